This is an optimization exercise on Yosys and OpenROAD, whose aim is small area, a short achievable clock period and few clock cycles per item, not a production implementation. At most, simulation tests tie the RTL to the original design; equivalence was not proved. Runs are listed by start time; runs that overlapped did not see each other's results, and the first one shown may already differ from the original design. The series may have gaps, and a smaller design here may also do less where the tests do not look. Function not checked in runs 3 and 21: the RTL went through the layout flow alone. Power and IR drop assume default switching activity.

--- flow/constraint.sdc ---
create_clock -name core_clock -period 6.0 [get_ports {clk}]
set_input_delay 1.2000 -clock core_clock [delete_from_list [all_inputs] [get_ports {clk}]]
set_output_delay 1.2000 -clock core_clock [all_outputs]
set_load 0.01 [all_outputs]
--- flow/run.sh ---
#!/bin/bash
# synth_recipe.tcl (not shown) runs the flow's synth.tcl, then flattens the netlist and writes it again
# the make line also repeats each setting of config.mk as NAME=value (left out here)
make -C /OpenROAD-flow-scripts/flow DESIGN_CONFIG=/design/flow/config.mk WORK_HOME=/design/flow/orfs CLKGATE_MAP_FILE= SYNTH_SCRIPT=/design/flow/synth_recipe.tcl finish
--- flow/design.v ---
`default_nettype none
package aes_pkg;
  localparam logic [7:0] RCON_INIT = 8'h01;
  localparam logic [2047:0] SBOX_TBL = {
    128'h637c777bf26b6fc53001672bfed7ab76,
    128'hca82c97dfa5947f0add4a2af9ca472c0,
    128'hb7fd9326363ff7cc34a5e5f171d83115,
    128'h04c723c31896059a071280e2eb27b275,
    128'h09832c1a1b6e5aa0523bd6b329e32f84,
    128'h53d100ed20fcb15b6acbbe394a4c58cf,
    128'hd0efaafb434d338545f9027f503c9fa8,
    128'h51a3408f929d38f5bcb6da2110fff3d2,
    128'hcd0c13ec5f974417c4a77e3d645d1973,
    128'h60814fdc222a908846eeb814de5e0bdb,
    128'he0323a0a4906245cc2d3ac629195e479,
    128'he7c8376d8dd54ea96c56f4ea657aae08,
    128'hba78252e1ca6b4c6e8dd741f4bbd8b8a,
    128'h703eb5664803f60e613557b986c11d9e,
    128'he1f8981169d98e949b1e87e9ce5528df,
    128'h8ca1890dbfe6426841992d0fb054bb16
  };
  typedef enum logic [1:0] {
    IDLE  = 2'd0,
    GEN   = 2'd1,
    DRAIN = 2'd2
  } state_t;
  function automatic logic [7:0] sbox(input logic [7:0] b);
    logic [10:0] idx;
    idx = {~b, 3'b000};
    sbox = SBOX_TBL[idx +: 8];
  endfunction
  function automatic logic [7:0] xtime(input logic [7:0] b);
    xtime = {b[6:0], 1'b0} ^ (b[7] ? 8'h1b : 8'h00);
  endfunction
  function automatic int nr_from_nk(input int nk);
    nr_from_nk = nk + 6;
  endfunction
endpackage
`default_nettype wire
`default_nettype none
module aes_subword
(
  input  logic [31:0] i_word,
  output logic [31:0] o_word
);
  for (genvar b = 0; b < 4; b++) begin : g_byte
    assign o_word[8*b +: 8] = aes_pkg::sbox(i_word[8*b +: 8]);
  end
endmodule
`default_nettype wire
`default_nettype none
module aes_key_expand
#(
  parameter int NK = 4
) (
  input  logic            clk,
  input  logic            reset,
  input  logic            start,
  input  logic [32*NK-1:0] key_in,
  output logic            busy,
  output logic            rk_valid,
  input  logic            rk_ready,
  output logic [3:0]      rk_round,
  output logic [31:0]     k0_out,
  output logic [31:0]     k1_out,
  output logic [31:0]     k2_out,
  output logic [31:0]     k3_out,
  output logic            done
);
  localparam int NR = aes_pkg::nr_from_nk(NK);
  localparam int NW = 4 * (NR + 1);
  aes_pkg::state_t            r_state;
  logic [32*NK-1:0]  r_win;
  logic [95:0]       r_asm;
  logic [5:0]        r_idx;
  logic [2:0]        r_mod;
  logic [3:0]        r_grp;
  logic [7:0]        r_rcon;
  logic [31:0] w_old, w_prev, w_sub_in, w_sub_out, w_temp, w_new;
  logic        w_copy, w_use_rcon, w_fourth, w_stall, w_adv;
  assign w_old      = r_win[32*NK-1 -: 32];
  assign w_prev     = r_win[31:0];
  assign w_copy     = (r_idx < 6'(NK));
  assign w_use_rcon = !w_copy && (r_mod == 3'd0);
  assign w_sub_in   = (r_mod == 3'd0) ? {w_prev[23:0], w_prev[31:24]} : w_prev;
  aes_subword u_subword (
    .i_word (w_sub_in),
    .o_word (w_sub_out)
  );
  always_comb begin
    w_temp = w_prev;
    if (w_use_rcon)
      w_temp = w_sub_out ^ {r_rcon, 24'h0};
    else if (NK == 8 && r_mod == 3'd4)
      w_temp = w_sub_out;
  end
  assign w_new    = w_copy ? w_old : (w_old ^ w_temp);
  assign w_fourth = (r_idx[1:0] == 2'd3);
  assign w_stall  = w_fourth && rk_valid && !rk_ready;
  assign w_adv    = (r_state == aes_pkg::GEN) && !w_stall;
  always_ff @(posedge clk) begin
    if (reset) begin
      r_state  <= aes_pkg::IDLE;
      r_win    <= '0;
      r_asm    <= '0;
      r_idx    <= '0;
      r_mod    <= '0;
      r_grp    <= '0;
      r_rcon   <= aes_pkg::RCON_INIT;
      busy     <= 1'b0;
      rk_valid <= 1'b0;
      rk_round <= '0;
      k0_out   <= '0;
      k1_out   <= '0;
      k2_out   <= '0;
      k3_out   <= '0;
      done     <= 1'b0;
    end else begin
      done <= 1'b0;
      if (rk_valid && rk_ready)
        rk_valid <= 1'b0;
      case (r_state)
        aes_pkg::IDLE: begin
          if (start) begin
            r_win   <= key_in;
            r_idx   <= '0;
            r_mod   <= '0;
            r_grp   <= '0;
            r_rcon  <= aes_pkg::RCON_INIT;
            busy    <= 1'b1;
            r_state <= aes_pkg::GEN;
          end
        end
        aes_pkg::GEN: begin
          if (w_adv) begin
            r_win <= {r_win[32*NK-33:0], w_new};
            r_idx <= r_idx + 6'd1;
            r_mod <= (r_mod == 3'(NK-1)) ? 3'd0 : r_mod + 3'd1;
            if (w_use_rcon)
              r_rcon <= aes_pkg::xtime(r_rcon);
            if (w_fourth) begin
              k0_out   <= r_asm[95:64];
              k1_out   <= r_asm[63:32];
              k2_out   <= r_asm[31:0];
              k3_out   <= w_new;
              rk_valid <= 1'b1;
              rk_round <= r_grp;
              r_grp    <= r_grp + 4'd1;
            end else begin
              r_asm <= {r_asm[63:0], w_new};
            end
            if (r_idx == 6'(NW-1))
              r_state <= aes_pkg::DRAIN;
          end
        end
        aes_pkg::DRAIN: begin
          if (rk_valid && rk_ready) begin
            busy    <= 1'b0;
            done    <= 1'b1;
            r_state <= aes_pkg::IDLE;
          end
        end
        default: r_state <= aes_pkg::IDLE;
      endcase
    end
  end
endmodule
`default_nettype wire
`default_nettype none
module aes256_key_expand (
  input  logic         clk,
  input  logic         reset,
  input  logic         start,
  input  logic [255:0] key_in,
  output logic         busy,
  output logic         rk_valid,
  input  logic         rk_ready,
  output logic [3:0]   rk_round,
  output logic [31:0]  k0_out,
  output logic [31:0]  k1_out,
  output logic [31:0]  k2_out,
  output logic [31:0]  k3_out,
  output logic         done
);
  aes_key_expand #(.NK(8)) u_core (
    .clk      (clk),
    .reset    (reset),
    .start    (start),
    .key_in   (key_in),
    .busy     (busy),
    .rk_valid (rk_valid),
    .rk_ready (rk_ready),
    .rk_round (rk_round),
    .k0_out   (k0_out),
    .k1_out   (k1_out),
    .k2_out   (k2_out),
    .k3_out   (k3_out),
    .done     (done)
  );
endmodule
`default_nettype wire
--- flow/config.mk ---
export PLATFORM = sky130hd
export DESIGN_NAME = aes256_key_expand
export DESIGN_NICKNAME = aes256_key_expand
export VERILOG_FILES = /design/flow/design.v
export SDC_FILE = /design/flow/constraint.sdc
export NUM_CORES = 4
export LEC_CHECK = 0
export CAP_MARGIN = 20
export CORE_MARGIN = 2
export CORE_UTILIZATION = 25
export PLACE_DENSITY = 0.5
export SLEW_MARGIN = 20
==> impl_metrics.env, run 1 <==
export IMPL_status="no timing/DRC/antenna violations"
export IMPL_finalSetupTns_ps=0
export IMPL_drc=0
export IMPL_async_flop_share_pct=0
export IMPL_maxCapViolCount=0
export IMPL_wl_mm=207
export IMPL_synth_yosys_warnings=2
export IMPL_clockPowerShare_pct=28.9
export IMPL_relSlewSlack_pct=21.1
export IMPL_ys_seq_area_share_pct=29.2
export IMPL_cp_end_kind="flop"
export IMPL_critPathLaunch="u_core.r_mod[0]"
export IMPL_cts_resized=0
export IMPL_hp_start="u_core.r_asm[73]"
export IMPL_cts_sinks=510
export IMPL_synth_cells=4988
export IMPL_hold_violations=0
export IMPL_netlist_area_um2=35000
export IMPL_tightest_slew_ps=1180
export IMPL_grt_max_degree=184
export IMPL_synth_nets=5285
export IMPL_dp_slack_ps=917
export IMPL_die_x_um=378
export IMPL_synth_compound_area_share_pct=33.4
export IMPL_synth_edf_count=0
export IMPL_syn_area_per_cell_um2=7.01
export IMPL_synth_simple_area_share_pct=24.2
export IMPL_io_buffers=394
export IMPL_ant_nets=0
export IMPL_viasPerCell=5.96
export IMPL_dieArea_um2=143000
export IMPL_post_route_period_util_pct=88.3
export IMPL_slew_violations=0
export IMPL_crit_path_max_fanout=23
export IMPL_p_leak_nw=14.7
export IMPL_synth_cell_types=98
export IMPL_grt_ovfl_total=0
export IMPL_placed_area_um2=41200
export IMPL_antenna_found_initial=10
export IMPL_grt_pass1_wl_mm=294
export IMPL_synth_mux_area_share_pct=3.18
export IMPL_post_route_cell_area_um2=43000
export IMPL_r2r_start="u_core.r_mod[0]"
export IMPL_grtUsageTotal_pct=27.6
export IMPL_firstDrtPassIters=6
export IMPL_power_mw=11.7
export IMPL_hold_buffers=0
export IMPL_cts_setup_buffers=0
export IMPL_worstSkewPairLatency_ps=640
export IMPL_cts_made_buffers=53
export IMPL_finalSetupViolCount=0
export IMPL_met3_usage_pct=5.00
export IMPL_grt_use_met2_pct=42.7
export IMPL_drive_gt1_share_pct=9.11
export IMPL_hpwl_mm=152
export IMPL_fp_row_count=137
export IMPL_hold_class="reg -> reg"
export IMPL_critPathArrivalTime_ps=5790
export IMPL_cp_required_ps=6490
export IMPL_die_y_um=378
export IMPL_clock_skew_ps=29.9
export IMPL_critPathKind="reg -> reg"
export IMPL_synth_fa_ha_area_share_pct=1.32
export IMPL_wire_per_inst_um=29.3
export IMPL_core_um2=139000
export IMPL_htree_levels=2
export IMPL_cts_root_buf="clkbuf_16"
export IMPL_clockBufferDepth=3
export IMPL_drt_iter0_drc=5655
export IMPL_initial_core_util_pct=25.1
export IMPL_pwr_density_cell_nw_per_um2=272
export IMPL_setup_slack_ps=699
export IMPL_startpoint_type="flop"
export IMPL_intPower_mw=6.87
export IMPL_rsz0062_at_grt="no"
export IMPL_gp_congestion=1.03
export IMPL_ir_drop_v=0.000185
export IMPL_cts_tree="done"
export IMPL_vias=42149
export IMPL_ys_flop_type="dfxtp_1"
export IMPL_combPwrFrac_pct=38.1
export IMPL_grt_busiest_layer="met2"
export IMPL_met1_usage_pct=37.7
export IMPL_io_pins=395
export IMPL_max_freq_mhz=189
export IMPL_nets=5446
export IMPL_seqPwrFrac_pct=33.0
export IMPL_period_minus_slack_ps=5300
export IMPL_synth_seq_cells=510
export IMPL_p_switching_mw=4.83
export IMPL_clk_pin_slew_ps=70
export IMPL_grt_pass1_vias=39259
export IMPL_yosys_area_share_xor_xnor_pct=1.48
export IMPL_switching_share_pct=41.3
export IMPL_area_growth_pct=22.8
export IMPL_synth_comb_area_leader="compound AO/OA/AOI/OAI gates"
## flip-flops by register name (all words and copies together) (netlist names)
register,count
u_core.r_win,256
u_core.r_rcon,8
u_core.r_idx,6
u_core.busy,1
u_core.r_grp,4
u_core.r_state,2
u_core.r_mod,3
u_core.done,1
u_core.r_asm,96
u_core.k2_out,32
u_core.rk_valid,1
u_core.rk_round,4
u_core.k1_out,32
u_core.k3_out,32
u_core.k0_out,32
## per-stage QoR
step | utilization (%) | hold slack (ps) | instances
6_report | 30.9 | 453 | 7071
5_1_grt | 30.9 | 468 | 7070
4_1_cts | 30.9 | 455 | 7069
3_5_place_dp | 29.6 | 446 | 6970
3_3_place_gp | 29.6 | 441 | 6969
2_1_floorplan | - | 432 | 4988
## power by group through the flow
stage,Sequential [mW],Combinational [mW],Clock (mW)
floorplan,3.77,2.53,0
global placement,3.92,4.36,0
detailed placement,3.93,4.26,0
CTS,3.85,4.27,3.45
global route,3.87,4.63,3.57
finish,3.86,4.46,3.39
## cells in the mapped netlist, drive strengths merged, types with 31 or more instances
| master | count | area (um2) |
|---|---|---|
| xor2 | 32 | 280 |
| mux2i | 61 | 677 |
| o311ai | 38 | 333 |
| ha | 37 | 463 |
| o2111ai | 33 | 289 |
| nor2 | 525 | 1980 |
| o221ai | 42 | 368 |
| clkbuf | 338 | 1270 |
| a211oi | 91 | 718 |
| a21oi | 473 | 2420 |
| mux2 | 31 | 368 |
| nand2 | 1086 | 4080 |
| a311oi | 261 | 2290 |
| nand3 | 107 | 536 |
| o21ai | 300 | 1510 |
| a221oi | 46 | 409 |
| o211ai | 92 | 691 |
| nand2b | 37 | 231 |
| buf | 199 | 1120 |
| nor3 | 72 | 385 |
| dfxtp | 510 | 10200 |
| inv | 38 | 143 |
| a31oi | 78 | 500 |
## cell families (layout without fill, tap and decap cells)
logic type               Yosys count  count (layout)
flip-flops                       510             510
buffers and inverters            576             781
adder cells (fa/ha/maj)           37              37
multiplexers                      95              95
other                              0               2
XOR/XNOR                          59              59
AO/OA/AOI/OAI                   1710            1710
AND/OR/NAND/NOR                 2001            2001
## path summary, 6_finish.rpt
kind | end | slack [ps] | cells after the start
setup / recovery | u_core.r_win[21] | 700 | 18
hold / removal | u_core.k0_out[9] | 450 | 2
setup reg to reg | u_core.r_win[21] | 700 | 18
hold reg to reg | u_core.k0_out[9] | 450 | 2
## layout make-up
cell class	count	area, um2
inverters	39	146
well taps	1876	2350
clock inverters	26	253
repair buffers	643	6040
multi-input cells	3902	22400
diodes	2	5.00
clock buffers	73	1510
fillers	15506	96200
flip-flops and latches	510	10200
## per-layer routing
layer | vias to the layer above | wire [um]
li1 | 18561 | -
met1 | 20568 | 87800
met2 | 2497 | 90900
met3 | 511 | 18500
met4 | 12 | 9970
met5 | - | 73
## layout by cell type (no fill, tap or decap), types with 36 or more instances in the layout
master           instances
a211oi_1                83
a21oi_1                459
a221oi_1                45
a311oi_1               260
a31oi_1                 75
buf_4                  232
clkbuf_16               53
clkdlybuf4s50_1        393
dfxtp_1                510
ha_1                    36
mux2i_1                 42
nand2_1               1084
nand3_1                107
nor2_1                 520
nor3_1                  67
o211ai_1                92
o21ai_0                270
o221ai_1                42
## worst max-delay path: stages (launching register included)
cell	delay (ps)
dfxtp_1	370
inv_1	60
ha_2	270
nand2b_4	350
buf_4	340
mux2_2	520
inv_2	190
buf_4	280
ha_1	410
o211ai_1	310
a21boi_0	270
o2111ai_1	240
o311ai_0	170
o2111ai_1	210
o311ai_1	210
xnor2_1	260
nor2_1	410
a2bb2oi_1	220
nor2_1	50
Testbench counts, summed over its fixed seeds: cycles 11,904, keys 192.
==> inputs of run 2 (changes only) <==
==> flow/design.v (replaced) <==
`default_nettype none
package aes_pkg;
  localparam logic [7:0] RCON_INIT = 8'h01;
  localparam logic [2047:0] SBOX_TBL = {
    128'h637c777bf26b6fc53001672bfed7ab76,
    128'hca82c97dfa5947f0add4a2af9ca472c0,
    128'hb7fd9326363ff7cc34a5e5f171d83115,
    128'h04c723c31896059a071280e2eb27b275,
    128'h09832c1a1b6e5aa0523bd6b329e32f84,
    128'h53d100ed20fcb15b6acbbe394a4c58cf,
    128'hd0efaafb434d338545f9027f503c9fa8,
    128'h51a3408f929d38f5bcb6da2110fff3d2,
    128'hcd0c13ec5f974417c4a77e3d645d1973,
    128'h60814fdc222a908846eeb814de5e0bdb,
    128'he0323a0a4906245cc2d3ac629195e479,
    128'he7c8376d8dd54ea96c56f4ea657aae08,
    128'hba78252e1ca6b4c6e8dd741f4bbd8b8a,
    128'h703eb5664803f60e613557b986c11d9e,
    128'he1f8981169d98e949b1e87e9ce5528df,
    128'h8ca1890dbfe6426841992d0fb054bb16
  };
  typedef enum logic [1:0] {
    IDLE  = 2'd0,
    GEN   = 2'd1,
    DRAIN = 2'd2
  } state_t;
  function automatic logic [7:0] sbox(input logic [7:0] b);
    logic [10:0] idx;
    idx = {~b, 3'b000};
    sbox = SBOX_TBL[idx +: 8];
  endfunction
  function automatic logic [7:0] xtime(input logic [7:0] b);
    xtime = {b[6:0], 1'b0} ^ (b[7] ? 8'h1b : 8'h00);
  endfunction
  function automatic int nr_from_nk(input int nk);
    nr_from_nk = nk + 6;
  endfunction
endpackage
`default_nettype wire
`default_nettype none
module aes_subword
(
  input  logic [31:0] i_word,
  output logic [31:0] o_word
);
  for (genvar b = 0; b < 4; b++) begin : g_byte
    assign o_word[8*b +: 8] = aes_pkg::sbox(i_word[8*b +: 8]);
  end
endmodule
`default_nettype wire
`default_nettype none
module aes_key_expand (
  input  logic         clk,
  input  logic         reset,
  input  logic         start,
  input  logic [255:0] key_in,
  output logic         busy,
  output logic         rk_valid,
  input  logic         rk_ready,
  output logic [3:0]   rk_round,
  output logic [31:0]  k0_out,
  output logic [31:0]  k1_out,
  output logic [31:0]  k2_out,
  output logic [31:0]  k3_out,
  output logic         done
);
  logic [127:0] r_a, r_b;
  logic [3:0]   r_rnd;
  logic         r_busy, r_done;
  logic [31:0]  w_sub, w_temp;
  logic [7:0]   w_rcon;
  logic [31:0]  a0, a1, a2, a3;
  logic [127:0] w_next;
  assign a0 = r_a[127:96];
  assign a1 = r_a[95:64];
  assign a2 = r_a[63:32];
  assign a3 = r_a[31:0];
  aes_subword u_subword (
    .i_word (r_b[31:0]),
    .o_word (w_sub)
  );
  assign w_rcon = 8'h01 << r_rnd[3:1];
  assign w_temp = r_rnd[0] ? w_sub
                           : ({w_sub[23:0], w_sub[31:24]} ^ {w_rcon, 24'h0});
  assign w_next[127:96] = a0 ^ w_temp;
  assign w_next[95:64]  = a0 ^ a1 ^ w_temp;
  assign w_next[63:32]  = a0 ^ a1 ^ a2 ^ w_temp;
  assign w_next[31:0]   = a0 ^ a1 ^ a2 ^ a3 ^ w_temp;
  always_ff @(posedge clk) begin
    if (!r_busy) begin
      r_a <= key_in[255:128];
      r_b <= key_in[127:0];
    end else if (rk_ready) begin
      r_a <= r_b;
      r_b <= w_next;
    end
  end
  always_ff @(posedge clk) begin
    if (reset) begin
      r_busy <= 1'b0;
      r_done <= 1'b0;
      r_rnd  <= '0;
    end else begin
      r_done <= 1'b0;
      if (!r_busy) begin
        r_rnd <= '0;
        if (start)
          r_busy <= 1'b1;
      end else if (rk_ready) begin
        r_rnd <= r_rnd + 4'd1;
        if (r_rnd == 4'd14) begin
          r_busy <= 1'b0;
          r_done <= 1'b1;
        end
      end
    end
  end
  assign busy     = r_busy;
  assign rk_valid = r_busy;
  assign rk_round = r_rnd;
  assign k0_out   = a0;
  assign k1_out   = a1;
  assign k2_out   = a2;
  assign k3_out   = a3;
  assign done     = r_done;
endmodule
`default_nettype wire
`default_nettype none
module aes256_key_expand (
  input  logic         clk,
  input  logic         reset,
  input  logic         start,
  input  logic [255:0] key_in,
  output logic         busy,
  output logic         rk_valid,
  input  logic         rk_ready,
  output logic [3:0]   rk_round,
  output logic [31:0]  k0_out,
  output logic [31:0]  k1_out,
  output logic [31:0]  k2_out,
  output logic [31:0]  k3_out,
  output logic         done
);
  aes_key_expand u_core (
    .clk      (clk),
    .reset    (reset),
    .start    (start),
    .key_in   (key_in),
    .busy     (busy),
    .rk_valid (rk_valid),
    .rk_ready (rk_ready),
    .rk_round (rk_round),
    .k0_out   (k0_out),
    .k1_out   (k1_out),
    .k2_out   (k2_out),
    .k3_out   (k3_out),
    .done     (done)
  );
endmodule
`default_nettype wire
==> run 2 against run 1 <==
Routed wire length fell by 39%. Sequential share of layout area shrank 1.0 points. Largest cell class unchanged. Clock skew about the same. Final cell count down 31%. Critical path type unchanged. Critical path depth shrank 6. First-iteration DRC count shrank 32%. Register-to-register slack got worse by 90 ps.
==> impl_metrics.env, run 2 <==
export IMPL_grtUsageTotal_pct=21.1
export IMPL_antenna_found_initial=7
export IMPL_cts_setup_buffers=0
export IMPL_grt_pass1_wl_mm=186
export IMPL_path_buf_inv=1
export IMPL_netlist_area_um2=27900
export IMPL_r2r_slack_ps=610
export IMPL_period_minus_slack_ps=5390
export IMPL_synth_seq_cells=262
export IMPL_cts_made_buffers=38
export IMPL_yosys_cell_count_top_type="edfxtp_1"
export IMPL_yosysTopAreaCell="edfxtp_1"
export IMPL_wl_mm=127
export IMPL_syn_area_per_cell_um2=8.82
export IMPL_rsz0062_at_grt="no"
export IMPL_area_growth_pct=23.1
export IMPL_synth_edf_count=256
export IMPL_synth_top_area_share_pct=27.5
export IMPL_tightest_slew_ps=1090
export IMPL_holdWs_ps=538
export IMPL_gp_congestion=1.00
export IMPL_hold_class="reg -> reg"
export IMPL_clk_pin_slew_ps=60
export IMPL_ant_nets=0
export IMPL_grt_max_degree=144
export IMPL_dieArea_um2=114000
export IMPL_critPathArrivalTime_ps=5730
export IMPL_grt_pass1_vias=26842
export IMPL_die_x_um=338
export IMPL_finalSetupViolCount=0
export IMPL_maxCapViolCount=0
export IMPL_nets=3684
export IMPL_synth_cells=3166
export IMPL_drive_gt1_share_pct=14.4
export IMPL_ys_seq_area_share_pct=28.0
export IMPL_synth_cell_types=112
export IMPL_worstSetupPathDepth=12
export IMPL_dp_cells=4810
export IMPL_htree_levels=2
export IMPL_async_flop_share_pct=0
export IMPL_cts_sinks=262
export IMPL_crit_path_top_delay_cell="a2111oi_0"
export IMPL_clockBufferDepth=3
export IMPL_fp_row_count=122
export IMPL_r2r_start="u_core.r_b[17]"
export IMPL_cp_end_kind="flop"
export IMPL_hp_start="u_core.r_b[45]"
export IMPL_synth_yosys_warnings=2
export IMPL_cp_required_ps=6340
export IMPL_synthTopCellsByCount="edfxtp_1 (256), nor2_1 (234), a21oi_1 (230)"
export IMPL_max_freq_mhz=185
export IMPL_instances_no_fill=4880
export IMPL_wire_per_inst_um=26.0
export IMPL_die_y_um=338
export IMPL_io_pins=395
export IMPL_drc=0
export IMPL_cp_top_family="compound AO/OA/AOI/OAI gates"
export IMPL_final_cell_mix="clkdlybuf4s50_1 (394), edfxtp_1 (256), nor2_1 (234)"
export IMPL_status="no timing/DRC/antenna violations"
export IMPL_hpwl_mm=90.6
export IMPL_worstSkewPairLatency_ps=610
export IMPL_crit_path_max_fanout=10
export IMPL_synth_nets=3488
export IMPL_ys_flop_type="edfxtp_1"
export IMPL_final_common_cell="clkdlybuf4s50_1"
export IMPL_firstDrtPassIters=8
export IMPL_vias=28000
export IMPL_cts_resized=0
export IMPL_drt_iter0_drc=3826
export IMPL_min_path_cells=1
export IMPL_post_route_period_util_pct=89.9
export IMPL_synthTopCellsByArea="edfxtp_1 (28%), mux2_2 (8.1%), mux4_2 (4.3%)"
export IMPL_grt_ovfl_total=0
export IMPL_hold_buffers=0
export IMPL_relSlewSlack_pct=27.0
export IMPL_min_to="u_core.r_a[45]"
export IMPL_cts_root_buf="clkbuf_16"
export IMPL_top_regs="u_core.r_a x128, u_core.r_b x128, u_core.r_rnd x4"
export IMPL_crit_path_cell_trace="inv_1 -> ha_1 -> nor2b_1 -> nor3_1 -> a2111oi_0 -> a21oi_1 -> a22oi_1 -> nor2b_1 -> mux2_2 -> a2111oi_4 -> xnor2_1 -> mux2_2"
export IMPL_rr_worst_depth=12
export IMPL_critPathKind="reg -> reg"
export IMPL_cts_tree="done"
export IMPL_viasPerCell=5.74
export IMPL_finalSetupTns_ps=0
export IMPL_rr_endpoint="u_core.r_b[93]"
export IMPL_initial_core_util_pct=25.2
export IMPL_startpoint_type="flop"
export IMPL_core_um2=111000
export IMPL_slew_violations=0
export IMPL_critPathLaunch="u_core.r_b[17]"
export IMPL_clock_skew_ps=29.8
export IMPL_io_buffers=394
export IMPL_final_util_pct=31.1
export IMPL_max_stage_delay_ps=890
export IMPL_hold_violations=0
-- run 2: logic make-up (layout without fill, tap and decap cells) --
group,after synthesis,in the layout,share of synthesized area [%]
multiplexers,312,312,14.6
buffers and inverters,389,613,6.18
other,0,2,0
XOR/XNOR,197,197,7.04
flip-flops,262,262,28.0
AO/OA/AOI/OAI,951,951,23.4
adder cells (fa/ha/maj),63,63,2.81
AND/OR/NAND/NOR,992,992,18.0
-- run 2: layer usage --
layer | global-route usage [%] | wire length (um) | share of wire, % | vias to the layer above
met3 | 4.73 | 12300 | 9.7 | 305
met5 | 0 | 55 | 0.043 | -
met4 | 8.36 | 5350 | 4.2 | 8
li1 | - | - | - | 12427
met1 | 29.0 | 54200 | 43 | 13556
met2 | 32.0 | 54900 | 43 | 1704
-- run 2: worst max-delay path by stage --
stage | end | slack (ps)
final | u_core.r_b[93] | 610
after global placement | u_core.r_b[29] | 780
after global routing | u_core.r_b[93] | 250
after CTS | u_core.r_b[93] | 790
after floorplan | u_core.r_a[0] | 790
after detailed placement | u_core.r_b[29] | 810
-- run 2: layout make-up --
cell class                      instances  area, um2
Antenna cell                            2       5.00
Clock buffer                           46       1000
Clock inverter                         22        245
Fill cell                           11608      76300
Inverter                               48        180
Multi-Input combinational cell       2515      18400
Sequential cell                       262       7810
Tap cell                             1488       1860
Timing Repair Buffer                  497       4870
-- run 2: per-stage QoR --
stage / instance area (um2) / setup WS (ps)
after floorplan: 27900 / 791
after global routing: 34400 / 247
after global placement: 33100 / 784
after detailed placement: 33100 / 813
after CTS: 34400 / 791
final: 34400 / 609
Testbench counts for the RTL of run 2, summed over its fixed seeds: cycles 3,072, keys 192.
Power of run 2 is not shown: the default activity estimate is doubtful for this run.
==> inputs of run 3 (changes only) <==
--- a/flow/design.v
+++ b/flow/design.v
@@ -38,13 +38,155 @@
 endpackage
 `default_nettype wire
 `default_nettype none
+module aes_sbox
+(
+  input  logic [7:0] i_byte,
+  output logic [7:0] o_byte
+);
+  logic U0, U1, U2, U3, U4, U5, U6, U7;
+  logic S0, S1, S2, S3, S4, S5, S6, S7;
+  logic T1, T2, T3, T4, T5, T6, T7, T8, T9, T10, T11, T12, T13, T14, T15, T16, T17, T18, T19, T20, T21, T22, T23, T24, T25, T26, T27, M1, M2, M3, M4, M5, M6, M7, M8, M9, M10, M11, M12, M13, M14, M15, M16, M17, M18, M19, M20, M21, M22, M23, M24, M25, M26, M27, M28, M29, M30, M31, M32, M33, M34, M35, M36, M37, M38, M39, M40, M41, M42, M43, M44, M45, M46, M47, M48, M49, M50, M51, M52, M53, M54, M55, M56, M57, M58, M59, M60, M61, M62, M63, L0, L1, L2, L3, L4, L5, L6, L7, L8, L9, L10, L11, L12, L13, L14, L15, L16, L17, L18, L19, L20, L21, L22, L23, L24, L25, L26, L27, L28, L29;
+  assign {U0, U1, U2, U3, U4, U5, U6, U7} = i_byte;
+  assign T1 = U0 ^ U3;
+  assign T2 = U0 ^ U5;
+  assign T3 = U0 ^ U6;
+  assign T4 = U3 ^ U5;
+  assign T5 = U4 ^ U6;
+  assign T6 = T1 ^ T5;
+  assign T7 = U1 ^ U2;
+  assign T8 = U7 ^ T6;
+  assign T9 = U7 ^ T7;
+  assign T10 = T6 ^ T7;
+  assign T11 = U1 ^ U5;
+  assign T12 = U2 ^ U5;
+  assign T13 = T3 ^ T4;
+  assign T14 = T6 ^ T11;
+  assign T15 = T5 ^ T11;
+  assign T16 = T5 ^ T12;
+  assign T17 = T9 ^ T16;
+  assign T18 = U3 ^ U7;
+  assign T19 = T7 ^ T18;
+  assign T20 = T1 ^ T19;
+  assign T21 = U6 ^ U7;
+  assign T22 = T7 ^ T21;
+  assign T23 = T2 ^ T22;
+  assign T24 = T2 ^ T10;
+  assign T25 = T20 ^ T17;
+  assign T26 = T3 ^ T16;
+  assign T27 = T1 ^ T12;
+  assign M1 = T13 & T6;
+  assign M2 = T23 & T8;
+  assign M3 = T14 ^ M1;
+  assign M4 = T19 & U7;
+  assign M5 = M4 ^ M1;
+  assign M6 = T3 & T16;
+  assign M7 = T22 & T9;
+  assign M8 = T26 ^ M6;
+  assign M9 = T20 & T17;
+  assign M10 = M9 ^ M6;
+  assign M11 = T1 & T15;
+  assign M12 = T4 & T27;
+  assign M13 = M12 ^ M11;
+  assign M14 = T2 & T10;
+  assign M15 = M14 ^ M11;
+  assign M16 = M3 ^ M2;
+  assign M17 = M5 ^ T24;
+  assign M18 = M8 ^ M7;
+  assign M19 = M10 ^ M15;
+  assign M20 = M16 ^ M13;
+  assign M21 = M17 ^ M15;
+  assign M22 = M18 ^ M13;
+  assign M23 = M19 ^ T25;
+  assign M24 = M22 ^ M23;
+  assign M25 = M22 & M20;
+  assign M26 = M21 ^ M25;
+  assign M27 = M20 ^ M21;
+  assign M28 = M23 ^ M25;
+  assign M29 = M28 & M27;
+  assign M30 = M26 & M24;
+  assign M31 = M20 & M23;
+  assign M32 = M27 & M31;
+  assign M33 = M27 ^ M25;
+  assign M34 = M21 & M22;
+  assign M35 = M24 & M34;
+  assign M36 = M24 ^ M25;
+  assign M37 = M21 ^ M29;
+  assign M38 = M32 ^ M33;
+  assign M39 = M23 ^ M30;
+  assign M40 = M35 ^ M36;
+  assign M41 = M38 ^ M40;
+  assign M42 = M37 ^ M39;
+  assign M43 = M37 ^ M38;
+  assign M44 = M39 ^ M40;
+  assign M45 = M42 ^ M41;
+  assign M46 = M44 & T6;
+  assign M47 = M40 & T8;
+  assign M48 = M39 & U7;
+  assign M49 = M43 & T16;
+  assign M50 = M38 & T9;
+  assign M51 = M37 & T17;
+  assign M52 = M42 & T15;
+  assign M53 = M45 & T27;
+  assign M54 = M41 & T10;
+  assign M55 = M44 & T13;
+  assign M56 = M40 & T23;
+  assign M57 = M39 & T19;
+  assign M58 = M43 & T3;
+  assign M59 = M38 & T22;
+  assign M60 = M37 & T20;
+  assign M61 = M42 & T1;
+  assign M62 = M45 & T4;
+  assign M63 = M41 & T2;
+  assign L0 = M61 ^ M62;
+  assign L1 = M50 ^ M56;
+  assign L2 = M46 ^ M48;
+  assign L3 = M47 ^ M55;
+  assign L4 = M54 ^ M58;
+  assign L5 = M49 ^ M61;
+  assign L6 = M62 ^ L5;
+  assign L7 = M46 ^ L3;
+  assign L8 = M51 ^ M59;
+  assign L9 = M52 ^ M53;
+  assign L10 = M53 ^ L4;
+  assign L11 = M60 ^ L2;
+  assign L12 = M48 ^ M51;
+  assign L13 = M50 ^ L0;
+  assign L14 = M52 ^ M61;
+  assign L15 = M55 ^ L1;
+  assign L16 = M56 ^ L0;
+  assign L17 = M57 ^ L1;
+  assign L18 = M58 ^ L8;
+  assign L19 = M63 ^ L4;
+  assign L20 = L0 ^ L1;
+  assign L21 = L1 ^ L7;
+  assign L22 = L3 ^ L12;
+  assign L23 = L18 ^ L2;
+  assign L24 = L15 ^ L9;
+  assign L25 = L6 ^ L10;
+  assign L26 = L7 ^ L9;
+  assign L27 = L8 ^ L10;
+  assign L28 = L11 ^ L14;
+  assign L29 = L11 ^ L17;
+  assign S0 = L6 ^ L24;
+  assign S1 = ~(L16 ^ L26);
+  assign S2 = ~(L19 ^ L28);
+  assign S3 = L6 ^ L21;
+  assign S4 = L20 ^ L22;
+  assign S5 = L25 ^ L29;
+  assign S6 = ~(L13 ^ L27);
+  assign S7 = ~(L6 ^ L23);
+  assign o_byte = {S0, S1, S2, S3, S4, S5, S6, S7};
+endmodule
 module aes_subword
 (
   input  logic [31:0] i_word,
   output logic [31:0] o_word
 );
   for (genvar b = 0; b < 4; b++) begin : g_byte
-    assign o_word[8*b +: 8] = aes_pkg::sbox(i_word[8*b +: 8]);
+    aes_sbox u_sbox (
+      .i_byte (i_word[8*b +: 8]),
+      .o_byte (o_word[8*b +: 8])
+    );
   end
 endmodule
 `default_nettype wire
@@ -70,7 +212,8 @@
   logic [31:0]  w_sub, w_temp;
   logic [7:0]   w_rcon;
   logic [31:0]  a0, a1, a2, a3;
-  logic [127:0] w_next;
+  logic         w_adv;
+  logic [127:0] w_pre, w_base, w_next;
   assign a0 = r_a[127:96];
   assign a1 = r_a[95:64];
   assign a2 = r_a[63:32];
@@ -79,21 +222,25 @@
     .i_word (r_b[31:0]),
     .o_word (w_sub)
   );
-  assign w_rcon = 8'h01 << r_rnd[3:1];
-  assign w_temp = r_rnd[0] ? w_sub
-                           : ({w_sub[23:0], w_sub[31:24]} ^ {w_rcon, 24'h0});
-  assign w_next[127:96] = a0 ^ w_temp;
-  assign w_next[95:64]  = a0 ^ a1 ^ w_temp;
-  assign w_next[63:32]  = a0 ^ a1 ^ a2 ^ w_temp;
-  assign w_next[31:0]   = a0 ^ a1 ^ a2 ^ a3 ^ w_temp;
+  assign w_rcon = r_rnd[0] ? 8'h00 : (8'h01 << r_rnd[3:1]);
+  assign w_adv = r_busy && rk_ready;
+  assign w_temp = (w_adv && !r_rnd[0]) ? {w_sub[23:0], w_sub[31:24]}
+                : (w_adv &&  r_rnd[0]) ? w_sub
+                : 32'h0;
+  assign w_pre[127:96] = a0 ^ {w_rcon, 24'h0};
+  assign w_pre[95:64]  = a0 ^ a1 ^ {w_rcon, 24'h0};
+  assign w_pre[63:32]  = a0 ^ a1 ^ a2 ^ {w_rcon, 24'h0};
+  assign w_pre[31:0]   = a0 ^ a1 ^ a2 ^ a3 ^ {w_rcon, 24'h0};
+  assign w_base = !r_busy ? key_in[127:0]
+                : rk_ready ? w_pre
+                : r_b;
+  assign w_next = w_base ^ {4{w_temp}};
   always_ff @(posedge clk) begin
-    if (!r_busy) begin
+    if (!r_busy)
       r_a <= key_in[255:128];
-      r_b <= key_in[127:0];
-    end else if (rk_ready) begin
+    else if (rk_ready)
       r_a <= r_b;
-      r_b <= w_next;
-    end
+    r_b <= w_next;
   end
   always_ff @(posedge clk) begin
     if (reset) begin
--- a/flow/config.mk
+++ b/flow/config.mk
@@ -7,6 +7,7 @@
 export LEC_CHECK = 0
 export CAP_MARGIN = 20
 export CORE_MARGIN = 2
-export CORE_UTILIZATION = 25
-export PLACE_DENSITY = 0.5
+export CORE_UTILIZATION = 40
+export PLACE_DENSITY = 0.6
+export SETUP_SLACK_MARGIN = 3.0
 export SLEW_MARGIN = 20
==> run 3 against run 2 <==
Critical path type unchanged. Global-route usage rose by 6.4 points. Cell area is 6.2% lower. Sequential cell count did not move. Still clean on timing, DRC and antenna. Critical path depth increased by 6. Count of clock-buffer cells in the layout increased by 3. Hold slack lost 38 ps. Final cell count shrank 27%. Synthesized cell count down 28%. Die area fell by 53%. Largest cell class unchanged.
==> impl_metrics.env, run 3 <==
export IMPL_max_freq_mhz=196
export IMPL_syn_area_per_cell_um2=9.15
export IMPL_rsz0062_at_grt="yes"
export IMPL_r2r_start="u_core.r_b[3]"
export IMPL_synth_nets=2562
export IMPL_slew_violations=0
export IMPL_cp_required_ps=6490
export IMPL_fp_row_count=83
export IMPL_period_minus_slack_ps=5100
export IMPL_r2r_slack_ps=900
export IMPL_gp_congestion=0.924
export IMPL_status="no timing/DRC/antenna violations"
export IMPL_synth_cell_types=91
export IMPL_critPathArrivalTime_ps=5590
export IMPL_htree_levels=1
export IMPL_cts_root_buf="clkbuf_16"
export IMPL_final_cell_mix="clkdlybuf4s50_1 (391), buf_4 (234), xnor2_1 (232)"
export IMPL_min_to="u_core.r_b[66]"
export IMPL_critPathLaunch="u_core.r_b[3]"
export IMPL_synth_yosys_warnings=1
export IMPL_fillers=4323
export IMPL_hp_start="u_core.r_b[66]"
export IMPL_hold_violations=0
export IMPL_wl_mm=77.2
export IMPL_core_um2=51600
export IMPL_cts_made_buffers=31
export IMPL_regArea_um2=6620
export IMPL_io_buffers=394
export IMPL_die_x_um=233
export IMPL_post_route_period_util_pct=85.0
export IMPL_final_common_cell="clkdlybuf4s50_1"
export IMPL_cts_tree="done"
export IMPL_startpoint_type="flop"
export IMPL_synthTopCellsByArea="edfxtp_1 (18%), xnor2_1 (15%), dfxtp_1 (13%)"
export IMPL_clk_pin_slew_ps=60
export IMPL_grt_max_degree=80
export IMPL_synth_seq_cells=262
export IMPL_hpwl_mm=54.8
export IMPL_clockBufferDepth=3
export IMPL_ant_nets=0
export IMPL_synthTopCellsByCount="xnor2_1 (364), nor2_1 (230), a21oi_1 (184)"
export IMPL_viasPerCell=5.45
export IMPL_io_pins=395
export IMPL_drt_iter0_drc=1203
export IMPL_clock_skew_ps=28.9
export IMPL_grt_pass1_wl_mm=117
export IMPL_grt_ovfl_total=0
export IMPL_dieArea_um2=54300
export IMPL_rr_endpoint="u_core.r_b[2]"
export IMPL_top_regs="u_core.r_a x128, u_core.r_b x128, u_core.r_rnd x4"
export IMPL_drive_gt1_share_pct=31.9
export IMPL_multi_input_area_um2=16800
export IMPL_tightest_slew_ps=1110
export IMPL_grt_pass1_vias=19651
export IMPL_nets=3146
export IMPL_post_route_cell_area_um2=32200
export IMPL_rr_worst_depth=18
export IMPL_drc=0
export IMPL_placed_area_um2=26600
export IMPL_maxCapViolCount=0
export IMPL_synth_top_area_share_pct=18.3
export IMPL_vias=19537
export IMPL_crit_path_max_fanout=6
export IMPL_ys_seq_area_share_pct=31.1
export IMPL_finalSetupViolCount=0
export IMPL_cts_sinks=262
export IMPL_synth_cells=2292
export IMPL_die_y_um=233
export IMPL_netlist_area_um2=21000
export IMPL_ys_flop_type="dfxtp_1"
export IMPL_hold_class="reg -> reg"
export IMPL_wire_per_inst_um=21.5
export IMPL_antenna_found_initial=1
export IMPL_yosysTopAreaCell="edfxtp_1"
export IMPL_cp_end_kind="flop"
export IMPL_grtUsageTotal_pct=27.5
export IMPL_relSlewSlack_pct=25.7
export IMPL_worstSkewPairLatency_ps=610
export IMPL_yosys_cell_count_top_type="xnor2_1"
export IMPL_synth_edf_count=128
export IMPL_area_growth_pct=53.7
export IMPL_async_flop_share_pct=0
export IMPL_initial_core_util_pct=40.6
export IMPL_min_path_cells=2
export IMPL_critPathKind="reg -> reg"
export IMPL_finalSetupTns_ps=0
export IMPL_firstDrtPassIters=5
## run 3: cells by family after synthesis
group / synth area share (%)
flip-flops: 31.1
adder cells (fa/ha/maj): 0.644
multiplexers: 14.1
buffers and inverters: 3.79
AO/OA/AOI/OAI: 14.9
XOR/XNOR: 23.3
AND/OR/NAND/NOR: 12.1
## run 3: worst max-delay path: stages, from the launching register on
cell      delay, ps
dfxtp_4         360
xor2_4          180
buf_12          140
xnor2_4         180
xnor2_2         140
ha_1            260
or3_4           350
and3_4          220
or2_4           300
a21oi_1         180
o22ai_1          90
o21ai_1         400
nor2_1          170
xor3_2          470
and3b_1         210
a2111o_1        460
a2111o_1        440
nand3_1          90
or3b_1          340
## run 3: layout make-up
type	instances	share of cell area [%]
diodes	1	0.00776
clock buffers	49	2.74
clock inverters	9	0.412
inverters	24	0.291
multi-input cells	1845	52.2
flip-flops and latches	262	20.5
well taps	680	2.64
repair buffers	712	21.2
## run 3: how the worst max path moves through the flow
stage | to | slack (ps) | depth (start not counted)
CTS | u_core.r_b[2] | 960 | 20
finish | u_core.r_b[2] | 900 | 18
global route | u_core.r_b[2] | 720 | 20
floorplan | u_core.r_b[2] | 890 | 21
global placement | u_core.r_b[2] | 310 | 19
detailed placement | u_core.r_b[2] | 190 | 19
## run 3: routing by layer
| metal | share of wire (%) | global-route usage (%) |
|---|---|---|
| met3 | 5.3 | 3.81 |
| met4 | 2.6 | 7.36 |
| met5 | 0 | 0 |
| met2 | 49 | 47.4 |
| met1 | 43 | 36.1 |
## run 3: repair_timing
| item | CTS | global route |
|---|---|---|
| pin swaps | 172 | 90 |
| hold buffers | 0 | 0 |
| gates resized for setup | 358 | 102 |
| hold endpoints to repair | 0 | 0 |
| setup buffers | 201 | 37 |
| cloned | 5 | 1 |
| endpoints found under the setup margin | 134 | 184 |
## run 3: through the flow
| stage | instances | hold slack, ps | setup WS [ps] | utilization (%) |
|---|---|---|---|---|
| 4_1_cts | 3543 | 508 | 961 | 60.7 |
| 3_3_place_gp | 3279 | 486 | 311 | 51.6 |
| 6_report | 3582 | 501 | 901 | 62.4 |
| 5_1_grt | 3582 | 535 | 724 | 62.4 |
| 3_5_place_dp | 3279 | 494 | 190 | 51.6 |
| 2_1_floorplan | 2292 | 459 | 891 | - |
Power of run 3 is not shown: default switching activity piles up to over one toggle a cycle in this logic, so the estimate is an artifact.
==> inputs of run 4 (changes only) <==
==> flow/design.v (replaced) <==
`default_nettype none
package aes_pkg;
  localparam logic [7:0] RCON_INIT = 8'h01;
  localparam logic [2047:0] SBOX_TBL = {
    128'h637c777bf26b6fc53001672bfed7ab76,
    128'hca82c97dfa5947f0add4a2af9ca472c0,
    128'hb7fd9326363ff7cc34a5e5f171d83115,
    128'h04c723c31896059a071280e2eb27b275,
    128'h09832c1a1b6e5aa0523bd6b329e32f84,
    128'h53d100ed20fcb15b6acbbe394a4c58cf,
    128'hd0efaafb434d338545f9027f503c9fa8,
    128'h51a3408f929d38f5bcb6da2110fff3d2,
    128'hcd0c13ec5f974417c4a77e3d645d1973,
    128'h60814fdc222a908846eeb814de5e0bdb,
    128'he0323a0a4906245cc2d3ac629195e479,
    128'he7c8376d8dd54ea96c56f4ea657aae08,
    128'hba78252e1ca6b4c6e8dd741f4bbd8b8a,
    128'h703eb5664803f60e613557b986c11d9e,
    128'he1f8981169d98e949b1e87e9ce5528df,
    128'h8ca1890dbfe6426841992d0fb054bb16
  };
  typedef enum logic [1:0] {
    IDLE  = 2'd0,
    GEN   = 2'd1,
    DRAIN = 2'd2
  } state_t;
  function automatic logic [7:0] sbox(input logic [7:0] b);
    logic [10:0] idx;
    idx = {~b, 3'b000};
    sbox = SBOX_TBL[idx +: 8];
  endfunction
  function automatic logic [7:0] xtime(input logic [7:0] b);
    xtime = {b[6:0], 1'b0} ^ (b[7] ? 8'h1b : 8'h00);
  endfunction
  function automatic int nr_from_nk(input int nk);
    nr_from_nk = nk + 6;
  endfunction
endpackage
`default_nettype wire
`default_nettype none
module aes_subword
(
  input  logic [31:0] i_word,
  output logic [31:0] o_word
);
  for (genvar b = 0; b < 4; b++) begin : g_byte
    assign o_word[8*b +: 8] = aes_pkg::sbox(i_word[8*b +: 8]);
  end
endmodule
`default_nettype wire
`default_nettype none
module aes_key_expand (
  input  logic         clk,
  input  logic         reset,
  input  logic         start,
  input  logic [255:0] key_in,
  output logic         busy,
  output logic         rk_valid,
  input  logic         rk_ready,
  output logic [3:0]   rk_round,
  output logic [31:0]  k0_out,
  output logic [31:0]  k1_out,
  output logic [31:0]  k2_out,
  output logic [31:0]  k3_out,
  output logic         done
);
  logic [127:0] r_a, r_b;
  logic [3:0]   r_rnd;
  logic         r_busy, r_done;
  logic [31:0]  w_sub, w_temp;
  logic [7:0]   w_rcon;
  logic [31:0]  a0, a1, a2, a3;
  logic         w_adv, w_sel_load, w_sel_adv, w_sel_hold;
  logic [127:0] w_pre, w_base, w_next;
  assign a0 = r_a[127:96];
  assign a1 = r_a[95:64];
  assign a2 = r_a[63:32];
  assign a3 = r_a[31:0];
  aes_subword u_subword (
    .i_word (r_b[31:0]),
    .o_word (w_sub)
  );
  assign w_rcon = r_rnd[0] ? 8'h00 : (8'h01 << r_rnd[3:1]);
  assign w_adv = r_busy && rk_ready;
  assign w_temp = (w_adv && !r_rnd[0]) ? {w_sub[23:0], w_sub[31:24]}
                : (w_adv &&  r_rnd[0]) ? w_sub
                : 32'h0;
  assign w_pre[127:96] = a0 ^ {w_rcon, 24'h0};
  assign w_pre[95:64]  = a0 ^ a1 ^ {w_rcon, 24'h0};
  assign w_pre[63:32]  = a0 ^ a1 ^ a2 ^ {w_rcon, 24'h0};
  assign w_pre[31:0]   = a0 ^ a1 ^ a2 ^ a3 ^ {w_rcon, 24'h0};
  assign w_sel_load = !r_busy;
  assign w_sel_adv  = r_busy && rk_ready;
  assign w_sel_hold = r_busy && !rk_ready;
  assign w_base = ({128{w_sel_load}} & key_in[127:0])
                | ({128{w_sel_adv}}  & w_pre)
                | ({128{w_sel_hold}} & r_b);
  assign w_next = w_base ^ {4{w_temp}};
  always_ff @(posedge clk) begin
    r_a <= ({128{w_sel_load}} & key_in[255:128])
         | ({128{w_sel_adv}}  & r_b)
         | ({128{w_sel_hold}} & r_a);
    r_b <= w_next;
  end
  always_ff @(posedge clk) begin
    if (reset) begin
      r_busy <= 1'b0;
      r_done <= 1'b0;
      r_rnd  <= '0;
    end else begin
      r_done <= 1'b0;
      if (!r_busy) begin
        r_rnd <= '0;
        if (start)
          r_busy <= 1'b1;
      end else if (rk_ready) begin
        r_rnd <= r_rnd + 4'd1;
        if (r_rnd == 4'd14) begin
          r_busy <= 1'b0;
          r_done <= 1'b1;
        end
      end
    end
  end
  assign busy     = r_busy;
  assign rk_valid = r_busy;
  assign rk_round = r_rnd;
  assign k0_out   = a0;
  assign k1_out   = a1;
  assign k2_out   = a2;
  assign k3_out   = a3;
  assign done     = r_done;
endmodule
`default_nettype wire
`default_nettype none
module aes256_key_expand (
  input  logic         clk,
  input  logic         reset,
  input  logic         start,
  input  logic [255:0] key_in,
  output logic         busy,
  output logic         rk_valid,
  input  logic         rk_ready,
  output logic [3:0]   rk_round,
  output logic [31:0]  k0_out,
  output logic [31:0]  k1_out,
  output logic [31:0]  k2_out,
  output logic [31:0]  k3_out,
  output logic         done
);
  aes_key_expand u_core (
    .clk      (clk),
    .reset    (reset),
    .start    (start),
    .key_in   (key_in),
    .busy     (busy),
    .rk_valid (rk_valid),
    .rk_ready (rk_ready),
    .rk_round (rk_round),
    .k0_out   (k0_out),
    .k1_out   (k1_out),
    .k2_out   (k2_out),
    .k3_out   (k3_out),
    .done     (done)
  );
endmodule
`default_nettype wire
==> flow/flow/run.sh (new file) <==
#!/bin/bash
# Layout flow: the standard ORFS flow, except that synthesis runs
# flow/my_synth.tcl (the standard synthesis script with a different ABC
# mapping script and without half/full-adder extraction). The registers are
# made by the same Yosys passes as in the standard synthesis.
# Every tool's output goes to a log file in this folder (and ORFS's own logs
# under orfs/logs).
set -euo pipefail
here=$(pwd)
bash standard.sh SYNTH_SCRIPT="$here/flow/my_synth.tcl" finish > "$here/flow_orfs.log" 2>&1
==> flow/flow/my_abc.script (new file) <==
strash
dch
map
topo
stime -c
buffer -c
upsize -c
dnsize -c
==> flow/flow/my_synth.tcl (new file) <==
set my_abc_script [file join [file dirname [file normalize [info script]]] my_abc.script]
proc synth {args} { yosys synth -nofsm -noshare {*}$args }
proc extract_fa {args} { puts "my_synth: extract_fa skipped" }
proc abc {args} {
  set i [lsearch -exact $args -script]
  if {$i >= 0} { lset args [expr {$i + 1}] $::my_abc_script }
  yosys abc {*}$args
}
source $::env(SCRIPTS_DIR)/synth.tcl
# left out here: clear keep_hierarchy, flatten, clean up, hide names made inside functions, write 1_2_yosys.v
==> flow/standard.sh (new file) <==
#!/bin/bash
# synth_recipe.tcl (not shown) runs the flow's synth.tcl, then flattens the netlist and writes it again
# the make line also repeats each setting of config.mk as NAME=value (left out here)
make -C /OpenROAD-flow-scripts/flow DESIGN_CONFIG=/design/flow/config.mk WORK_HOME=/design/flow/orfs CLKGATE_MAP_FILE= SYNTH_SCRIPT=/design/flow/synth_recipe.tcl "${@:-finish}"
--- a/flow/config.mk
+++ b/flow/config.mk
@@ -9,5 +9,4 @@
 export CORE_MARGIN = 2
 export CORE_UTILIZATION = 40
 export PLACE_DENSITY = 0.6
-export SETUP_SLACK_MARGIN = 3.0
 export SLEW_MARGIN = 20
removed: flow/run.sh
==> run 4 against run 3 <==
Still clean. Final cell count increased by 40%. Register-to-register slack gained 1000 ps. Clock skew fell by 1.6 ps. Global-route usage increased by 11 points. Sequential share of layout area decreased by 2.8 points. Core utilization is 13 points lower. Sequential cell count is the same. Critical path depth shrank 6. Non-clock buffer count down 250. Critical endpoint is now u_core.r_b[60]. Die area grew 16%.
==> impl_metrics.env, run 4 <==
export IMPL_post_route_cell_area_um2=29700
export IMPL_clock_skew_ps=27.3
export IMPL_vias=32828
export IMPL_firstDrtPassIters=14
export IMPL_syn_area_per_cell_um2=6.08
export IMPL_switching_share_pct=51.1
export IMPL_synth_cell_types=65
export IMPL_grt_pass1_vias=29703
export IMPL_rsz0062_at_grt="no"
export IMPL_clockBufferDepth=3
export IMPL_antenna_found_initial=9
export IMPL_r2r_slack_ps=1950
export IMPL_final_cell_mix="nand2_1 (960), nand3_1 (730), clkdlybuf4s50_1 (394)"
export IMPL_power_mw=11.0
export IMPL_core_um2=60400
export IMPL_seqPwrFrac_pct=21.3
export IMPL_final_common_cell="nand2_1"
export IMPL_finalSetupTns_ps=0
export IMPL_instances_no_fill=5004
export IMPL_netlist_area_um2=24400
export IMPL_post_route_period_util_pct=67.5
export IMPL_htree_levels=2
export IMPL_clockPowerShare_pct=20.2
export IMPL_cts_tree="done"
export IMPL_critPathArrivalTime_ps=4560
export IMPL_grt_ovfl_total=0
export IMPL_dieArea_um2=63000
export IMPL_async_flop_share_pct=0
export IMPL_intPower_mw=5.39
export IMPL_dp_cells=4940
export IMPL_p_leak_nw=12.4
export IMPL_wl_mm=128
export IMPL_drive_gt1_share_pct=4.77
export IMPL_ir_drop_v=0.000193
export IMPL_synth_cells=4019
export IMPL_ys_seq_area_share_pct=21.5
export IMPL_placed_area_um2=28500
export IMPL_io_buffers=394
export IMPL_io_pins=395
export IMPL_die_x_um=251
export IMPL_synth_yosys_warnings=2
export IMPL_initial_core_util_pct=40.5
export IMPL_fillers=6304
export IMPL_synth_compound_area_share_pct=29.0
export IMPL_crit_path_max_fanout=24
export IMPL_pwr_density_cell_nw_per_um2=372
export IMPL_grt_pass1_wl_mm=189
export IMPL_cts_sinks=262
export IMPL_cts_setup_buffers=0
export IMPL_yosysTopAreaCell="dfxtp_1"
export IMPL_tightest_slew_ps=1110
export IMPL_p_switching_mw=5.64
export IMPL_cp_required_ps=6510
export IMPL_synth_fa_ha_area_share_pct=0
export IMPL_grtUsageTotal_pct=38.6
export IMPL_ys_flop_type="dfxtp_1"
export IMPL_cts_resized=0
export IMPL_worstSkewPairLatency_ps=570
export IMPL_synth_comb_area_leader="simple AND/OR/NAND/NOR gates"
export IMPL_startpoint_type="flop"
export IMPL_viasPerCell=6.56
export IMPL_slew_violations=0
export IMPL_die_y_um=251
export IMPL_combPwrFrac_pct=58.4
export IMPL_status="no timing/DRC/antenna violations"
export IMPL_period_minus_slack_ps=4050
export IMPL_synth_seq_cells=262
export IMPL_wire_per_inst_um=25.6
export IMPL_synthTopCellsByArea="dfxtp_1 (21%), nand3_1 (15%), nand2_1 (15%)"
export IMPL_hpwl_mm=90.7
export IMPL_fp_row_count=90
export IMPL_hold_violations=0
export IMPL_hold_class="reg -> reg"
export IMPL_max_freq_mhz=247
export IMPL_cts_root_buf="clkbuf_16"
export IMPL_yosys_cell_count_top_type="nand2_1"
export IMPL_maxCapViolCount=0
export IMPL_gp_congestion=1.08
export IMPL_grt_max_degree=125
export IMPL_finalSetupViolCount=0
export IMPL_cp_end_kind="flop"
export IMPL_area_growth_pct=21.5
export IMPL_hold_buffers=0
export IMPL_synth_mux_area_share_pct=0.0410
export IMPL_synth_top_area_share_pct=21.5
export IMPL_nets=4454
export IMPL_synthTopCellsByCount="nand2_1 (960), nand3_1 (730), dfxtp_1 (262)"
export IMPL_drt_iter0_drc=5224
export IMPL_drc=0
export IMPL_yosys_area_share_xor_xnor_pct=2.69
export IMPL_synth_edf_count=0
export IMPL_cts_made_buffers=34
export IMPL_synth_nets=4279
export IMPL_relSlewSlack_pct=25.5
export IMPL_synth_simple_area_share_pct=38.2
export IMPL_clk_pin_slew_ps=60
export IMPL_top_regs="u_core.r_a x128, u_core.r_b x128, u_core.r_rnd x4"
export IMPL_critPathKind="reg -> reg"
export IMPL_ant_nets=0
run 4: cell types whose count changed after synthesis, moves of 130 or more:
cell     before  now
a22oi_1      13  166
inv_1        23  153
mux2_2      134    0
mux2i_1     143    1
nand2_1     140  960
nand3_1      34  730
o21ai_0     101  260
xnor2_1     364   55
run 4: path summary, 6_finish.rpt:
check                       start               to  depth (start not counted)
setup / recovery   u_core.r_b[25]   u_core.r_b[60]                         12
hold reg to reg   u_core.r_b[107]  u_core.r_a[107]                          2
setup reg to reg   u_core.r_b[25]   u_core.r_b[60]                         12
hold / removal    u_core.r_b[107]  u_core.r_a[107]                          2
run 4: final cells by class:
type	count	area [um2]	share of cell area, %
multi-input cells	3258	17100	57.6
flip-flops and latches	262	5250	17.7
repair buffers	462	4480	15.1
clock buffers	52	1050	3.55
well taps	782	978	3.30
inverters	176	671	2.26
clock inverters	7	138	0.464
diodes	5	12.5	0.0422
run 4: routing by layer:
layer / vias to the layer above / wire [um] / GRT usage [%] / part of all wire [%]
met5: - / 65 / 0 / 0.051
li1: 14770 / - / - / -
met3: 512 / 16800 / 12.3 / 13
met4: 10 / 6440 / 16.5 / 5.0
met1: 15070 / 51300 / 51.3 / 40
met2: 2466 / 53500 / 57.2 / 42
run 4: metrics by stage:
stage          utilization, %  hold slack [ps]  worst slack, ps
2_1_floorplan               -              421             3410
3_3_place_gp             47.1              437             1930
3_5_place_dp             47.1              438             1900
4_1_cts                  49.1              450             2220
5_1_grt                  49.1              469             2000
6_report                 49.1              448             1950
run 4: kinds of logic (layout without fill, tap and decap cells):
group                     count (synthesis)  in the layout
other                                     0              5
DFF                                     262            262
AOI/OAI and AO/OA                      1106           1106
muxes                                     1              1
buffers and inverters                   499            697
and+or+nand+nor                        2076           2076
xor gates and xnor gates                 75             75
run 4: critical path, cell delays in order (launching register included):
cell and delay, ps:
dfxtp_1 290, buf_4 220, inv_2 390, nand2_1 610
nand2_1 240, nand3_1 230, nand3_1 150, a21oi_1 80
o21ai_0 840, nand3_1 510, nand2_1 300, nand2_1 70
nand2_1 60
run 4: power groups by stage:
stage	clock network [mW]	logic, mW	registers (mW)
floorplan	0	4.11	2.28
global placement	0	6.22	2.38
detailed placement	0	6.09	2.37
CTS	2.26	6.12	2.35
global route	2.33	6.82	2.39
finish	2.23	6.45	2.36
Testbench counts for the RTL of run 4, summed over its fixed seeds: cycles 3,072, keys 192.
==> inputs of run 5 (changes only) <==
--- a/flow/design.v
+++ b/flow/design.v
@@ -70,7 +70,7 @@
   logic [31:0]  w_sub, w_temp;
   logic [7:0]   w_rcon;
   logic [31:0]  a0, a1, a2, a3;
-  logic         w_adv, w_sel_load, w_sel_adv, w_sel_hold;
+  logic         w_adv;
   logic [127:0] w_pre, w_base, w_next;
   assign a0 = r_a[127:96];
   assign a1 = r_a[95:64];
@@ -89,17 +89,15 @@
   assign w_pre[95:64]  = a0 ^ a1 ^ {w_rcon, 24'h0};
   assign w_pre[63:32]  = a0 ^ a1 ^ a2 ^ {w_rcon, 24'h0};
   assign w_pre[31:0]   = a0 ^ a1 ^ a2 ^ a3 ^ {w_rcon, 24'h0};
-  assign w_sel_load = !r_busy;
-  assign w_sel_adv  = r_busy && rk_ready;
-  assign w_sel_hold = r_busy && !rk_ready;
-  assign w_base = ({128{w_sel_load}} & key_in[127:0])
-                | ({128{w_sel_adv}}  & w_pre)
-                | ({128{w_sel_hold}} & r_b);
+  assign w_base = !r_busy ? key_in[127:0]
+                : rk_ready ? w_pre
+                : r_b;
   assign w_next = w_base ^ {4{w_temp}};
   always_ff @(posedge clk) begin
-    r_a <= ({128{w_sel_load}} & key_in[255:128])
-         | ({128{w_sel_adv}}  & r_b)
-         | ({128{w_sel_hold}} & r_a);
+    if (!r_busy)
+      r_a <= key_in[255:128];
+    else if (rk_ready)
+      r_a <= r_b;
     r_b <= w_next;
   end
   always_ff @(posedge clk) begin
==> flow/run.sh (new file) <==
#!/bin/bash
# synth_recipe.tcl (not shown) runs the flow's synth.tcl, then flattens the netlist and writes it again
# the make line also repeats each setting of config.mk as NAME=value (left out here)
make -C /OpenROAD-flow-scripts/flow DESIGN_CONFIG=/design/flow/config.mk WORK_HOME=/design/flow/orfs CLKGATE_MAP_FILE= SYNTH_SCRIPT=/design/flow/synth_recipe.tcl finish
--- a/flow/config.mk
+++ b/flow/config.mk
@@ -9,4 +9,5 @@
 export CORE_MARGIN = 2
 export CORE_UTILIZATION = 40
 export PLACE_DENSITY = 0.6
+export SETUP_SLACK_MARGIN = 3.0
 export SLEW_MARGIN = 20
removed: flow/flow/run.sh
removed: flow/flow/my_abc.script
removed: flow/flow/my_synth.tcl
removed: flow/standard.sh
==> run 5 against run 4 <==
Still clean on timing, DRC and antenna. Sequential cell count did not move. First-iteration DRC count shrank 5.6%. Synthesized cell count fell by 19%. Count of clock-buffer cells in the layout is 16 lower. Global-route usage decreased by 0.94 points. Die area grew 11%. Sequential share of layout area grew 0.24 points. Via count fell by 6.2%. Setup slack improved by 600 ps. Critical endpoint is now u_core.r_b[7].
==> impl_metrics.env, run 5 <==
export IMPL_wl_met1_mm=54.1
export IMPL_p_leak_nw=13.5
export IMPL_slew_violations=0
export IMPL_io_pins=395
export IMPL_syn_area_per_cell_um2=8.29
export IMPL_hp_start="u_core.r_b[115]"
export IMPL_cp_end_kind="flop"
export IMPL_grt_ovfl_total=0
export IMPL_cp_required_ps=6480
export IMPL_clock_skew_ps=14.5
export IMPL_fillers=6075
export IMPL_power_mw=21.3
export IMPL_final_common_cell="clkdlybuf4s50_1"
export IMPL_p_switching_mw=10.8
export IMPL_synth_yosys_warnings=2
export IMPL_dp_cells=4249
export IMPL_viasPerCell=6.75
export IMPL_netlist_area_um2=27000
export IMPL_r2r_slack_ps=2550
export IMPL_synth_nets=3585
export IMPL_rr_worst_depth=11
export IMPL_final_cell_mix="clkdlybuf4s50_1 (392), a21oi_1 (253), nor2_1 (234)"
export IMPL_critPathArrivalTime_ps=3940
export IMPL_htree_levels=1
export IMPL_crit_path_top_delay_cell="mux4_2"
export IMPL_setup_slack_ps=2550
export IMPL_cts_root_buf="clkbuf_16"
export IMPL_highest_layer="met5"
export IMPL_area_growth_pct=36.1
export IMPL_seqPwrFrac_pct=14.1
export IMPL_initial_core_util_pct=40.3
export IMPL_async_flop_share_pct=0
export IMPL_combPwrFrac_pct=76.1
export IMPL_grt_pass1_vias=29124
export IMPL_max_freq_mhz=290
export IMPL_status="no timing/DRC/antenna violations"
export IMPL_ys_flop_type="dfxtp_1"
export IMPL_crit_path_cell_trace="inv_8 -> ha_4 -> or2_2 -> and3_1 -> o32ai_1 -> a211o_1 -> mux4_2 -> a22o_4 -> xnor2_4 -> nor3_1 -> or3_1"
export IMPL_cp_top_family="simple AND/OR/NAND/NOR gates"
export IMPL_drc=0
export IMPL_cts_made_buffers=31
export IMPL_worstSkewPairLatency_ps=610
export IMPL_startpoint_type="flop"
export IMPL_gp_congestion=1.06
export IMPL_die_x_um=264
export IMPL_cts_sinks=262
export IMPL_maxCapViolCount=0
export IMPL_dieArea_um2=69700
export IMPL_hpwl_mm=91.5
export IMPL_io_buffers=394
export IMPL_synthTopCellsByArea="edfxtp_1 (14%), dfxtp_1 (9.9%), mux2_2 (6.2%)"
export IMPL_relSlewSlack_pct=20.0
export IMPL_path_buf_inv=1
export IMPL_post_route_period_util_pct=57.5
export IMPL_pwr_density_cell_nw_per_um2=579
export IMPL_max_stage_delay_ps=590
export IMPL_worstSetupPathDepth=11
export IMPL_tightest_slew_ps=1200
export IMPL_period_minus_slack_ps=3450
export IMPL_grtUsageTotal_pct=37.6
export IMPL_dr_wl_met2_mm=61.6
export IMPL_hold_violations=0
export IMPL_yosys_cell_count_top_type="a21oi_1"
export IMPL_min_to="u_core.r_b[115]"
export IMPL_synth_top_area_share_pct=14.2
export IMPL_ant_nets=0
export IMPL_met3RoutedLength_mm=15.6
export IMPL_top_regs="u_core.r_a x128, u_core.r_b x128, u_core.r_rnd x4"
export IMPL_core_um2=67000
export IMPL_finalSetupTns_ps=0
export IMPL_finalSetupViolCount=0
export IMPL_grt_max_degree=117
export IMPL_grt_pass1_wl_mm=200
export IMPL_crit_path_max_fanout=8
export IMPL_dp_slack_ps=1590
export IMPL_critPathKind="reg -> reg"
export IMPL_firstDrtPassIters=7
export IMPL_cts_tree="done"
export IMPL_switching_share_pct=50.6
export IMPL_ir_drop_v=0.000388
export IMPL_hold_class="reg -> reg"
export IMPL_synth_seq_cells=262
export IMPL_synthTopCellsByCount="a21oi_1 (263), nor2_1 (261), o21ai_0 (186)"
export IMPL_antenna_found_initial=11
export IMPL_synth_edf_count=128
export IMPL_intPower_mw=10.5
export IMPL_die_y_um=264
export IMPL_ys_seq_area_share_pct=24.1
export IMPL_clk_pin_slew_ps=60
export IMPL_synth_cell_types=106
export IMPL_fp_row_count=95
export IMPL_min_path_cells=2
export IMPL_wl_mm=140
export IMPL_rr_endpoint="u_core.r_b[7]"
export IMPL_rsz0062_at_grt="yes"
export IMPL_yosysTopAreaCell="edfxtp_1"
export IMPL_wire_per_inst_um=30.7
export IMPL_drive_gt1_share_pct=25.2
export IMPL_r2r_start="u_core.r_b[24]"
export IMPL_synth_cells=3263
export IMPL_instances_no_fill=4565
export IMPL_clockPowerShare_pct=9.8
export IMPL_vias=30804
export IMPL_clockBufferDepth=3
export IMPL_drt_iter0_drc=4934
export IMPL_nets=3980
## run 5: cell types whose count changed after synthesis, moves of 103 or more
cell and delta:
inv_1 -108, a22oi_1 -155, nand2b_1 +103, xnor2_1 +111
nand2_1 -777, mux2_2 +148, nand3_1 -654, mux2i_1 +117
dfxtp_1 -128, edfxtp_1 +128
## run 5: through the flow
stage               util, %  hold slack [ps]  instance area [um2]
finish                 54.9              488                36800
global route           54.9              510                36800
CTS                    52.6              485                35300
detailed placement     46.8              475                31300
global placement       46.8              473                31300
floorplan                 -              456                27500
## run 5: cell type report
class                   count  area (um2)  area share, %
inverters                  56         302          0.819
well taps                 873        1090           2.97
clock inverters            21         264          0.717
flip-flops and latches    262        6610           17.9
repair buffers            703        7120           19.3
multi-input cells        2602       20500           55.8
repair inverters            2        15.0         0.0408
diodes                     10        25.0         0.0680
clock buffers              36         845           2.29
## run 5: logic make-up (layout without fill, tap and decap cells)
logic type / after synthesis / after routing / share of synthesized area (%)
XOR/XNOR: 221 / 221 / 7.39
adder cells (fa/ha/maj): 62 / 62 / 2.87
other: 0 / 10 / 0
AO/OA/AOI/OAI: 1032 / 1032 / 25.8
flip-flops: 262 / 262 / 24.1
multiplexers: 324 / 324 / 15.3
buffers and inverters: 400 / 818 / 6.63
AND/OR/NAND/NOR: 962 / 963 / 17.8
## run 5: how the worst max path moves through the flow
stage | start | endpoint | slack [ps]
global route | u_core.r_b[24] | u_core.r_b[7] | 2550
detailed placement | u_core.r_b[17] | u_core.r_b[55] | 1590
floorplan | u_core.r_b[1] | u_core.r_b[14] | 2730
CTS | u_core.r_b[25] | u_core.r_b[7] | 2600
global placement | u_core.r_b[17] | u_core.r_b[23] | 1510
finish | u_core.r_b[24] | u_core.r_b[7] | 2550
## run 5: tightest hold or removal path: stages (launching register included)
cell     delay [ps]
dfxtp_1         300
nand2_1          70
a31oi_1          80
## run 5: per-layer routing
layer	track usage, %	vias to the layer above
li1	-	13043
met1	49.0	14698
met2	58.9	2417
met3	8.94	642
met4	17.5	4
met5	0	-
## run 5: power by group through the flow
stage,Clock [mW],Combinational [mW],Sequential [mW]
global route,2.19,16.7,3.06
floorplan,0,8.41,2.79
CTS,2.14,14.3,3.01
finish,2.09,16.2,3.01
global placement,0,12.0,3.33
detailed placement,0,11.7,3.35
## run 5: what timing repair did
action | in CTS | in global routing
resized for setup | 277 | 195
hold buffers | 0 | 0
setup buffers | 166 | 75
endpoints found under the setup margin | 183 | 128
cloned | 4 | 4
pin swaps | 59 | 69
Testbench counts for the RTL of run 5, summed over its fixed seeds: cycles 3,072, keys 192.
==> inputs of run 6 (changes only) <==
--- a/flow/design.v
+++ b/flow/design.v
@@ -70,7 +70,7 @@
   logic [31:0]  w_sub, w_temp;
   logic [7:0]   w_rcon;
   logic [31:0]  a0, a1, a2, a3;
-  logic         w_adv;
+  logic         w_adv, w_sel_load, w_sel_adv, w_sel_hold;
   logic [127:0] w_pre, w_base, w_next;
   assign a0 = r_a[127:96];
   assign a1 = r_a[95:64];
@@ -89,15 +89,17 @@
   assign w_pre[95:64]  = a0 ^ a1 ^ {w_rcon, 24'h0};
   assign w_pre[63:32]  = a0 ^ a1 ^ a2 ^ {w_rcon, 24'h0};
   assign w_pre[31:0]   = a0 ^ a1 ^ a2 ^ a3 ^ {w_rcon, 24'h0};
-  assign w_base = !r_busy ? key_in[127:0]
-                : rk_ready ? w_pre
-                : r_b;
+  assign w_sel_load = !r_busy;
+  assign w_sel_adv  = r_busy && rk_ready;
+  assign w_sel_hold = r_busy && !rk_ready;
+  assign w_base = ({128{w_sel_load}} & key_in[127:0])
+                | ({128{w_sel_adv}}  & w_pre)
+                | ({128{w_sel_hold}} & r_b);
   assign w_next = w_base ^ {4{w_temp}};
   always_ff @(posedge clk) begin
-    if (!r_busy)
-      r_a <= key_in[255:128];
-    else if (rk_ready)
-      r_a <= r_b;
+    r_a <= ({128{w_sel_load}} & key_in[255:128])
+         | ({128{w_sel_adv}}  & r_b)
+         | ({128{w_sel_hold}} & r_a);
     r_b <= w_next;
   end
   always_ff @(posedge clk) begin
==> flow/flow/run.sh (new file) <==
#!/bin/bash
# Layout flow: the standard ORFS flow, except that synthesis runs
# flow/my_synth.tcl (the standard synthesis script with a different ABC
# mapping script and without half/full-adder extraction). The registers are
# made by the same Yosys passes as in the standard synthesis.
# Every tool's output goes to a log file in this folder (and ORFS's own logs
# under orfs/logs).
set -euo pipefail
here=$(pwd)
bash standard.sh SYNTH_SCRIPT="$here/flow/my_synth.tcl" finish > "$here/flow_orfs.log" 2>&1
==> flow/flow/my_abc.script (new file) <==
strash
dch
map
topo
stime -c
buffer -c
upsize -c
dnsize -c
==> flow/flow/my_synth.tcl (new file) <==
set my_abc_script [file join [file dirname [file normalize [info script]]] my_abc.script]
proc synth {args} { yosys synth -nofsm -noshare {*}$args }
proc extract_fa {args} { puts "my_synth: extract_fa skipped" }
proc abc {args} {
  set i [lsearch -exact $args -script]
  if {$i >= 0} { lset args [expr {$i + 1}] $::my_abc_script }
  yosys abc {*}$args
}
source $::env(SCRIPTS_DIR)/synth.tcl
# left out here: clear keep_hierarchy, flatten, clean up, hide names made inside functions, write 1_2_yosys.v
==> flow/standard.sh (new file) <==
#!/bin/bash
# synth_recipe.tcl (not shown) runs the flow's synth.tcl, then flattens the netlist and writes it again
# the make line also repeats each setting of config.mk as NAME=value (left out here)
make -C /OpenROAD-flow-scripts/flow DESIGN_CONFIG=/design/flow/config.mk WORK_HOME=/design/flow/orfs CLKGATE_MAP_FILE= SYNTH_SCRIPT=/design/flow/synth_recipe.tcl "${@:-finish}"
--- a/flow/config.mk
+++ b/flow/config.mk
@@ -7,7 +7,7 @@
 export LEC_CHECK = 0
 export CAP_MARGIN = 20
 export CORE_MARGIN = 2
-export CORE_UTILIZATION = 40
-export PLACE_DENSITY = 0.6
-export SETUP_SLACK_MARGIN = 3.0
+export CORE_UTILIZATION = 55
+export PLACE_DENSITY = 0.7
+export SETUP_SLACK_MARGIN = 4.0
 export SLEW_MARGIN = 20
removed: flow/run.sh
==> run 6 against run 5 <==
Synthesized cell count up 23%. Synthesized area down 9.7%. The flow now stops in global routing.
==> impl_metrics.env, run 6 <==
export IMPL_status="aborted with a tool error"
export IMPL_lastStage="global routing"
export IMPL_error="[ERROR GRT-0232] Routing congestion too high. Check the congestion heatmap in the GUI."
export IMPL_ys_seq_area_share_pct=21.5
export IMPL_htree_levels=1
export IMPL_synth_compound_area_share_pct=29.0
export IMPL_cts_made_buffers=29
export IMPL_synth_yosys_warnings=2
export IMPL_synth_top_area_share_pct=21.5
export IMPL_yosys_cell_count_top_type="nand2_1"
export IMPL_ys_flop_type="dfxtp_1"
export IMPL_yosysTopAreaCell="dfxtp_1"
export IMPL_hpwl_mm=83.3
export IMPL_syn_area_per_cell_um2=6.08
export IMPL_synth_seq_cells=262
export IMPL_synth_nets=4279
export IMPL_dp_cells=4732
export IMPL_fp_row_count=77
export IMPL_synth_fa_ha_area_share_pct=0
export IMPL_synth_simple_area_share_pct=38.2
export IMPL_synth_cells=4019
export IMPL_grt_ovfl_total=22
export IMPL_clockBufferDepth=3
export IMPL_placed_area_um2=28200
export IMPL_cts_sinks=262
export IMPL_synth_comb_area_leader="simple AND/OR/NAND/NOR gates"
export IMPL_synth_mux_area_share_pct=0.0410
export IMPL_async_flop_share_pct=0
export IMPL_initial_core_util_pct=55.5
export IMPL_synth_cell_types=65
export IMPL_synth_edf_count=0
export IMPL_die_y_um=215
export IMPL_synthTopCellsByCount="nand2_1 (960), nand3_1 (730), dfxtp_1 (262)"
export IMPL_cts_root_buf="clkbuf_16"
export IMPL_gp_congestion=1.16
export IMPL_io_pins=395
export IMPL_io_buffers=394
export IMPL_netlist_area_um2=24400
export IMPL_yosys_area_share_xor_xnor_pct=2.69
export IMPL_grtUsageTotal_pct=75.5
export IMPL_grt_max_degree=108
export IMPL_die_x_um=215
export IMPL_synthTopCellsByArea="dfxtp_1 (21%), nand3_1 (15%), nand2_1 (15%)"
==> run 6: cell types whose count changed after synthesis, moves of 117 or more <==
cell	before	now
mux2i_1	118	1
edfxtp_1	128	0
nand3_1	76	730
nand2_1	183	960
mux2_2	148	0
dfxtp_1	134	262
a22oi_1	11	166
==> run 6: cells by family after synthesis <==
group | after synthesis
flops | 262
simple gates | 2076
buf+inv | 499
mux | 1
compound gates | 1106
xor+xnor | 75
==> run 6: worst max path at each step <==
stage / startpoint / depth (start not counted) / to
floorplan: rk_ready / 9 / u_core.r_b[102]
global placement: u_core.r_b[2] / 10 / u_core.r_b[67]
detailed placement: rk_ready / 9 / u_core.r_b[102]
CTS: u_core.r_busy / 2 / busy
==> run 6: through the flow <==
stage	util (%)	worst slack, ps
4_1_cts	89.2	3600
3_5_place_dp	64.1	1880
3_3_place_gp	64.1	1900
2_1_floorplan	-	3680
==> run 6: timing repair <==
action / CTS
pin swaps: 227
hold buffers: 0
gates resized for setup: 1994
gates cloned: 49
endpoints found under the setup margin: 395
setup buffers: 422
==> run 6: metal layers <==
metal | GRT overflow | global-route usage [%]
met3 | 0 | 61.4
met2 | 16 | 91.2
met1 | 0 | 76.4
met4 | 6 | 70.6
met5 | 0 | 39.4
Testbench counts for the RTL of run 6, summed over its fixed seeds: cycles 3,072, keys 192.
==> inputs of run 7 (changes only) <==
--- a/flow/config.mk
+++ b/flow/config.mk
@@ -7,7 +7,7 @@
 export LEC_CHECK = 0
 export CAP_MARGIN = 20
 export CORE_MARGIN = 2
-export CORE_UTILIZATION = 55
-export PLACE_DENSITY = 0.7
+export CORE_UTILIZATION = 40
+export PLACE_DENSITY = 0.6
 export SETUP_SLACK_MARGIN = 4.0
 export SLEW_MARGIN = 20
==> run 7 against run 6 <==
Now clean on timing, DRC and antenna. Synthesized area unchanged. Synthesized cell count unchanged.
==> impl_metrics.env, run 7 <==
export IMPL_wl_mm=165
export IMPL_switching_share_pct=51.7
export IMPL_viasPerCell=6.90
export IMPL_clock_skew_ps=18.1
export IMPL_slew_violations=0
export IMPL_cts_sinks=262
export IMPL_io_buffers=394
export IMPL_pwr_density_cell_nw_per_um2=360
export IMPL_die_y_um=251
export IMPL_core_um2=60400
export IMPL_ir_drop_v=0.000300
export IMPL_ys_flop_type="dfxtp_1"
export IMPL_synth_cell_types=65
export IMPL_seqPwrFrac_pct=15.8
export IMPL_grt_pass1_vias=35326
export IMPL_intPower_mw=7.50
export IMPL_min_path_cells=2
export IMPL_grt_max_degree=141
export IMPL_clk_pin_slew_ps=60
export IMPL_dieArea_um2=63000
export IMPL_placed_area_um2=28500
export IMPL_maxCapViolCount=0
export IMPL_p_switching_mw=8.02
export IMPL_cp_end_kind="flop"
export IMPL_yosys_cell_count_top_type="nand2_1"
export IMPL_nets=5034
export IMPL_cts_root_buf="clkbuf_16"
export IMPL_synth_top_area_share_pct=21.5
export IMPL_wire_per_inst_um=29.5
export IMPL_final_cell_mix="nand2_1 (766), nand3_1 (438), buf_4 (388)"
export IMPL_synth_yosys_warnings=2
export IMPL_synth_edf_count=0
export IMPL_area_growth_pct=76.6
export IMPL_critPathKind="reg -> reg"
export IMPL_synth_nets=4279
export IMPL_startpoint_type="flop"
export IMPL_synth_cells=4019
export IMPL_io_pins=395
export IMPL_final_util_pct=71.4
export IMPL_hold_violations=0
export IMPL_finalSetupTns_ps=0
export IMPL_cp_required_ps=6500
export IMPL_status="no timing/DRC/antenna violations"
export IMPL_grtUsageTotal_pct=47.1
export IMPL_fp_row_count=90
export IMPL_initial_core_util_pct=40.5
export IMPL_syn_area_per_cell_um2=6.08
export IMPL_synthTopCellsByArea="dfxtp_1 (21%), nand3_1 (15%), nand2_1 (15%)"
export IMPL_final_common_cell="nand2_1"
export IMPL_drc=0
export IMPL_clockBufferDepth=3
export IMPL_grt_ovfl_total=0
export IMPL_grt_pass1_wl_mm=228
export IMPL_p_leak_nw=17.7
export IMPL_synth_seq_cells=262
export IMPL_clockPowerShare_pct=12.8
export IMPL_htree_levels=1
export IMPL_drt_iter0_drc=7104
export IMPL_ys_seq_area_share_pct=21.5
export IMPL_yosysTopAreaCell="dfxtp_1"
export IMPL_max_freq_mhz=391
export IMPL_gp_congestion=1.07
export IMPL_crit_path_max_fanout=6
export IMPL_post_route_period_util_pct=42.6
export IMPL_die_x_um=251
export IMPL_relSlewSlack_pct=41.7
export IMPL_vias=38569
export IMPL_synthTopCellsByCount="nand2_1 (960), nand3_1 (730), dfxtp_1 (262)"
export IMPL_drive_gt1_share_pct=39.2
export IMPL_hpwl_mm=92.3
export IMPL_cts_made_buffers=31
export IMPL_rr_worst_depth=16
export IMPL_rsz0062_at_grt="yes"
export IMPL_post_route_cell_area_um2=43100
export IMPL_worstSkewPairLatency_ps=630
export IMPL_firstDrtPassIters=12
export IMPL_tightest_slew_ps=874
export IMPL_combPwrFrac_pct=71.4
export IMPL_ant_nets=0
export IMPL_cts_tree="done"
export IMPL_finalSetupViolCount=0
export IMPL_critPathArrivalTime_ps=3060
export IMPL_fillers=4660
export IMPL_top_regs="u_core.r_a x128, u_core.r_b x128, u_core.r_rnd x4"
export IMPL_netlist_area_um2=24400
export IMPL_period_minus_slack_ps=2560
export IMPL_antenna_found_initial=15
export IMPL_async_flop_share_pct=0
export IMPL_hold_class="reg -> reg"
export IMPL_hold_buffers=0
-- run 7: cell counts after synthesis --
No cell type changed its count.
-- run 7: kinds of logic (layout without fill, tap and decap cells) --
kind of cell	after synthesis	in the layout	share of synthesized area (%)
muxes	1	1	0.0410
DFF	262	262	21.5
xor gates and xnor gates	75	75	2.69
AOI/OAI and AO/OA	1106	1106	29.0
and+or+nand+nor	2076	2080	38.2
other	0	9	0
buffers and inverters	499	1274	8.67
-- run 7: power by group through the flow --
stage / Clock [mW] / Combinational (mW) / Sequential (mW)
floorplan: 0 / 4.15 / 2.28
global placement: 0 / 6.23 / 2.42
detailed placement: 0 / 6.12 / 2.41
CTS: 2.00 / 9.38 / 2.41
global route: 2.05 / 11.4 / 2.46
finish: 1.99 / 11.1 / 2.45
-- run 7: worst max-delay path: stages (launching register included) --
cell and delay, ps:
dfxtp_4 350, buf_12 130, clkinvlp_4 100, buf_12 150, nand2_4 60, buf_6 130, buf_12 120, buf_4 140
nand2_4 120, o311ai_4 120, a21oi_2 360, o211ai_1 150, buf_4 180, nand3_4 110, nand2_4 80, nand2_1 60
nand2_1 60
-- run 7: cell type report --
type	count	area, um2	share of cell area, %
Clock buffer	46	912	2.12
Clock inverter	11	114	0.264
Inverter	176	971	2.25
Tap cell	782	978	2.27
Timing Repair inverter	8	73.8	0.171
Multi-Input combinational cell	3262	23100	53.5
Sequential cell	262	5550	12.9
Timing Repair Buffer	1033	11400	26.5
Antenna cell	9	22.5	0.0522
-- run 7: metrics by stage --
step,power [mW],cells,setup slack (ps),hold WS [ps]
floorplan,6.43,4019,3680,421
global placement,8.65,4930,1870,436
detailed placement,8.53,4930,1830,437
CTS,13.8,5443,3610,441
global route,15.9,5586,3450,451
finish,15.5,5589,3440,444
-- run 7: layer usage --
layer / GRT usage, % / part of all wire [%] / vias up
met4: 27.7 / 9.2 / 16
met1: 58.6 / 35 / 17789
met2: 69.2 / 41 / 3529
met5: 0.309 / 0.11 / -
met3: 17.4 / 15 / 1199
li1: - / - / 16036
-- run 7: path summary, 6_finish.rpt --
| check | start | end | slack, ps |
|---|---|---|---|
| worst min-delay path | u_core.r_b[51] | u_core.r_a[51] | 440 |
| worst max register to register | u_core.r_b[2] | u_core.r_b[40] | 3440 |
| worst min register to register | u_core.r_b[51] | u_core.r_a[51] | 440 |
| worst max-delay path | u_core.r_b[2] | u_core.r_b[40] | 3440 |
-- run 7: what timing repair did --
action	4_1_cts	5_1_grt
pin swaps	289	311
resized for setup	2159	375
setup buffers	413	122
hold endpoints to repair	0	0
cloned	43	15
setup endpoints to repair	397	358
==> inputs of run 8 (changes only) <==
--- a/flow/config.mk
+++ b/flow/config.mk
@@ -9,5 +9,5 @@
 export CORE_MARGIN = 2
 export CORE_UTILIZATION = 40
 export PLACE_DENSITY = 0.6
-export SETUP_SLACK_MARGIN = 4.0
+export SETUP_SLACK_MARGIN = 3.0
 export SLEW_MARGIN = 20
==> run 8 against run 7 <==
Core utilization shrank 21 points. Via count decreased by 14%. Sequential cell count is the same. First-iteration DRC count fell by 29%. Clock skew up 9.6 ps. Synthesized cell count is the same. Cell area is 29% lower. Global-route usage down 8.0 points. Largest cell class unchanged.
==> impl_metrics.env, run 8 <==
export IMPL_synth_cells=4019
export IMPL_wl_met1_mm=52.0
export IMPL_hold_violations=0
export IMPL_combPwrFrac_pct=59.2
export IMPL_met3RoutedLength_mm=17.1
export IMPL_gp_congestion=1.08
export IMPL_fp_row_count=90
export IMPL_final_util_pct=50.6
export IMPL_vias=33071
export IMPL_die_y_um=251
export IMPL_cts_root_buf="clkbuf_16"
export IMPL_pwr_density_cell_nw_per_um2=370
export IMPL_holdWs_ps=448
export IMPL_drt_iter0_drc=5024
export IMPL_synth_edf_count=0
export IMPL_cp_required_ps=6450
export IMPL_final_common_cell="nand2_1"
export IMPL_clockPowerShare_pct=19.8
export IMPL_grt_pass1_vias=29764
export IMPL_ant_nets=0
export IMPL_finalSetupViolCount=0
export IMPL_cp_end_kind="flop"
export IMPL_ys_flop_type="dfxtp_1"
export IMPL_seqPwrFrac_pct=21.0
export IMPL_top_regs="u_core.r_a x128, u_core.r_b x128, u_core.r_rnd x4"
export IMPL_drc=0
export IMPL_yosys_cell_count_top_type="nand2_1"
export IMPL_intPower_mw=5.52
export IMPL_synth_seq_cells=262
export IMPL_critPathArrivalTime_ps=3530
export IMPL_switching_share_pct=51.2
export IMPL_slew_violations=0
export IMPL_rsz0062_at_grt="yes"
export IMPL_post_route_period_util_pct=51.3
export IMPL_io_buffers=394
export IMPL_status="no timing/DRC/antenna violations"
export IMPL_critPathKind="reg -> reg"
export IMPL_hold_buffers=0
export IMPL_dr_wl_met2_mm=54.6
export IMPL_synthTopCellsByCount="nand2_1 (960), nand3_1 (730), dfxtp_1 (262)"
export IMPL_crit_path_top_delay_cell="inv_2"
export IMPL_hpwl_mm=90.7
export IMPL_relSlewSlack_pct=30.2
export IMPL_viasPerCell=6.58
export IMPL_crit_path_cell_trace="buf_6 -> inv_2 -> nand2_2 -> nand3_1 -> o21ai_0 -> o21ai_0 -> o221ai_1 -> nand3_1 -> nand3_1 -> nand3_1 -> nand2_1"
export IMPL_post_route_cell_area_um2=30500
export IMPL_clock_skew_ps=27.7
export IMPL_highest_layer="met5"
export IMPL_area_growth_pct=25.1
export IMPL_p_switching_mw=5.79
export IMPL_die_x_um=251
export IMPL_cp_top_family="simple AND/OR/NAND/NOR gates"
export IMPL_path_buf_inv=2
export IMPL_max_stage_delay_ps=390
export IMPL_max_freq_mhz=325
export IMPL_clk_pin_slew_ps=60
export IMPL_cts_made_buffers=34
export IMPL_htree_levels=2
export IMPL_crit_top_cell="nand3_1"
export IMPL_clockBufferDepth=3
export IMPL_synth_cell_types=65
export IMPL_tightest_slew_ps=1040
export IMPL_startpoint_type="flop"
export IMPL_ir_drop_v=0.000194
export IMPL_crit_path_max_fanout=25
export IMPL_io_pins=395
export IMPL_ys_seq_area_share_pct=21.5
export IMPL_synth_yosys_warnings=2
export IMPL_wire_per_inst_um=26.0
export IMPL_grt_ovfl_total=0
export IMPL_synth_nets=4279
export IMPL_core_um2=60400
export IMPL_syn_area_per_cell_um2=6.08
export IMPL_dieArea_um2=63000
export IMPL_initial_core_util_pct=40.5
export IMPL_yosysTopAreaCell="dfxtp_1"
export IMPL_maxCapViolCount=0
export IMPL_synthTopCellsByArea="dfxtp_1 (21%), nand3_1 (15%), nand2_1 (15%)"
export IMPL_grtUsageTotal_pct=39.1
export IMPL_period_minus_slack_ps=3080
export IMPL_wl_mm=131
export IMPL_hold_class="reg -> reg"
export IMPL_grt_pass1_wl_mm=191
export IMPL_placed_area_um2=28500
export IMPL_final_cell_mix="nand2_1 (941), nand3_1 (699), clkdlybuf4s50_1 (394)"
export IMPL_worstSkewPairLatency_ps=580
export IMPL_async_flop_share_pct=0
export IMPL_antenna_found_initial=7
export IMPL_cts_tree="done"
export IMPL_r2r_slack_ps=2920
export IMPL_nets=4477
export IMPL_netlist_area_um2=24400
export IMPL_firstDrtPassIters=7
export IMPL_drive_gt1_share_pct=7.12
export IMPL_p_leak_nw=12.6
export IMPL_finalSetupTns_ps=0
export IMPL_grt_max_degree=116
export IMPL_cts_sinks=262
export IMPL_synth_top_area_share_pct=21.5
run 8: worst reg2reg max path, delay by kind of cell, from the launching register on:
family                 cells  cell delay (ps)
AND/OR/NAND/NOR            6             1290
AO/OA/AOI/OAI              3              760
buffers and inverters      2              610
flip-flops                 1              330
run 8: layout make-up:
| type | instances | area (um2) |
|---|---|---|
| Fill cell | 6234 | 29800 |
| Antenna cell | 2 | 5.00 |
| Sequential cell | 262 | 5270 |
| Timing Repair Buffer | 483 | 4930 |
| Tap cell | 782 | 978 |
| Inverter | 176 | 703 |
| Timing Repair inverter | 2 | 10.0 |
| Clock inverter | 7 | 138 |
| Clock buffer | 52 | 1050 |
| Multi-Input combinational cell | 3258 | 17500 |
run 8: power groups by stage:
stage | combinational [mW] | sequential (mW) | clock (mW)
floorplan | 4.11 | 2.28 | 0
global placement | 6.22 | 2.38 | 0
detailed placement | 6.09 | 2.37 | 0
CTS | 6.20 | 2.35 | 2.26
global route | 7.05 | 2.41 | 2.33
finish | 6.69 | 2.38 | 2.24
run 8: through the flow:
step | worst slack, ps | std cells | total power, mW
2_1_floorplan | 3410 | 4019 | 6.40
3_3_place_gp | 1930 | 4939 | 8.60
3_5_place_dp | 1900 | 4940 | 8.46
4_1_cts | 2940 | 5005 | 10.8
5_1_grt | 2940 | 5024 | 11.8
6_report | 2920 | 5024 | 11.3
run 8: metal layers:
layer | vias up | global-route usage (%)
li1 | 14828 | -
met2 | 2483 | 58.3
met1 | 15222 | 52.0
met5 | - | 0
met4 | 10 | 16.2
met3 | 528 | 12.1
run 8: what timing repair did:
| item | 4_1_cts | 5_1_grt |
|---|---|---|
| gates resized for setup | 60 | 105 |
| setup buffers | 4 | 14 |
| pin swaps | 2 | 2 |
| gates cloned | 2 | 3 |
| endpoints found under the setup margin | 170 | 128 |
run 8: path summary, 6_finish.rpt:
| kind | end | cells past startpoint | from |
|---|---|---|---|
| worst max-delay path | u_core.r_b[101] | 11 | u_core.r_b[24] |
| worst min-delay path | u_core.r_a[107] | 2 | u_core.r_b[107] |
| worst max register to register | u_core.r_b[101] | 11 | u_core.r_b[24] |
| worst min register to register | u_core.r_a[107] | 2 | u_core.r_b[107] |
run 8: cell families after synthesis:
kind of cell              count (synthesis)  share of synthesized area (%)
DFF                                     262                           21.5
muxes                                     1                         0.0410
buffers and inverters                   499                           8.67
xor gates and xnor gates                 75                           2.69
and+or+nand+nor                        2076                           38.2
AOI/OAI and AO/OA                      1106                           29.0
==> inputs of run 9 (changes only) <==
--- a/flow/config.mk
+++ b/flow/config.mk
@@ -9,5 +9,5 @@
 export CORE_MARGIN = 2
 export CORE_UTILIZATION = 40
 export PLACE_DENSITY = 0.6
-export SETUP_SLACK_MARGIN = 3.0
+export SETUP_SLACK_MARGIN = 3.3
 export SLEW_MARGIN = 20
==> run 9 against run 8 <==
Die area did not move. Total power rose by 3.5%. Sequential share of layout area fell by 0.57 points. Maximum frequency rose by 12%. Largest cell class unchanged. Setup slack improved by 330 ps.
==> impl_metrics.env, run 9 <==
export IMPL_io_buffers=394
export IMPL_crit_path_cell_trace="buf_4 -> a21boi_1 -> a21oi_2 -> nand2_1 -> a31oi_1 -> nand3b_1 -> a22oi_2 -> o211ai_1 -> nand2_1"
export IMPL_grt_pass1_vias=30179
export IMPL_synth_top_area_share_pct=21.5
export IMPL_die_y_um=251
export IMPL_hold_class="reg -> reg"
export IMPL_die_x_um=251
export IMPL_ir_drop_v=0.000199
export IMPL_fp_row_count=90
export IMPL_dieArea_um2=63000
export IMPL_max_stage_delay_ps=500
export IMPL_ant_nets=0
export IMPL_grtUsageTotal_pct=40.2
export IMPL_ys_seq_area_share_pct=21.5
export IMPL_final_cell_mix="nand2_1 (922), nand3_1 (660), clkdlybuf4s50_1 (272)"
export IMPL_gp_congestion=1.08
export IMPL_core_um2=60400
export IMPL_r2r_start="u_core.r_b[17]"
export IMPL_synth_yosys_warnings=2
export IMPL_p_leak_nw=13.5
export IMPL_firstDrtPassIters=12
export IMPL_final_common_cell="nand2_1"
export IMPL_synth_edf_count=0
export IMPL_clockBufferDepth=3
export IMPL_status="no timing/DRC/antenna violations"
export IMPL_rr_worst_depth=9
export IMPL_finalSetupTns_ps=0
export IMPL_viasPerCell=6.66
export IMPL_power_mw=11.7
export IMPL_nets=4501
export IMPL_rr_endpoint="u_core.r_b[95]"
export IMPL_period_minus_slack_ps=2750
export IMPL_clk_pin_slew_ps=60
export IMPL_crit_path_max_fanout=12
export IMPL_drive_gt1_share_pct=10.4
export IMPL_rsz0062_at_grt="yes"
export IMPL_tightest_slew_ps=980
export IMPL_slew_violations=0
export IMPL_netlist_area_um2=24400
export IMPL_synth_nets=4279
export IMPL_crit_top_cell="nand2_1"
export IMPL_io_pins=395
export IMPL_area_growth_pct=30.1
export IMPL_max_freq_mhz=363
export IMPL_cts_sinks=262
export IMPL_r2r_slack_ps=3250
export IMPL_cts_tree="done"
export IMPL_wire_per_inst_um=26.7
export IMPL_fillers=6143
export IMPL_critPathKind="reg -> reg"
export IMPL_yosysTopAreaCell="dfxtp_1"
export IMPL_grt_ovfl_total=0
export IMPL_ys_flop_type="dfxtp_1"
export IMPL_relSlewSlack_pct=34.6
export IMPL_vias=33604
export IMPL_drt_iter0_drc=5664
export IMPL_final_util_pct=52.6
export IMPL_hold_buffers=0
export IMPL_initial_core_util_pct=40.5
export IMPL_crit_path_top_delay_cell="dfxtp_4"
export IMPL_top_regs="u_core.r_a x128, u_core.r_b x128, u_core.r_rnd x4"
export IMPL_dp_slack_ps=1900
export IMPL_hold_violations=0
export IMPL_grt_max_degree=115
export IMPL_critPathLaunch="u_core.r_b[17]"
export IMPL_drc=0
export IMPL_cp_end_kind="flop"
export IMPL_post_route_period_util_pct=45.9
export IMPL_clock_skew_ps=24.3
export IMPL_setup_slack_ps=3250
export IMPL_async_flop_share_pct=0
export IMPL_antenna_found_initial=12
export IMPL_critPathArrivalTime_ps=3250
export IMPL_synthTopCellsByArea="dfxtp_1 (21%), nand3_1 (15%), nand2_1 (15%)"
export IMPL_synth_seq_cells=262
export IMPL_worstSkewPairLatency_ps=580
export IMPL_wl_mm=135
export IMPL_pwr_density_cell_nw_per_um2=368
export IMPL_startpoint_type="flop"
export IMPL_grt_pass1_wl_mm=195
export IMPL_syn_area_per_cell_um2=6.08
export IMPL_hpwl_mm=90.7
export IMPL_maxCapViolCount=0
export IMPL_cp_endpoint="u_core.r_b[95]"
export IMPL_synthTopCellsByCount="nand2_1 (960), nand3_1 (730), dfxtp_1 (262)"
export IMPL_synth_cell_types=65
export IMPL_cp_required_ps=6500
export IMPL_placed_area_um2=28500
export IMPL_htree_levels=2
export IMPL_cts_made_buffers=34
export IMPL_post_route_cell_area_um2=31800
export IMPL_synth_cells=4019
export IMPL_cts_root_buf="clkbuf_16"
export IMPL_finalSetupViolCount=0
export IMPL_yosys_cell_count_top_type="nand2_1"
## run 9: logic make-up (layout without fill, tap and decap cells)
group | Yosys count | in the layout | synth area share, %
muxes | 1 | 1 | 0.0410
and+or+nand+nor | 2076 | 2076 | 38.2
buffers and inverters | 499 | 744 | 8.67
DFF | 262 | 262 | 21.5
xor gates and xnor gates | 75 | 75 | 2.69
AOI/OAI and AO/OA | 1106 | 1106 | 29.0
other | 0 | 3 | 0
## run 9: repair_timing
action / CTS / global route
setup endpoints to repair: 275 / 148
setup buffers: 20 / 16
pin swaps: 7 / 17
gates resized for setup: 331 / 178
cloned: 8 / 3
## run 9: layout make-up
| class | count | area [um2] | area share, % |
|---|---|---|---|
| multi-input combinational | 3258 | 18200 | 57.2 |
| antenna | 3 | 7.51 | 0.0236 |
| timing repair buffer | 508 | 5400 | 17.0 |
| sequential | 262 | 5300 | 16.7 |
| clock buffer | 52 | 1050 | 3.31 |
| clock inverter | 7 | 138 | 0.433 |
| timing repair inverter | 1 | 5.00 | 0.0158 |
| inverter | 176 | 734 | 2.31 |
| tap | 782 | 978 | 3.08 |
## run 9: routing by layer
metal / GRT usage, % / vias to the layer above / share of wire [%]
met5: 0 / - / 0.15
met4: 17.6 / 14 / 5.6
met1: 53.1 / 15473 / 39
met2: 59.5 / 2651 / 41
met3: 12.9 / 587 / 14
li1: - / 14879 / -
## run 9: worst max-delay path: cells and delay by family, from the launching register on
kind	cells	cell delay (ps)
compound gates	5	1390
buf+inv	1	300
simple gates	3	470
flops	1	500
## run 9: worst min-delay path by stage
stage | from | endpoint | slack [ps] | cells after the start
after global routing | u_core.r_b[107] | u_core.r_a[107] | 460 | 2
after floorplan | u_core.r_b[100] | u_core.r_a[100] | 420 | 2
after CTS | u_core.r_b[107] | u_core.r_a[107] | 440 | 2
final | u_core.r_b[109] | u_core.r_a[109] | 440 | 2
after global placement | u_core.r_b[107] | u_core.r_a[107] | 440 | 2
after detailed placement | u_core.r_b[117] | u_core.r_a[117] | 440 | 2
## run 9: report_power, final
part	leakage, nW	internal (mW)	switching, mW	total (mW)
logic	10.7	2.24	4.84	7.08
registers	2.21	2.05	0.322	2.37
clock network	0.580	1.38	0.870	2.25
## run 9: metrics by stage
step / hold slack [ps] / cells
after global placement: 437 / 4939
final: 441 / 5049
after detailed placement: 438 / 4940
after CTS: 442 / 5027
after global routing: 462 / 5049
after floorplan: 421 / 4019
==> inputs of run 10 (changes only) <==
==> flow/flow/my_abc.script (replaced) <==
strash
dc2
dch
map
topo
stime -c
buffer -c
upsize -c
dnsize -c
--- a/flow/config.mk
+++ b/flow/config.mk
@@ -9,5 +9,5 @@
 export CORE_MARGIN = 2
 export CORE_UTILIZATION = 40
 export PLACE_DENSITY = 0.6
-export SETUP_SLACK_MARGIN = 3.3
+export SETUP_SLACK_MARGIN = 3.7
 export SLEW_MARGIN = 20
==> run 10 against run 9 <==
Cell area rose by 18%. Core utilization grew 11 points. Global-route usage up 3.4 points. Non-clock buffer count grew 323. Sequential share of layout area shrank 1.8 points. Critical path type unchanged. Critical path depth rose by 4. Final cell count increased by 3.5%. Largest cell class unchanged. Critical endpoint is now u_core.r_b[108]. Clock power shrank 12%. Count of clock-buffer cells in the layout decreased by 7. Combinational power rose by 41%. Setup slack improved by 150 ps.
==> impl_metrics.env, run 10 <==
export IMPL_ys_seq_area_share_pct=22.1
export IMPL_p_switching_mw=7.50
export IMPL_final_cell_mix="nand2_1 (857), nand3_1 (357), buf_4 (301)"
export IMPL_drive_gt1_share_pct=32.0
export IMPL_syn_area_per_cell_um2=6.17
export IMPL_wl_met1_mm=53.3
export IMPL_grt_ovfl_total=0
export IMPL_synth_seq_cells=262
export IMPL_io_pins=395
export IMPL_async_flop_share_pct=0
export IMPL_wl_mm=147
export IMPL_firstDrtPassIters=22
export IMPL_cts_sinks=262
export IMPL_drt_iter0_drc=5978
export IMPL_cp_required_ps=6540
export IMPL_hpwl_mm=90.4
export IMPL_intPower_mw=6.93
export IMPL_ys_flop_type="dfxtp_1"
export IMPL_worstSkewPairLatency_ps=600
export IMPL_netlist_area_um2=23800
export IMPL_synth_nets=4116
export IMPL_fp_row_count=89
export IMPL_maxCapViolCount=0
export IMPL_grt_max_degree=106
export IMPL_setup_slack_ps=3390
export IMPL_finalSetupTns_ps=0
export IMPL_hold_class="reg -> reg"
export IMPL_wire_per_inst_um=28.2
export IMPL_nets=4687
export IMPL_synth_top_area_share_pct=22.1
export IMPL_clockPowerShare_pct=13.7
export IMPL_tightest_slew_ps=844
export IMPL_cts_tree="done"
export IMPL_cts_made_buffers=31
export IMPL_yosysTopAreaCell="dfxtp_1"
export IMPL_power_mw=14.4
export IMPL_critPathKind="reg -> reg"
export IMPL_startpoint_type="flop"
export IMPL_top_regs="u_core.r_a x128, u_core.r_b x128, u_core.r_rnd x4"
export IMPL_dp_slack_ps=1660
export IMPL_crit_path_max_fanout=7
export IMPL_grt_pass1_vias=31524
export IMPL_synth_cell_types=74
export IMPL_cp_end_kind="flop"
export IMPL_clk_pin_slew_ps=60
export IMPL_vias=35488
export IMPL_rsz0062_at_grt="yes"
export IMPL_finalSetupViolCount=0
export IMPL_critPathArrivalTime_ps=3140
export IMPL_met3RoutedLength_mm=20.9
export IMPL_clockBufferDepth=3
export IMPL_pwr_density_cell_nw_per_um2=385
export IMPL_initial_core_util_pct=40.4
export IMPL_synthTopCellsByArea="dfxtp_1 (22%), nand2_1 (16%), nand3_1 (10%)"
export IMPL_htree_levels=1
export IMPL_hold_buffers=0
export IMPL_r2r_slack_ps=3390
export IMPL_die_y_um=248
export IMPL_max_freq_mhz=384
export IMPL_synth_edf_count=0
export IMPL_status="no timing/DRC/antenna violations"
export IMPL_p_leak_nw=15.6
export IMPL_synth_cells=3856
export IMPL_switching_share_pct=52.0
export IMPL_cts_root_buf="clkbuf_16"
export IMPL_drc=0
export IMPL_slew_violations=0
export IMPL_die_x_um=248
export IMPL_synth_yosys_warnings=2
export IMPL_grtUsageTotal_pct=43.6
export IMPL_relSlewSlack_pct=43.6
export IMPL_r2r_start="u_core.r_b[3]"
export IMPL_critPathLaunch="u_core.r_b[3]"
export IMPL_seqPwrFrac_pct=17.3
export IMPL_highest_layer="met5"
export IMPL_core_um2=58900
export IMPL_ant_nets=0
export IMPL_combPwrFrac_pct=69.0
export IMPL_ir_drop_v=0.000243
export IMPL_antenna_found_initial=11
export IMPL_synthTopCellsByCount="nand2_1 (1009), nand3_1 (486), dfxtp_1 (262)"
export IMPL_hp_start="u_core.r_b[52]"
export IMPL_yosys_cell_count_top_type="nand2_1"
export IMPL_clock_skew_ps=19.6
export IMPL_hold_violations=0
export IMPL_period_minus_slack_ps=2610
export IMPL_fillers=5222
export IMPL_viasPerCell=6.79
export IMPL_gp_congestion=1.08
export IMPL_dr_wl_met2_mm=59.7
export IMPL_final_common_cell="nand2_1"
export IMPL_area_growth_pct=57.5
export IMPL_io_buffers=394
export IMPL_post_route_period_util_pct=43.4
export IMPL_grt_pass1_wl_mm=204
export IMPL_dieArea_um2=61400
run 10: cell types whose count changed in the layout (fill, tap and decap cells not counted), moves of 48 or more:
cell,previous run,this run
nand3_1,660,357
buf_4,58,301
dfxtp_1,238,118
dlygate4sd2_1,102,0
buf_6,11,84
dfxtp_2,16,88
buf_2,0,69
nand2_1,922,857
nand2_2,34,99
o21ai_0,247,182
buf_12,19,73
dfxtp_4,8,56
run 10: final cells by class:
class | instances | area, um2 | area share [%]
antenna | 3 | 7.51 | 0.0200
clock buffer | 45 | 898 | 2.40
tap | 773 | 967 | 2.58
multi-input combinational | 3150 | 20300 | 54.1
inverter | 147 | 777 | 2.07
sequential | 262 | 5570 | 14.9
timing repair inverter | 4 | 26.3 | 0.0702
clock inverter | 11 | 143 | 0.381
timing repair buffer | 831 | 8810 | 23.5
run 10: cell families (layout without fill, tap and decap cells):
logic type | after synthesis | after routing | synth area share [%]
buffers and inverters | 446 | 1038 | 8.27
AO/OA/AOI/OAI | 1155 | 1155 | 31.4
flip-flops | 262 | 262 | 22.1
XOR/XNOR | 80 | 80 | 2.95
AND/OR/NAND/NOR | 1913 | 1915 | 35.3
other | 0 | 3 | 0
run 10: through the flow:
stage | cell area (um2) | utilization [%] | instances | hold slack [ps]
2_1_floorplan | 23900 | - | 3856 | 427
3_3_place_gp | 27800 | 47.3 | 4786 | 432
3_5_place_dp | 27800 | 47.3 | 4786 | 439
4_1_cts | 33500 | 56.9 | 5051 | 438
5_1_grt | 37500 | 63.6 | 5225 | 449
6_report | 37500 | 63.6 | 5226 | 440
run 10: final timing paths:
kind	endpoint	depth (start not counted)
setup / recovery	u_core.r_b[108]	13
hold / removal	u_core.r_a[52]	2
setup reg to reg	u_core.r_b[108]	13
hold reg to reg	u_core.r_a[52]	2
run 10: critical path: stages, from the launching register on:
cell and delay (ps):
dfxtp_4 430, buf_8 120, clkinvlp_4 140, buf_12 190, a21oi_4 230, nand2_1 190, o221ai_1 250, nand3_1 130
nand3_1 120, nand3_2 160, nand3_4 270, buf_4 170, nand3b_1 80, nand2_1 70
run 10: power by group through the flow:
stage          combinational [mW]  sequential [mW]  clock, mW
2_1_floorplan                4.22             2.31          0
3_3_place_gp                 6.52             2.46          0
3_5_place_dp                 6.32             2.45          0
4_1_cts                      7.97             2.42       1.99
5_1_grt                      10.2             2.51       2.06
6_report                     9.96             2.49       1.98
run 10: layer usage:
layer | track usage (%) | up-vias
met5 | 0 | -
met1 | 54.2 | 16294
met2 | 64.5 | 3123
li1 | - | 15020
met3 | 15.0 | 1037
met4 | 26.5 | 14
run 10: what timing repair did:
action | CTS | global route
gates cloned | 26 | 14
pin swaps | 62 | 146
setup buffers | 183 | 158
endpoints found under the setup margin | 393 | 254
resized for setup | 1362 | 539
==> inputs of run 11 (changes only) <==
--- a/flow/config.mk
+++ b/flow/config.mk
@@ -9,5 +9,5 @@
 export CORE_MARGIN = 2
 export CORE_UTILIZATION = 40
 export PLACE_DENSITY = 0.6
-export SETUP_SLACK_MARGIN = 3.7
+export SETUP_SLACK_MARGIN = 3.5
 export SLEW_MARGIN = 20
==> run 11 against run 10 <==
Still clean. Sequential power hardly changed. Register-to-register slack better by 70 ps. Routed wire length decreased by 2.7%. Global-route usage is 0.64 points lower. Critical path type unchanged.
==> impl_metrics.env, run 11 <==
export IMPL_rr_worst_depth=12
export IMPL_drive_gt1_share_pct=18.9
export IMPL_clockPowerShare_pct=15.4
export IMPL_firstDrtPassIters=9
export IMPL_crit_path_cell_trace="clkinvlp_4 -> buf_4 -> a31oi_2 -> o211ai_1 -> nand2_1 -> a21oi_1 -> o2bb2ai_2 -> nand2_4 -> buf_12 -> a21oi_4 -> o21bai_1 -> nand2_1"
export IMPL_p_switching_mw=7.05
export IMPL_ys_seq_area_share_pct=22.1
export IMPL_top_regs="u_core.r_a x128, u_core.r_b x128, u_core.r_rnd x4"
export IMPL_dr_wl_met2_mm=60.0
export IMPL_fp_row_count=89
export IMPL_area_growth_pct=41.9
export IMPL_crit_path_max_fanout=8
export IMPL_yosysTopAreaCell="dfxtp_1"
export IMPL_final_cell_mix="nand2_1 (914), nand3_1 (403), clkdlybuf4s50_1 (258)"
export IMPL_synthTopCellsByCount="nand2_1 (1009), nand3_1 (486), dfxtp_1 (262)"
export IMPL_rr_endpoint="u_core.r_b[105]"
export IMPL_switching_share_pct=53.1
export IMPL_cp_end_kind="flop"
export IMPL_critPathKind="reg -> reg"
export IMPL_synth_cells=3856
export IMPL_dp_cells=4793
export IMPL_cts_root_buf="clkbuf_16"
export IMPL_crit_top_cell="nand2_1"
export IMPL_grt_pass1_wl_mm=199
export IMPL_tightest_slew_ps=1210
export IMPL_p_leak_nw=14.1
export IMPL_critPathLaunch="u_core.r_b[2]"
export IMPL_slew_violations=0
export IMPL_synth_seq_cells=262
export IMPL_hold_class="reg -> reg"
export IMPL_yosys_cell_count_top_type="nand2_1"
export IMPL_min_to="u_core.r_a[52]"
export IMPL_grtUsageTotal_pct=42.9
export IMPL_cts_sinks=262
export IMPL_grt_ovfl_total=0
export IMPL_antenna_found_initial=6
export IMPL_wire_per_inst_um=28.4
export IMPL_path_buf_inv=3
export IMPL_syn_area_per_cell_um2=6.17
export IMPL_io_buffers=394
export IMPL_synth_comb_area_leader="simple AND/OR/NAND/NOR gates"
export IMPL_synth_edf_count=0
export IMPL_placed_area_um2=27900
export IMPL_final_common_cell="nand2_1"
export IMPL_hpwl_mm=95.1
export IMPL_cp_top_family="compound AO/OA/AOI/OAI gates"
export IMPL_ant_nets=0
export IMPL_synth_nets=4116
export IMPL_max_stage_delay_ps=460
export IMPL_yosys_area_share_xor_xnor_pct=2.95
export IMPL_period_minus_slack_ps=2540
export IMPL_nets=4508
export IMPL_wl_met1_mm=51.0
export IMPL_met3RoutedLength_mm=20.0
export IMPL_startpoint_type="flop"
export IMPL_cts_tree="done"
export IMPL_r2r_start="u_core.r_b[2]"
export IMPL_maxCapViolCount=0
export IMPL_combPwrFrac_pct=65.9
export IMPL_seqPwrFrac_pct=18.7
export IMPL_synth_fa_ha_area_share_pct=0
export IMPL_clk_pin_slew_ps=60
export IMPL_post_route_cell_area_um2=33700
export IMPL_r2r_slack_ps=3460
export IMPL_synthTopCellsByArea="dfxtp_1 (22%), nand2_1 (16%), nand3_1 (10%)"
export IMPL_grt_pass1_vias=30743
export IMPL_cts_made_buffers=34
export IMPL_pwr_density_cell_nw_per_um2=393
export IMPL_synth_cell_types=74
export IMPL_max_freq_mhz=394
export IMPL_htree_levels=2
export IMPL_drt_iter0_drc=4985
export IMPL_status="no timing/DRC/antenna violations"
export IMPL_dieArea_um2=61400
export IMPL_async_flop_share_pct=0
export IMPL_synth_mux_area_share_pct=0
export IMPL_crit_path_top_delay_cell="dfxtp_4"
export IMPL_rsz0062_at_grt="yes"
export IMPL_gp_congestion=1.09
export IMPL_hold_violations=0
export IMPL_finalSetupViolCount=0
export IMPL_clockBufferDepth=3
export IMPL_ys_flop_type="dfxtp_1"
export IMPL_viasPerCell=6.71
export IMPL_worstSkewPairLatency_ps=580
export IMPL_min_path_cells=2
export IMPL_intPower_mw=6.22
export IMPL_relSlewSlack_pct=18.8
export IMPL_drc=0
export IMPL_highest_layer="met5"
export IMPL_die_y_um=248
export IMPL_initial_core_util_pct=40.4
export IMPL_die_x_um=248
export IMPL_synth_compound_area_share_pct=31.4
export IMPL_core_um2=58900
export IMPL_post_route_period_util_pct=42.3
export IMPL_synth_yosys_warnings=2
export IMPL_clock_skew_ps=43.5
export IMPL_hp_start="u_core.r_b[52]"
export IMPL_io_pins=395
export IMPL_finalSetupTns_ps=0
export IMPL_fillers=5794
export IMPL_vias=33860
export IMPL_synth_simple_area_share_pct=35.3
export IMPL_instances_no_fill=5046
export IMPL_synth_top_area_share_pct=22.1
export IMPL_critPathArrivalTime_ps=3050
export IMPL_wl_mm=143
export IMPL_netlist_area_um2=23800
export IMPL_ir_drop_v=0.000200
export IMPL_cp_required_ps=6510
export IMPL_grt_max_degree=107
[run 11: layout make-up]
type	count	area [um2]	share of cell area [%]
antenna	2	5.00	0.0148
clock buffer	48	965	2.86
clock inverter	11	116	0.345
inverter	147	687	2.04
multi-input combinational	3150	18800	55.7
sequential	262	5360	15.9
tap	773	967	2.87
timing repair buffer	648	6790	20.1
timing repair inverter	5	36.3	0.108
[run 11: worst max-delay path by stage]
stage / endpoint / slack [ps] / depth (start not counted)
CTS: u_core.r_b[105] / 3490 / 12
detailed placement: u_core.r_b[106] / 1760 / 9
global route: u_core.r_b[37] / 3430 / 12
global placement: u_core.r_b[118] / 1840 / 9
finish: u_core.r_b[105] / 3460 / 12
floorplan: u_core.r_b[37] / 3490 / 9
[run 11: stage by stage]
| step | total power [mW] | worst slack, ps | hold WS [ps] | util [%] |
|---|---|---|---|---|
| finish | 13.3 | 3460 | 441 | 57.3 |
| global route | 13.7 | 3430 | 457 | 57.3 |
| floorplan | 6.52 | 3490 | 427 | - |
| CTS | 11.7 | 3490 | 441 | 52.8 |
| detailed placement | 8.92 | 1760 | 436 | 47.3 |
| global placement | 9.14 | 1840 | 435 | 47.3 |
[run 11: power groups by stage]
stage / logic, mW / clock network, mW / registers (mW)
3_3_place_gp: 6.66 / 0 / 2.47
5_1_grt: 9.05 / 2.12 / 2.50
2_1_floorplan: 4.20 / 0 / 2.31
3_5_place_dp: 6.46 / 0 / 2.46
4_1_cts: 7.25 / 2.06 / 2.44
6_report: 8.75 / 2.04 / 2.49
[run 11: logic make-up after synthesis]
| group | Yosys count |
|---|---|
| buffers and inverters | 446 |
| XOR/XNOR | 80 |
| AO/OA/AOI/OAI | 1155 |
| flip-flops | 262 |
| AND/OR/NAND/NOR | 1913 |
[run 11: worst min-delay path, cell delays in order, from the launching register on]
cell	delay [ps]
dfxtp_1	310
nand2_1	60
nand2_1	40
[run 11: per-layer routing]
metal,GRT usage [%],vias to the layer above
met1,52.0,15453
met5,0,-
li1,-,14620
met2,65.4,2934
met3,14.1,843
met4,27.0,10
[run 11: timing repair]
action                                  CTS  global route
endpoints found under the setup margin  331           141
setup buffers                            61           101
hold buffers                              0             0
pin swaps                                28            60
resized for setup                       552           334
gates cloned                             13            17
==> inputs of run 12 (changes only) <==
==> flow/flow/run.sh (replaced) <==
#!/bin/bash
# Layout flow: the standard ORFS flow with two changes.
#  - Synthesis runs flow/my_synth.tcl: the standard synthesis script with a
#    different ABC mapping script (flow/my_abc.script) and without Yosys's
#    half/full-adder extraction. The registers come from the same Yosys
#    passes as in the standard synthesis.
#  - Every input and output port still gets its own buffer, but buffer_ports
#    is told to use the plain buf_1 cell instead of the delay cells it picks
#    by itself.
# ORFS writes each step's full log under orfs/logs; make's own output goes to
# flow_orfs.log in this folder.
set -euo pipefail
here=$(pwd)
bash standard.sh \
  SYNTH_SCRIPT="$here/flow/my_synth.tcl" \
  BUFFER_PORTS_ARGS="-buffer_cell sky130_fd_sc_hd__buf_1" \
  finish > "$here/flow_orfs.log" 2>&1
==> flow/flow/my_abc.script (replaced) <==
strash
dc2
dch
map -D 1500
topo
stime -c
buffer -c
upsize -c
dnsize -c
==> run 12 against run 11 <==
Still clean on timing, DRC and antenna. Hold slack worse by 36 ps. Register-to-register slack worse by 950 ps. Synthesized cell count decreased by 16%. Via count fell by 9.5%. Sequential power up 9.6%. Critical path depth stayed put. Sequential share of layout area rose by 1.1 points. Clock skew is 8.7 ps higher. Combinational power increased by 46%. Cell area fell by 7.5%. Count of clock-buffer cells in the layout fell by 6.
==> impl_metrics.env, run 12 <==
export IMPL_crit_path_max_fanout=10
export IMPL_cp_end_kind="flop"
export IMPL_cts_sinks=262
export IMPL_dieArea_um2=55000
export IMPL_syn_area_per_cell_um2=6.56
export IMPL_final_common_cell="nand2_1"
export IMPL_ant_nets=0
export IMPL_clockPowerShare_pct=10.6
export IMPL_maxCapViolCount=0
export IMPL_yosys_cell_count_top_type="nand2_1"
export IMPL_wire_per_inst_um=30.5
export IMPL_p_switching_mw=9.76
export IMPL_firstDrtPassIters=19
export IMPL_post_route_period_util_pct=58.1
export IMPL_finalSetupViolCount=0
export IMPL_synth_top_area_share_pct=24.7
export IMPL_pwr_density_cell_nw_per_um2=556
export IMPL_fp_row_count=84
export IMPL_combPwrFrac_pct=73.7
export IMPL_synth_yosys_warnings=2
export IMPL_finalSetupTns_ps=0
export IMPL_grt_max_degree=197
export IMPL_fillers=4898
export IMPL_max_stage_delay_ps=820
export IMPL_synthTopCellsByCount="nand2_1 (705), o21ai_0 (269), dfxtp_1 (262)"
export IMPL_dp_slack_ps=2090
export IMPL_cts_made_buffers=28
export IMPL_hpwl_mm=87.8
export IMPL_setup_slack_ps=2510
export IMPL_cts_root_buf="clkbuf_16"
export IMPL_grt_ovfl_total=0
export IMPL_period_minus_slack_ps=3490
export IMPL_synthTopCellsByArea="dfxtp_1 (25%), nand2_1 (12%), a22oi_1 (8.7%)"
export IMPL_wl_met1_mm=46.6
export IMPL_tightest_slew_ps=1090
export IMPL_critPathArrivalTime_ps=3970
export IMPL_hold_class="reg -> reg"
export IMPL_max_freq_mhz=287
export IMPL_initial_core_util_pct=40.4
export IMPL_async_flop_share_pct=0
export IMPL_core_um2=52600
export IMPL_switching_share_pct=56.3
export IMPL_synth_seq_cells=262
export IMPL_critPathKind="reg -> reg"
export IMPL_p_leak_nw=12.2
export IMPL_io_buffers=394
export IMPL_drt_iter0_drc=5856
export IMPL_clockBufferDepth=3
export IMPL_status="no timing/DRC/antenna violations"
export IMPL_dr_wl_met2_mm=58.8
export IMPL_ys_seq_area_share_pct=24.7
export IMPL_drc=0
export IMPL_wl_mm=137
export IMPL_relSlewSlack_pct=27.2
export IMPL_netlist_area_um2=21200
export IMPL_crit_path_top_delay_cell="o21ai_0"
export IMPL_die_x_um=234
export IMPL_rsz0062_at_grt="yes"
export IMPL_seqPwrFrac_pct=15.7
export IMPL_cts_tree="done"
export IMPL_ir_drop_v=0.000251
export IMPL_top_regs="u_core.r_a x128, u_core.r_b x128, u_core.r_rnd x4"
export IMPL_intPower_mw=7.59
export IMPL_met3RoutedLength_mm=20.0
export IMPL_synth_nets=3498
export IMPL_grt_pass1_vias=27102
export IMPL_area_growth_pct=46.9
export IMPL_synth_cells=3238
export IMPL_clock_skew_ps=52.2
export IMPL_die_y_um=234
export IMPL_antenna_found_initial=21
export IMPL_hold_buffers=0
export IMPL_clk_pin_slew_ps=80
export IMPL_grtUsageTotal_pct=43.8
export IMPL_gp_congestion=1.06
export IMPL_startpoint_type="flop"
export IMPL_worstSkewPairLatency_ps=600
export IMPL_cp_required_ps=6480
export IMPL_drive_gt1_share_pct=29.4
export IMPL_synth_edf_count=0
export IMPL_crit_path_cell_trace="inv_4 -> nand2_8 -> nor2_1 -> o21ai_0 -> nand3_2 -> nand2_1 -> o32ai_2 -> nand2_1 -> nand2_4 -> buf_6 -> o21ai_4 -> xor2_1"
export IMPL_ys_flop_type="dfxtp_1"
export IMPL_viasPerCell=6.82
export IMPL_final_cell_mix="nand2_1 (552), buf_1 (390), a22oi_1 (241)"
export IMPL_crit_top_cell="nand2_1"
export IMPL_slew_violations=0
export IMPL_nets=4038
export IMPL_htree_levels=1
export IMPL_synth_cell_types=65
export IMPL_yosysTopAreaCell="dfxtp_1"
export IMPL_final_util_pct=59.4
export IMPL_io_pins=395
export IMPL_grt_pass1_wl_mm=180
export IMPL_vias=30648
export IMPL_highest_layer="met5"
export IMPL_hold_violations=0
-- run 12: cell count changes after synthesis, sizes merged, moves of 65 or more --
cell,previous run,this run
a22oi,169,246
xor2,46,118
inv,143,208
o211ai,117,49
buf,160,75
nand2,1022,721
nand3,492,126
-- run 12: timing repair --
item	4_1_cts	5_1_grt
pin swaps	105	248
setup buffers	139	139
resized for setup	614	569
gates cloned	7	9
endpoints found under the hold margin	0	0
endpoints found under the setup margin	130	133
-- run 12: per-layer routing --
metal,up-vias,global-route usage (%)
li1,12599,-
met1,14175,52.5
met2,2911,67.8
met3,927,16.1
met4,36,23.9
met5,-,0.446
-- run 12: power by group through the flow --
stage               combinational [mW]  sequential (mW)  clock (mW)
CTS                               9.68             2.66        1.85
detailed placement                7.66             2.65           0
global placement                  7.98             2.67           0
finish                            12.8             2.73        1.84
global route                      13.0             2.75        1.91
floorplan                         5.00             2.45           0
-- run 12: worst paths after layout --
check | slack [ps] | depth (start not counted) | to | start
worst max-delay path | 2510 | 12 | u_core.r_b[117] | u_core.r_b[16]
worst min register to register | 410 | 2 | u_core.r_a[117] | u_core.r_b[117]
worst min-delay path | 410 | 2 | u_core.r_a[117] | u_core.r_b[117]
worst max register to register | 2510 | 12 | u_core.r_b[117] | u_core.r_b[16]
-- run 12: kinds of logic (layout without fill, tap and decap cells) --
logic type                count (synthesis)  in the layout  share of synthesized area (%)
and+or+nand+nor                        1190           1191                           23.2
AOI/OAI and AO/OA                      1142           1142                           35.3
buffers and inverters                   439            997                           8.30
DFF                                     262            262                           24.7
xor gates and xnor gates                205            205                           8.45
other                                     0             11                              0
-- run 12: worst max-delay path: cells and delay by family (launching register included) --
family | cells | cell delay [ps]
AND/OR/NAND/NOR | 6 | 1190
AO/OA/AOI/OAI | 3 | 1150
flip-flops | 1 | 550
buffers and inverters | 2 | 320
XOR/XNOR | 1 | 150
-- run 12: area by class of cell --
| type | instances | area [um2] | area share (%) |
|---|---|---|---|
| repair buffers | 727 | 4960 | 15.9 |
| clock buffers | 42 | 843 | 2.70 |
| inverters | 215 | 1100 | 3.54 |
| flip-flops and latches | 262 | 5310 | 17.0 |
| diodes | 11 | 27.5 | 0.0882 |
| well taps | 688 | 861 | 2.76 |
| multi-input cells | 2538 | 17900 | 57.5 |
| repair inverters | 6 | 53.8 | 0.172 |
| clock inverters | 7 | 113 | 0.361 |
-- run 12: per-stage QoR --
step | area, um2 | cells | power [mW] | hold slack, ps
floorplan | 21300 | 3238 | 7.46 | 427
global placement | 23100 | 4142 | 10.6 | 438
detailed placement | 23100 | 4142 | 10.3 | 439
CTS | 27600 | 4337 | 14.2 | 421
global route | 31200 | 4492 | 17.7 | 444
finish | 31200 | 4496 | 17.4 | 405
==> inputs of run 13 (changes only) <==
==> flow/flow/my_abc.script (replaced) <==
strash
dc2
dch
map -D 1200
topo
stime -c
buffer -c
upsize -c
dnsize -c
==> run 13 against run 12 <==
Critical path type unchanged. Sequential power shrank 7.7%. Register-to-register slack gained 890 ps. Synthesized area grew 6.9%. Non-clock buffer count shrank 119. Largest power group unchanged. Still clean on timing, DRC and antenna. Critical path depth grew 1. Routed wire length shrank 4.8%.
==> impl_metrics.env, run 13 <==
export IMPL_async_flop_share_pct=0
export IMPL_synth_cell_types=68
export IMPL_cts_tree="done"
export IMPL_grt_pass1_wl_mm=186
export IMPL_drt_iter0_drc=4951
export IMPL_clk_pin_slew_ps=60
export IMPL_io_pins=395
export IMPL_tightest_slew_ps=878
export IMPL_final_common_cell="nand2_1"
export IMPL_synth_fa_ha_area_share_pct=0
export IMPL_crit_path_max_fanout=8
export IMPL_top_regs="u_core.r_a x128, u_core.r_b x128, u_core.r_rnd x4"
export IMPL_startpoint_type="flop"
export IMPL_wl_mm=130
export IMPL_die_x_um=242
export IMPL_grt_pass1_vias=28699
export IMPL_grtUsageTotal_pct=40.8
export IMPL_netlist_area_um2=22700
export IMPL_cts_root_buf="clkbuf_16"
export IMPL_ir_drop_v=0.000269
export IMPL_max_freq_mhz=384
export IMPL_ant_nets=0
export IMPL_status="no timing/DRC/antenna violations"
export IMPL_synth_mux_area_share_pct=0
export IMPL_gp_congestion=1.07
export IMPL_final_util_pct=52.9
export IMPL_viasPerCell=6.54
export IMPL_critPathKind="reg -> reg"
export IMPL_maxCapViolCount=0
export IMPL_antenna_found_initial=11
export IMPL_nets=4348
export IMPL_final_cell_mix="nand2_1 (890), buf_1 (389), nor2_1 (258)"
export IMPL_synth_compound_area_share_pct=31.4
export IMPL_clockBufferDepth=3
export IMPL_synth_comb_area_leader="simple AND/OR/NAND/NOR gates"
export IMPL_htree_levels=1
export IMPL_cp_required_ps=6520
export IMPL_cp_end_kind="flop"
export IMPL_instances_no_fill=4874
export IMPL_hold_class="reg -> reg"
export IMPL_firstDrtPassIters=14
export IMPL_multi_input_area_um2=17700
export IMPL_pwr_density_cell_nw_per_um2=423
export IMPL_grt_ovfl_total=0
export IMPL_drc=0
export IMPL_cts_made_buffers=31
export IMPL_yosys_cell_count_top_type="nand2_1"
export IMPL_dieArea_um2=58700
export IMPL_hold_buffers=0
export IMPL_rsz0062_at_grt="yes"
export IMPL_drive_gt1_share_pct=18.4
export IMPL_clock_skew_ps=28.1
export IMPL_ys_seq_area_share_pct=23.1
export IMPL_wire_per_inst_um=26.8
export IMPL_placed_area_um2=24500
export IMPL_finalSetupTns_ps=0
export IMPL_synth_yosys_warnings=2
export IMPL_fp_row_count=87
export IMPL_cts_sinks=262
export IMPL_synth_nets=3947
export IMPL_synthTopCellsByArea="dfxtp_1 (23%), nand2_1 (17%), nand3_1 (6.2%)"
export IMPL_rr_worst_depth=13
export IMPL_synthTopCellsByCount="nand2_1 (1003), nor2_1 (319), nand3_1 (281)"
export IMPL_die_y_um=242
export IMPL_fillers=5900
export IMPL_post_route_cell_area_um2=29800
export IMPL_area_growth_pct=31.1
export IMPL_yosys_area_share_xor_xnor_pct=3.39
export IMPL_power_mw=12.6
export IMPL_synth_top_area_share_pct=23.1
export IMPL_ys_flop_type="dfxtp_1"
export IMPL_core_um2=56300
export IMPL_io_buffers=394
export IMPL_worstSkewPairLatency_ps=630
export IMPL_regArea_um2=5310
export IMPL_synth_seq_cells=262
export IMPL_relSlewSlack_pct=41.5
export IMPL_min_path_cells=2
export IMPL_syn_area_per_cell_um2=6.16
export IMPL_finalSetupViolCount=0
export IMPL_hold_violations=0
export IMPL_dp_cells=4640
export IMPL_synth_simple_area_share_pct=33.8
export IMPL_yosysTopAreaCell="dfxtp_1"
export IMPL_initial_core_util_pct=40.3
export IMPL_slew_violations=0
export IMPL_synth_cells=3687
export IMPL_post_route_period_util_pct=43.3
export IMPL_synth_edf_count=0
export IMPL_vias=31859
export IMPL_critPathArrivalTime_ps=3120
export IMPL_hpwl_mm=91.0
export IMPL_p_leak_nw=12.2
export IMPL_period_minus_slack_ps=2600
export IMPL_grt_max_degree=187
## run 13: cell types whose count changed after synthesis, moves of 52 or more
| cell | change |
|---|---|
| a22oi_1 | -87 |
| nand2_1 | +298 |
| nand3_1 | +155 |
| nand3b_1 | +75 |
| nor2_1 | +68 |
| xnor2_1 | -52 |
| xor2_1 | -65 |
## run 13: path summary, 6_finish.rpt
kind,startpoint,end,slack (ps)
setup / recovery,u_core.r_b[1],u_core.r_b[45],3400
hold / removal,u_core.r_b[107],u_core.r_a[107],440
setup reg to reg,u_core.r_b[1],u_core.r_b[45],3400
hold reg to reg,u_core.r_b[107],u_core.r_a[107],440
## run 13: metrics by stage
step,worst slack (ps),hold WS (ps)
detailed placement,2000,434
finish,3400,444
global placement,2000,434
CTS,3450,444
global route,3400,469
floorplan,3510,426
## run 13: power by group
| part | total [mW] | switching, mW | internal (mW) |
|---|---|---|---|
| Sequential | 2.52 | 0.444 | 2.08 |
| Combinational | 8.17 | 5.55 | 2.62 |
| Clock | 1.92 | 0.836 | 1.08 |
| Total | 12.6 | 6.83 | 5.77 |
## run 13: layout make-up
type / instances / share of cell area (%)
antenna: 8 / 0.0672
sequential: 262 / 17.8
multi-input combinational: 2968 / 59.5
clock buffer: 48 / 3.19
clock inverter: 7 / 0.176
inverter: 212 / 3.24
timing repair inverter: 5 / 0.134
timing repair buffer: 608 / 12.7
tap: 756 / 3.18
## run 13: cells by family (layout without fill, tap and decap cells)
group	after synthesis	count (layout)
AND/OR/NAND/NOR	1792	1793
buffers and inverters	459	880
flip-flops	262	262
XOR/XNOR	88	88
other	0	8
AO/OA/AOI/OAI	1086	1087
## run 13: metal layers
metal	vias to the layer above	GRT usage (%)	share of wire, %
met3	756	10.6	13
met2	2649	61.9	42
met4	8	22.9	7.7
met5	-	0	0.034
li1	13861	-	-
met1	14585	52.4	38
## run 13: repair_timing
action                     4_1_cts  5_1_grt
setup endpoints to repair      202      135
pin swaps                       32       65
resized for setup              376      328
gates cloned                     7       13
setup buffers                   66       85
## run 13: critical path, stage by stage, from the launching register on
cell	delay (ps)
dfxtp_4	420
buf_4	170
nor2_4	230
inv_4	130
nand2_1	160
nand2_1	150
nand3_1	150
nand3_1	170
a32oi_4	310
buf_12	170
o211ai_2	110
buf_4	190
nand3b_1	70
nand2_1	60
==> inputs of run 14 (changes only) <==
--- a/flow/config.mk
+++ b/flow/config.mk
@@ -9,5 +9,5 @@
 export CORE_MARGIN = 2
 export CORE_UTILIZATION = 40
 export PLACE_DENSITY = 0.6
-export SETUP_SLACK_MARGIN = 3.5
+export SETUP_SLACK_MARGIN = 3.7
 export SLEW_MARGIN = 20
==> run 14 against run 13 <==
Clock power is 3% higher. Critical path depth is 2 lower. Largest cell class unchanged. Hold slack worse by 2.9 ps. Sequential power is 3% lower. Highest routed layer unchanged. Non-clock buffer count is 211 higher. Via count is 5.4% higher. Still clean on timing, DRC and antenna. Critical path type unchanged.
==> impl_metrics.env, run 14 <==
export IMPL_cts_sinks=262
export IMPL_intPower_mw=6.71
export IMPL_io_buffers=394
export IMPL_post_route_period_util_pct=42.1
export IMPL_core_um2=56300
export IMPL_synth_yosys_warnings=2
export IMPL_hp_start="u_core.r_b[112]"
export IMPL_path_buf_inv=2
export IMPL_period_minus_slack_ps=2520
export IMPL_netlist_area_um2=22700
export IMPL_clk_pin_slew_ps=70
export IMPL_hold_class="reg -> reg"
export IMPL_cts_root_buf="clkbuf_16"
export IMPL_grt_max_degree=152
export IMPL_pwr_density_cell_nw_per_um2=411
export IMPL_yosysTopAreaCell="dfxtp_1"
export IMPL_drc=0
export IMPL_synth_seq_cells=262
export IMPL_die_x_um=242
export IMPL_vias=33584
export IMPL_met3_usage_pct=13.6
export IMPL_htree_levels=1
export IMPL_nets=4557
export IMPL_critPathKind="reg -> reg"
export IMPL_syn_area_per_cell_um2=6.16
export IMPL_combPwrFrac_pct=69.1
export IMPL_min_to="u_core.r_a[112]"
export IMPL_rr_endpoint="u_core.r_b[121]"
export IMPL_async_flop_share_pct=0
export IMPL_clockBufferDepth=3
export IMPL_viasPerCell=6.60
export IMPL_finalSetupTns_ps=0
export IMPL_cts_tree="done"
export IMPL_max_stage_delay_ps=400
export IMPL_drt_iter0_drc=5267
export IMPL_cp_top_family="compound AO/OA/AOI/OAI gates"
export IMPL_dieArea_um2=58700
export IMPL_grt_pass1_vias=30704
export IMPL_grt_busiest_layer="met2"
export IMPL_synthTopCellsByArea="dfxtp_1 (23%), nand2_1 (17%), nand3_1 (6.2%)"
export IMPL_hpwl_mm=90.9
export IMPL_r2r_slack_ps=3480
export IMPL_synthTopCellsByCount="nand2_1 (1003), nor2_1 (319), nand3_1 (281)"
export IMPL_gp_congestion=1.10
export IMPL_clock_skew_ps=27.1
export IMPL_initial_core_util_pct=40.3
export IMPL_p_leak_nw=14.5
export IMPL_synth_edf_count=0
export IMPL_wire_per_inst_um=28.1
export IMPL_fp_row_count=87
export IMPL_met1_usage_pct=54.3
export IMPL_ys_flop_type="dfxtp_1"
export IMPL_clockPowerShare_pct=13.8
export IMPL_worstSetupPathDepth=11
export IMPL_yosys_cell_count_top_type="nand2_1"
export IMPL_synth_top_area_share_pct=23.1
export IMPL_cp_required_ps=6510
export IMPL_cts_made_buffers=31
export IMPL_min_path_cells=2
export IMPL_antenna_found_initial=12
export IMPL_instances_no_fill=5090
export IMPL_seqPwrFrac_pct=17.0
export IMPL_rsz0062_at_grt="yes"
export IMPL_crit_path_top_delay_cell="dfxtp_4"
export IMPL_final_common_cell="nand2_1"
export IMPL_relSlewSlack_pct=32.5
export IMPL_firstDrtPassIters=8
export IMPL_startpoint_type="flop"
export IMPL_critPathArrivalTime_ps=3040
export IMPL_dp_cells=4640
export IMPL_slew_violations=0
export IMPL_top_regs="u_core.r_a x128, u_core.r_b x128, u_core.r_rnd x4"
export IMPL_cp_end_kind="flop"
export IMPL_crit_path_max_fanout=6
export IMPL_worstSkewPairLatency_ps=630
export IMPL_synth_nets=3947
export IMPL_io_pins=395
export IMPL_maxCapViolCount=0
export IMPL_tightest_slew_ps=1010
export IMPL_r2r_start="u_core.r_b[18]"
export IMPL_crit_path_cell_trace="buf_6 -> buf_4 -> nand2_1 -> a21oi_1 -> o21ai_0 -> nand3_1 -> nand3_2 -> a32oi_4 -> nor2_4 -> o21ai_0 -> nand2_1"
export IMPL_hold_violations=0
export IMPL_area_growth_pct=53.2
export IMPL_rr_worst_depth=11
export IMPL_ys_seq_area_share_pct=23.1
export IMPL_die_y_um=242
export IMPL_final_cell_mix="nand2_1 (820), buf_4 (316), buf_1 (258)"
export IMPL_status="no timing/DRC/antenna violations"
export IMPL_max_freq_mhz=396
export IMPL_ant_nets=0
export IMPL_ir_drop_v=0.000285
export IMPL_wl_mm=143
export IMPL_grt_ovfl_total=0
export IMPL_synth_cell_types=68
export IMPL_finalSetupViolCount=0
export IMPL_grtUsageTotal_pct=44.0
export IMPL_grt_pass1_wl_mm=199
export IMPL_p_switching_mw=7.60
export IMPL_grt_use_met2_pct=66.8
export IMPL_drive_gt1_share_pct=33.7
export IMPL_switching_share_pct=53.1
export IMPL_synth_cells=3687
## run 14: cell counts after synthesis
Identical to the previous run, type by type.
## run 14: cells by family (layout without fill, tap and decap cells)
logic type | count (synthesis) | after routing | share of synthesized area [%]
flops | 262 | 262 | 23.1
xor+xnor | 88 | 88 | 3.39
other cells | 0 | 12 | 0
compound gates | 1086 | 1086 | 31.4
simple gates | 1792 | 1792 | 33.8
buf+inv | 459 | 1094 | 8.28
## run 14: how the worst max path moves through the flow
stage,startpoint,end
floorplan,rk_ready,u_core.r_b[21]
global placement,rk_ready,u_core.r_b[31]
detailed placement,rk_ready,u_core.r_b[31]
CTS,u_core.r_busy,rk_valid
global route,u_core.r_b[19],u_core.r_b[121]
finish,u_core.r_b[18],u_core.r_b[121]
## run 14: final cells by class
class,instances,area [um2]
clock inverter,12,104
timing repair inverter,5,41.3
multi-input combinational,2966,19400
tap,756,946
clock buffer,46,932
timing repair buffer,819,6680
inverter,212,1120
fill,5164,21500
antenna,12,30.0
sequential,262,5580
## run 14: tightest hold or removal path, stage by stage, from the launching register on
cell and delay, ps:
dfxtp_1 310, nand2_1 60, nand2_1 40
## run 14: through the flow
stage | total power [mW] | area (um2) | hold slack [ps] | utilization (%) | setup slack, ps
after detailed placement | 8.50 | 24600 | 439 | 43.6 | 1940
final | 14.3 | 34800 | 441 | 61.8 | 3480
after floorplan | 6.39 | 22900 | 426 | - | 3680
after CTS | 12.6 | 31800 | 441 | 56.5 | 3580
after global placement | 8.75 | 24600 | 435 | 43.6 | 2040
after global routing | 14.7 | 34800 | 446 | 61.8 | 3290
## run 14: what timing repair did
action | 4_1_cts | 5_1_grt
setup endpoints to repair | 357 | 183
gates cloned | 17 | 12
gates resized for setup | 1135 | 446
hold buffers | 0 | 0
pin swaps | 105 | 119
setup buffers | 240 | 111
## run 14: layer usage
layer	up-vias	routed length, um
met3	914	20000
met4	10	12300
met5	-	57
li1	14313	-
met2	2911	59500
met1	15436	50900
## run 14: power by group through the flow
stage               clock network (mW)  logic, mW  registers, mW
global placement                     0       6.32           2.43
global route                      2.06       10.2           2.46
finish                            1.97       9.89           2.44
floorplan                            0       4.07           2.32
CTS                               1.99       8.17           2.41
detailed placement                   0       6.08           2.42
==> inputs of run 15 (changes only) <==
--- a/flow/config.mk
+++ b/flow/config.mk
@@ -8,6 +8,7 @@
 export CAP_MARGIN = 20
 export CORE_MARGIN = 2
 export CORE_UTILIZATION = 40
+export CTS_BUF_LIST = sky130_fd_sc_hd__clkbuf_4 sky130_fd_sc_hd__clkbuf_8
 export PLACE_DENSITY = 0.6
-export SETUP_SLACK_MARGIN = 3.7
+export SETUP_SLACK_MARGIN = 3.5
 export SLEW_MARGIN = 20
==> run 15 against run 14 <==
Clock skew up 7.1 ps. Hold slack better by 3.8 ps. Sequential power up 3%. Critical path depth is 2 higher. Global-route usage is 3.2 points lower. Die area did not move. Core utilization is 7.9 points lower. Cell area is 13% lower. Sequential cell count unchanged. Synthesized area did not move. Largest power group unchanged. Highest routed layer unchanged.
==> impl_metrics.env, run 15 <==
export IMPL_area_growth_pct=33.6
export IMPL_tightest_slew_ps=922
export IMPL_hpwl_mm=91.0
export IMPL_clockBufferDepth=3
export IMPL_nets=4381
export IMPL_critPathKind="reg -> reg"
export IMPL_grt_use_met2_pct=62.0
export IMPL_synth_edf_count=0
export IMPL_period_minus_slack_ps=2640
export IMPL_clk_pin_slew_ps=60
export IMPL_crit_path_top_delay_cell="o311ai_1"
export IMPL_fp_row_count=87
export IMPL_worstSkewPairLatency_ps=660
export IMPL_cp_required_ps=6600
export IMPL_top_regs="u_core.r_a x128, u_core.r_b x128, u_core.r_rnd x4"
export IMPL_grtUsageTotal_pct=40.8
export IMPL_io_pins=395
export IMPL_synth_top_area_share_pct=23.1
export IMPL_seqPwrFrac_pct=19.4
export IMPL_post_route_period_util_pct=44.0
export IMPL_antenna_found_initial=12
export IMPL_post_route_cell_area_um2=30300
export IMPL_max_freq_mhz=379
export IMPL_switching_share_pct=53.8
export IMPL_synth_fa_ha_area_share_pct=0
export IMPL_intPower_mw=5.97
export IMPL_initial_core_util_pct=40.3
export IMPL_final_util_pct=53.9
export IMPL_gp_congestion=1.07
export IMPL_rsz0062_at_grt="yes"
export IMPL_synth_mux_area_share_pct=0
export IMPL_yosys_cell_count_top_type="nand2_1"
export IMPL_critPathArrivalTime_ps=3240
export IMPL_drive_gt1_share_pct=20.8
export IMPL_synth_compound_area_share_pct=31.4
export IMPL_min_path_cells=2
export IMPL_finalSetupViolCount=0
export IMPL_yosysTopAreaCell="dfxtp_1"
export IMPL_r2r_start="u_core.r_b[3]"
export IMPL_ir_drop_v=0.000196
export IMPL_maxCapViolCount=0
export IMPL_synth_nets=3947
export IMPL_grt_max_degree=187
export IMPL_syn_area_per_cell_um2=6.16
export IMPL_crit_path_max_fanout=12
export IMPL_relSlewSlack_pct=38.5
export IMPL_max_stage_delay_ps=400
export IMPL_cts_tree="done"
export IMPL_drt_iter0_drc=5047
export IMPL_synth_comb_area_leader="simple AND/OR/NAND/NOR gates"
export IMPL_startpoint_type="flop"
export IMPL_grt_pass1_wl_mm=186
export IMPL_hp_start="u_core.r_b[107]"
export IMPL_p_switching_mw=6.96
export IMPL_ys_flop_type="dfxtp_1"
export IMPL_synth_yosys_warnings=2
export IMPL_htree_levels=2
export IMPL_crit_path_cell_trace="buf_12 -> clkinvlp_4 -> buf_12 -> buf_12 -> nand2_1 -> nand2_1 -> o311ai_1 -> nand3_1 -> nand3_2 -> nand3_4 -> nand2_2 -> nand4_1 -> nand2_1"
export IMPL_fillers=5797
export IMPL_r2r_slack_ps=3360
export IMPL_grt_ovfl_total=0
export IMPL_wl_mm=132
export IMPL_die_y_um=242
export IMPL_hold_buffers=0
export IMPL_rr_endpoint="u_core.r_b[96]"
export IMPL_cp_top_family="simple AND/OR/NAND/NOR gates"
export IMPL_met1_usage_pct=52.6
export IMPL_core_um2=56300
export IMPL_synth_cells=3687
export IMPL_finalSetupTns_ps=0
export IMPL_clockPowerShare_pct=15.6
export IMPL_hold_violations=0
export IMPL_vias=32149
export IMPL_firstDrtPassIters=12
export IMPL_rr_worst_depth=13
export IMPL_clock_skew_ps=34.2
export IMPL_synth_simple_area_share_pct=33.8
export IMPL_met3_usage_pct=10.6
export IMPL_wire_per_inst_um=26.8
export IMPL_die_x_um=242
export IMPL_p_leak_nw=12.6
export IMPL_ys_seq_area_share_pct=23.1
export IMPL_synthTopCellsByCount="nand2_1 (1003), nor2_1 (319), nand3_1 (281)"
export IMPL_yosys_area_share_xor_xnor_pct=3.39
export IMPL_final_cell_mix="nand2_1 (878), buf_1 (375), nor2_1 (252)"
export IMPL_cp_end_kind="flop"
export IMPL_io_buffers=394
export IMPL_status="no timing/DRC/antenna violations"
export IMPL_cts_root_buf="clkbuf_8"
export IMPL_combPwrFrac_pct=64.9
export IMPL_hold_class="reg -> reg"
export IMPL_synthTopCellsByArea="dfxtp_1 (23%), nand2_1 (17%), nand3_1 (6.2%)"
export IMPL_netlist_area_um2=22700
export IMPL_grt_busiest_layer="met2"
export IMPL_slew_violations=0
export IMPL_pwr_density_cell_nw_per_um2=426
export IMPL_drc=0
export IMPL_min_to="u_core.r_a[107]"
export IMPL_dieArea_um2=58700
export IMPL_viasPerCell=6.53
export IMPL_synth_cell_types=68
export IMPL_cts_made_buffers=51
export IMPL_cts_sinks=262
export IMPL_synth_seq_cells=262
export IMPL_grt_pass1_vias=28747
export IMPL_placed_area_um2=24500
export IMPL_async_flop_share_pct=0
export IMPL_final_common_cell="nand2_1"
export IMPL_ant_nets=0
export IMPL_path_buf_inv=4
[run 15: changes by cell type in the layout (fill, tap and decap cells not counted), sizes merged]
| cell | previous run | this run |
|---|---|---|
| bufinv | 1 | 4 |
| bufbuf | 13 | 4 |
| buf | 794 | 599 |
| clkbuf | 58 | 99 |
| clkinvlp | 14 | 16 |
| a31oi | 70 | 71 |
| clkinv | 17 | 8 |
| diode | 12 | 8 |
[run 15: how the worst max path moves through the flow]
stage / cells past startpoint / slack [ps] / endpoint / start
after floorplan: 9 / 3510 / u_core.r_b[59] / rk_ready
after global placement: 9 / 2000 / u_core.r_b[66] / rk_ready
after detailed placement: 9 / 2000 / u_core.r_b[66] / rk_ready
after CTS: 10 / 3430 / u_core.r_b[100] / rk_ready
after global routing: 15 / 3370 / u_core.r_b[14] / u_core.r_b[1]
final: 13 / 3360 / u_core.r_b[96] / u_core.r_b[3]
[run 15: cell families after synthesis]
group | after synthesis
AOI/OAI and AO/OA | 1086
and+or+nand+nor | 1792
xor gates and xnor gates | 88
DFF | 262
buffers and inverters | 459
[run 15: cell type report]
class	count	area, um2	area share (%)
well taps	756	946	3.12
flip-flops and latches	262	5340	17.6
diodes	8	20.0	0.0660
multi-input cells	2967	17900	59.1
repair buffers	624	4020	13.2
inverters	212	961	3.17
clock inverters	10	170	0.561
repair inverters	3	22.5	0.0742
clock buffers	78	942	3.11
[run 15: repair_timing]
item,in CTS,in global routing
hold endpoints to repair,0,0
setup buffers,62,103
cloned,7,12
endpoints found under the setup margin,220,144
pin swaps,36,86
resized for setup,405,375
[run 15: metrics by stage]
stage / setup WS [ps] / power, mW / hold WS [ps] / std cells
after floorplan: 3510 / 6.36 / 426 / 3687
after global placement: 2000 / 8.74 / 434 / 4640
after detailed placement: 2000 / 8.49 / 434 / 4640
after CTS: 3430 / 11.4 / 446 / 4797
after global routing: 3370 / 13.4 / 459 / 4920
final: 3360 / 12.9 / 445 / 4920
[run 15: worst register-to-register path: cells and delay by family, from the launching register on]
family,cells,cell delay (ps)
flip-flops,1,350
buffers and inverters,4,690
AO/OA/AOI/OAI,1,400
AND/OR/NAND/NOR,8,1180
[run 15: power by group through the flow]
| stage | registers [mW] | logic [mW] | clock network [mW] |
|---|---|---|---|
| 2_1_floorplan | 2.32 | 4.04 | 0 |
| 3_3_place_gp | 2.48 | 6.26 | 0 |
| 3_5_place_dp | 2.47 | 6.02 | 0 |
| 4_1_cts | 2.47 | 6.87 | 2.05 |
| 5_1_grt | 2.53 | 8.71 | 2.13 |
| 6_report | 2.51 | 8.40 | 2.02 |
[run 15: metal layers]
metal | share of wire (%) | vias to the layer above | wire (um)
li1 | - | 13930 | -
met1 | 37 | 14722 | 49400
met2 | 42 | 2693 | 55400
met3 | 13 | 798 | 17100
met4 | 7.6 | 6 | 9960
met5 | 0.027 | - | 35
==> inputs of run 16 (changes only) <==
==> flow/flow/my_abc.script (replaced) <==
strash
dc2
dch
map -D 1350
topo
stime -c
buffer -c
upsize -c
dnsize -c
--- a/flow/config.mk
+++ b/flow/config.mk
@@ -8,7 +8,6 @@
 export CAP_MARGIN = 20
 export CORE_MARGIN = 2
 export CORE_UTILIZATION = 40
-export CTS_BUF_LIST = sky130_fd_sc_hd__clkbuf_4 sky130_fd_sc_hd__clkbuf_8
 export PLACE_DENSITY = 0.6
 export SETUP_SLACK_MARGIN = 3.5
 export SLEW_MARGIN = 20
==> run 16 against run 15 <==
Final cell count shrank 4.3%. Cell area rose by 0.88%. Still clean on timing, DRC and antenna. Setup slack worse by 80 ps. Highest routed layer is now met4. Global-route usage decreased by 0.37 points. Via count is 3.9% lower. Synthesized cell count fell by 5.0%. Hold slack worse by 8.4 ps. Combinational power is 9.8% higher. Core utilization increased by 2.6 points. Sequential share of layout area down 0.24 points. Clock skew is 12 ps lower.
==> impl_metrics.env, run 16 <==
export IMPL_status="no timing/DRC/antenna violations"
export IMPL_grt_ovfl_total=0
export IMPL_cts_root_buf="clkbuf_16"
export IMPL_dieArea_um2=56900
export IMPL_synth_edf_count=0
export IMPL_startpoint_type="flop"
export IMPL_critPathArrivalTime_ps=3160
export IMPL_met1_usage_pct=50.7
export IMPL_fp_row_count=85
export IMPL_drive_gt1_share_pct=24.5
export IMPL_period_minus_slack_ps=2720
export IMPL_grt_pass1_wl_mm=177
export IMPL_firstDrtPassIters=7
export IMPL_maxCapViolCount=0
export IMPL_wl_mm=125
export IMPL_synth_fa_ha_area_share_pct=0
export IMPL_top_regs="u_core.r_a x128, u_core.r_b x128, u_core.r_rnd x4"
export IMPL_viasPerCell=6.56
export IMPL_crit_path_cell_trace="buf_4 -> inv_4 -> nand2_1 -> nand2_1 -> nand2_2 -> o211ai_1 -> a31oi_2 -> a22oi_2 -> nand2_2 -> nand3_2 -> buf_12 -> nand2_2 -> nand2_1 -> nand2_1"
export IMPL_synth_top_area_share_pct=23.8
export IMPL_crit_top_cell="nand2_1"
export IMPL_ys_flop_type="dfxtp_1"
export IMPL_synth_comb_area_leader="compound AO/OA/AOI/OAI gates"
export IMPL_max_stage_delay_ps=380
export IMPL_synth_simple_area_share_pct=28.9
export IMPL_post_route_period_util_pct=45.3
export IMPL_htree_levels=2
export IMPL_drt_iter0_drc=4603
export IMPL_final_common_cell="nand2_1"
export IMPL_yosys_cell_count_top_type="nand2_1"
export IMPL_finalSetupTns_ps=0
export IMPL_synth_seq_cells=262
export IMPL_io_buffers=394
export IMPL_instances_no_fill=4709
export IMPL_initial_core_util_pct=40.6
export IMPL_yosys_area_share_xor_xnor_pct=4.90
export IMPL_hold_buffers=0
export IMPL_relSlewSlack_pct=24.2
export IMPL_netlist_area_um2=22000
export IMPL_die_y_um=238
export IMPL_ir_drop_v=0.000220
export IMPL_synth_nets=3764
export IMPL_critPathKind="reg -> reg"
export IMPL_synthTopCellsByArea="dfxtp_1 (24%), nand2_1 (14%), o21ai_0 (6.3%)"
export IMPL_grtUsageTotal_pct=40.5
export IMPL_cts_sinks=262
export IMPL_worstSkewPairLatency_ps=560
export IMPL_synth_cell_types=68
export IMPL_setup_slack_ps=3280
export IMPL_path_buf_inv=3
export IMPL_cts_tree="done"
export IMPL_cp_end_kind="flop"
export IMPL_area_growth_pct=39.2
export IMPL_dp_cells=4410
export IMPL_vias=30907
export IMPL_grt_use_met2_pct=62.5
export IMPL_gp_congestion=1.10
export IMPL_wire_per_inst_um=26.6
export IMPL_p_leak_nw=12.5
export IMPL_synth_yosys_warnings=2
export IMPL_synth_compound_area_share_pct=33.5
export IMPL_slew_violations=0
export IMPL_yosysTopAreaCell="dfxtp_1"
export IMPL_met3_usage_pct=11.0
export IMPL_max_freq_mhz=368
export IMPL_holdWs_ps=436
export IMPL_ant_nets=0
export IMPL_final_cell_mix="nand2_1 (679), buf_1 (392), dfxtp_1 (237)"
export IMPL_grt_busiest_layer="met2"
export IMPL_cp_required_ps=6440
export IMPL_clock_skew_ps=21.9
export IMPL_hpwl_mm=83.4
export IMPL_hold_class="reg -> reg"
export IMPL_crit_path_top_delay_cell="dfxtp_4"
export IMPL_core_um2=54100
export IMPL_pwr_density_cell_nw_per_um2=449
export IMPL_finalSetupViolCount=0
export IMPL_nets=4245
export IMPL_hold_violations=0
export IMPL_antenna_found_initial=5
export IMPL_crit_path_max_fanout=9
export IMPL_cp_top_family="simple AND/OR/NAND/NOR gates"
export IMPL_synth_cells=3504
export IMPL_cts_made_buffers=34
export IMPL_drc=0
export IMPL_io_pins=395
export IMPL_syn_area_per_cell_um2=6.28
export IMPL_die_x_um=238
export IMPL_synth_mux_area_share_pct=0
export IMPL_async_flop_share_pct=0
export IMPL_clk_pin_slew_ps=60
export IMPL_synthTopCellsByCount="nand2_1 (829), nor2_1 (295), o21ai_0 (279)"
export IMPL_clockBufferDepth=3
export IMPL_dp_slack_ps=2320
export IMPL_tightest_slew_ps=1140
export IMPL_ys_seq_area_share_pct=23.8
export IMPL_rsz0062_at_grt="yes"
export IMPL_grt_max_degree=170
export IMPL_grt_pass1_vias=28203
[run 16: final cells by class]
class                   instances  area, um2
diodes                          5       12.5
clock buffers                  52       1030
clock inverters                 7       37.5
fillers                      5265      23500
inverters                     255       1120
multi-input cells            2757      17800
flip-flops and latches        262       5310
well taps                     696        871
repair buffers                671       4400
repair inverters                4       30.0
[run 16: tightest hold or removal path, delay by kind of cell, from the launching register on]
family	cells	cell delay, ps
flops	1	310
simple gates	2	100
[run 16: cells by family after synthesis]
family / count (synthesis)
and+or+nand+nor: 1503
xor gates and xnor gates: 123
DFF: 262
buffers and inverters: 487
AOI/OAI and AO/OA: 1129
[run 16: what timing repair did]
action                     CTS  global route
setup endpoints to repair  147           130
gates cloned                 6             8
resized for setup          432           556
pin swaps                   54           152
setup buffers              114           107
[run 16: layer usage]
layer	wire, um	up-vias
li1	-	13358
met1	46200	14186
met2	53600	2595
met3	15800	768
met4	9730	0
met5	0	-
[run 16: worst paths after layout]
kind / slack, ps / start / endpoint / depth (start not counted)
setup / recovery: 3280 / u_core.r_b[17] / u_core.r_b[92] / 14
hold / removal: 440 / u_core.r_b[102] / u_core.r_a[102] / 2
setup reg to reg: 3280 / u_core.r_b[17] / u_core.r_b[92] / 14
hold reg to reg: 440 / u_core.r_b[102] / u_core.r_a[102] / 2
[run 16: report_power, final]
part | internal, mW | switching (mW)
clock | 1.18 | 0.850
sequential | 2.10 | 0.382
combinational | 3.14 | 6.07
[run 16: through the flow]
stage | area (um2) | utilization, % | power, mW
floorplan | 22000 | - | 6.46
global placement | 23800 | 43.9 | 8.84
detailed placement | 23800 | 43.9 | 8.57
CTS | 27500 | 50.7 | 11.8
global route | 30600 | 56.5 | 14.2
finish | 30600 | 56.5 | 13.7
==> inputs of run 17 (changes only) <==
==> flow/flow/my_abc.script (replaced) <==
strash
dc2
dch
map -D 1200
topo
stime -c
buffer -c
upsize -c
dnsize -c
--- a/flow/config.mk
+++ b/flow/config.mk
@@ -9,5 +9,6 @@
 export CORE_MARGIN = 2
 export CORE_UTILIZATION = 40
 export PLACE_DENSITY = 0.6
-export SETUP_SLACK_MARGIN = 3.5
+export SETUP_SLACK_MARGIN = 3.6
 export SLEW_MARGIN = 20
+export TNS_END_PERCENT = 0
==> run 17 against run 16 <==
Sequential power about the same. Count of clock-buffer cells in the layout down 4. Clock power about the same. Via count up 2.2%. Highest routed layer is now met5. Sequential cell count unchanged. Critical path type unchanged. Total power down 8.6%. Global-route usage up 1.8 points. Setup slack better by 91 ps. Largest power group unchanged. Routed wire length up 3.6%. Die area up 3.2%.
==> impl_metrics.env, run 17 <==
export IMPL_drive_gt1_share_pct=17.1
export IMPL_synth_cells=3687
export IMPL_dieArea_um2=58700
export IMPL_synth_compound_area_share_pct=31.4
export IMPL_critPathKind="reg -> reg"
export IMPL_fillers=5878
export IMPL_period_minus_slack_ps=2630
export IMPL_synth_comb_area_leader="simple AND/OR/NAND/NOR gates"
export IMPL_firstDrtPassIters=9
export IMPL_wire_per_inst_um=26.9
export IMPL_nets=4305
export IMPL_wl_mm=130
export IMPL_yosys_cell_count_top_type="nand2_1"
export IMPL_synth_seq_cells=262
export IMPL_viasPerCell=6.53
export IMPL_ant_nets=0
export IMPL_synth_top_area_share_pct=23.1
export IMPL_drt_iter0_drc=4637
export IMPL_fp_row_count=87
export IMPL_power_mw=12.6
export IMPL_cts_tree="done"
export IMPL_hold_buffers=0
export IMPL_finalSetupViolCount=0
export IMPL_max_freq_mhz=380
export IMPL_cp_end_kind="flop"
export IMPL_finalSetupTns_ps=0
export IMPL_ys_seq_area_share_pct=23.1
export IMPL_clk_pin_slew_ps=60
export IMPL_syn_area_per_cell_um2=6.16
export IMPL_crit_path_max_fanout=7
export IMPL_top_regs="u_core.r_a x128, u_core.r_b x128, u_core.r_rnd x4"
export IMPL_synth_simple_area_share_pct=33.8
export IMPL_final_cell_mix="nand2_1 (903), buf_1 (391), nor2_1 (261)"
export IMPL_grtUsageTotal_pct=42.3
export IMPL_regArea_um2=5310
export IMPL_cts_sinks=262
export IMPL_clock_skew_ps=28.6
export IMPL_relSlewSlack_pct=42.9
export IMPL_io_buffers=394
export IMPL_worstSkewPairLatency_ps=610
export IMPL_area_growth_pct=28.3
export IMPL_core_um2=56300
export IMPL_yosysTopAreaCell="dfxtp_1"
export IMPL_rsz0062_at_grt="yes"
export IMPL_slew_violations=0
export IMPL_cts_root_buf="clkbuf_16"
export IMPL_multi_input_area_um2=17400
export IMPL_holdWs_ps=444
export IMPL_drc=0
export IMPL_maxCapViolCount=0
export IMPL_status="no timing/DRC/antenna violations"
export IMPL_vias=31572
export IMPL_hpwl_mm=91.4
export IMPL_synth_fa_ha_area_share_pct=0
export IMPL_hold_violations=0
export IMPL_grt_ovfl_total=0
export IMPL_grt_pass1_wl_mm=191
export IMPL_p_leak_nw=12.0
export IMPL_cts_made_buffers=31
export IMPL_netlist_area_um2=22700
export IMPL_synth_edf_count=0
export IMPL_synth_mux_area_share_pct=0
export IMPL_synth_cell_types=68
export IMPL_grt_max_degree=79
export IMPL_synthTopCellsByArea="dfxtp_1 (23%), nand2_1 (17%), nand3_1 (6.2%)"
export IMPL_clockBufferDepth=3
export IMPL_htree_levels=1
export IMPL_synthTopCellsByCount="nand2_1 (1003), nor2_1 (319), nand3_1 (281)"
export IMPL_antenna_found_initial=11
export IMPL_critPathArrivalTime_ps=3180
export IMPL_pwr_density_cell_nw_per_um2=431
export IMPL_initial_core_util_pct=40.3
export IMPL_die_y_um=242
export IMPL_die_x_um=242
export IMPL_gp_congestion=1.11
export IMPL_hold_class="reg -> reg"
export IMPL_ys_flop_type="dfxtp_1"
export IMPL_synth_nets=3947
export IMPL_grt_pass1_vias=29227
export IMPL_io_pins=395
export IMPL_startpoint_type="flop"
export IMPL_cp_required_ps=6550
export IMPL_synth_yosys_warnings=2
export IMPL_post_route_period_util_pct=43.8
export IMPL_yosys_area_share_xor_xnor_pct=3.39
export IMPL_tightest_slew_ps=855
export IMPL_async_flop_share_pct=0
export IMPL_ir_drop_v=0.000244
export IMPL_final_common_cell="nand2_1"
run 17: path summary, 6_finish.rpt:
check                  startpoint         endpoint  slack [ps]  cells after the start
hold reg to reg   u_core.r_b[107]  u_core.r_a[107]         440                      2
setup reg to reg    u_core.r_b[1]    u_core.r_b[6]        3370                     11
hold / removal    u_core.r_b[107]  u_core.r_a[107]         440                      2
setup / recovery    u_core.r_b[1]    u_core.r_b[6]        3370                     11
run 17: layout make-up:
cell class	count	share of cell area, %
clock buffers	48	3.23
repair buffers	567	11.6
repair inverters	4	0.103
clock inverters	10	0.460
inverters	212	3.22
flip-flops and latches	262	18.2
diodes	7	0.0601
multi-input cells	2967	59.9
well taps	756	3.25
run 17: metal layers:
metal / GRT usage, % / up-vias / routed length [um]
li1: - / 13771 / -
met1: 54.7 / 14675 / 49700
met2: 62.5 / 2480 / 54000
met3: 11.1 / 636 / 16300
met4: 26.4 / 10 / 9820
met5: 0 / - / 69
run 17: report_power, final:
group	switching, mW	internal [mW]
Clock	0.818	1.20
Combinational	5.57	2.51
Sequential	0.384	2.08
run 17: cell families (layout without fill, tap and decap cells):
group,count (synthesis),count (layout)
flops,262,262
other cells,0,7
compound gates,1086,1087
xor+xnor,88,88
simple gates,1792,1792
buf+inv,459,841
run 17: critical path: stages, from the launching register on:
cell and delay (ps):
dfxtp_4 390, buf_4 220, nor2_4 230, inv_2 160, o21ai_2 220, a21oi_1 140, o31ai_2 420, o22ai_2 150
nand2_2 210, nand3_2 160, a21o_1 220, nand2_1 50
run 17: what timing repair did:
item	CTS	global route
setup endpoints to repair	287	192
pin swaps	55	38
gates resized for setup	478	149
gates cloned	12	0
setup buffers	93	25
run 17: through the flow:
step	instances	instance area, um2	utilization [%]	worst slack (ps)
global route	4830	29100	51.7	3340
CTS	4801	28300	50.3	3520
floorplan	3687	22800	-	3540
finish	4833	29100	51.8	3370
global placement	4638	24500	43.5	1800
detailed placement	4638	24500	43.5	1640
==> inputs of run 18 (changes only) <==
--- a/flow/config.mk
+++ b/flow/config.mk
@@ -9,6 +9,6 @@
 export CORE_MARGIN = 2
 export CORE_UTILIZATION = 40
 export PLACE_DENSITY = 0.6
-export SETUP_SLACK_MARGIN = 3.6
+export SETUP_SLACK_MARGIN = 3.5
 export SLEW_MARGIN = 20
 export TNS_END_PERCENT = 0
==> run 18 against run 17 <==
Synthesized area is the same. Die area unchanged. Critical endpoint is now u_core.r_b[77]. Combinational power is 0.6% higher. Final cell count grew 0.72%. Maximum frequency grew 3.3%. Non-clock buffer count increased by 33. Hold slack lost 8.8 ps. Synthesized cell count did not move.
==> impl_metrics.env, run 18 <==
export IMPL_syn_area_per_cell_um2=6.16
export IMPL_synth_edf_count=0
export IMPL_viasPerCell=6.49
export IMPL_cts_made_buffers=34
export IMPL_yosys_cell_count_top_type="nand2_1"
export IMPL_firstDrtPassIters=9
export IMPL_grtUsageTotal_pct=40.5
export IMPL_clock_skew_ps=22.4
export IMPL_dieArea_um2=58700
export IMPL_min_to="u_core.r_a[115]"
export IMPL_io_buffers=394
export IMPL_period_minus_slack_ps=2550
export IMPL_nets=4340
export IMPL_tightest_slew_ps=848
export IMPL_cp_required_ps=6450
export IMPL_io_pins=395
export IMPL_netlist_area_um2=22700
export IMPL_hold_violations=0
export IMPL_finalSetupViolCount=0
export IMPL_synthTopCellsByCount="nand2_1 (1003), nor2_1 (319), nand3_1 (281)"
export IMPL_slew_violations=0
export IMPL_synth_cells=3687
export IMPL_grt_use_met2_pct=61.7
export IMPL_rsz0062_at_grt="yes"
export IMPL_met1_usage_pct=52.2
export IMPL_antenna_found_initial=14
export IMPL_area_growth_pct=31.0
export IMPL_status="no timing/DRC/antenna violations"
export IMPL_met3_usage_pct=10.1
export IMPL_synthTopCellsByArea="dfxtp_1 (23%), nand2_1 (17%), nand3_1 (6.2%)"
export IMPL_gp_congestion=1.10
export IMPL_critPathLaunch="u_core.r_b[1]"
export IMPL_ant_nets=0
export IMPL_grt_ovfl_total=0
export IMPL_final_cell_mix="nand2_1 (900), buf_1 (393), nor2_1 (257)"
export IMPL_cts_root_buf="clkbuf_16"
export IMPL_p_leak_nw=12.2
export IMPL_async_flop_share_pct=0
export IMPL_grt_pass1_vias=28297
export IMPL_synth_nets=3947
export IMPL_fp_row_count=87
export IMPL_wl_mm=130
export IMPL_synth_yosys_warnings=2
export IMPL_yosysTopAreaCell="dfxtp_1"
export IMPL_crit_path_max_fanout=11
export IMPL_fillers=5848
export IMPL_clk_pin_slew_ps=60
export IMPL_hp_start="u_core.r_b[115]"
export IMPL_path_buf_inv=4
export IMPL_r2r_start="u_core.r_b[1]"
export IMPL_die_y_um=242
export IMPL_rr_endpoint="u_core.r_b[77]"
export IMPL_ys_seq_area_share_pct=23.1
export IMPL_min_path_cells=2
export IMPL_max_stage_delay_ps=340
export IMPL_hpwl_mm=90.0
export IMPL_drt_iter0_drc=4719
export IMPL_htree_levels=2
export IMPL_drive_gt1_share_pct=17.8
export IMPL_post_route_period_util_pct=42.4
export IMPL_ir_drop_v=0.000211
export IMPL_critPathArrivalTime_ps=3000
export IMPL_die_x_um=242
export IMPL_cp_end_kind="flop"
export IMPL_pwr_density_cell_nw_per_um2=423
export IMPL_rr_worst_depth=13
export IMPL_crit_path_top_delay_cell="o21ai_0"
export IMPL_initial_core_util_pct=40.3
export IMPL_hold_class="reg -> reg"
export IMPL_grt_max_degree=127
export IMPL_ys_flop_type="dfxtp_1"
export IMPL_cts_sinks=262
export IMPL_final_common_cell="nand2_1"
export IMPL_startpoint_type="flop"
export IMPL_top_regs="u_core.r_a x128, u_core.r_b x128, u_core.r_rnd x4"
export IMPL_maxCapViolCount=0
export IMPL_wire_per_inst_um=26.7
export IMPL_critPathKind="reg -> reg"
export IMPL_worstSkewPairLatency_ps=560
export IMPL_r2r_slack_ps=3450
export IMPL_cts_tree="done"
export IMPL_cp_top_family="compound AO/OA/AOI/OAI gates"
export IMPL_power_mw=12.6
export IMPL_crit_path_cell_trace="buf_12 -> buf_4 -> nor2_2 -> inv_1 -> o21ai_2 -> a21oi_1 -> o21ai_0 -> o311ai_1 -> nand3_2 -> o211ai_4 -> buf_4 -> nand3b_1 -> nand2_1"
export IMPL_grt_busiest_layer="met2"
export IMPL_crit_top_cell="buf_4"
export IMPL_synth_top_area_share_pct=23.1
export IMPL_synth_seq_cells=262
export IMPL_vias=31611
export IMPL_drc=0
export IMPL_synth_cell_types=68
export IMPL_clockBufferDepth=3
export IMPL_relSlewSlack_pct=43.4
export IMPL_finalSetupTns_ps=0
export IMPL_max_freq_mhz=393
export IMPL_grt_pass1_wl_mm=183
export IMPL_core_um2=56300
-- run 18: kinds of logic after synthesis --
logic type / synth area share (%)
compound gates: 31.4
xor+xnor: 3.39
buf+inv: 8.28
flops: 23.1
simple gates: 33.8
-- run 18: worst max-delay path by stage --
| stage | end | cells after the start |
|---|---|---|
| after floorplan | u_core.r_a[120] | 6 |
| after global placement | u_core.r_b[31] | 10 |
| after detailed placement | u_core.r_b[31] | 10 |
| after CTS | u_core.r_b[33] | 13 |
| after global routing | u_core.r_b[44] | 13 |
| final | u_core.r_b[77] | 13 |
-- run 18: layer usage --
metal,wire [um],share of wire [%]
met1,49100,38
met2,55100,42
met3,16000,12
met4,9640,7.4
met5,111,0.085
-- run 18: area by class of cell --
type	count	area (um2)	area share (%)
Timing Repair Buffer	600	3730	12.5
Antenna cell	10	25.0	0.0841
Timing Repair inverter	3	17.5	0.0589
Clock buffer	49	978	3.29
Sequential cell	262	5300	17.8
Tap cell	756	946	3.18
Clock inverter	9	88.8	0.299
Multi-Input combinational cell	2967	17700	59.5
Inverter	212	946	3.18
-- run 18: repair_timing --
action | in CTS | in global routing
pin swaps | 27 | 68
hold buffers | 0 | 0
endpoints found under the setup margin | 173 | 134
resized for setup | 322 | 353
gates cloned | 5 | 12
setup buffers | 47 | 89
-- run 18: power breakdown --
group	leakage [nW]	internal [mW]	total, mW	switching [mW]
Sequential	2.21	2.08	2.45	0.373
Clock	0.514	1.18	2.02	0.837
Combinational	9.47	2.57	8.13	5.56
Total	12.2	5.83	12.6	6.77
-- run 18: per-stage QoR --
stage | utilization [%] | std cells | area, um2 | setup slack (ps) | hold slack, ps
after floorplan | - | 3687 | 22700 | 3430 | 426
after global placement | 43.6 | 4646 | 24500 | 2020 | 433
after detailed placement | 43.6 | 4646 | 24500 | 1990 | 438
after CTS | 48.5 | 4756 | 27300 | 3430 | 448
after global routing | 52.8 | 4865 | 29700 | 3390 | 452
final | 52.9 | 4868 | 29700 | 3450 | 436
-- run 18: worst min-delay path, stage by stage (launching register included) --
cell	delay, ps
dfxtp_1	310
nand2_1	60
nand2_1	40
==> inputs of run 19 (changes only) <==
--- a/flow/config.mk
+++ b/flow/config.mk
@@ -8,7 +8,7 @@
 export CAP_MARGIN = 20
 export CORE_MARGIN = 2
 export CORE_UTILIZATION = 40
-export PLACE_DENSITY = 0.6
+export PLACE_DENSITY = 0.7
 export SETUP_SLACK_MARGIN = 3.5
 export SLEW_MARGIN = 20
 export TNS_END_PERCENT = 0
==> run 19 against run 18 <==
Maximum frequency decreased by 0.97%. Hold slack improved by 13 ps. Via count decreased by 0.43%. Register-to-register slack got worse by 20 ps. Critical endpoint is now u_core.r_b[86]. Synthesized cell count unchanged. Sequential cell count unchanged. Core utilization decreased by 0.87 points. Critical path depth decreased by 4. Final cell count decreased by 0.58%. Largest power group unchanged. Die area unchanged.
==> impl_metrics.env, run 19 <==
export IMPL_combPwrFrac_pct=64.9
export IMPL_final_cell_mix="nand2_1 (890), buf_1 (393), nor2_1 (257)"
export IMPL_hp_start="u_core.r_b[117]"
export IMPL_relSlewSlack_pct=37.3
export IMPL_startpoint_type="flop"
export IMPL_grt_pass1_wl_mm=185
export IMPL_clk_pin_slew_ps=60
export IMPL_cp_required_ps=6540
export IMPL_dp_slack_ps=2100
export IMPL_io_pins=395
export IMPL_path_buf_inv=2
export IMPL_gp_congestion=1.10
export IMPL_instances_no_fill=4840
export IMPL_finalSetupTns_ps=0
export IMPL_ir_drop_v=0.000239
export IMPL_holdWs_ps=448
export IMPL_post_route_period_util_pct=42.8
export IMPL_antenna_found_initial=8
export IMPL_p_leak_nw=12.0
export IMPL_regArea_um2=5310
export IMPL_clockPowerShare_pct=14.8
export IMPL_dp_cells=4642
export IMPL_hold_violations=0
export IMPL_die_x_um=242
export IMPL_crit_path_max_fanout=36
export IMPL_die_y_um=242
export IMPL_synth_nets=3947
export IMPL_crit_path_cell_trace="inv_1 -> buf_4 -> a21oi_1 -> a21oi_1 -> o21ai_1 -> nand3_2 -> a21oi_2 -> o21ai_0 -> nand2_1"
export IMPL_final_util_pct=52.0
export IMPL_synthTopCellsByCount="nand2_1 (1003), nor2_1 (319), nand3_1 (281)"
export IMPL_critPathArrivalTime_ps=3110
export IMPL_firstDrtPassIters=10
export IMPL_final_common_cell="nand2_1"
export IMPL_crit_path_top_delay_cell="dfxtp_4"
export IMPL_cp_end_kind="flop"
export IMPL_cts_sinks=262
export IMPL_drc=0
export IMPL_hold_class="reg -> reg"
export IMPL_cts_made_buffers=31
export IMPL_seqPwrFrac_pct=20.4
export IMPL_post_route_cell_area_um2=29300
export IMPL_max_stage_delay_ps=670
export IMPL_fp_row_count=87
export IMPL_drt_iter0_drc=4742
export IMPL_cts_root_buf="clkbuf_16"
export IMPL_r2r_start="u_core.r_b[13]"
export IMPL_multi_input_area_um2=17600
export IMPL_yosysTopAreaCell="dfxtp_1"
export IMPL_grt_ovfl_total=0
export IMPL_setup_slack_ps=3430
export IMPL_wire_per_inst_um=26.7
export IMPL_clockBufferDepth=3
export IMPL_synth_seq_cells=262
export IMPL_nets=4319
export IMPL_synthTopCellsByArea="dfxtp_1 (23%), nand2_1 (17%), nand3_1 (6.2%)"
export IMPL_async_flop_share_pct=0
export IMPL_grt_max_degree=159
export IMPL_worstSkewPairLatency_ps=610
export IMPL_ant_nets=0
export IMPL_clock_skew_ps=28.1
export IMPL_area_growth_pct=28.9
export IMPL_cp_top_family="compound AO/OA/AOI/OAI gates"
export IMPL_synth_cells=3687
export IMPL_p_switching_mw=6.69
export IMPL_slew_violations=0
export IMPL_top_regs="u_core.r_a x128, u_core.r_b x128, u_core.r_rnd x4"
export IMPL_netlist_area_um2=22700
export IMPL_rsz0062_at_grt="yes"
export IMPL_critPathKind="reg -> reg"
export IMPL_synth_top_area_share_pct=23.1
export IMPL_power_mw=12.2
export IMPL_syn_area_per_cell_um2=6.16
export IMPL_crit_top_cell="a21oi_1"
export IMPL_initial_core_util_pct=40.3
export IMPL_cts_tree="done"
export IMPL_placed_area_um2=24500
export IMPL_vias=31475
export IMPL_synth_yosys_warnings=2
export IMPL_hpwl_mm=92.2
export IMPL_pwr_density_cell_nw_per_um2=418
export IMPL_max_freq_mhz=389
export IMPL_fillers=5858
export IMPL_yosys_cell_count_top_type="nand2_1"
export IMPL_maxCapViolCount=0
export IMPL_wl_mm=129
export IMPL_dieArea_um2=58700
export IMPL_grt_pass1_vias=28607
export IMPL_drive_gt1_share_pct=17.0
export IMPL_ys_flop_type="dfxtp_1"
export IMPL_io_buffers=394
export IMPL_finalSetupViolCount=0
export IMPL_hold_buffers=0
export IMPL_ys_seq_area_share_pct=23.1
export IMPL_tightest_slew_ps=934
export IMPL_synth_cell_types=68
export IMPL_viasPerCell=6.50
export IMPL_status="no timing/DRC/antenna violations"
export IMPL_period_minus_slack_ps=2570
export IMPL_switching_share_pct=54.6
export IMPL_core_um2=56300
export IMPL_grtUsageTotal_pct=40.8
export IMPL_htree_levels=1
export IMPL_intPower_mw=5.55
export IMPL_synth_edf_count=0
export IMPL_critPathLaunch="u_core.r_b[13]"
run 19: cell counts after synthesis:
No cell type changed its count.
run 19: final timing paths:
check / to / slack [ps] / cells past startpoint
min reg2reg: u_core.r_a[117] / 450 / 2
max reg2reg: u_core.r_b[86] / 3430 / 9
max: u_core.r_b[86] / 3430 / 9
min: u_core.r_a[117] / 450 / 2
run 19: cell families (layout without fill, tap and decap cells):
logic type / after synthesis / count (layout) / share of synthesized area [%]
other cells: 0 / 5 / 0
flops: 262 / 262 / 23.1
buf+inv: 459 / 851 / 8.28
simple gates: 1792 / 1792 / 33.8
xor+xnor: 88 / 88 / 3.39
compound gates: 1086 / 1086 / 31.4
run 19: timing repair:
action	4_1_cts	5_1_grt
cloned	2	7
pin swaps	21	80
gates resized for setup	294	357
endpoints found under the hold margin	0	0
setup endpoints to repair	252	139
setup buffers	40	91
run 19: power by group through the flow:
stage          sequential, mW  combinational [mW]  clock, mW
5_1_grt                  2.52                8.28       1.90
3_3_place_gp             2.47                6.31          0
2_1_floorplan            2.32                4.04          0
4_1_cts                  2.47                6.67       1.83
3_5_place_dp             2.47                6.06          0
6_report                 2.49                7.94       1.81
run 19: layout make-up:
| cell class | instances | area share [%] |
|---|---|---|
| Timing Repair inverter | 1 | 0.0257 |
| Tap cell | 756 | 3.23 |
| Timing Repair Buffer | 585 | 12.0 |
| Sequential cell | 262 | 18.1 |
| Antenna cell | 5 | 0.0428 |
| Clock buffer | 43 | 2.94 |
| Inverter | 212 | 3.27 |
| Multi-Input combinational cell | 2966 | 60.1 |
| Clock inverter | 10 | 0.244 |
run 19: metal layers:
| layer | vias to the layer above | track usage [%] | wire length [um] |
|---|---|---|---|
| li1 | 13793 | - | - |
| met1 | 14609 | 54.2 | 50100 |
| met2 | 2452 | 61.4 | 54500 |
| met3 | 611 | 8.25 | 15200 |
| met4 | 10 | 22.9 | 9420 |
| met5 | - | 0 | 84 |
run 19: tightest hold or removal path, stage by stage (launching register included):
cell and delay, ps:
dfxtp_1 310, nand2_1 60, nand2_1 40
==> inputs of run 20 (changes only) <==
==> flow/flow/my_abc.script (replaced) <==
strash
dc2
dch
map -D 1100
topo
stime -c
buffer -c
upsize -c
dnsize -c
--- a/flow/config.mk
+++ b/flow/config.mk
@@ -8,7 +8,7 @@
 export CAP_MARGIN = 20
 export CORE_MARGIN = 2
 export CORE_UTILIZATION = 40
-export PLACE_DENSITY = 0.7
+export PLACE_DENSITY = 0.6
 export SETUP_SLACK_MARGIN = 3.5
 export SLEW_MARGIN = 20
 export TNS_END_PERCENT = 0
==> run 20 against run 19 <==
Core utilization fell by 1.2 points. Sequential cell count did not move. Total power rose by 0.90%. Register-to-register slack got worse by 60 ps. Cell area fell by 0.13%. Sequential power fell by 2%. Clock skew fell by 13 ps. Synthesized area rose by 2.4%. Critical endpoint is now u_core.r_b[35]. Critical path depth rose by 5. Critical path type unchanged.
==> impl_metrics.env, run 20 <==
export IMPL_status="no timing/DRC/antenna violations"
export IMPL_yosys_area_share_xor_xnor_pct=3.39
export IMPL_cts_made_buffers=34
export IMPL_met3RoutedLength_mm=16.5
export IMPL_dieArea_um2=60100
export IMPL_slew_violations=0
export IMPL_relSlewSlack_pct=39.7
export IMPL_cts_root_buf="clkbuf_16"
export IMPL_ir_drop_v=0.000194
export IMPL_drt_iter0_drc=5064
export IMPL_pwr_density_cell_nw_per_um2=423
export IMPL_synth_comb_area_leader="simple AND/OR/NAND/NOR gates"
export IMPL_post_route_period_util_pct=43.8
export IMPL_area_growth_pct=25.7
export IMPL_io_pins=395
export IMPL_synth_nets=4043
export IMPL_synth_seq_cells=262
export IMPL_nets=4360
export IMPL_critPathArrivalTime_ps=3060
export IMPL_netlist_area_um2=23300
export IMPL_gp_congestion=1.11
export IMPL_synth_simple_area_share_pct=35.4
export IMPL_rr_endpoint="u_core.r_b[35]"
export IMPL_critPathLaunch="u_core.r_b[1]"
export IMPL_clock_skew_ps=15.0
export IMPL_worstSkewPairLatency_ps=560
export IMPL_drive_gt1_share_pct=14.9
export IMPL_holdWs_ps=445
export IMPL_hold_violations=0
export IMPL_rsz0062_at_grt="yes"
export IMPL_period_minus_slack_ps=2630
export IMPL_ant_nets=0
export IMPL_core_um2=57600
export IMPL_yosysTopAreaCell="dfxtp_1"
export IMPL_syn_area_per_cell_um2=6.15
export IMPL_ys_seq_area_share_pct=22.6
export IMPL_grt_max_degree=132
export IMPL_cp_end_kind="flop"
export IMPL_grtUsageTotal_pct=40.2
export IMPL_drc=0
export IMPL_die_x_um=245
export IMPL_finalSetupViolCount=0
export IMPL_wire_per_inst_um=26.4
export IMPL_synthTopCellsByCount="nand2_1 (1045), nand3_1 (412), nor2_1 (263)"
export IMPL_synthTopCellsByArea="dfxtp_1 (23%), nand2_1 (17%), nand3_1 (8.9%)"
export IMPL_synth_cells=3783
export IMPL_antenna_found_initial=11
export IMPL_synth_edf_count=0
export IMPL_p_leak_nw=12.0
export IMPL_synth_cell_types=69
export IMPL_r2r_slack_ps=3370
export IMPL_wl_mm=129
export IMPL_grt_ovfl_total=0
export IMPL_synth_compound_area_share_pct=30.4
export IMPL_clockBufferDepth=3
export IMPL_die_y_um=245
export IMPL_maxCapViolCount=0
export IMPL_synth_top_area_share_pct=22.6
export IMPL_synth_fa_ha_area_share_pct=0
export IMPL_top_regs="u_core.r_a x128, u_core.r_b x128, u_core.r_rnd x4"
export IMPL_initial_core_util_pct=40.4
export IMPL_clk_pin_slew_ps=60
export IMPL_instances_no_fill=4898
export IMPL_synth_mux_area_share_pct=0
export IMPL_wl_met1_mm=48.7
export IMPL_firstDrtPassIters=10
export IMPL_async_flop_share_pct=0
export IMPL_rr_worst_depth=14
export IMPL_cp_endpoint="u_core.r_b[35]"
export IMPL_finalSetupTns_ps=0
export IMPL_io_buffers=394
export IMPL_htree_levels=2
export IMPL_final_cell_mix="nand2_1 (963), buf_1 (393), nand3_1 (348)"
export IMPL_synth_yosys_warnings=2
export IMPL_ys_flop_type="dfxtp_1"
export IMPL_critPathKind="reg -> reg"
export IMPL_crit_path_max_fanout=10
export IMPL_cp_required_ps=6430
export IMPL_placed_area_um2=24900
export IMPL_dr_wl_met2_mm=55.2
export IMPL_grt_pass1_wl_mm=185
export IMPL_fp_row_count=88
export IMPL_dp_cells=4734
export IMPL_final_common_cell="nand2_1"
export IMPL_startpoint_type="flop"
export IMPL_max_freq_mhz=381
export IMPL_vias=32048
export IMPL_cts_tree="done"
export IMPL_viasPerCell=6.54
export IMPL_r2r_start="u_core.r_b[1]"
export IMPL_hold_class="reg -> reg"
export IMPL_grt_pass1_vias=28653
export IMPL_hpwl_mm=89.9
export IMPL_highest_layer="met5"
export IMPL_post_route_cell_area_um2=29200
export IMPL_yosys_cell_count_top_type="nand2_1"
export IMPL_hp_start="u_core.r_b[75]"
export IMPL_cts_sinks=262
export IMPL_tightest_slew_ps=904
[run 20: cell count changes after synthesis, sizes merged, moves of 13 or more]
cell	delta
a31oi	+15
nand3	+127
nor2	-70
clkbuf	-25
nand2	+42
buf	+48
o311ai	-15
inv	-33
a221oi	-13
[run 20: repair_timing]
action                                  in CTS  in global routing
endpoints found under the setup margin     160                134
pin swaps                                   15                 49
hold buffers                                 0                  0
setup buffers                               33                 50
cloned                                       2                 10
gates resized for setup                    218                326
[run 20: metrics by stage]
| stage | utilization (%) | power, mW | worst slack (ps) |
|---|---|---|---|
| 6_report | 50.7 | 12.3 | 3370 |
| 5_1_grt | 50.7 | 12.8 | 3360 |
| 4_1_cts | 47.3 | 11.1 | 3380 |
| 3_5_place_dp | 43.3 | 8.61 | 2010 |
| 3_3_place_gp | 43.3 | 8.85 | 2090 |
| 2_1_floorplan | - | 6.49 | 3460 |
[run 20: area by class of cell]
class / count / area [um2]
Fill cell: 6063 / 28400
Multi-Input combinational cell: 3075 / 17800
Sequential cell: 262 / 5300
Timing Repair Buffer: 551 / 3260
Clock buffer: 53 / 1040
Tap cell: 765 / 957
Inverter: 176 / 776
Clock inverter: 6 / 66.3
Antenna cell: 10 / 25.0
[run 20: logic make-up (layout without fill, tap and decap cells)]
logic type,Yosys count,in the layout
other cells,0,10
buf+inv,446,786
compound gates,1084,1084
flops,262,262
xor+xnor,90,90
simple gates,1901,1901
[run 20: worst min-delay path by stage]
| stage | endpoint | slack (ps) | cells after the start |
|---|---|---|---|
| 3_3_place_gp | u_core.r_a[115] | 430 | 2 |
| 5_1_grt | u_core.r_a[107] | 470 | 2 |
| 3_5_place_dp | u_core.r_a[110] | 440 | 2 |
| 4_1_cts | u_core.r_a[75] | 450 | 2 |
| 6_report | u_core.r_a[75] | 450 | 2 |
| 2_1_floorplan | u_core.r_a[103] | 430 | 2 |
[run 20: metal layers]
metal  vias up  GRT usage (%)
met3       638           11.0
met5         -              0
met4         4           21.7
met2      2475           60.8
li1      14090              -
met1     14841           51.7
[run 20: power by group]
group	switching (mW)	internal [mW]	total, mW	leakage (nW)
sequential	0.358	2.07	2.43	2.21
clock	0.830	1.23	2.06	0.528
combinational	5.45	2.41	7.86	9.30
[run 20: worst max-delay path: stages (launching register included)]
cell        delay, ps
dfxtp_4           390
buf_12            170
clkinvlp_4        170
buf_4             190
nand2_8           100
nand3_2           120
o211ai_1          410
nand2_1           170
a21oi_2           140
a21oi_2            60
o22ai_4           150
buf_12            160
nand2_1           110
nand3b_1          110
nand2_1            60
==> inputs of run 21 (changes only) <==
--- a/flow/design.v
+++ b/flow/design.v
@@ -44,7 +44,10 @@
   output logic [31:0] o_word
 );
   for (genvar b = 0; b < 4; b++) begin : g_byte
-    assign o_word[8*b +: 8] = aes_pkg::sbox(i_word[8*b +: 8]);
+    logic [7:0] w_lo, w_hi;
+    assign w_lo = aes_pkg::sbox({1'b0, i_word[8*b +: 7]});
+    assign w_hi = aes_pkg::sbox({1'b1, i_word[8*b +: 7]});
+    assign o_word[8*b +: 8] = i_word[8*b+7] ? w_hi : w_lo;
   end
 endmodule
 `default_nettype wire
==> flow/flow/my_abc.script (replaced) <==
strash
dc2
dch
map -D 1200
topo
stime -c
buffer -c
upsize -c
dnsize -c
==> run 21 against run 20 <==
Still clean on timing, DRC and antenna. Setup slack got worse by 44 ps. Core utilization increased by 3.9 points. First-iteration DRC count decreased by 8.9%. Register-to-register slack got worse by 40 ps. Global-route usage increased by 2.9 points. Critical endpoint is now u_core.r_b[111]. Highest routed layer unchanged.
==> impl_metrics.env, run 21 <==
export IMPL_multi_input_area_um2=18000
export IMPL_crit_top_cell="nand2_1"
export IMPL_drc=0
export IMPL_ys_seq_area_share_pct=23.5
export IMPL_post_route_cell_area_um2=30100
export IMPL_synthTopCellsByCount="nand2_1 (994), nor2_1 (318), nand3_1 (305)"
export IMPL_grt_ovfl_total=0
export IMPL_initial_core_util_pct=40.5
export IMPL_max_stage_delay_ps=350
export IMPL_rr_worst_depth=12
export IMPL_fillers=5613
export IMPL_dp_cells=4597
export IMPL_area_growth_pct=34.8
export IMPL_io_pins=395
export IMPL_drive_gt1_share_pct=19.5
export IMPL_period_minus_slack_ps=2670
export IMPL_ys_flop_type="dfxtp_1"
export IMPL_io_buffers=394
export IMPL_fp_row_count=86
export IMPL_synth_cell_types=57
export IMPL_grtUsageTotal_pct=43.1
export IMPL_ant_nets=0
export IMPL_min_path_cells=2
export IMPL_cts_sinks=262
export IMPL_synth_edf_count=0
export IMPL_cts_tree="done"
export IMPL_synth_seq_cells=262
export IMPL_dieArea_um2=57700
export IMPL_netlist_area_um2=22300
export IMPL_worstSkewPairLatency_ps=630
export IMPL_crit_path_cell_trace="inv_4 -> nand2_2 -> nand2_1 -> nand2_1 -> nand4_1 -> nand3_1 -> a31oi_2 -> o21ai_4 -> nand2_4 -> nand2_1 -> o211ai_1 -> nand2_1"
export IMPL_regArea_um2=5310
export IMPL_gp_congestion=1.09
export IMPL_hold_class="reg -> reg"
export IMPL_hold_buffers=0
export IMPL_clockBufferDepth=3
export IMPL_wl_mm=132
export IMPL_hpwl_mm=90.6
export IMPL_grt_max_degree=183
export IMPL_async_flop_share_pct=0
export IMPL_synth_cells=3643
export IMPL_critPathArrivalTime_ps=3160
export IMPL_critPathKind="reg -> reg"
export IMPL_finalSetupViolCount=0
export IMPL_synth_nets=3903
export IMPL_crit_path_max_fanout=12
export IMPL_drt_iter0_drc=4614
export IMPL_nets=4329
export IMPL_cp_end_kind="flop"
export IMPL_vias=31792
export IMPL_htree_levels=1
export IMPL_post_route_period_util_pct=44.5
export IMPL_placed_area_um2=24200
export IMPL_max_freq_mhz=374
export IMPL_yosysTopAreaCell="dfxtp_1"
export IMPL_relSlewSlack_pct=30.4
export IMPL_final_common_cell="nand2_1"
export IMPL_wire_per_inst_um=27.1
export IMPL_die_x_um=240
export IMPL_pwr_density_cell_nw_per_um2=408
export IMPL_rsz0062_at_grt="yes"
export IMPL_viasPerCell=6.55
export IMPL_status="no timing/DRC/antenna violations"
export IMPL_top_regs="u_core.r_a x128, u_core.r_b x128, u_core.r_rnd x4"
export IMPL_tightest_slew_ps=1040
export IMPL_yosys_cell_count_top_type="nand2_1"
export IMPL_antenna_found_initial=19
export IMPL_cp_required_ps=6490
export IMPL_clock_skew_ps=27.6
export IMPL_crit_path_top_delay_cell="dfxtp_2"
export IMPL_final_cell_mix="nand2_1 (858), buf_1 (393), nand3_1 (241)"
export IMPL_core_um2=55100
export IMPL_clk_pin_slew_ps=60
export IMPL_power_mw=12.3
export IMPL_grt_pass1_wl_mm=188
export IMPL_synthTopCellsByArea="dfxtp_1 (24%), nand2_1 (17%), nand3_1 (6.8%)"
export IMPL_finalSetupTns_ps=0
export IMPL_cts_root_buf="clkbuf_16"
export IMPL_cts_made_buffers=31
export IMPL_hold_violations=0
export IMPL_grt_pass1_vias=28838
export IMPL_p_leak_nw=12.4
export IMPL_firstDrtPassIters=8
export IMPL_slew_violations=0
export IMPL_die_y_um=240
export IMPL_maxCapViolCount=0
export IMPL_instances_no_fill=4851
export IMPL_syn_area_per_cell_um2=6.13
export IMPL_ir_drop_v=0.000275
export IMPL_synth_top_area_share_pct=23.5
export IMPL_startpoint_type="flop"
export IMPL_synth_yosys_warnings=2
==> run 21: changes by cell type after synthesis, sizes merged, moves of 20 or more <==
cell / change
a31oi: -21
buf: -60
clkbuf: +29
inv: +20
nand2: -58
nand3: -110
nor2: +51
o311ai: +20
==> run 21: kinds of logic after synthesis <==
logic type	Yosys count	share of synthesized area, %
AND/OR/NAND/NOR	1756	33.1
AO/OA/AOI/OAI	1114	32.7
XOR/XNOR	75	2.94
flip-flops	262	23.5
buffers and inverters	436	7.75
==> run 21: stage by stage <==
step / util [%] / hold slack (ps) / worst slack (ps)
global route: 54.6 / 467 / 3270
finish: 54.6 / 452 / 3330
global placement: 43.9 / 435 / 2050
CTS: 50.1 / 456 / 3430
detailed placement: 43.9 / 444 / 1930
floorplan: - / 421 / 3410
==> run 21: final timing paths <==
kind                      to            start  slack [ps]
max reg2reg  u_core.r_b[111]   u_core.r_b[10]        3330
min          u_core.r_a[118]  u_core.r_b[118]         450
max          u_core.r_b[111]   u_core.r_b[10]        3330
min reg2reg  u_core.r_a[118]  u_core.r_b[118]         450
==> run 21: repair_timing <==
action                                  4_1_cts  5_1_grt
pin swaps                                    49      101
gates resized for setup                     400      395
endpoints found under the setup margin      251      140
setup buffers                                81       98
gates cloned                                  7        1
==> run 21: power breakdown <==
group / total (mW) / switching (mW) / internal, mW
registers: 2.50 / 0.432 / 2.07
logic: 7.79 / 5.28 / 2.50
clock network: 1.99 / 0.864 / 1.12
total: 12.3 / 6.58 / 5.70
==> run 21: area by class of cell <==
cell class | instances | area share [%]
diodes | 11 | 0.0915
clock buffers | 45 | 2.99
clock inverters | 11 | 0.432
inverters | 197 | 2.95
multi-input cells | 2947 | 59.7
flip-flops and latches | 262 | 17.7
well taps | 748 | 3.11
repair buffers | 630 | 13.1
==> run 21: critical path, delay by kind of cell, from the launching register on <==
family                 cells  cell delay, ps
buffers and inverters      1             190
flip-flops                 1             350
AO/OA/AOI/OAI              3             570
AND/OR/NAND/NOR            8            1430
==> run 21: layer usage <==
metal	wire, um	vias to the layer above	share of wire, %	track usage [%]
li1	-	13819	-	-
met2	55700	2653	42	66.1
met4	11000	22	8.4	25.7
met3	17000	702	13	11.9
met1	47800	14596	36	53.8
met5	153	-	0.12	0

## static timing again, ports no longer ideal
Ports are ideal in the flow. The routed layouts listed here were re-timed in OpenROAD.
Step 1 assumes that a clkbuf_16 drives the clock port and a buf_2 every other input.
Step 2 adds t to the input delays and takes it off the output delays; t is the mean of the earliest and latest rising clock arrival at the registers after step 1. Input paths then give back, and output paths get back, about the clock's delay inside the block.
Slacks: no drivers / after step 1 / after step 2; pairs: no drivers / after step 1.
| run | shift t [ns] | slack for setup (ns) | worst hold slack (ns) | cell pins on the clock port's net |
|---|---|---|---|---|
| run 1 | 0.692 | 0.699 / 0.699 / 0.699 | 0.453 / 0.453 / 0.453 | 1 |
| run 2 | 0.657 | 0.609 / 0.609 / 0.609 | 0.538 / 0.538 / 0.538 | 1 |
| run 3 | 0.653 | 0.901 / 0.901 / 0.901 | 0.501 / 0.501 / 0.501 | 1 |
| run 4 | 0.629 | 1.947 / 1.947 / 1.837 | 0.448 / 0.448 / 0.448 | 1 |
| run 5 | 0.666 | 2.547 / 2.547 / 2.414 | 0.488 / 0.488 / 0.488 | 1 |
| run 7 | 0.683 | 3.444 / 3.444 / 3.043 | 0.444 / 0.444 / 0.444 | 1 |
| run 8 | 0.634 | 2.920 / 2.920 / 2.483 | 0.448 / 0.448 / 0.448 | 1 |
| run 9 | 0.639 | 3.248 / 3.248 / 2.961 | 0.441 / 0.441 / 0.441 | 1 |
| run 10 | 0.655 | 3.394 / 3.394 / 3.073 | 0.440 / 0.440 / 0.440 | 1 |
| run 11 | 0.625 | 3.462 / 3.439 / 2.884 | 0.441 / 0.441 / 0.441 | 1 |
| run 12 | 0.621 | 2.512 / 2.512 / 2.512 | 0.405 / 0.405 / 0.405 | 1 |
| run 13 | 0.673 | 3.399 / 3.399 / 2.931 | 0.444 / 0.444 / 0.444 | 1 |
| run 14 | 0.677 | 3.475 / 3.475 / 2.962 | 0.441 / 0.441 / 0.441 | 1 |
| run 15 | 0.703 | 3.360 / 3.360 / 2.913 | 0.445 / 0.445 / 0.445 | 1 |
| run 16 | 0.615 | 3.280 / 3.280 / 2.892 | 0.436 / 0.436 / 0.436 | 1 |
| run 17 | 0.665 | 3.371 / 3.371 / 2.788 | 0.444 / 0.444 / 0.444 | 1 |
| run 18 | 0.613 | 3.454 / 3.428 / 2.889 | 0.436 / 0.436 / 0.436 | 1 |
| run 19 | 0.659 | 3.429 / 3.421 / 2.885 | 0.448 / 0.448 / 0.448 | 1 |
| run 20 | 0.605 | 3.372 / 3.372 / 2.895 | 0.445 / 0.445 / 0.445 | 1 |
| run 21 | 0.680 | 3.329 / 3.329 / 2.856 | 0.452 / 0.452 / 0.452 | 1 |
After both steps every run listed still meets setup and hold. The setup slack of run 17, which loses most, moves by 0.000 ns with the drivers and by -0.583 ns with both steps.
